Background: an optimization exercise with open tools, aiming at small area, a short achievable clock period and few clock cycles. Do not read the settings as production practice. In this exercise RTL edits were held to simulation tests only and were not proved equivalent to the original. Order is by start time. A run may have started before the one above it ended, and the first run may already hold edits. The series may have gaps, and a smaller design here may also do less where the tests do not look. The flow treats the clock pin as an ideal source, which a real chip does not have. Power and IR drop assume default switching activity.

===== flow/config.mk =====
export PLATFORM = sky130hd
export DESIGN_NAME = gpu_property_tlv_parser
export DESIGN_NICKNAME = gpu_property_tlv_parser
export VERILOG_FILES = /design/flow/design.v
export SDC_FILE = /design/flow/constraint.sdc
export NUM_CORES = 4
export LEC_CHECK = 0
export CAP_MARGIN = 20
export CORE_MARGIN = 2
export CORE_UTILIZATION = 40
export SLEW_MARGIN = 20

===== flow/constraint.sdc =====
create_clock -name core_clock -period 5.0 [get_ports {clock}]
set_input_delay 1.0000 -clock core_clock [delete_from_list [all_inputs] [get_ports {clock}]]
set_output_delay 1.0000 -clock core_clock [all_outputs]
set_load 0.01 [all_outputs]

===== flow/design.v =====
package gptlv_pkg;
   localparam int unsigned NumFields = 10;
   localparam logic [6:0] IdProduct  = 7'd1;
   localparam logic [6:0] IdVersion  = 7'd2;
   localparam logic [6:0] IdMinorRev = 7'd3;
   localparam logic [6:0] IdMajorRev = 7'd4;
   localparam logic [6:0] IdFreq     = 7'd6;
   localparam logic [6:0] IdMemory   = 7'd12;
   localparam logic [6:0] IdShader   = 7'd25;
   localparam logic [6:0] IdTiler    = 7'd26;
   localparam logic [6:0] IdL2       = 7'd27;
   localparam logic [6:0] IdEngines  = 7'd82;
   localparam logic [1:0] STATUS_OK         = 2'd0;
   localparam logic [1:0] STATUS_TRUNCATED  = 2'd1;
   localparam logic [1:0] STATUS_NO_PRODUCT = 2'd2;
endpackage
module gpu_property_tlv_parser (
   input  logic         clock,
   input  logic         reset,
   input  logic         req_tvalid,
   output logic         req_tready,
   input  logic [7:0]   req_tdata,
   input  logic         req_tlast,
   output logic         rsp_tvalid,
   input  logic         rsp_tready,
   output logic [399:0] rsp_tdata,
   output logic [1:0]   rsp_tuser
);
   logic        val_ff;       
   logic [2:0]  pos_ff;       
   logic [1:0]  len_ff;       
   logic [6:0]  idlo_ff;      
   logic        hiz_ff;       
   logic [7:0][7:0] acc_ff;   
   logic [9:0]  csel_ff;      
   logic [1:0]  clen_ff;      
   logic        seen_ff;      
   logic        fin_ff;       
   logic        trunc_ff;     
   logic        busy_ff;      
   logic        clr_ff;       
   logic        p2_ff;        
   logic        p2st_ff;      
   logic        rvalid_ff;
   logic [1:0]  status_ff;
   logic        rdy_ff;
   logic [399:0] store_ff;
   logic        accept, tl_acc, hand, pres;
   logic [2:0]  last_pos;
   logic        val_done;
   logic        val_d;
   logic        busy_d, p2_d;
   logic [9:0]  match;
   logic        trunc_now;
   assign accept = req_tvalid && rdy_ff;
   assign tl_acc = accept && req_tlast;
   assign hand   = rvalid_ff && rsp_tready;
   assign pres   = p2_ff && (clr_ff || !busy_ff);
   always_comb begin
      case (len_ff)
         2'd0:    last_pos = 3'd0;
         2'd1:    last_pos = 3'd1;
         2'd2:    last_pos = 3'd3;
         default: last_pos = 3'd7;
      endcase
   end
   assign val_done  = val_ff && (pos_ff == last_pos);
   assign trunc_now = val_ff ? !val_done : (pos_ff[1:0] == 2'd3);
   always_comb begin
      match = '0;
      if (hiz_ff) begin
         case (idlo_ff)
            gptlv_pkg::IdProduct:  match[0] = 1'b1;
            gptlv_pkg::IdVersion:  match[1] = 1'b1;
            gptlv_pkg::IdMinorRev: match[2] = 1'b1;
            gptlv_pkg::IdMajorRev: match[3] = 1'b1;
            gptlv_pkg::IdFreq:     match[4] = 1'b1;
            gptlv_pkg::IdMemory:   match[5] = 1'b1;
            gptlv_pkg::IdShader:   match[6] = 1'b1;
            gptlv_pkg::IdTiler:    match[7] = 1'b1;
            gptlv_pkg::IdL2:       match[8] = 1'b1;
            gptlv_pkg::IdEngines:  match[9] = 1'b1;
            default: ;
         endcase
      end
   end
   always_comb begin
      val_d = val_ff;
      if (reset) val_d = 1'b0;
      else if (accept) begin
         if (req_tlast) val_d = 1'b0;
         else if (val_ff) val_d = !val_done;
         else val_d = (pos_ff[1:0] == 2'd3);
      end
   end
   always_comb begin
      busy_d = busy_ff;
      p2_d   = p2_ff;
      if (reset) begin
         busy_d = 1'b0;
         p2_d   = 1'b0;
      end else begin
         if (tl_acc && !busy_ff) busy_d = 1'b1;
         else if (pres) busy_d = 1'b1;
         else if (clr_ff) busy_d = 1'b0;
         if (tl_acc && busy_ff) p2_d = 1'b1;
         else if (pres) p2_d = 1'b0;
      end
   end
   always_ff @(posedge clock) begin
      if (reset) begin
         val_ff <= 1'b0;
         pos_ff <= '0;
      end else if (accept) begin
         val_ff <= val_d;
         if (req_tlast) begin
            pos_ff <= '0;
         end else if (val_ff) begin
            pos_ff <= val_done ? 3'd0 : pos_ff + 3'd1;
         end else begin
            pos_ff <= (pos_ff[1:0] == 2'd3) ? 3'd0 : pos_ff + 3'd1;
         end
      end
   end
   always_ff @(posedge clock) begin
      if (accept && !val_ff) begin
         case (pos_ff[1:0])
            2'd0: begin
               len_ff       <= req_tdata[1:0];
               idlo_ff[5:0] <= req_tdata[7:2];
            end
            2'd1: begin
               idlo_ff[6] <= req_tdata[0];
               hiz_ff     <= (req_tdata[7:1] == 7'd0);
            end
            default: hiz_ff <= hiz_ff && (req_tdata == 8'd0);
         endcase
      end
   end
   for (genvar i = 0; i < 8; i++) begin : g_lane
      always_ff @(posedge clock) begin
         if (accept && val_ff && pos_ff == 3'(i)) acc_ff[i] <= req_tdata;
      end
   end
   always_ff @(posedge clock) begin
      if (reset) begin
         csel_ff <= '0;
         fin_ff  <= 1'b0;
         seen_ff <= 1'b0;
      end else begin
         csel_ff <= (accept && val_done) ? match : 10'd0;
         fin_ff  <= tl_acc && !busy_ff;
         if (fin_ff) seen_ff <= 1'b0;
         else if (csel_ff[0]) seen_ff <= 1'b1;
      end
      clen_ff  <= len_ff;
      trunc_ff <= trunc_now;
   end
   always_ff @(posedge clock) begin
      if (reset) begin
         rvalid_ff <= 1'b0;
         clr_ff    <= 1'b1;
         rdy_ff    <= 1'b1;
      end else begin
         if (fin_ff || pres) rvalid_ff <= 1'b1;
         else if (hand) rvalid_ff <= 1'b0;
         clr_ff <= hand;
         rdy_ff <= !p2_d && !(busy_d && val_d);
      end
      busy_ff <= busy_d;
      p2_ff   <= p2_d;
      if (tl_acc && busy_ff) p2st_ff <= trunc_now;
      if (fin_ff) begin
         if (trunc_ff) status_ff <= gptlv_pkg::STATUS_TRUNCATED;
         else if (seen_ff || csel_ff[0]) status_ff <= gptlv_pkg::STATUS_OK;
         else status_ff <= gptlv_pkg::STATUS_NO_PRODUCT;
      end else if (pres) begin
         status_ff <= p2st_ff ? gptlv_pkg::STATUS_TRUNCATED : gptlv_pkg::STATUS_NO_PRODUCT;
      end
   end
   logic [63:0] src;
   logic [9:0]  load;
   for (genvar b = 0; b < 8; b++) begin : g_src
      logic keep;
      assign keep = !clr_ff && (clen_ff == 2'd3 || (clen_ff == 2'd2 && b < 4) ||
                                (clen_ff == 2'd1 && b < 2) || b == 0);
      assign src[8*b +: 8] = keep ? acc_ff[b] : 8'd0;
   end
   assign load = csel_ff | {10{clr_ff}};
   always_ff @(posedge clock) begin
      if (load[0]) store_ff[31:0]    <= src[31:0];
      if (load[1]) store_ff[47:32]   <= src[15:0];
      if (load[2]) store_ff[63:48]   <= src[15:0];
      if (load[3]) store_ff[79:64]   <= src[15:0];
      if (load[4]) store_ff[111:80]  <= src[31:0];
      if (load[5]) store_ff[175:112] <= src;
      if (load[6]) store_ff[239:176] <= src;
      if (load[7]) store_ff[303:240] <= src;
      if (load[8]) store_ff[367:304] <= src;
      if (load[9]) store_ff[399:368] <= src[31:0];
   end
   assign req_tready = rdy_ff;
   assign rsp_tvalid = rvalid_ff;
   assign rsp_tuser  = status_ff;
   assign rsp_tdata  = store_ff;
endmodule

===== flow/run.sh =====
#!/bin/bash
# synth_recipe.tcl (not shown) runs the flow's synth.tcl, then flattens the netlist and writes it again
# the make line also repeats each setting of config.mk as NAME=value (left out here)
make -C /OpenROAD-flow-scripts/flow DESIGN_CONFIG=/design/flow/config.mk WORK_HOME=/design/flow/orfs CLKGATE_MAP_FILE= SYNTH_SCRIPT=/design/flow/synth_recipe.tcl finish

==> reports/metrics.csv, run 1 <==
stage,metric,value,unit
status,status,"complete, no violations",
route,via_per_inst,4.747,
floorplan,dieArea,0.04171,mm2
layout,num_antenna_cells,0,
sta,maxSlewHeadroom,28.85,%
clock_network,cts_resized,0,
critical_path,crit_buf_inv,1,
route,first_pass_iters,4,
route,finalWirelength,40540,um
power_and_ir_drop,max-vdd-ir-drop,0.0002620,V
placement,place_area,0.02085,mm2
power_and_ir_drop,report.power.total,9.071,mW
clock_network,postCtsHoldBufs,0,
critical_path,r2r_end,store_ff[227],
route,wl_per_cell,23.69,um
critical_path,cpLargestDelayFamily,buffers and inverters,
hold_path,hold-path-endpoint,clen_ff[0],
clock_network,post_cts_buffers,0,
power_and_ir_drop,power_density,405.6,mW/mm2
layout,fin_area,0.02236,mm2
global_route,grt_pass1_vias,7994,
route,via_count,8122,
clock_network,cts_max_level,2,
sta,min_period_over_period,50.92,%
critical_path,crit_type,reg -> out,
critical_path,rr_worst_depth,2,
yosys,ys.warnings.count,1,
yosys,ys_ff_latch,501,
layout,fin_util,56.42,%
critical_path,cp_max_fo,5,
floorplan,core.rowCount,73,
floorplan,io_pins,417,
yosys,async_flop_share,0,%
floorplan,die_x,204.2,um
route,drc,0,
placement,port_buffers,416,
clock_network,clk_pin_slew,0.06,ns
power_and_ir_drop,p_leak,7.930,nW
clock_network,cts_made_buffers,48,
placement,gp_congestion,0.7759,
sta,skew,0.02140,ns
yosys,syn_avg_cell_area,23.18,um2
critical_path,path_cells,clkdlybuf4s50_1,
sta,report.final.slew_viol_count,0,
yosys,synthCells,692,
floorplan,dieHeight,204.2,um
layout,syn_to_final_growth,39.44,%
sta,holdWs,0.4210,ns
critical_path,crit_path_end_kind,primary output,
hold_path,holdCritStartpoint,len_ff[0],
yosys,synth_edf_count,477,
global_route,overflow,0,
critical_path,crit_required,4.00,ns
floorplan,core_area,0.03964,mm2
route,ant_nets,0,
clock_network,clk_path_buf_depth,3,
critical_path,arrival,1.55,ns
layout,drive_above_1_share,7.926,%
critical_path,crit_slowest_cell,clkdlybuf4s50_1,
sta,finalHoldViolCount,0,
clock_network,cts.sinks,501,
critical_path,r2r-start,clr_ff,
yosys,syn_area,0.01604,mm2
clock_network,clk_latency,0.57,ns
sta,rsz0062_at_grt,no,
floorplan,initial_utilization,40.46,%
global_route,grt_pass1_wl,56890,um
clock_network,cts_tree,done,
critical_path,start_kind,register,
global_route,grt.total_usage,19.20,%
hold_path,hold_path_depth,0,
sta,fin_setup_tns,0,ns
clock_network,cts_root_buf,clkbuf_16,
yosys,syn_nets,712,
layout,finish.net_count,1168,
sta,worst_pin_slew,1.065,ns
yosys,ys_types,43,
yosys,ys.flop_type,edfxtp_1,
global_route,antenna_found_initial,0,
run,maxCapViolCount,0,
global_route,grt_max_degree,49,
placement,dpl.hpwl,26950,um
sta,fmax,392.8,MHz
hold_path,hold_path.class,reg -> reg,
route,drt_iter0_drc,582,
critical_path,rrSetupSlack,2.55,ns
sta,finalCriticalPeriod,2.546,ns
critical_path,crit_path_max_incr_delay,0.58,ns
sta,setup_viol_count_final,0,
yosys,yosysSeqAreaShare,92.31,%
==> metal layers <==
metal | share of wire [%] | routed length, um | vias up | track usage [%]
met1 | 41 | 16700 | 4076 | 25.11
li1 | - | - | 3620 | -
met4 | 3.1 | 1262 | 0 | 6.573
met3 | 6.5 | 2617 | 68 | 4.528
met5 | 0 | 0 | - | 0
met2 | 49 | 19960 | 358 | 31.67
==> layout by cell type, fill, tap and decap left out, drive strengths merged, types with 10 or more instances in the layout <==
cell / synthesis / final
edfxtp: 477 / 477
clkdlybuf4s50: 0 / 416
clkbuf: 13 / 68
and3: 40 / 40
and2: 28 / 28
dfxtp: 24 / 24
clkinv: 0 / 15
nor2: 14 / 14
nor2b: 12 / 12
or2: 11 / 11
nor4: 10 / 10
==> flip-flops by register name, summed over array words and instances (netlist names), 2 cells and up <==
signal,count
store_ff,400
acc_ff,64
csel_ff,10
idlo_ff,7
pos_ff,3
clen_ff,2
len_ff,2
status_ff,2
==> cell usage after synthesis, types with 2 or more instances <==
| library cell | n | area (um2) |
|---|---|---|
| a21oi_1 | 5 | 25.02 |
| nor4_1 | 9 | 56.30 |
| dfxtp_1 | 24 | 480.5 |
| inv_1 | 6 | 22.52 |
| buf_6 | 2 | 22.52 |
| nand2_1 | 5 | 18.77 |
| a22o_1 | 2 | 17.52 |
| and3_1 | 38 | 237.7 |
| nor3_1 | 6 | 30.03 |
| nor2b_1 | 12 | 75.07 |
| edfxtp_1 | 477 | 14320 |
| and3_2 | 2 | 15.01 |
| and2_1 | 27 | 168.9 |
| clkbuf_1 | 13 | 48.80 |
| or2_2 | 11 | 68.82 |
| nor2_1 | 14 | 52.55 |
| ha_1 | 7 | 87.58 |
| nand3_1 | 2 | 10.01 |
| nor3b_1 | 2 | 15.01 |
| nand2b_1 | 3 | 18.77 |
| o21ai_0 | 3 | 15.01 |
==> cells by family (layout without fill, tap and decap cells) <==
family / after synthesis / count (layout) / synth area share, %
XOR/XNOR: 1 / 1 / 0.05462
AND/OR/NAND/NOR: 141 / 141 / 5.438
adder cells (fa/ha/maj): 7 / 7 / 0.5461
flip-flops: 501 / 501 / 92.31
buffers and inverters: 21 / 515 / 0.5851
AO/OA/AOI/OAI: 20 / 20 / 0.9987
multiplexers: 1 / 1 / 0.07021
==> power breakdown <==
part	switching [mW]	internal (mW)
Sequential	0.0701	4.82
Clock	1.45	2.04
Combinational	0.363	0.331
==> cell type report <==
type / count / area (um2)
clock buffer: 68 / 1318
clock inverter: 20 / 198.9
fill: 3042 / 17280
inverter: 6 / 22.52
multi-input combinational: 170 / 1162
sequential: 501 / 14800
tap: 525 / 656.9
timing repair buffer: 421 / 4202
==> how the worst max path moves through the flow <==
stage | from | end | slack [ns] | cells past startpoint
detailed placement | reset | csel_ff[3] | 1.99 | 4
floorplan | req_tvalid | csel_ff[3] | 2.72 | 5
global placement | reset | csel_ff[3] | 2.02 | 4
finish | rdy_ff | req_tready | 2.45 | 1
CTS | rdy_ff | req_tready | 2.42 | 1
global route | clr_ff | store_ff[160] | 2.38 | 2
==> through the flow <==
step                      setup slack, ns  instances
after floorplan                     2.720        692
after global placement              2.018       1623
after detailed placement            1.993       1623
after CTS                           2.417       1711
after global routing                2.380       1711
final                               2.454       1711
Testbench counts, summed over its fixed seeds: cycles 28,137.
==> inputs of run 2 (changes only) <==
--- a/flow/config.mk
+++ b/flow/config.mk
@@ -8,4 +8,5 @@
 export CAP_MARGIN = 20
 export CORE_MARGIN = 2
 export CORE_UTILIZATION = 40
+export SETUP_SLACK_MARGIN = 3.2
 export SLEW_MARGIN = 20
==> reports/metrics.csv, run 2 <==
stage,metric,value,unit
sta,finalCriticalPeriod,2.178,ns
critical_path,start_kind,register,
yosys,yosys.cell_count.top_type,edfxtp_1,
global_route,overflow,0,
route,drc,0,
sta,fmax,459.2,MHz
layout,final_common_cell,edfxtp_1,
critical_path,path_cells,buf_6,
placement,port_buffers,416,
global_route,grt_pass1_wl,59820,um
yosys,ys.warnings.count,1,
global_route,grt.met2_usage,33.16,%
critical_path,crit_buf_inv,1,
yosys,yosysSeqAreaShare,92.31,%
power_and_ir_drop,power_density,442.5,mW/mm2
sta,skew,0.009606,ns
critical_path,arrival,1.18,ns
sta,fin_setup_tns,0,ns
sta,worst_pin_slew,0.9405,ns
power_and_ir_drop,swShare,21.25,%
yosys,async_flop_share,0,%
layout,syn_to_final_growth,29.93,%
clock_network,clk_pin_slew,0.06,ns
sta,maxSlewHeadroom,37.17,%
global_route,grt_pass1_vias,8212,
power_and_ir_drop,p_leak,8.358,nW
route,wl_per_cell,24.90,um
route,drt_iter0_drc,550,
sta,rsz0062_at_grt,yes,
global_route,grt_use_met3,5.198,%
global_route,antenna_found_initial,0,
yosys,ys_ff_latch,501,
route,first_pass_iters,5,
power_and_ir_drop,seqPwrFrac,52.9,%
layout,final_cell_mix,"edfxtp_1, buf_2, clkbuf_16",
critical_path,crit_path_max_incr_delay,0.45,ns
sta,setup_viol_count_final,0,
layout,largest-register,store_ff,
critical_path,crit_slowest_cell,edfxtp_1,
floorplan,dieArea,0.04171,mm2
floorplan,core.rowCount,73,
yosys,synth_edf_count,477,
clock_network,cts_tree,done,
yosys,ys.flop_type,edfxtp_1,
layout,reg.largest.list,"store_ff x400, acc_ff x64, csel_ff x10",
global_route,grt.total_usage,20.15,%
yosys,synth_common_cells,"edfxtp_1, and3_1, and2_1, dfxtp_1, nor2_1",
layout,fin_util,52.57,%
power_and_ir_drop,clkPwrFrac,41.1,%
run,maxCapViolCount,0,
sta,report.final.slew_viol_count,0,
placement,dpl.hpwl,26600,um
yosys,syn_avg_cell_area,23.18,um2
yosys,syn_area,0.01604,mm2
placement,place_area,0.02088,mm2
critical_path,crit_path_end_kind,primary output,
clock_network,clk_path_buf_depth,3,
sta,finalHoldViolCount,0,
layout,num_antenna_cells,0,
floorplan,dieHeight,204.2,um
power_and_ir_drop,internal_power,7.261,mW
status,status,"complete, no violations",
route,via_count,8297,
floorplan,io_pins,417,
clock_network,cts_root_buf,clkbuf_16,
clock_network,cts.sinks,501,
layout,largest_reg_flops,400,
floorplan,initial_utilization,40.46,%
layout,fin_area,0.02084,mm2
route,finalWirelength,42990,um
critical_path,crit_required,4.00,ns
route,ant_nets,0,
clock_network,cts_made_buffers,50,
route,via_per_inst,4.804,
critical_path,cpLargestDelayFamily,flip-flops,
sta,min_period_over_period,43.56,%
yosys,synth_top_area_share,89.31,%
global_route,grt-busiest-layer,met2,
layout,finish.net_count,1184,
critical_path,cp_max_fo,1,
yosys,synth_top_area_cell,edfxtp_1,
power_and_ir_drop,max-vdd-ir-drop,0.0002907,V
yosys,syn_nets,712,
clock_network,cts_max_level,2,
hold_path,hold_path.class,reg -> reg,
power_and_ir_drop,combPwrFrac,6.0,%
yosys,synthCells,692,
global_route,use_met1,26.27,%
yosys,ys_top_cells_by_area,"edfxtp_1, dfxtp_1, and3_1, and2_1, ha_1",
floorplan,core_area,0.03964,mm2
power_and_ir_drop,switching_power,1.960,mW
global_route,grt_max_degree,34,
floorplan,die_x,204.2,um
sta,holdWs,0.4624,ns
placement,gp_congestion,0.7765,
layout,drive_above_1_share,45.26,%
critical_path,crit_type,reg -> out,
yosys,ys_types,43,
clock_network,clk_latency,0.57,ns
-- run 2: cell counts after synthesis --
No cell type changed its count.
-- run 2: area by class of cell --
type | instances | area, um2
Timing Repair Buffer | 427 | 2331
Inverter | 6 | 22.52
Sequential cell | 501 | 14820
Multi-Input combinational cell | 178 | 1344
Tap cell | 525 | 656.9
Clock buffer | 59 | 1306
Clock inverter | 31 | 360.3
Fill cell | 3271 | 18800
-- run 2: what timing repair did --
action                                   CTS  global route
pin swaps                                  5             9
hold buffers                               0             0
endpoints found under the setup margin  1209           519
setup buffers                              5             2
gates cloned                               7             1
gates resized for setup                 1647            41
-- run 2: routing by layer --
layer	up-vias	wire, um	part of all wire, %
met2	340	21220	49
met5	-	0	0
met4	0	1082	2.5
met3	60	3169	7.4
li1	3670	-	-
met1	4227	17520	41
-- run 2: power by group through the flow --
stage | Clock (mW) | Combinational, mW | Sequential [mW]
after floorplan | 0 | 0.114 | 5.06
after global placement | 0 | 0.703 | 4.98
after detailed placement | 0 | 0.707 | 4.98
after CTS | 3.87 | 0.552 | 4.88
after global routing | 4.03 | 0.584 | 4.90
final | 3.79 | 0.549 | 4.88
-- run 2: final timing paths --
path | from | end | slack (ns) | cells past startpoint
worst min-delay path | len_ff[0] | clen_ff[0] | 0.46 | 0
worst min register to register | len_ff[0] | clen_ff[0] | 0.46 | 0
worst max-delay path | store_ff[191] | rsp_tdata[191] | 2.82 | 1
worst max register to register | len_ff[0] | pos_ff[1] | 3.16 | 4
-- run 2: cell families (layout without fill, tap and decap cells) --
| group | count (synthesis) | count (layout) | synth area share, % |
|---|---|---|---|
| adder cells (fa/ha/maj) | 7 | 7 | 0.5461 |
| XOR/XNOR | 1 | 1 | 0.05462 |
| flip-flops | 501 | 501 | 92.31 |
| multiplexers | 1 | 1 | 0.07021 |
| buffers and inverters | 21 | 523 | 0.5851 |
| AND/OR/NAND/NOR | 141 | 148 | 5.438 |
| AO/OA/AOI/OAI | 20 | 21 | 0.9987 |
-- run 2: per-stage QoR --
step | cells | setup slack [ns] | power, mW
finish | 1727 | 2.822 | 9.221
global placement | 1622 | 2.072 | 5.679
CTS | 1724 | 2.781 | 9.305
global route | 1727 | 2.791 | 9.518
floorplan | 692 | 2.786 | 5.178
detailed placement | 1622 | 2.014 | 5.685
==> inputs of run 3 (changes only) <==
--- a/flow/config.mk
+++ b/flow/config.mk
@@ -8,5 +8,7 @@
 export CAP_MARGIN = 20
 export CORE_MARGIN = 2
 export CORE_UTILIZATION = 40
-export SETUP_SLACK_MARGIN = 3.2
+export CTS_BUF_LIST = sky130_fd_sc_hd__clkbuf_8
+export CTS_CLUSTER_SIZE = 30
+export SETUP_SLACK_MARGIN = 3.4
 export SLEW_MARGIN = 20
==> reports/metrics.csv, run 3 <==
stage,metric,value,unit
status,status,"complete, no violations",
yosys,syn_area,0.01604,mm2
sta,skew,0.03011,ns
layout,final_cell_mix,"edfxtp_1, buf_2, clkbuf_8",
sta,finalCriticalPeriod,2.241,ns
critical_path,arrival,1.24,ns
layout,num_antenna_cells,0,
route,drc,0,
layout,reg.largest.list,"store_ff x400, acc_ff x64, csel_ff x10",
global_route,grt_max_degree,35,
global_route,antenna_found_initial,0,
sta,setup_viol_count_final,0,
sta,rsz0062_at_grt,yes,
hold_path,hold_path.class,reg -> reg,
route,ant_nets,0,
yosys,ys.warnings.count,1,
placement,gp_congestion,0.7528,
layout,drive_above_1_share,48.77,%
clock_network,postCtsHoldBufs,0,
route,highest_layer,met4,
yosys,ys_top_cells_by_area,"edfxtp_1, dfxtp_1, and3_1, and2_1, ha_1",
route,wl_per_cell,25.29,um
clock_network,clk_latency,0.62,ns
placement,post-place-ws,1.965,ns
global_route,overflow,0,
route,first_pass_iters,5,
power_and_ir_drop,report.power.total,8.651,mW
critical_path,crit_cells,1,
layout,largest-register,store_ff,
global_route,grt.total_usage,21.35,%
sta,maxSlewHeadroom,37.27,%
yosys,synth_edf_count,477,
run,maxCapViolCount,0,
yosys,synth_common_cells,"edfxtp_1, and3_1, and2_1, dfxtp_1, nor2_1",
route,met1Wirelength,18090,um
yosys,yosysSeqAreaShare,92.31,%
critical_path,crit_type,reg -> out,
critical_path,cp_max_fo,1,
critical_path,rr_worst_depth,5,
clock_network,clk_pin_slew,0.06,ns
layout,seq_area,0.01482,mm2
layout,fillerInstances,3291,
route,finalWirelength,45210,um
yosys,async_flop_share,0,%
sta,finalHoldViolCount,0,
critical_path,crit_path_end_kind,primary output,
sta,fmax,446.2,MHz
sta,worst_pin_slew,0.9391,ns
yosys,syn_nets,712,
layout,fin_util,52.74,%
critical_path,r2r-start,len_ff[0],
clock_network,cts_root_buf,clkbuf_8,
critical_path,crit_required,4.00,ns
critical_path,r2r_end,p2st_ff,
sta,report.final.slew_viol_count,0,
layout,largest_reg_flops,400,
yosys,synth_top_area_share,89.31,%
critical_path,start_kind,register,
power_and_ir_drop,p_leak,8.549,nW
floorplan,dieArea,0.04171,mm2
critical_path,crit_path_max_incr_delay,0.46,ns
floorplan,io_pins,417,
floorplan,initial_utilization,40.46,%
clock_network,cts.sinks,501,
placement,dpl.hpwl,27140,um
critical_path,crit_end,rsp_tdata[180],
clock_network,cts_max_level,3,
power_and_ir_drop,max-vdd-ir-drop,0.0002371,V
critical_path,crit_buf_inv,1,
yosys,ys_types,43,
yosys,syn_avg_cell_area,23.18,um2
placement,port_buffers,416,
clock_network,cts_made_buffers,80,
floorplan,core_area,0.03964,mm2
layout,syn_to_final_growth,30.35,%
yosys,synth_top_area_cell,edfxtp_1,
floorplan,dieHeight,204.2,um
clock_network,clk_path_buf_depth,3,
critical_path,crit_slowest_cell,edfxtp_1,
yosys,ys.flop_type,edfxtp_1,
clock_network,cts_tree,done,
critical_path,path_cells,buf_2,
floorplan,core.rowCount,73,
route,via_per_inst,4.806,
layout,multi_input_area,0.001496,mm2
critical_path,rrSetupSlack,3.30,ns
sta,final.setup.worst_slack,2.759,ns
critical_path,crit_path_start,store_ff[180],
sta,fin_setup_tns,0,ns
layout,final_common_cell,edfxtp_1,
global_route,grt_pass1_vias,8754,
route,drt_iter0_drc,625,
yosys,synthCells,692,
critical_path,cpLargestDelayFamily,flip-flops,
sta,min_period_over_period,44.82,%
yosys,yosys.cell_count.top_type,edfxtp_1,
route,met2RoutedLength,22690,um
route,via_count,8593,
floorplan,die_x,204.2,um
global_route,grt_pass1_wl,62630,um
yosys,ys_ff_latch,501,
route,dr_wl_met3,3269,um
layout,finish.net_count,1226,
power_and_ir_drop,power_density,413.8,mW/mm2
[run 3: changes by cell type in the layout (fill, tap and decap cells not counted), moves of 4 or more]
cell / before / now
and2_1: 22 / 12
and2_2: 4 / 13
buf_6: 19 / 26
bufinv_16: 8 / 1
clkbuf_1: 8 / 0
clkbuf_16: 51 / 0
clkbuf_8: 0 / 88
clkinv_1: 10 / 14
clkinv_2: 7 / 13
inv_1: 6 / 26
nor4_2: 6 / 2
nor4_4: 1 / 7
[run 3: cell families (layout without fill, tap and decap cells)]
kind of cell | count (synthesis) | in the layout | synth area share [%]
AOI/OAI and AO/OA | 20 | 21 | 0.9987
muxes | 1 | 1 | 0.07021
and+or+nand+nor | 141 | 150 | 5.438
buffers and inverters | 21 | 582 | 0.5851
DFF | 501 | 501 | 92.31
xor gates and xnor gates | 1 | 1 | 0.05462
adders and majority gates | 7 | 7 | 0.5461
[run 3: timing repair]
action	in CTS	in global routing
pin swaps	16	5
setup buffers	13	3
gates resized for setup	1678	60
setup endpoints to repair	1277	787
gates cloned	10	0
[run 3: worst min-delay path by stage]
stage	startpoint	endpoint	slack [ns]	cells past startpoint
finish	len_ff[1]	clen_ff[1]	0.46	0
global route	len_ff[1]	clen_ff[1]	0.47	0
CTS	len_ff[0]	clen_ff[0]	0.45	0
detailed placement	len_ff[0]	clen_ff[0]	0.45	0
global placement	len_ff[0]	clen_ff[0]	0.45	0
floorplan	len_ff[0]	clen_ff[0]	0.41	0
[run 3: metal layers]
| layer | vias to the layer above | track usage (%) |
|---|---|---|
| li1 | 3752 | - |
| met2 | 385 | 35.27 |
| met5 | - | 0 |
| met3 | 70 | 5.453 |
| met1 | 4386 | 27.30 |
| met4 | 0 | 7.945 |
[run 3: power by group]
part / internal (mW) / total (mW) / switching [mW]
Sequential: 4.82 / 4.88 / 0.0664
Clock: 1.67 / 3.19 / 1.53
Combinational: 0.181 / 0.575 / 0.394
[run 3: cell type report]
cell class	instances	share of cell area [%]
repair buffers	437	11.72
inverters	6	0.1077
well taps	525	3.142
clock inverters	51	1.179
multi-input cells	180	7.158
clock buffers	88	5.794
flip-flops and latches	501	70.90
[run 3: through the flow]
stage / std cells / instance area (um2) / hold slack [ns]
floorplan: 692 / 16140 / 0.4113
global placement: 1623 / 20900 / 0.4489
detailed placement: 1623 / 20900 / 0.4474
CTS: 1785 / 20660 / 0.4496
global route: 1788 / 20910 / 0.4721
finish: 1788 / 20910 / 0.4629
==> inputs of run 4 (changes only) <==
--- a/flow/config.mk
+++ b/flow/config.mk
@@ -8,7 +8,7 @@
 export CAP_MARGIN = 20
 export CORE_MARGIN = 2
 export CORE_UTILIZATION = 40
-export CTS_BUF_LIST = sky130_fd_sc_hd__clkbuf_8
-export CTS_CLUSTER_SIZE = 30
-export SETUP_SLACK_MARGIN = 3.4
+export CTS_CLUSTER_DIAMETER = 50
+export CTS_CLUSTER_SIZE = 35
+export SETUP_SLACK_MARGIN = 3.3
 export SLEW_MARGIN = 20
==> reports/metrics.csv, run 4 <==
stage,metric,value,unit
status,status,"complete, no violations",
route,finalWirelength,43090,um
sta,holdWs,0.4789,ns
layout,final_cells,1728,
yosys,syn_nets,712,
global_route,grt_max_degree,49,
floorplan,io_pins,417,
layout,final_common_cell,edfxtp_1,
floorplan,die_x,204.2,um
clock_network,cts_root_buf,clkbuf_16,
route,first_pass_iters,5,
clock_network,cts_tree,done,
route,via_per_inst,4.813,
global_route,grt_pass1_wl,58230,um
critical_path,crit_path_end_kind,primary output,
sta,fin_setup_tns,0,ns
yosys,yosysSeqAreaShare,92.31,%
run,maxCapViolCount,0,
yosys,ys.warnings.count,1,
sta,finalHoldViolCount,0,
layout,largest-register,store_ff,
clock_network,clk_pin_slew,0.08,ns
layout,finish.net_count,1190,
critical_path,crit_type,reg -> out,
power_and_ir_drop,max-vdd-ir-drop,0.0003057,V
hold_path,hold_path.class,reg -> reg,
sta,min_period_over_period,43.00,%
yosys,synth_common_cells,"edfxtp_1, and3_1, and2_1, dfxtp_1, nor2_1",
power_and_ir_drop,p_leak,8.363,nW
route,drt_iter0_drc,618,
critical_path,path_cells,buf_6,
clock_network,cts_made_buffers,43,
route,ant_nets,0,
critical_path,crit_slowest_cell,edfxtp_1,
power_and_ir_drop,power_density,428.1,mW/mm2
layout,reg.largest.list,"store_ff x400, acc_ff x64, csel_ff x10",
placement,port_buffers,416,
clock_network,cts_max_level,2,
sta,setup_viol_count_final,0,
critical_path,cp_max_fo,1,
layout,largest_reg_flops,400,
layout,multi_input_area,0.001354,mm2
sta,maxSlewHeadroom,45.75,%
route,drc,0,
sta,skew,0.02711,ns
global_route,grt_pass1_vias,8052,
yosys,ys_top_cells_by_area,"edfxtp_1, dfxtp_1, and3_1, and2_1, ha_1",
yosys,syn_area,0.01604,mm2
floorplan,dieHeight,204.2,um
yosys,synth_top_area_share,89.31,%
yosys,synth_edf_count,477,
yosys,ys.flop_type,edfxtp_1,
critical_path,cpLargestDelayFamily,flip-flops,
yosys,async_flop_share,0,%
yosys,yosys.cell_count.top_type,edfxtp_1,
clock_network,postCtsHoldBufs,0,
critical_path,crit_buf_inv,1,
layout,syn_to_final_growth,29.51,%
global_route,grt.total_usage,19.41,%
route,via_count,8317,
placement,dpl.hpwl,26940,um
floorplan,initial_utilization,40.46,%
layout,final_cell_mix,"edfxtp_1, buf_2, clkbuf_16",
floorplan,core_area,0.03964,mm2
floorplan,core.rowCount,73,
sta,final.setup.worst_slack,2.850,ns
clock_network,clk_latency,0.58,ns
global_route,overflow,0,
yosys,synthCells,692,
layout,fin_util,52.40,%
placement,dp.cells,1624,
layout,num_antenna_cells,0,
clock_network,cts.sinks,501,
yosys,synth_top_area_cell,edfxtp_1,
critical_path,arrival,1.15,ns
critical_path,start_kind,register,
critical_path,crit_required,4.00,ns
layout,seq_area,0.01481,mm2
sta,fmax,465.1,MHz
sta,finalCriticalPeriod,2.150,ns
yosys,ys_types,43,
placement,gp_congestion,0.8064,
global_route,antenna_found_initial,0,
yosys,ys_ff_latch,501,
floorplan,dieArea,0.04171,mm2
clock_network,clk_path_buf_depth,3,
sta,worst_pin_slew,0.8120,ns
placement,post-place-ws,1.954,ns
sta,rsz0062_at_grt,yes,
layout,drive_above_1_share,46.97,%
critical_path,crit_path_max_incr_delay,0.44,ns
yosys,syn_avg_cell_area,23.18,um2
layout,fillerInstances,3280,
sta,report.final.slew_viol_count,0,
route,wl_per_cell,24.93,um
run 4: cell count changes in the layout (fill, tap and decap cells not counted), sizes merged:
cell / before / now
clkbuf: 91 / 50
clkinv: 27 / 12
inv: 27 / 22
buf: 426 / 429
or2: 19 / 17
clkdlybuf4s15: 1 / 0
nor2b: 13 / 14
run 4: metrics by stage:
| step | instance area (um2) | power [mW] |
|---|---|---|
| after floorplan | 16110 | 5.178 |
| after global placement | 20900 | 5.682 |
| after detailed placement | 20920 | 5.690 |
| after CTS | 20540 | 8.961 |
| after global routing | 20770 | 9.180 |
| final | 20770 | 8.893 |
run 4: worst paths after layout:
check	slack (ns)	cells after the start	start	end
max reg2reg	3.23	3	clr_ff	store_ff[391]
max	2.85	1	store_ff[128]	rsp_tdata[128]
min reg2reg	0.48	0	len_ff[1]	clen_ff[1]
min	0.48	0	len_ff[1]	clen_ff[1]
run 4: layout make-up:
cell class / count / share of cell area, %
Clock buffer: 47 / 5.458
Clock inverter: 31 / 1.747
Inverter: 6 / 0.1084
Multi-Input combinational cell: 179 / 6.518
Sequential cell: 501 / 71.32
Tap cell: 525 / 3.162
Timing Repair Buffer: 439 / 11.69
run 4: metal layers:
metal,wire (um),vias up,track usage (%)
li1,-,3686,-
met1,18150,4254,25.59
met4,859,0,6.082
met5,0,-,0
met2,21190,320,31.96
met3,2881,57,4.688
run 4: repair_timing:
item                                    in CTS  in global routing
gates cloned                                 1                  8
pin swaps                                   10                 12
resized for setup                         1659                 45
endpoints found under the setup margin     927                877
setup buffers                                9                  8
run 4: where the power goes:
group | internal, mW | leakage [nW] | switching [mW]
Sequential | 4.81 | 5.02 | 0.0584
Clock | 1.80 | 0.728 | 1.66
Combinational | 0.179 | 2.61 | 0.390
Total | 6.79 | 8.36 | 2.10
run 4: kinds of logic after synthesis:
kind of cell	Yosys count	synth area share [%]
AO/OA/AOI/OAI	20	0.9987
XOR/XNOR	1	0.05462
adder cells (fa/ha/maj)	7	0.5461
buffers and inverters	21	0.5851
flip-flops	501	92.31
multiplexers	1	0.07021
AND/OR/NAND/NOR	141	5.438
==> inputs of run 5 (changes only) <==
--- a/flow/config.mk
+++ b/flow/config.mk
@@ -8,7 +8,7 @@
 export CAP_MARGIN = 20
 export CORE_MARGIN = 2
 export CORE_UTILIZATION = 40
-export CTS_CLUSTER_DIAMETER = 50
-export CTS_CLUSTER_SIZE = 35
+export CTS_CLUSTER_DIAMETER = 60
+export CTS_CLUSTER_SIZE = 25
 export SETUP_SLACK_MARGIN = 3.3
 export SLEW_MARGIN = 20
==> reports/metrics.csv, run 5 <==
stage,metric,value,unit
route,drt_iter0_drc,647,
sta,skew,0.02262,ns
power_and_ir_drop,power_density,412.9,mW/mm2
clock_network,cts_tree,done,
yosys,synth_edf_count,477,
status,status,"complete, no violations",
critical_path,start_kind,register,
sta,worst_pin_slew,0.8524,ns
sta,fin_setup_tns,0,ns
global_route,overflow,0,
yosys,synthCells,692,
run,maxCapViolCount,0,
route,drc,0,
sta,min_period_over_period,42.84,%
placement,place_area,0.02092,mm2
sta,report.final.slew_viol_count,0,
layout,seq_area,0.01481,mm2
yosys,synth_top_area_share,89.31,%
hold_path,hold_path.class,reg -> reg,
placement,gp_congestion,0.8064,
clock_network,cts_made_buffers,35,
hold_path,hold-path-endpoint,clen_ff[1],
global_route,grt_pass1_wl,59280,um
layout,num_antenna_cells,0,
yosys,yosys.cell_count.top_type,edfxtp_1,
global_route,grt.total_usage,20.05,%
sta,setup_viol_count_final,0,
layout,largest_reg_flops,400,
floorplan,core.rowCount,73,
critical_path,crit_buf_inv,1,
floorplan,initial_utilization,40.46,%
yosys,ys.warnings.count,1,
route,wl_per_cell,25.22,um
power_and_ir_drop,p_leak,8.301,nW
route,via_per_inst,4.790,
floorplan,dieArea,0.04171,mm2
sta,final.setup.worst_slack,2.858,ns
sta,rsz0062_at_grt,yes,
critical_path,r2r-start,pos_ff[0],
sta,maxSlewHeadroom,43.06,%
yosys,yosysSeqAreaShare,92.31,%
global_route,antenna_found_initial,1,
layout,reg.largest.list,"store_ff x400, acc_ff x64, csel_ff x10",
sta,holdWs,0.4908,ns
yosys,ys.flop_type,edfxtp_1,
power_and_ir_drop,max-vdd-ir-drop,0.0003463,V
critical_path,rrSetupSlack,3.27,ns
layout,multi_input_area,0.001383,mm2
sta,finalCriticalPeriod,2.142,ns
critical_path,path_cells,buf_6,
floorplan,core_area,0.03964,mm2
yosys,ys_top_cells_by_area,"edfxtp_1, dfxtp_1, and3_1, and2_1, ha_1",
clock_network,clk_pin_slew,0.09,ns
critical_path,crit_required,4.00,ns
critical_path,rr_worst_depth,5,
clock_network,clk_latency,0.56,ns
layout,fillerInstances,3300,
sta,fmax,466.9,MHz
yosys,syn_area,0.01604,mm2
route,via_count,8244,
critical_path,crit_path_end_kind,primary output,
hold_path,hold_path_depth,0,
yosys,syn_nets,712,
yosys,ys_types,43,
route,ant_nets,0,
global_route,grt_max_degree,39,
route,first_pass_iters,5,
floorplan,io_pins,417,
layout,final_cell_mix,"edfxtp_1, buf_2, clkbuf_16",
placement,dp.cells,1624,
placement,dpl.hpwl,26940,um
floorplan,dieHeight,204.2,um
yosys,async_flop_share,0,%
layout,largest-register,store_ff,
critical_path,cp_max_fo,1,
layout,fin_util,52.06,%
critical_path,cpLargestDelayFamily,flip-flops,
yosys,synth_top_area_cell,edfxtp_1,
global_route,grt_pass1_vias,8000,
power_and_ir_drop,report.power.total,8.521,mW
yosys,ys_ff_latch,501,
layout,finish.net_count,1191,
clock_network,cts.sinks,501,
critical_path,r2r_end,p2st_ff,
layout,fin_area,0.02064,mm2
layout,final_cells,1721,
route,finalWirelength,43410,um
sta,finalHoldViolCount,0,
placement,post-place-ws,1.954,ns
layout,drive_above_1_share,47.07,%
clock_network,cts_root_buf,clkbuf_16,
yosys,synth_common_cells,"edfxtp_1, and3_1, and2_1, dfxtp_1, nor2_1",
critical_path,arrival,1.14,ns
layout,syn_to_final_growth,28.67,%
floorplan,die_x,204.2,um
clock_network,postCtsHoldBufs,0,
yosys,syn_avg_cell_area,23.18,um2
hold_path,holdCritStartpoint,len_ff[1],
critical_path,crit_type,reg -> out,
critical_path,crit_slowest_cell,edfxtp_1,
layout,final_common_cell,edfxtp_1,
critical_path,crit_path_max_incr_delay,0.44,ns
clock_network,clk_path_buf_depth,3,
clock_network,cts_max_level,2,
placement,port_buffers,416,
## run 5: worst max-delay path by stage
| stage | startpoint | to | cells past startpoint |
|---|---|---|---|
| after global placement | req_tvalid | idlo_ff[4] | 3 |
| final | store_ff[128] | rsp_tdata[128] | 1 |
| after global routing | store_ff[128] | rsp_tdata[128] | 1 |
| after detailed placement | req_tvalid | idlo_ff[0] | 3 |
| after floorplan | req_tvalid | csel_ff[3] | 5 |
| after CTS | store_ff[128] | rsp_tdata[128] | 1 |
## run 5: logic make-up after synthesis
| kind of cell | Yosys count | share of synthesized area [%] |
|---|---|---|
| flops | 501 | 92.31 |
| xor+xnor | 1 | 0.05462 |
| compound gates | 20 | 0.9987 |
| simple gates | 141 | 5.438 |
| fa+ha+maj | 7 | 0.5461 |
| buf+inv | 21 | 0.5851 |
| mux | 1 | 0.07021 |
## run 5: layout make-up
type | instances | share of cell area, %
sequential | 501 | 71.79
timing repair buffer | 447 | 12.14
multi-input combinational | 180 | 6.700
clock buffer | 39 | 4.541
tap | 525 | 3.183
clock inverter | 23 | 1.534
inverter | 6 | 0.1091
## run 5: routing by layer
layer / vias up / part of all wire (%) / GRT usage (%)
met1: 4190 / 42 / 26.84
li1: 3681 / - / -
met4: 0 / 2.1 / 6.211
met5: - / 0 / 0
met2: 318 / 49 / 32.71
met3: 55 / 6.6 / 4.703
## run 5: what timing repair did
| action | 4_1_cts | 5_1_grt |
|---|---|---|
| cloned | 8 | 2 |
| resized for setup | 1671 | 50 |
| setup buffers | 11 | 14 |
| pin swaps | 13 | 15 |
| setup endpoints to repair | 925 | 670 |
## run 5: report_power, final
| group | switching [mW] | leakage [nW] | internal, mW |
|---|---|---|---|
| Combinational | 0.393 | 2.67 | 0.187 |
| Sequential | 0.0582 | 5.02 | 4.81 |
| Clock | 1.52 | 0.608 | 1.55 |
==> inputs of run 6 (changes only) <==
--- a/flow/design.v
+++ b/flow/design.v
@@ -32,8 +32,7 @@
    logic [6:0]  idlo_ff;      
    logic        hiz_ff;       
    logic [7:0][7:0] acc_ff;   
-   logic [9:0]  csel_ff;      
-   logic [1:0]  clen_ff;      
+   logic        cm_ff;        
    logic        seen_ff;      
    logic        fin_ff;       
    logic        trunc_ff;     
@@ -51,6 +50,7 @@
    logic        val_d;
    logic        busy_d, p2_d;
    logic [9:0]  match;
+   logic [9:0]  csel;         
    logic        trunc_now;
    assign accept = req_tvalid && rdy_ff;
    assign tl_acc = accept && req_tlast;
@@ -84,6 +84,7 @@
          endcase
       end
    end
+   assign csel = cm_ff ? match : 10'd0;
    always_comb begin
       val_d = val_ff;
       if (reset) val_d = 1'b0;
@@ -144,16 +145,15 @@
    end
    always_ff @(posedge clock) begin
       if (reset) begin
-         csel_ff <= '0;
+         cm_ff   <= 1'b0;
          fin_ff  <= 1'b0;
          seen_ff <= 1'b0;
       end else begin
-         csel_ff <= (accept && val_done) ? match : 10'd0;
+         cm_ff   <= accept && val_done;
          fin_ff  <= tl_acc && !busy_ff;
          if (fin_ff) seen_ff <= 1'b0;
-         else if (csel_ff[0]) seen_ff <= 1'b1;
-      end
-      clen_ff  <= len_ff;
+         else if (csel[0]) seen_ff <= 1'b1;
+      end
       trunc_ff <= trunc_now;
    end
    always_ff @(posedge clock) begin
@@ -172,7 +172,7 @@
       if (tl_acc && busy_ff) p2st_ff <= trunc_now;
       if (fin_ff) begin
          if (trunc_ff) status_ff <= gptlv_pkg::STATUS_TRUNCATED;
-         else if (seen_ff || csel_ff[0]) status_ff <= gptlv_pkg::STATUS_OK;
+         else if (seen_ff || csel[0]) status_ff <= gptlv_pkg::STATUS_OK;
          else status_ff <= gptlv_pkg::STATUS_NO_PRODUCT;
       end else if (pres) begin
          status_ff <= p2st_ff ? gptlv_pkg::STATUS_TRUNCATED : gptlv_pkg::STATUS_NO_PRODUCT;
@@ -182,11 +182,11 @@
    logic [9:0]  load;
    for (genvar b = 0; b < 8; b++) begin : g_src
       logic keep;
-      assign keep = !clr_ff && (clen_ff == 2'd3 || (clen_ff == 2'd2 && b < 4) ||
-                                (clen_ff == 2'd1 && b < 2) || b == 0);
+      assign keep = !clr_ff && (len_ff == 2'd3 || (len_ff == 2'd2 && b < 4) ||
+                                (len_ff == 2'd1 && b < 2) || b == 0);
       assign src[8*b +: 8] = keep ? acc_ff[b] : 8'd0;
    end
-   assign load = csel_ff | {10{clr_ff}};
+   assign load = csel | {10{clr_ff}};
    always_ff @(posedge clock) begin
       if (load[0]) store_ff[31:0]    <= src[31:0];
       if (load[1]) store_ff[47:32]   <= src[15:0];
==> reports/metrics.csv, run 6 <==
stage,metric,value,unit
layout,largest_reg_flops,400,
critical_path,cpLargestDelayFamily,flip-flops,
critical_path,crit_type,reg -> out,
yosys,syn_avg_cell_area,23.37,um2
clock_network,postCtsHoldBufs,0,
sta,fin_setup_tns,0,ns
layout,fin_util,57.37,%
route,ant_nets,0,
placement,dp.cells,1601,
layout,final_cells,1774,
global_route,grt_max_degree,49,
clock_network,cts_root_buf,clkbuf_16,
floorplan,die_x,202.7,um
yosys,synth.area.mux_share,0.07128,%
clock_network,clk_latency,0.56,ns
route,wl_per_cell,27.15,um
yosys,syn_nets,696,
critical_path,path_cells,buf_2,
hold_path,hold_path.class,reg -> reg,
yosys,ys_top_cells_by_area,"edfxtp_1, dfxtp_1, and3_1, and2_1, ha_1",
layout,fin_area,0.02228,mm2
floorplan,core.rowCount,72,
yosys,yosys.cell_count.top_type,edfxtp_1,
route,drt_iter0_drc,608,
critical_path,crit_path_end_kind,primary output,
layout,final_common_cell,edfxtp_1,
global_route,antenna_found_initial,0,
layout,syn_to_final_growth,41.00,%
sta,finalHoldViolCount,0,
power_and_ir_drop,report.power.total,8.616,mW
critical_path,start_kind,register,
yosys,synth_top_area_share,90.67,%
floorplan,dieHeight,202.7,um
route,first_pass_iters,5,
clock_network,cts.sinks,490,
floorplan,dieArea,0.04110,mm2
global_route,grt.total_usage,22.63,%
run,maxCapViolCount,0,
sta,maxSlewHeadroom,41.50,%
route,via_per_inst,4.986,
clock_network,cts_tree,done,
status,status,"complete, no violations",
sta,fmax,462.0,MHz
power_and_ir_drop,power_density,386.8,mW/mm2
yosys,ys_ff_latch,490,
yosys,synth_xor_area_share,0,%
floorplan,io_pins,417,
placement,gp_congestion,0.7663,
sta,finalCriticalPeriod,2.164,ns
critical_path,cp_max_fo,1,
global_route,grt_pass1_vias,8788,
clock_network,cts_made_buffers,37,
sta,rsz0062_at_grt,yes,
clock_network,cts_max_level,2,
yosys,synth_top_area_cell,edfxtp_1,
critical_path,arrival,1.16,ns
placement,port_buffers,416,
layout,finish.net_count,1252,
sta,setup_viol_count_final,0,
layout,largest-register,store_ff,
yosys,ys_types,49,
global_route,grt_pass1_wl,65480,um
layout,final_cell_mix,"edfxtp_1, buf_2, clkbuf_16",
sta,worst_pin_slew,0.8758,ns
sta,min_period_over_period,43.29,%
critical_path,crit_required,4.00,ns
floorplan,initial_utilization,40.69,%
yosys,yosysSeqAreaShare,92.32,%
critical_path,crit_buf_inv,1,
clock_network,clk_pin_slew,0.09,ns
global_route,overflow,0,
yosys,synth_compound_area_share,1.378,%
clock_network,clk_path_buf_depth,3,
placement,dpl.hpwl,26510,um
yosys,ys.flop_type,edfxtp_1,
yosys,synthCells,676,
yosys,synthSimpleGateAreaFrac,5.140,%
yosys,syn_area,0.01580,mm2
yosys,synth_edf_count,477,
layout,num_antenna_cells,0,
yosys,ys.warnings.count,1,
yosys,synth_common_cells,"edfxtp_1, and3_1, and2_1, clkbuf_1, dfxtp_1",
sta,report.final.slew_viol_count,0,
power_and_ir_drop,p_leak,9.006,nW
layout,fillerInstances,2997,
route,drc,0,
floorplan,core_area,0.03883,mm2
critical_path,crit_slowest_cell,edfxtp_1,
power_and_ir_drop,max-vdd-ir-drop,0.0003584,V
route,finalWirelength,48160,um
layout,reg.largest.list,"store_ff x400, acc_ff x64, idlo_ff x7",
critical_path,crit_path_max_incr_delay,0.44,ns
yosys,synth-adder-area-share,0.5544,%
yosys,synth_comb_area_leader,simple AND/OR/NAND/NOR gates,
route,via_count,8846,
yosys,async_flop_share,0,%
placement,place_area,0.02087,mm2
sta,skew,0.02114,ns
layout,drive_above_1_share,51.67,%
-- run 6: what timing repair did --
action,in CTS,in global routing
pin swaps,20,10
endpoints found under the setup margin,1045,957
gates resized for setup,1732,72
setup buffers,59,7
cloned,35,9
-- run 6: path summary, 6_finish.rpt --
path                      start        endpoint  slack, ns  depth (start not counted)
setup / recovery  store_ff[261]  rsp_tdata[261]       2.84                          1
hold / removal          busy_ff           p2_ff       0.52                          2
setup reg to reg     idlo_ff[5]    store_ff[75]       2.86                          8
hold reg to reg         busy_ff           p2_ff       0.52                          2
-- run 6: tightest hold or removal path, stage by stage, from the launching register on --
cell	delay, ns
dfxtp_1	0.37
nand2_1	0.08
nor2_1	0.03
-- run 6: stage by stage --
step	hold WS [ns]	setup WS [ns]
floorplan	0.4640	2.474
global placement	0.4943	2.331
detailed placement	0.4949	2.398
CTS	0.5057	2.790
global route	0.5519	2.787
finish	0.5205	2.836
-- run 6: cell type report --
class | instances | area (um2) | area share (%)
clock buffers | 41 | 950.9 | 4.269
inverters | 6 | 26.28 | 0.1180
well taps | 518 | 648.1 | 2.910
multi-input cells | 183 | 1813 | 8.139
flip-flops and latches | 490 | 14590 | 65.52
clock inverters | 22 | 302.8 | 1.359
repair buffers | 514 | 3940 | 17.69
-- run 6: kinds of logic (layout without fill, tap and decap cells) --
| logic type | after synthesis | after routing |
|---|---|---|
| AO/OA/AOI/OAI | 29 | 29 |
| adder cells (fa/ha/maj) | 7 | 7 |
| buffers and inverters | 22 | 583 |
| flip-flops | 490 | 490 |
| multiplexers | 1 | 1 |
| AND/OR/NAND/NOR | 127 | 146 |
-- run 6: report_power, final --
part           switching, mW  leakage (nW)  internal [mW]
clock network           1.50         0.603           1.55
logic                  0.469          3.47          0.315
registers             0.0628          4.93           4.72
total                   2.03          9.01           6.59
-- run 6: per-layer routing --
metal | share of wire, % | track usage, %
met4 | 3.0 | 7.508
met3 | 6.4 | 5.538
met5 | 0 | 0
met2 | 50 | 37.67
met1 | 41 | 29.30
Testbench counts for the RTL of run 6, summed over its fixed seeds: cycles 28,137.
==> inputs of run 7 (changes only) <==
==> flow/flow/run.sh (new file) <==
#!/bin/bash
# Standard ORFS layout, with one change after clock tree synthesis
# (post_cts.tcl): the tree's root buffer, which only relays the clock port to
# the first branching buffers, is removed so that the port drives those
# buffers directly. This takes one buffer stage off every register's clock
# path alike; the clock tree below it is untouched.
set -euo pipefail
bash standard.sh "POST_CTS_TCL=$PWD/flow/post_cts.tcl" finish > standard_flow.log 2>&1
==> flow/flow/post_cts.tcl (new file) <==
set block [ord::get_db_block]
set port_net [[$block findBTerm clock] getNet]
set sinks [$port_net getITerms]
if {[llength $sinks] == 1} {
  set root [[lindex $sinks 0] getInst]
  set out_net [[$root findITerm X] getNet]
  set loads {}
  foreach it [$out_net getITerms] {
    if {[$it getInst] != $root} { lappend loads $it }
  }
  if {[llength $loads] <= 4 && [[$root getMaster] getName] eq "sky130_fd_sc_hd__clkbuf_16"} {
    puts "post_cts: bypassing root buffer [$root getName] ([llength $loads] loads)"
    [$root findITerm A] disconnect
    [$root findITerm X] disconnect
    foreach it $loads {
      $it disconnect
      $it connect $port_net
    }
    odb::dbInst_destroy $root
    odb::dbNet_destroy $out_net
    estimate_parasitics -placement
    repair_timing_helper
    detailed_placement
    check_placement -verbose
    estimate_parasitics -placement
    report_clock_latency
  }
}
==> flow/standard.sh (new file) <==
#!/bin/bash
# synth_recipe.tcl (not shown) runs the flow's synth.tcl, then flattens the netlist and writes it again
# the make line also repeats each setting of config.mk as NAME=value (left out here)
make -C /OpenROAD-flow-scripts/flow DESIGN_CONFIG=/design/flow/config.mk WORK_HOME=/design/flow/orfs CLKGATE_MAP_FILE= SYNTH_SCRIPT=/design/flow/synth_recipe.tcl "${@:-finish}"
removed: flow/run.sh
==> reports/metrics.csv, run 7 <==
stage,metric,value,unit
placement,port_buffers,416,
yosys,syn_avg_cell_area,23.37,um2
sta,fin_setup_tns,0,ns
floorplan,core_area,0.03883,mm2
yosys,ys_top_cells_by_area,"edfxtp_1, dfxtp_1, and3_1, and2_1, ha_1",
critical_path,r2r_end,store_ff[316],
yosys,ys_ff_latch,490,
yosys,syn_area,0.01580,mm2
layout,fillerInstances,2939,
floorplan,die_x,202.7,um
layout,num_antenna_cells,0,
critical_path,cp_max_fo,5,
yosys,yosysSeqAreaShare,92.32,%
global_route,grt.total_usage,22.99,%
power_and_ir_drop,max-vdd-ir-drop,0.0003581,V
critical_path,r2r-start,idlo_ff[5],
hold_path,hold_path.class,reg -> reg,
yosys,ys.warnings.count,1,
route,finalWirelength,48380,um
yosys,async_flop_share,0,%
layout,reg.largest.list,"store_ff x400, acc_ff x64, idlo_ff x7",
layout,largest-register,store_ff,
clock_network,cts.sinks,490,
critical_path,start_kind,register,
global_route,grt.met2_usage,39.16,%
layout,final_cells,1794,
layout,syn_to_final_growth,43.09,%
global_route,grt_pass1_wl,66740,um
placement,gp_congestion,0.7663,
sta,setup_viol_count_final,0,
layout,finish.net_count,1272,
sta,holdWs,0.5199,ns
route,ant_nets,0,
sta,skew,0.02001,ns
critical_path,crit_path_end_kind,register,
sta,rsz0062_at_grt,yes,
sta,finalCriticalPeriod,2.071,ns
run,maxCapViolCount,0,
yosys,ys_types,49,
yosys,synth_top_area_cell,edfxtp_1,
yosys,synth_top_area_share,90.67,%
global_route,overflow,0,
critical_path,rrSetupSlack,2.93,ns
layout,largest_reg_flops,400,
floorplan,dieArea,0.04110,mm2
sta,finalHoldViolCount,0,
power_and_ir_drop,p_leak,9.167,nW
clock_network,clk_latency,0.37,ns
placement,dp.cells,1601,
clock_network,clk_pin_slew,0.08,ns
sta,maxSlewHeadroom,37.64,%
global_route,grt_max_degree,49,
clock_network,cts_tree,done,
route,drc,0,
route,via_per_inst,4.996,
sta,min_period_over_period,41.42,%
layout,final_common_cell,edfxtp_1,
critical_path,crit_required,5.08,ns
floorplan,core.rowCount,72,
floorplan,dieHeight,202.7,um
yosys,synth_edf_count,477,
critical_path,arrival,2.15,ns
yosys,synthCells,676,
status,status,"complete, no violations",
layout,drive_above_1_share,52.82,%
route,via_count,8962,
global_route,use_met1,29.86,%
placement,dpl.hpwl,26510,um
global_route,grt-busiest-layer,met2,
floorplan,io_pins,417,
layout,final_cell_mix,"edfxtp_1, buf_2, clkbuf_16",
yosys,syn_nets,696,
power_and_ir_drop,power_density,379.6,mW/mm2
sta,fmax,482.9,MHz
yosys,yosys.cell_count.top_type,edfxtp_1,
yosys,ys.flop_type,edfxtp_1,
global_route,antenna_found_initial,0,
sta,worst_pin_slew,0.9335,ns
sta,report.final.slew_viol_count,0,
global_route,grt_pass1_vias,8914,
global_route,grt_use_met3,4.270,%
critical_path,crit_type,reg -> reg,
layout,fin_util,58.22,%
critical_path,rr_worst_depth,9,
critical_path,crit_path_start,idlo_ff[5],
power_and_ir_drop,report.power.total,8.581,mW
floorplan,initial_utilization,40.69,%
route,first_pass_iters,5,
critical_path,crit_end,store_ff[316],
yosys,synth_common_cells,"edfxtp_1, and3_1, and2_1, clkbuf_1, dfxtp_1",
route,drt_iter0_drc,519,
route,wl_per_cell,26.97,um
-- run 7: how the worst min path moves through the flow --
stage,start,endpoint,slack [ns],cells past startpoint
after floorplan,busy_ff,p2_ff,0.46,2
after global placement,busy_ff,p2_ff,0.49,2
after detailed placement,busy_ff,p2_ff,0.49,2
after global routing,busy_ff,p2_ff,0.55,2
final,busy_ff,p2_ff,0.52,2
-- run 7: stage by stage --
step                setup WS [ns]  area (um2)
finish                      2.929       22600
global placement            2.331       20810
floorplan                   2.474       16000
detailed placement          2.398       20870
global route                2.897       22600
-- run 7: worst max-delay path, stage by stage, from the launching register on --
cell,delay [ns]
edfxtp_1,0.41
and4bb_2,0.35
nand4b_1,0.11
buf_6,0.16
o21ai_4,0.15
buf_6,0.15
buf_12,0.10
buf_12,0.12
buf_12,0.12
buf_16,0.11
-- run 7: where the power goes --
part / internal (mW) / switching, mW
logic: 0.347 / 0.478
clock network: 1.52 / 1.46
registers: 4.72 / 0.0623
-- run 7: final cells by class --
type	count	area [um2]	area share, %
Clock buffer	40	925.9	4.096
Clock inverter	22	302.8	1.340
Inverter	6	26.28	0.1162
Multi-Input combinational cell	183	1844	8.159
Sequential cell	490	14590	64.56
Tap cell	518	648.1	2.867
Timing Repair Buffer	535	4263	18.86
-- run 7: per-layer routing --
| metal | part of all wire [%] | vias up |
|---|---|---|
| li1 | - | 3865 |
| met1 | 41 | 4658 |
| met2 | 51 | 365 |
| met3 | 5.5 | 74 |
| met4 | 2.8 | 0 |
| met5 | 0 | - |
-- run 7: cells by family (layout without fill, tap and decap cells) --
| logic type | count (synthesis) | count (layout) | synth area share (%) |
|---|---|---|---|
| compound gates | 29 | 29 | 1.378 |
| fa+ha+maj | 7 | 7 | 0.5544 |
| buf+inv | 22 | 603 | 0.5386 |
| flops | 490 | 490 | 92.32 |
| mux | 1 | 1 | 0.07128 |
| simple gates | 127 | 146 | 5.140 |
==> inputs of run 8 (changes only) <==
--- a/flow/design.v
+++ b/flow/design.v
@@ -32,7 +32,7 @@
    logic [6:0]  idlo_ff;      
    logic        hiz_ff;       
    logic [7:0][7:0] acc_ff;   
-   logic        cm_ff;        
+   logic [9:0]  lsel_ff;      
    logic        seen_ff;      
    logic        fin_ff;       
    logic        trunc_ff;     
@@ -84,7 +84,7 @@
          endcase
       end
    end
-   assign csel = cm_ff ? match : 10'd0;
+   assign csel = clr_ff ? 10'd0 : lsel_ff;
    always_comb begin
       val_d = val_ff;
       if (reset) val_d = 1'b0;
@@ -145,11 +145,12 @@
    end
    always_ff @(posedge clock) begin
       if (reset) begin
-         cm_ff   <= 1'b0;
+         lsel_ff <= '1;
          fin_ff  <= 1'b0;
          seen_ff <= 1'b0;
       end else begin
-         cm_ff   <= accept && val_done;
+         lsel_ff <= (accept && val_done) ? match : 10'd0;
+         if (hand) lsel_ff <= '1;
          fin_ff  <= tl_acc && !busy_ff;
          if (fin_ff) seen_ff <= 1'b0;
          else if (csel[0]) seen_ff <= 1'b1;
@@ -186,7 +187,7 @@
                                 (len_ff == 2'd1 && b < 2) || b == 0);
       assign src[8*b +: 8] = keep ? acc_ff[b] : 8'd0;
    end
-   assign load = csel | {10{clr_ff}};
+   assign load = lsel_ff;
    always_ff @(posedge clock) begin
       if (load[0]) store_ff[31:0]    <= src[31:0];
       if (load[1]) store_ff[47:32]   <= src[15:0];
==> flow/run.sh (new file) <==
#!/bin/bash
# synth_recipe.tcl (not shown) runs the flow's synth.tcl, then flattens the netlist and writes it again
# the make line also repeats each setting of config.mk as NAME=value (left out here)
make -C /OpenROAD-flow-scripts/flow DESIGN_CONFIG=/design/flow/config.mk WORK_HOME=/design/flow/orfs CLKGATE_MAP_FILE= SYNTH_SCRIPT=/design/flow/synth_recipe.tcl finish
removed: flow/flow/run.sh
removed: flow/flow/post_cts.tcl
removed: flow/standard.sh
==> reports/metrics.csv, run 8 <==
stage,metric,value,unit
clock_network,clk_pin_slew,0.08,ns
global_route,grt_max_degree,38,
layout,syn_to_final_growth,28.51,%
sta,final.setup.worst_slack,2.782,ns
sta,fin_setup_tns,0,ns
yosys,ys_ff_latch,499,
layout,drive_above_1_share,46.14,%
placement,post-place-ws,2.249,ns
route,drc,0,
hold_path,hold_path.class,reg -> reg,
power_and_ir_drop,swShare,22.82,%
power_and_ir_drop,combPwrFrac,6.1,%
floorplan,core.rowCount,73,
global_route,grt_pass1_wl,58050,um
power_and_ir_drop,report.power.total,8.499,mW
global_route,grt_pass1_vias,8038,
route,wl_per_cell,24.56,um
global_route,grt.total_usage,19.61,%
sta,setup_viol_count_final,0,
yosys,yosysSeqAreaShare,92.52,%
critical_path,crit_buf_inv,1,
run,maxCapViolCount,0,
sta,maxSlewHeadroom,28.82,%
yosys,syn_area,0.01596,mm2
route,drt_iter0_drc,582,
sta,finalHoldViolCount,0,
yosys,synth_edf_count,477,
floorplan,core_area,0.03955,mm2
clock_network,cts_made_buffers,36,
critical_path,start_kind,register,
route,ant_nets,0,
sta,min_period_over_period,44.36,%
yosys,synth_top_area_share,89.76,%
clock_network,cts_max_level,2,
yosys,ys_types,38,
clock_network,clk_path_buf_depth,3,
power_and_ir_drop,seqPwrFrac,57.8,%
global_route,antenna_found_initial,2,
placement,gp_congestion,0.7958,
critical_path,rrSetupSlack,3.23,ns
power_and_ir_drop,clkPwrFrac,36.1,%
power_and_ir_drop,p_leak,8.195,nW
yosys,ys.warnings.count,1,
critical_path,crit_type,reg -> out,
power_and_ir_drop,power_density,414.4,mW/mm2
floorplan,dieHeight,203.7,um
route,finalWirelength,41880,um
critical_path,cp_max_fo,1,
yosys,yosys.cell_count.top_type,edfxtp_1,
clock_network,clk_latency,0.56,ns
sta,rsz0062_at_grt,yes,
critical_path,crit_path_max_incr_delay,0.48,ns
sta,holdWs,0.5102,ns
placement,dpl.hpwl,27500,um
clock_network,cts.sinks,499,
clock_network,cts_tree,done,
floorplan,io_pins,417,
critical_path,path_cells,buf_2,
yosys,ys_top_cells_by_area,"edfxtp_1, dfxtp_1, and3_1, and2_1, ha_1",
power_and_ir_drop,switching_power,1.940,mW
layout,fin_area,0.02051,mm2
yosys,syn_avg_cell_area,23.23,um2
layout,final_common_cell,edfxtp_1,
sta,worst_pin_slew,1.066,ns
critical_path,crit_path_end_kind,primary output,
floorplan,dieArea,0.04151,mm2
sta,fmax,450.8,MHz
global_route,overflow,0,
power_and_ir_drop,max-vdd-ir-drop,0.0003094,V
layout,largest_reg_flops,400,
clock_network,cts_root_buf,clkbuf_16,
layout,final_cells,1705,
critical_path,crit_slowest_cell,edfxtp_1,
route,first_pass_iters,4,
yosys,synth_top_area_cell,edfxtp_1,
sta,report.final.slew_viol_count,0,
route,via_count,8118,
placement,port_buffers,416,
placement,dp.cells,1619,
critical_path,crit_required,4.00,ns
layout,finish.net_count,1173,
route,via_per_inst,4.761,
floorplan,initial_utilization,40.35,%
floorplan,die_x,203.7,um
critical_path,arrival,1.22,ns
sta,skew,0.02956,ns
layout,reg.largest.list,"store_ff x400, acc_ff x64, lsel_ff x10",
yosys,syn_nets,707,
yosys,ys.flop_type,edfxtp_1,
sta,finalCriticalPeriod,2.218,ns
yosys,synth_common_cells,"edfxtp_1, and3_1, and2_1, dfxtp_1, clkbuf_1",
power_and_ir_drop,internal_power,6.559,mW
yosys,synthCells,687,
layout,largest-register,store_ff,
critical_path,cpLargestDelayFamily,flip-flops,
yosys,async_flop_share,0,%
status,status,"complete, no violations",
layout,fin_util,51.85,%
layout,final_cell_mix,"edfxtp_1, buf_2, clkbuf_16",
placement,place_area,0.02083,mm2
## run 8: worst paths after layout
check,start,end,cells after the start
setup / recovery,store_ff[23],rsp_tdata[23],1
hold / removal,busy_ff,p2_ff,2
hold reg to reg,busy_ff,p2_ff,2
setup reg to reg,len_ff[1],lsel_ff[6],6
## run 8: worst reg2reg max path: stages, from the launching register on
cell	delay (ns)
edfxtp_1	0.44
buf_6	0.15
or3_4	0.36
nor3_4	0.21
o31ai_4	0.13
buf_6	0.18
o41ai_2	0.19
## run 8: layer usage
layer  vias up  track usage [%]  wire, um  part of all wire [%]
li1       3645                -         -                     -
met1      4111            26.49     17430                    42
met2       296            31.72     20460                    49
met3        64            4.219      2918                   7.0
met4         2            6.726      1055                   2.5
met5         -                0        13                 0.031
## run 8: repair_timing
action,in CTS,in global routing
endpoints found under the setup margin,918,618
gates cloned,4,0
pin swaps,5,13
setup buffers,10,7
hold buffers,0,0
gates resized for setup,1653,42
## run 8: power groups by stage
stage	clock [mW]	sequential, mW	combinational (mW)
after detailed placement	0	5.02	0.674
final	3.07	4.91	0.520
after global routing	3.29	4.94	0.553
after CTS	3.14	4.92	0.515
after global placement	0	5.02	0.672
after floorplan	0	5.11	0.0647
## run 8: final cells by class
cell class / count / area (um2)
well taps: 525 / 656.9
multi-input cells: 166 / 1363
inverters: 9 / 33.78
fillers: 3205 / 19040
clock buffers: 42 / 944.7
repair buffers: 441 / 2425
clock inverters: 22 / 292.8
flip-flops and latches: 499 / 14790
diodes: 1 / 2.502
## run 8: kinds of logic (layout without fill, tap and decap cells)
kind of cell,after synthesis,in the layout,share of synthesized area [%]
AO/OA/AOI/OAI,31,31,1.490
multiplexers,1,1,0.07056
adder cells (fa/ha/maj),7,7,0.5488
AND/OR/NAND/NOR,124,127,4.689
other,0,1,0
flip-flops,499,499,92.52
buffers and inverters,25,514,0.6821
Testbench counts for the RTL of run 8, summed over its fixed seeds: cycles 28,137.
==> inputs of run 9 (changes only) <==
==> flow/flow/run.sh (new file) <==
#!/bin/bash
# Standard ORFS layout, with one change after clock tree synthesis
# (post_cts.tcl): the tree's root buffer, which only relays the clock port to
# the first branching buffers, is removed so that the port drives those
# buffers directly. This takes one buffer stage off every register's clock
# path alike; the clock tree below it is untouched.
set -euo pipefail
bash standard.sh "POST_CTS_TCL=$PWD/flow/post_cts.tcl" finish > standard_flow.log 2>&1
==> flow/flow/post_cts.tcl (new file) <==
set block [ord::get_db_block]
set port_net [[$block findBTerm clock] getNet]
set sinks [$port_net getITerms]
if {[llength $sinks] == 1} {
  set root [[lindex $sinks 0] getInst]
  set out_net [[$root findITerm X] getNet]
  set loads {}
  foreach it [$out_net getITerms] {
    if {[$it getInst] != $root} { lappend loads $it }
  }
  if {[llength $loads] <= 4 && [[$root getMaster] getName] eq "sky130_fd_sc_hd__clkbuf_16"} {
    puts "post_cts: bypassing root buffer [$root getName] ([llength $loads] loads)"
    [$root findITerm A] disconnect
    [$root findITerm X] disconnect
    foreach it $loads {
      $it disconnect
      $it connect $port_net
    }
    odb::dbInst_destroy $root
    odb::dbNet_destroy $out_net
    estimate_parasitics -placement
    repair_timing_helper
    detailed_placement
    check_placement -verbose
    estimate_parasitics -placement
    report_clock_latency
  }
}
==> flow/standard.sh (new file) <==
#!/bin/bash
# synth_recipe.tcl (not shown) runs the flow's synth.tcl, then flattens the netlist and writes it again
# the make line also repeats each setting of config.mk as NAME=value (left out here)
make -C /OpenROAD-flow-scripts/flow DESIGN_CONFIG=/design/flow/config.mk WORK_HOME=/design/flow/orfs CLKGATE_MAP_FILE= SYNTH_SCRIPT=/design/flow/synth_recipe.tcl "${@:-finish}"
removed: flow/run.sh
==> reports/metrics.csv, run 9 <==
stage,metric,value,unit
route,ant_nets,0,
power_and_ir_drop,clkPwrFrac,35.4,%
critical_path,cp_max_fo,1,
sta,final.setup.worst_slack,2.973,ns
sta,report.final.slew_viol_count,0,
critical_path,crit_path_start,store_ff[23],
global_route,grt_pass1_wl,58550,um
critical_path,crit_slowest_cell,edfxtp_1,
yosys,synth_common_cells,"edfxtp_1, and3_1, and2_1, dfxtp_1, clkbuf_1",
layout,largest-register,store_ff,
yosys,syn_area,0.01596,mm2
sta,fin_setup_tns,0,ns
power_and_ir_drop,max-vdd-ir-drop,0.0003095,V
layout,largest_reg_flops,400,
critical_path,arrival,1.03,ns
yosys,ys_top_cells_by_area,"edfxtp_1, dfxtp_1, and3_1, and2_1, ha_1",
global_route,use_met1,26.59,%
critical_path,crit_type,reg -> out,
floorplan,dieArea,0.04151,mm2
clock_network,clk_latency,0.37,ns
hold_path,holdCritStartpoint,busy_ff,
floorplan,die_x,203.7,um
global_route,antenna_found_initial,1,
floorplan,initial_utilization,40.35,%
placement,dp.cells,1619,
critical_path,crit_path_max_incr_delay,0.48,ns
power_and_ir_drop,internal_power,6.524,mW
yosys,synthSimpleGateAreaFrac,4.689,%
floorplan,dieHeight,203.7,um
yosys,syn_avg_cell_area,23.23,um2
placement,dpl.hpwl,27500,um
global_route,grt_max_degree,38,
floorplan,core_area,0.03955,mm2
route,first_pass_iters,5,
yosys,ys_ff_latch,499,
power_and_ir_drop,seqPwrFrac,58.4,%
yosys,ys.flop_type,edfxtp_1,
sta,skew,0.02814,ns
floorplan,io_pins,417,
power_and_ir_drop,swShare,22.42,%
power_and_ir_drop,p_leak,8.206,nW
placement,gp_congestion,0.7958,
clock_network,clk_pin_slew,0.08,ns
status,status,"complete, no violations",
layout,drive_above_1_share,47.08,%
route,drt_iter0_drc,519,
route,via_per_inst,4.762,
yosys,synth_xor_area_share,0,%
floorplan,core.rowCount,73,
yosys,synth_top_area_cell,edfxtp_1,
clock_network,cts.sinks,499,
placement,port_buffers,416,
power_and_ir_drop,switching_power,1.886,mW
global_route,grt_pass1_vias,8118,
yosys,syn_nets,707,
layout,final_cells,1709,
sta,rsz0062_at_grt,yes,
hold_path,hold_path.class,reg -> reg,
yosys,ys.warnings.count,1,
route,wl_per_cell,24.56,um
layout,final_cell_mix,"edfxtp_1, buf_2, clkbuf_16",
sta,min_period_over_period,40.54,%
layout,reg.largest.list,"store_ff x400, acc_ff x64, lsel_ff x10",
layout,final_common_cell,edfxtp_1,
yosys,synthCells,687,
critical_path,crit_buf_inv,1,
route,finalWirelength,41970,um
global_route,grt_use_met3,3.931,%
critical_path,path_cells,buf_2,
sta,finalHoldViolCount,0,
critical_path,r2r-start,len_ff[1],
yosys,yosysSeqAreaShare,92.52,%
placement,post-place-ws,2.249,ns
sta,maxSlewHeadroom,30.57,%
critical_path,crit_path_end_kind,primary output,
layout,syn_to_final_growth,28.69,%
power_and_ir_drop,power_density,409.5,mW/mm2
sta,finalCriticalPeriod,2.027,ns
run,maxCapViolCount,0,
layout,seq_area,0.01479,mm2
power_and_ir_drop,combPwrFrac,6.2,%
layout,finish.net_count,1177,
yosys,synth-adder-area-share,0.5488,%
yosys,synth.area.mux_share,0.07057,%
route,via_count,8139,
layout,fillerInstances,3203,
route,drc,0,
yosys,ys_types,38,
global_route,overflow,0,
yosys,yosys.cell_count.top_type,edfxtp_1,
yosys,synth_edf_count,477,
layout,multi_input_area,0.001369,mm2
global_route,grt-busiest-layer,met2,
yosys,synth_top_area_share,89.76,%
critical_path,start_kind,register,
sta,worst_pin_slew,1.040,ns
yosys,synth_comb_area_leader,simple AND/OR/NAND/NOR gates,
yosys,synth_compound_area_share,1.490,%
critical_path,crit_required,4.00,ns
layout,fin_util,51.93,%
critical_path,cpLargestDelayFamily,flip-flops,
sta,setup_viol_count_final,0,
clock_network,cts_tree,done,
global_route,grt.met2_usage,32.24,%
sta,fmax,493.3,MHz
yosys,async_flop_share,0,%
global_route,grt.total_usage,19.65,%
[run 9: cell counts after synthesis]
Identical to the previous run, type by type.
[run 9: worst paths after layout]
kind | end | slack (ns) | cells after the start
setup / recovery | rsp_tdata[23] | 2.97 | 1
hold / removal | p2_ff | 0.51 | 2
setup reg to reg | p2st_ff | 3.22 | 6
hold reg to reg | p2_ff | 0.51 | 2
[run 9: stage by stage]
| step | hold slack [ns] | total power [mW] | area [um2] |
|---|---|---|---|
| global route | 0.5401 | 8.688 | 20540 |
| finish | 0.5092 | 8.410 | 20540 |
| floorplan | 0.4517 | 5.178 | 16030 |
| detailed placement | 0.4857 | 5.692 | 20830 |
| global placement | 0.4766 | 5.688 | 20830 |
[run 9: power groups by stage]
stage	Sequential, mW	Clock, mW	Combinational [mW]
floorplan	5.11	0	0.0647
global placement	5.02	0	0.672
detailed placement	5.02	0	0.674
global route	4.94	3.20	0.554
finish	4.91	2.98	0.519
[run 9: layout make-up]
type | count | share of cell area [%]
Inverter | 9 | 0.1645
Clock inverter | 22 | 1.426
Antenna cell | 1 | 0.01219
Clock buffer | 41 | 4.478
Tap cell | 525 | 3.199
Multi-Input combinational cell | 166 | 6.665
Timing Repair Buffer | 446 | 12.04
Sequential cell | 499 | 72.02
[run 9: layer usage]
layer	share of wire, %	wire, um	up-vias
met1	42	17500	4133
met4	2.5	1054	0
met5	0	0	-
met3	6.5	2737	61
li1	-	-	3650
met2	49	20680	295
[run 9: logic make-up (layout without fill, tap and decap cells)]
kind of cell | Yosys count | count (layout)
adders and majority gates | 7 | 7
muxes | 1 | 1
DFF | 499 | 499
and+or+nand+nor | 124 | 127
other | 0 | 1
buffers and inverters | 25 | 518
AOI/OAI and AO/OA | 31 | 31
==> inputs of run 10 (changes only) <==
--- a/flow/config.mk
+++ b/flow/config.mk
@@ -7,8 +7,9 @@
 export LEC_CHECK = 0
 export CAP_MARGIN = 20
 export CORE_MARGIN = 2
-export CORE_UTILIZATION = 40
+export CORE_UTILIZATION = 55
 export CTS_CLUSTER_DIAMETER = 60
 export CTS_CLUSTER_SIZE = 25
-export SETUP_SLACK_MARGIN = 3.3
+export PLACE_DENSITY = 0.65
+export SETUP_SLACK_MARGIN = 3.1
 export SLEW_MARGIN = 20
==> reports/metrics.csv, run 10 <==
stage,metric,value,unit
status,status,"complete, no violations",
floorplan,io_pins,417,
sta,setup_viol_count_final,0,
critical_path,rr_worst_depth,2,
clock_network,cts_tree,done,
route,drt_iter0_drc,759,
floorplan,core_area,0.02863,mm2
yosys,synth_top_area_share,89.76,%
layout,finish.net_count,1147,
layout,drive_above_1_share,43.27,%
yosys,synth_top_area_cell,edfxtp_1,
power_and_ir_drop,p_leak,7.973,nW
sta,finalCriticalPeriod,2.031,ns
layout,final_cells,1535,
floorplan,die_x,174.3,um
layout,largest-register,store_ff,
route,drc,0,
critical_path,start_kind,register,
yosys,ys_types,38,
floorplan,dieArea,0.03039,mm2
sta,finalHoldViolCount,0,
route,via_count,8151,
sta,fmax,492.3,MHz
critical_path,crit_path_end_kind,primary output,
layout,final_common_cell,edfxtp_1,
layout,multi_input_area,0.001186,mm2
layout,largest_reg_flops,400,
yosys,yosysSeqAreaShare,92.52,%
sta,report.final.slew_viol_count,0,
global_route,antenna_found_initial,0,
clock_network,clk_latency,0.45,ns
critical_path,crit_required,4.00,ns
yosys,ys.warnings.count,1,
clock_network,clk_pin_slew,0.09,ns
critical_path,crit_path_start,store_ff[384],
yosys,async_flop_share,0,%
yosys,syn_area,0.01596,mm2
placement,dp.cells,1471,
yosys,yosys.cell_count.top_type,edfxtp_1,
clock_network,cts.sinks,499,
layout,final_cell_mix,"edfxtp_1, buf_2, and3_1",
critical_path,crit_cells,1,
placement,gp_congestion,0.8230,
sta,rsz0062_at_grt,yes,
critical_path,crit_type,reg -> out,
yosys,synth_edf_count,477,
yosys,ys.flop_type,edfxtp_1,
sta,holdWs,0.5001,ns
route,ant_nets,0,
critical_path,r2r_end,store_ff[153],
critical_path,crit_buf_inv,1,
power_and_ir_drop,power_density,405.0,mW/mm2
placement,dpl.hpwl,24290,um
global_route,grt_pass1_vias,7872,
layout,seq_area,0.01479,mm2
layout,reg.largest.list,"store_ff x400, acc_ff x64, lsel_ff x10",
sta,fin_setup_tns,0,ns
sta,worst_pin_slew,1.118,ns
yosys,synthCells,687,
run,maxCapViolCount,0,
yosys,ys_top_cells_by_area,"edfxtp_1, dfxtp_1, and3_1, and2_1, ha_1",
global_route,grt.total_usage,24.32,%
placement,place_area,0.02057,mm2
yosys,syn_nets,707,
critical_path,crit_path_max_incr_delay,0.43,ns
critical_path,cpLargestDelayFamily,flip-flops,
critical_path,crit_end,rsp_tdata[384],
layout,num_antenna_cells,0,
sta,min_period_over_period,40.63,%
power_and_ir_drop,report.power.total,8.027,mW
sta,skew,0.01747,ns
yosys,ys_ff_latch,499,
critical_path,path_cells,buf_2,
layout,fillerInstances,1944,
floorplan,initial_utilization,55.75,%
route,via_per_inst,5.310,
sta,maxSlewHeadroom,25.48,%
yosys,synth_common_cells,"edfxtp_1, and3_1, and2_1, dfxtp_1, clkbuf_1",
route,wl_per_cell,24.81,um
critical_path,r2r-start,clr_ff,
global_route,grt_pass1_wl,54150,um
critical_path,arrival,1.03,ns
critical_path,rrSetupSlack,3.19,ns
hold_path,hold_path.class,reg -> reg,
route,finalWirelength,38090,um
floorplan,core.rowCount,62,
yosys,syn_avg_cell_area,23.23,um2
layout,syn_to_final_growth,24.19,%
floorplan,dieHeight,174.3,um
layout,fin_area,0.01982,mm2
global_route,grt_max_degree,65,
critical_path,cp_max_fo,1,
power_and_ir_drop,max-vdd-ir-drop,0.0002918,V
placement,port_buffers,416,
critical_path,crit_slowest_cell,edfxtp_1,
route,first_pass_iters,4,
global_route,overflow,0,
==> run 10: area by class of cell <==
cell class | instances | share of cell area [%]
clock buffers | 30 | 3.681
clock inverters | 25 | 1.515
inverters | 9 | 0.1705
multi-input cells | 164 | 5.985
flip-flops and latches | 499 | 74.64
well taps | 384 | 2.424
repair buffers | 424 | 11.59
==> run 10: worst reg2reg max path, cell delays in order (launching register included) <==
cell and delay [ns]:
dfxtp_1 0.54, nor2b_2 0.73, and3_1 0.37
==> run 10: how the worst min path moves through the flow <==
stage	depth (start not counted)	from	end
final	2	busy_ff	p2_ff
after global routing	2	busy_ff	p2_ff
after detailed placement	2	busy_ff	p2_ff
after global placement	2	busy_ff	p2_ff
after floorplan	2	busy_ff	p2_ff
==> run 10: routing by layer <==
layer	GRT usage, %	part of all wire [%]	up-vias
li1	-	-	3579
met1	31.71	38	4145
met2	41.44	51	363
met3	5.162	7.5	64
met4	7.668	3.1	0
met5	0	0	-
==> run 10: cells by family (layout without fill, tap and decap cells) <==
kind of cell | after synthesis | after routing | synth area share, %
AOI/OAI and AO/OA | 31 | 31 | 1.490
buffers and inverters | 25 | 488 | 0.6821
DFF | 499 | 499 | 92.52
muxes | 1 | 1 | 0.07056
adders and majority gates | 7 | 7 | 0.5488
and+or+nand+nor | 124 | 125 | 4.689
==> run 10: stage by stage <==
step | utilization (%) | worst slack (ns)
6_report | 69.23 | 2.969
5_1_grt | 69.23 | 2.928
3_5_place_dp | 71.88 | 2.173
3_3_place_gp | 71.88 | 2.192
2_1_floorplan | - | 3.084
==> run 10: where the power goes <==
part	internal [mW]	total (mW)	switching (mW)
logic	0.163	0.456	0.293
registers	4.80	4.95	0.148
clock network	1.24	2.62	1.38
total	6.20	8.03	1.82
==> inputs of run 11 (changes only) <==
--- a/flow/config.mk
+++ b/flow/config.mk
@@ -7,9 +7,9 @@
 export LEC_CHECK = 0
 export CAP_MARGIN = 20
 export CORE_MARGIN = 2
-export CORE_UTILIZATION = 55
+export CORE_UTILIZATION = 40
 export CTS_CLUSTER_DIAMETER = 60
 export CTS_CLUSTER_SIZE = 25
-export PLACE_DENSITY = 0.65
+export PLACE_DENSITY = 0.45
 export SETUP_SLACK_MARGIN = 3.1
 export SLEW_MARGIN = 20
==> reports/metrics.csv, run 11 <==
stage,metric,value,unit
yosys,syn_nets,707,
route,via_per_inst,4.826,
placement,port_buffers,416,
hold_path,holdCritStartpoint,busy_ff,
sta,final.setup.worst_slack,3.064,ns
sta,rsz0062_at_grt,yes,
critical_path,r2r_end,lsel_ff[6],
global_route,grt.met2_usage,31.24,%
yosys,yosys.cell_count.top_type,edfxtp_1,
layout,final_common_cell,edfxtp_1,
critical_path,path_cells,buf_2,
layout,reg.largest.list,"store_ff x400, acc_ff x64, lsel_ff x10",
critical_path,crit_buf_inv,1,
global_route,grt_pass1_wl,57760,um
placement,place_area,0.02080,mm2
sta,finalHoldViolCount,0,
power_and_ir_drop,p_leak,8.088,nW
floorplan,core_area,0.03955,mm2
layout,fin_area,0.02024,mm2
critical_path,crit_slowest_cell,edfxtp_1,
critical_path,crit_type,reg -> out,
floorplan,io_pins,417,
floorplan,initial_utilization,40.35,%
critical_path,rr_worst_depth,5,
global_route,overflow,0,
floorplan,dieHeight,203.7,um
layout,finish.net_count,1158,
yosys,syn_area,0.01596,mm2
global_route,grt_max_degree,49,
layout,drive_above_1_share,43.70,%
route,finalWirelength,41670,um
critical_path,rrSetupSlack,3.16,ns
clock_network,clk_latency,0.38,ns
yosys,ys.flop_type,edfxtp_1,
placement,post-place-ws,2.125,ns
yosys,synthCells,687,
route,wl_per_cell,24.61,um
yosys,syn_avg_cell_area,23.23,um2
global_route,grt.total_usage,19.39,%
yosys,ys_top_cells_by_area,"edfxtp_1, dfxtp_1, and3_1, and2_1, ha_1",
yosys,async_flop_share,0,%
critical_path,cp_max_fo,1,
yosys,synth_top_area_share,89.76,%
yosys,ys_ff_latch,499,
power_and_ir_drop,power_density,412.8,mW/mm2
yosys,ys_types,38,
yosys,ys.warnings.count,1,
floorplan,core.rowCount,73,
status,status,"complete, no violations",
clock_network,cts_tree,done,
global_route,grt_pass1_vias,7886,
critical_path,cpLargestDelayFamily,flip-flops,
floorplan,dieArea,0.04151,mm2
route,ant_nets,0,
critical_path,r2r-start,len_ff[1],
yosys,synth_edf_count,477,
global_route,antenna_found_initial,0,
clock_network,clk_pin_slew,0.08,ns
sta,finalCriticalPeriod,1.936,ns
sta,min_period_over_period,38.72,%
route,first_pass_iters,4,
run,maxCapViolCount,0,
yosys,yosysSeqAreaShare,92.52,%
floorplan,die_x,203.7,um
sta,worst_pin_slew,1.044,ns
critical_path,crit_path_max_incr_delay,0.40,ns
global_route,use_met1,25.73,%
hold_path,hold_path.class,reg -> reg,
sta,maxSlewHeadroom,30.41,%
sta,setup_viol_count_final,0,
layout,largest-register,store_ff,
sta,fin_setup_tns,0,ns
sta,report.final.slew_viol_count,0,
hold_path,hold-path-endpoint,p2_ff,
critical_path,crit_path_end_kind,primary output,
layout,final_cell_mix,"edfxtp_1, buf_2, clkbuf_16",
route,via_count,8170,
yosys,synth_top_area_cell,edfxtp_1,
route,drt_iter0_drc,523,
placement,gp_congestion,0.7618,
critical_path,arrival,0.94,ns
global_route,grt_use_met3,5.641,%
layout,fin_util,51.18,%
global_route,grt-busiest-layer,met2,
route,drc,0,
hold_path,hold_path_depth,2,
clock_network,cts.sinks,499,
critical_path,start_kind,register,
sta,skew,0.02319,ns
placement,dpl.hpwl,27080,um
power_and_ir_drop,max-vdd-ir-drop,0.0002414,V
yosys,synth_common_cells,"edfxtp_1, and3_1, and2_1, dfxtp_1, clkbuf_1",
critical_path,crit_required,4.00,ns
layout,syn_to_final_growth,26.84,%
sta,fmax,516.5,MHz
layout,largest_reg_flops,400,
run 11: worst max path at each step:
stage / start / endpoint / slack (ns) / depth (start not counted)
finish: store_ff[184] / rsp_tdata[184] / 3.06 / 1
global route: store_ff[229] / rsp_tdata[229] / 3.03 / 1
detailed placement: reset / lsel_ff[5] / 2.13 / 3
global placement: req_tvalid / acc_ff[32] / 2.10 / 4
floorplan: req_tvalid / idlo_ff[0] / 3.08 / 4
run 11: power breakdown:
group / total (mW) / switching [mW] / internal [mW]
clock: 2.93 / 1.43 / 1.50
sequential: 4.92 / 0.121 / 4.80
combinational: 0.500 / 0.331 / 0.169
total: 8.35 / 1.88 / 6.47
run 11: metrics by stage:
step	hold slack [ns]	std cells	power [mW]
finish	0.4870	1693	8.355
global route	0.5004	1692	8.622
detailed placement	0.4783	1617	5.698
global placement	0.4757	1616	5.695
floorplan	0.4523	687	5.177
run 11: layout make-up:
type | count | area (um2)
fill | 3282 | 19310
sequential | 499 | 14790
timing repair buffer | 428 | 2366
multi-input combinational | 164 | 1184
clock buffer | 41 | 962.2
tap | 525 | 656.9
clock inverter | 26 | 246.5
inverter | 9 | 33.78
antenna | 1 | 2.502
run 11: worst min-delay path: stages, from the launching register on:
cell,delay [ns]
dfxtp_1,0.35
nand2_1,0.07
nor2_1,0.03
run 11: logic make-up after synthesis:
kind of cell | after synthesis | synth area share, %
AO/OA/AOI/OAI | 31 | 1.490
AND/OR/NAND/NOR | 124 | 4.689
adder cells (fa/ha/maj) | 7 | 0.5488
buffers and inverters | 25 | 0.6821
multiplexers | 1 | 0.07056
flip-flops | 499 | 92.52
run 11: per-layer routing:
layer  vias up  wire length (um)
met5         -                 0
met1      4192             17370
li1       3607                 -
met3        61              3217
met2       310             20020
met4         0              1067
==> inputs of run 12 (changes only) <==
--- a/flow/config.mk
+++ b/flow/config.mk
@@ -7,9 +7,9 @@
 export LEC_CHECK = 0
 export CAP_MARGIN = 20
 export CORE_MARGIN = 2
-export CORE_UTILIZATION = 40
+export CORE_UTILIZATION = 30
 export CTS_CLUSTER_DIAMETER = 60
 export CTS_CLUSTER_SIZE = 25
-export PLACE_DENSITY = 0.45
-export SETUP_SLACK_MARGIN = 3.1
+export PLACE_DENSITY = 0.35
+export SETUP_SLACK_MARGIN = 3.15
 export SLEW_MARGIN = 20
==> reports/metrics.csv, run 12 <==
stage,metric,value,unit
yosys,synth_top_area_share,89.76,%
global_route,grt_max_degree,43,
hold_path,hold-path-endpoint,p2_ff,
clock_network,cts_tree,done,
sta,setup_viol_count_final,0,
layout,num_antenna_cells,0,
critical_path,cpLargestDelayFamily,flip-flops,
critical_path,cp_max_fo,1,
yosys,synth_top_area_cell,edfxtp_1,
yosys,synth_common_cells,"edfxtp_1, and3_1, and2_1, dfxtp_1, clkbuf_1",
route,via_count,8132,
sta,report.final.slew_viol_count,0,
floorplan,core_area,0.05255,mm2
clock_network,cts.sinks,499,
global_route,grt_pass1_vias,8346,
placement,dp.cells,1782,
sta,finalHoldViolCount,0,
layout,syn_to_final_growth,30.43,%
layout,finish.net_count,1173,
layout,largest-register,store_ff,
placement,gp_congestion,0.7273,
critical_path,crit_required,4.00,ns
critical_path,start_kind,register,
yosys,syn_area,0.01596,mm2
floorplan,dieHeight,234.6,um
yosys,ys.flop_type,edfxtp_1,
yosys,yosys.cell_count.top_type,edfxtp_1,
layout,final_cell_mix,"edfxtp_1, buf_2, clkbuf_16",
critical_path,path_cells,buf_6,
yosys,yosysSeqAreaShare,92.52,%
yosys,async_flop_share,0,%
clock_network,clk_latency,0.39,ns
power_and_ir_drop,max-vdd-ir-drop,0.0002546,V
route,via_per_inst,4.337,
sta,rsz0062_at_grt,yes,
run,maxCapViolCount,0,
yosys,ys.warnings.count,1,
yosys,syn_avg_cell_area,23.23,um2
layout,seq_area,0.01480,mm2
sta,worst_pin_slew,0.8977,ns
route,finalWirelength,47360,um
floorplan,dieArea,0.05505,mm2
yosys,ys_top_cells_by_area,"edfxtp_1, dfxtp_1, and3_1, and2_1, ha_1",
critical_path,rrSetupSlack,3.22,ns
hold_path,holdCritStartpoint,busy_ff,
status,status,"complete, no violations",
critical_path,r2r-start,pos_ff[2],
critical_path,crit_type,reg -> out,
global_route,antenna_found_initial,0,
critical_path,crit_buf_inv,1,
layout,largest_reg_flops,400,
hold_path,hold_path.class,reg -> reg,
layout,drive_above_1_share,45.41,%
floorplan,die_x,234.6,um
route,ant_nets,0,
route,drt_iter0_drc,340,
critical_path,r2r_end,lsel_ff[0],
layout,multi_input_area,0.001214,mm2
layout,reg.largest.list,"store_ff x400, acc_ff x64, lsel_ff x10",
yosys,synthCells,687,
route,drc,0,
layout,fillerInstances,4902,
route,wl_per_cell,25.26,um
floorplan,initial_utilization,30.37,%
critical_path,crit_slowest_cell,edfxtp_1,
sta,finalCriticalPeriod,1.965,ns
hold_path,hold_path_depth,2,
layout,final_common_cell,edfxtp_1,
placement,port_buffers,416,
sta,fin_setup_tns,0,ns
global_route,grt.total_usage,16.77,%
layout,final_cells,1875,
yosys,ys_types,38,
global_route,overflow,0,
critical_path,rr_worst_depth,5,
yosys,syn_nets,707,
power_and_ir_drop,power_density,423.6,mW/mm2
layout,fin_util,39.61,%
yosys,ys_ff_latch,499,
power_and_ir_drop,p_leak,8.259,nW
route,first_pass_iters,4,
critical_path,crit_path_end_kind,primary output,
global_route,grt_pass1_wl,66300,um
critical_path,crit_path_max_incr_delay,0.43,ns
placement,dpl.hpwl,30410,um
sta,maxSlewHeadroom,40.07,%
yosys,synth_edf_count,477,
clock_network,clk_pin_slew,0.08,ns
floorplan,io_pins,417,
critical_path,arrival,0.97,ns
sta,skew,0.01312,ns
sta,fmax,508.9,MHz
floorplan,core.rowCount,84,
sta,min_period_over_period,39.30,%
[run 12: metrics by stage]
| step | hold WS (ns) | cell area, um2 | total power [mW] | worst slack [ns] |
|---|---|---|---|---|
| floorplan | 0.4523 | 16020 | 5.178 | 3.084 |
| global placement | 0.4886 | 21030 | 5.730 | 2.205 |
| detailed placement | 0.4885 | 21030 | 5.722 | 2.175 |
| global route | 0.5333 | 20810 | 9.130 | 3.007 |
| finish | 0.4970 | 20810 | 8.817 | 3.035 |
[run 12: power breakdown]
part / switching, mW / internal [mW] / total [mW]
combinational: 0.370 / 0.178 / 0.547
clock: 1.60 / 1.77 / 3.37
sequential: 0.102 / 4.80 / 4.90
[run 12: area by class of cell]
class / instances / area share, %
tap: 688 / 4.136
timing repair buffer: 437 / 11.85
multi-input combinational: 164 / 5.831
sequential: 499 / 71.10
clock inverter: 27 / 1.389
inverter: 9 / 0.1623
clock buffer: 51 / 5.530
[run 12: how the worst max path moves through the flow]
stage	from	endpoint	slack (ns)	cells past startpoint
after global routing	store_ff[16]	rsp_tdata[16]	3.01	1
after detailed placement	reset	lsel_ff[5]	2.18	3
after floorplan	req_tvalid	idlo_ff[0]	3.08	4
final	store_ff[16]	rsp_tdata[16]	3.03	1
after global placement	reset	lsel_ff[3]	2.20	3
[run 12: cells by family (layout without fill, tap and decap cells)]
logic type	after synthesis	count (layout)	synth area share, %
buffers and inverters	25	524	0.6821
DFF	499	499	92.52
and+or+nand+nor	124	125	4.689
adders and majority gates	7	7	0.5488
AOI/OAI and AO/OA	31	31	1.490
muxes	1	1	0.07056
[run 12: metal layers]
layer | GRT usage [%] | vias to the layer above | share of wire, %
met5 | 0 | - | 0
met4 | 5.082 | 0 | 2.5
met3 | 4.288 | 62 | 6.5
met2 | 27.10 | 274 | 48
met1 | 22.26 | 4142 | 43
li1 | - | 3654 | -
==> inputs of run 13 (changes only) <==
--- a/flow/flow/post_cts.tcl
+++ b/flow/flow/post_cts.tcl
@@ -8,7 +8,7 @@
   foreach it [$out_net getITerms] {
     if {[$it getInst] != $root} { lappend loads $it }
   }
-  if {[llength $loads] <= 4 && [[$root getMaster] getName] eq "sky130_fd_sc_hd__clkbuf_16"} {
+  if {[llength $loads] <= 4 && [string match "sky130_fd_sc_hd__clkbuf_*" [[$root getMaster] getName]]} {
     puts "post_cts: bypassing root buffer [$root getName] ([llength $loads] loads)"
     [$root findITerm A] disconnect
     [$root findITerm X] disconnect
--- a/flow/config.mk
+++ b/flow/config.mk
@@ -7,9 +7,10 @@
 export LEC_CHECK = 0
 export CAP_MARGIN = 20
 export CORE_MARGIN = 2
-export CORE_UTILIZATION = 30
+export CORE_UTILIZATION = 40
+export CTS_BUF_LIST = sky130_fd_sc_hd__clkbuf_8
 export CTS_CLUSTER_DIAMETER = 60
-export CTS_CLUSTER_SIZE = 25
-export PLACE_DENSITY = 0.35
-export SETUP_SLACK_MARGIN = 3.15
+export CTS_CLUSTER_SIZE = 20
+export PLACE_DENSITY = 0.45
+export SETUP_SLACK_MARGIN = 3.1
 export SLEW_MARGIN = 20
==> reports/metrics.csv, run 13 <==
stage,metric,value,unit
status,status,"complete, no violations",
placement,dp.cells,1617,
sta,finalHoldViolCount,0,
layout,final_common_cell,edfxtp_1,
layout,largest_reg_flops,400,
hold_path,hold_path.class,reg -> reg,
yosys,ys.warnings.count,1,
route,drc,0,
yosys,syn_nets,707,
layout,final_cells,1691,
route,finalWirelength,41610,um
layout,finish.net_count,1161,
global_route,grt_pass1_wl,57820,um
critical_path,crit_buf_inv,1,
yosys,synth_top_area_cell,edfxtp_1,
critical_path,arrival,0.98,ns
power_and_ir_drop,switching_power,1.773,mW
route,first_pass_iters,5,
critical_path,r2r_end,lsel_ff[6],
critical_path,crit_slowest_cell,edfxtp_1,
route,via_count,8174,
yosys,synthCells,687,
sta,min_period_over_period,39.68,%
power_and_ir_drop,p_leak,7.906,nW
sta,maxSlewHeadroom,31.58,%
global_route,grt_pass1_vias,7878,
clock_network,cts.sinks,499,
yosys,yosysSeqAreaShare,92.52,%
sta,setup_viol_count_final,0,
placement,dpl.hpwl,27080,um
sta,rsz0062_at_grt,yes,
yosys,synth_top_area_share,89.76,%
floorplan,dieHeight,203.7,um
yosys,ys_ff_latch,499,
power_and_ir_drop,power_density,382.2,mW/mm2
floorplan,dieArea,0.04151,mm2
yosys,synth_common_cells,"edfxtp_1, and3_1, and2_1, dfxtp_1, clkbuf_1",
critical_path,rrSetupSlack,3.16,ns
yosys,async_flop_share,0,%
yosys,ys_top_cells_by_area,"edfxtp_1, dfxtp_1, and3_1, and2_1, ha_1",
hold_path,hold-path-endpoint,p2_ff,
placement,gp_congestion,0.7618,
route,via_per_inst,4.834,
critical_path,crit_path_max_incr_delay,0.42,ns
sta,report.final.slew_viol_count,0,
layout,fin_util,50.13,%
yosys,syn_area,0.01596,mm2
hold_path,hold_path_depth,2,
critical_path,crit_required,4.00,ns
route,wl_per_cell,24.61,um
floorplan,core.rowCount,73,
layout,drive_above_1_share,43.74,%
power_and_ir_drop,seqPwrFrac,64.9,%
critical_path,r2r-start,len_ff[1],
sta,fmax,504.0,MHz
sta,fin_setup_tns,0,ns
global_route,grt_max_degree,45,
critical_path,start_kind,register,
yosys,ys_types,38,
power_and_ir_drop,clkPwrFrac,28.4,%
layout,fin_area,0.01982,mm2
sta,worst_pin_slew,1.026,ns
layout,largest-register,store_ff,
placement,post-place-ws,2.125,ns
placement,place_area,0.02080,mm2
sta,skew,0.02491,ns
layout,fillerInstances,3338,
floorplan,core_area,0.03955,mm2
critical_path,path_cells,buf_2,
layout,num_antenna_cells,0,
critical_path,cp_max_fo,1,
run,maxCapViolCount,0,
layout,reg.largest.list,"store_ff x400, acc_ff x64, lsel_ff x10",
global_route,overflow,0,
placement,port_buffers,416,
power_and_ir_drop,max-vdd-ir-drop,0.0002518,V
power_and_ir_drop,internal_power,5.803,mW
route,ant_nets,0,
critical_path,cpLargestDelayFamily,flip-flops,
yosys,syn_avg_cell_area,23.23,um2
global_route,grt.total_usage,19.47,%
critical_path,crit_path_end_kind,primary output,
hold_path,holdCritStartpoint,busy_ff,
floorplan,die_x,203.7,um
sta,finalCriticalPeriod,1.984,ns
sta,final.setup.worst_slack,3.016,ns
floorplan,initial_utilization,40.35,%
clock_network,cts_tree,done,
critical_path,crit_type,reg -> out,
power_and_ir_drop,combPwrFrac,6.6,%
yosys,yosys.cell_count.top_type,edfxtp_1,
clock_network,clk_pin_slew,0.12,ns
power_and_ir_drop,swShare,23.40,%
layout,final_cell_mix,"edfxtp_1, buf_2, clkbuf_8",
floorplan,io_pins,417,
critical_path,rr_worst_depth,5,
clock_network,clk_latency,0.41,ns
yosys,ys.flop_type,edfxtp_1,
yosys,synth_edf_count,477,
layout,syn_to_final_growth,24.23,%
route,drt_iter0_drc,530,
global_route,antenna_found_initial,0,
[run 13: cell types whose count changed in the layout (fill, tap and decap cells not counted), sizes merged]
cell	previous run	this run
inv	19	17
dlygate4sd2	10	9
clkinvlp	3	4
clkdlybuf4s50	1	2
buf	425	419
clkinv	13	11
clkbuf	51	39
[run 13: per-layer routing]
| metal | wire length [um] | global-route usage (%) | vias to the layer above |
|---|---|---|---|
| li1 | - | - | 3592 |
| met3 | 3180 | 5.545 | 66 |
| met4 | 1195 | 5.839 | 0 |
| met1 | 17400 | 25.88 | 4205 |
| met2 | 19830 | 31.29 | 311 |
| met5 | 0 | 0 | - |
[run 13: stage by stage]
step	power, mW	hold slack [ns]
after floorplan	5.177	0.4523
after global routing	7.833	0.4921
final	7.576	0.4843
after detailed placement	5.698	0.4783
after global placement	5.695	0.4757
[run 13: cells by family (layout without fill, tap and decap cells)]
group	after synthesis	in the layout	share of synthesized area, %
DFF	499	499	92.52
and+or+nand+nor	124	125	4.689
AOI/OAI and AO/OA	31	31	1.490
buffers and inverters	25	503	0.6821
adders and majority gates	7	7	0.5488
muxes	1	1	0.07056
[run 13: final cells by class]
class / instances / area, um2 / area share [%]
clock buffers: 39 / 536.8 / 2.708
clock inverters: 24 / 220.2 / 1.111
flip-flops and latches: 499 / 14790 / 74.62
inverters: 9 / 33.78 / 0.1704
multi-input cells: 164 / 1182 / 5.964
repair buffers: 431 / 2402 / 12.12
well taps: 525 / 656.9 / 3.314
[run 13: power groups by stage]
stage	combinational, mW	clock [mW]	sequential (mW)
2_1_floorplan	0.0641	0	5.11
5_1_grt	0.534	2.35	4.95
3_3_place_gp	0.661	0	5.03
6_report	0.502	2.15	4.92
3_5_place_dp	0.667	0	5.03
[run 13: worst max path at each step]
stage | from | to | slack [ns] | cells after the start
2_1_floorplan | req_tvalid | idlo_ff[0] | 3.08 | 4
3_3_place_gp | req_tvalid | acc_ff[32] | 2.10 | 4
3_5_place_dp | reset | lsel_ff[5] | 2.13 | 3
5_1_grt | store_ff[229] | rsp_tdata[229] | 2.96 | 1
6_report | store_ff[184] | rsp_tdata[184] | 3.02 | 1
==> inputs of run 14 (changes only) <==
--- a/flow/config.mk
+++ b/flow/config.mk
@@ -8,9 +8,8 @@
 export CAP_MARGIN = 20
 export CORE_MARGIN = 2
 export CORE_UTILIZATION = 40
-export CTS_BUF_LIST = sky130_fd_sc_hd__clkbuf_8
 export CTS_CLUSTER_DIAMETER = 60
-export CTS_CLUSTER_SIZE = 20
-export PLACE_DENSITY = 0.45
-export SETUP_SLACK_MARGIN = 3.1
+export CTS_CLUSTER_SIZE = 25
+export PLACE_DENSITY = 0.5
+export SETUP_SLACK_MARGIN = 3.2
 export SLEW_MARGIN = 20
==> reports/metrics.csv, run 14 <==
stage,metric,value,unit
route,via_per_inst,4.816,
yosys,synthCells,687,
route,ant_nets,0,
floorplan,core.rowCount,73,
layout,fin_util,51.32,%
placement,place_area,0.02082,mm2
floorplan,initial_utilization,40.35,%
global_route,grt_max_degree,40,
layout,drive_above_1_share,44.56,%
yosys,syn_avg_cell_area,23.23,um2
yosys,syn_area,0.01596,mm2
sta,finalCriticalPeriod,1.930,ns
route,drc,0,
yosys,ys_types,38,
route,drt_iter0_drc,480,
yosys,synth_edf_count,477,
floorplan,io_pins,417,
placement,dpl.hpwl,27510,um
critical_path,crit_path_max_incr_delay,0.41,ns
yosys,synth_top_area_share,89.76,%
yosys,ys.warnings.count,1,
critical_path,path_cells,buf_2,
yosys,ys.flop_type,edfxtp_1,
clock_network,cts.sinks,499,
global_route,grt_pass1_wl,59660,um
placement,port_buffers,416,
floorplan,core_area,0.03955,mm2
sta,worst_pin_slew,1.073,ns
sta,final.setup.worst_slack,3.070,ns
sta,maxSlewHeadroom,28.45,%
critical_path,crit_buf_inv,1,
floorplan,dieArea,0.04151,mm2
layout,largest_reg_flops,400,
yosys,yosysSeqAreaShare,92.52,%
sta,fin_setup_tns,0,ns
run,maxCapViolCount,0,
sta,min_period_over_period,38.61,%
layout,fillerInstances,3294,
route,finalWirelength,42720,um
yosys,synth.area.mux_share,0.07057,%
placement,gp_congestion,0.7861,
status,status,"complete, no violations",
sta,skew,0.01345,ns
global_route,overflow,0,
power_and_ir_drop,p_leak,8.108,nW
yosys,syn_nets,707,
placement,post-place-ws,2.235,ns
yosys,synth_compound_area_share,1.490,%
global_route,antenna_found_initial,1,
route,wl_per_cell,25.23,um
yosys,synth_comb_area_leader,simple AND/OR/NAND/NOR gates,
floorplan,die_x,203.7,um
clock_network,cts_tree,done,
critical_path,crit_required,4.00,ns
yosys,synth-adder-area-share,0.5488,%
layout,seq_area,0.01479,mm2
critical_path,start_kind,register,
critical_path,crit_path_end_kind,primary output,
yosys,synthSimpleGateAreaFrac,4.689,%
yosys,ys_ff_latch,499,
critical_path,crit_slowest_cell,edfxtp_1,
layout,finish.net_count,1162,
layout,final_common_cell,edfxtp_1,
sta,fmax,518.1,MHz
critical_path,cpLargestDelayFamily,flip-flops,
yosys,async_flop_share,0,%
power_and_ir_drop,power_density,410.6,mW/mm2
sta,report.final.slew_viol_count,0,
critical_path,arrival,0.93,ns
yosys,synth_top_area_cell,edfxtp_1,
sta,setup_viol_count_final,0,
sta,rsz0062_at_grt,yes,
critical_path,crit_type,reg -> out,
hold_path,hold_path.class,reg -> reg,
layout,syn_to_final_growth,27.18,%
floorplan,dieHeight,203.7,um
layout,reg.largest.list,"store_ff x400, acc_ff x64, lsel_ff x10",
global_route,grt_pass1_vias,8148,
yosys,synth_common_cells,"edfxtp_1, and3_1, and2_1, dfxtp_1, clkbuf_1",
power_and_ir_drop,max-vdd-ir-drop,0.0003207,V
clock_network,clk_pin_slew,0.08,ns
yosys,ys_top_cells_by_area,"edfxtp_1, dfxtp_1, and3_1, and2_1, ha_1",
yosys,yosys.cell_count.top_type,edfxtp_1,
critical_path,cp_max_fo,1,
layout,fin_area,0.02030,mm2
layout,largest-register,store_ff,
global_route,grt.total_usage,20.03,%
layout,multi_input_area,0.001222,mm2
clock_network,clk_latency,0.37,ns
yosys,synth_xor_area_share,0,%
sta,finalHoldViolCount,0,
route,via_count,8153,
layout,final_cell_mix,"edfxtp_1, buf_2, clkbuf_16",
route,first_pass_iters,5,
==> run 14: layer usage <==
layer	up-vias	track usage [%]	part of all wire (%)
li1	3616	-	-
met1	4184	25.74	40
met2	279	33.95	50
met3	74	3.771	5.9
met4	0	7.508	3.4
met5	-	0	0
==> run 14: worst paths after layout <==
check        slack (ns)  depth (start not counted)             end     startpoint
max                3.07                          1  rsp_tdata[197]  store_ff[197]
min                0.49                          2           p2_ff        busy_ff
max reg2reg        3.30                          1   store_ff[363]     lsel_ff[8]
min reg2reg        0.49                          2           p2_ff        busy_ff
==> run 14: cell families (layout without fill, tap and decap cells) <==
family	after synthesis	in the layout
AO/OA/AOI/OAI	31	31
adder cells (fa/ha/maj)	7	7
buffers and inverters	25	503
flip-flops	499	499
multiplexers	1	1
other	0	1
AND/OR/NAND/NOR	124	126
==> run 14: through the flow <==
stage | instances | hold slack, ns | total power [mW]
2_1_floorplan | 687 | 0.4517 | 5.178
3_3_place_gp | 1618 | 0.4873 | 5.700
3_5_place_dp | 1618 | 0.4826 | 5.700
5_1_grt | 1693 | 0.5173 | 8.607
6_report | 1693 | 0.4946 | 8.334
==> run 14: layout make-up <==
type	instances	share of cell area (%)
Antenna cell	1	0.01233
Clock buffer	36	4.439
Clock inverter	27	1.375
Inverter	9	0.1665
Multi-Input combinational cell	165	6.023
Sequential cell	499	72.89
Tap cell	525	3.237
Timing Repair Buffer	431	11.86
==> run 14: report_power, final <==
part           switching, mW  leakage [nW]  internal (mW)
registers              0.112          5.01           4.80
logic                  0.345          2.54          0.172
clock network           1.49         0.559           1.41
==> inputs of run 15 (changes only) <==
--- a/flow/config.mk
+++ b/flow/config.mk
@@ -10,6 +10,6 @@
 export CORE_UTILIZATION = 40
 export CTS_CLUSTER_DIAMETER = 60
 export CTS_CLUSTER_SIZE = 25
-export PLACE_DENSITY = 0.5
-export SETUP_SLACK_MARGIN = 3.2
+export PLACE_DENSITY = 0.45
+export SETUP_SLACK_MARGIN = 2.85
 export SLEW_MARGIN = 20
==> reports/metrics.csv, run 15 <==
stage,metric,value,unit
route,drt_iter0_drc,487,
layout,finish.net_count,1156,
critical_path,crit_path_start,req_tvalid,
floorplan,initial_utilization,40.35,%
critical_path,cp_max_fo,16,
critical_path,start_kind,input pin,
layout,drive_above_1_share,43.86,%
yosys,ys_top_cells_by_area,"edfxtp_1, dfxtp_1, and3_1, and2_1, ha_1",
power_and_ir_drop,power_density,421.9,mW/mm2
sta,setup_viol_count_final,0,
placement,post-place-ws,2.018,ns
run,maxCapViolCount,0,
yosys,ys.warnings.count,1,
status,status,"complete, no violations",
critical_path,rrSetupSlack,3.09,ns
power_and_ir_drop,p_leak,8.074,nW
layout,reg.largest.list,"store_ff x400, acc_ff x64, lsel_ff x10",
route,drc,0,
global_route,grt.total_usage,19.65,%
sta,finalHoldViolCount,0,
critical_path,crit_end,idlo_ff[3],
sta,worst_pin_slew,0.9816,ns
critical_path,crit_type,in -> reg,
route,wl_per_cell,24.72,um
clock_network,cts_tree,done,
global_route,grt_max_degree,49,
placement,dpl.hpwl,26930,um
floorplan,core.rowCount,73,
floorplan,dieHeight,203.7,um
critical_path,crit_required,5.06,ns
global_route,overflow,0,
yosys,synth_edf_count,477,
yosys,yosys.cell_count.top_type,edfxtp_1,
yosys,ys_ff_latch,499,
critical_path,crit_path_end_kind,register,
sta,final.setup.worst_slack,2.860,ns
layout,largest_reg_flops,400,
layout,final_cell_mix,"edfxtp_1, buf_2, clkbuf_16",
critical_path,crit_slowest_cell,clkdlybuf4s50_1,
route,ant_nets,0,
sta,fmax,467.4,MHz
yosys,async_flop_share,0,%
yosys,yosysSeqAreaShare,92.52,%
clock_network,clk_pin_slew,0.07,ns
power_and_ir_drop,max-vdd-ir-drop,0.0002429,V
yosys,ys.flop_type,edfxtp_1,
yosys,synth_common_cells,"edfxtp_1, and3_1, and2_1, dfxtp_1, clkbuf_1",
critical_path,r2r_end,store_ff[132],
yosys,ys_types,38,
global_route,antenna_found_initial,0,
sta,fin_setup_tns,0,ns
sta,min_period_over_period,42.79,%
critical_path,arrival,2.20,ns
sta,finalCriticalPeriod,2.140,ns
route,via_per_inst,4.756,
yosys,syn_avg_cell_area,23.23,um2
floorplan,core_area,0.03955,mm2
critical_path,path_cells,clkdlybuf4s50_1 > and2_4 > and3_2,
critical_path,rr_worst_depth,2,
hold_path,hold_path.class,reg -> reg,
global_route,grt_pass1_vias,7976,
clock_network,cts.sinks,499,
placement,port_buffers,416,
sta,maxSlewHeadroom,34.47,%
yosys,synth_top_area_share,89.76,%
route,first_pass_iters,4,
layout,final_common_cell,edfxtp_1,
sta,report.final.slew_viol_count,0,
yosys,synth_top_area_cell,edfxtp_1,
sta,skew,0.02661,ns
clock_network,clk_latency,0.38,ns
yosys,syn_area,0.01596,mm2
sta,rsz0062_at_grt,yes,
layout,largest-register,store_ff,
yosys,syn_nets,707,
critical_path,r2r-start,clr_ff,
placement,gp_congestion,0.7731,
floorplan,dieArea,0.04151,mm2
route,via_count,8038,
route,finalWirelength,41780,um
floorplan,io_pins,417,
floorplan,die_x,203.7,um
layout,num_antenna_cells,0,
layout,syn_to_final_growth,26.60,%
critical_path,crit_path_max_incr_delay,0.56,ns
yosys,synthCells,687,
layout,fillerInstances,3327,
layout,fin_util,51.08,%
global_route,grt_pass1_wl,58260,um
-- run 15: cell type report --
| cell class | count | area (um2) | share of cell area (%) |
|---|---|---|---|
| flip-flops and latches | 499 | 14790 | 73.20 |
| repair buffers | 427 | 2266 | 11.22 |
| multi-input cells | 163 | 1151 | 5.698 |
| clock buffers | 40 | 968.4 | 4.794 |
| well taps | 525 | 656.9 | 3.252 |
| clock inverters | 27 | 337.8 | 1.672 |
| inverters | 9 | 33.78 | 0.1672 |
-- run 15: worst min-delay path by stage --
| stage | depth (start not counted) | start | end |
|---|---|---|---|
| after floorplan | 2 | busy_ff | p2_ff |
| after global placement | 2 | busy_ff | p2_ff |
| after detailed placement | 2 | busy_ff | p2_ff |
| after global routing | 2 | seen_ff | seen_ff |
| final | 2 | seen_ff | seen_ff |
-- run 15: kinds of logic (layout without fill, tap and decap cells) --
family	count (synthesis)	in the layout	share of synthesized area (%)
adders and majority gates	7	7	0.5488
AOI/OAI and AO/OA	31	31	1.490
DFF	499	499	92.52
buffers and inverters	25	503	0.6821
muxes	1	1	0.07056
and+or+nand+nor	124	124	4.689
-- run 15: critical path: cells and delay by family --
| kind | cells | cell delay (ns) |
|---|---|---|
| buf+inv | 1 | 0.56 |
| simple gates | 2 | 0.63 |
-- run 15: where the power goes --
part	switching, mW	internal [mW]	total, mW
registers	0.107	4.80	4.91
clock network	1.48	1.64	3.12
logic	0.339	0.161	0.500
total	1.93	6.60	8.52
-- run 15: stage by stage --
step / hold WS (ns) / instances / cell area (um2) / power, mW
after floorplan: 0.4523 / 687 / 15960 / 5.178
after global placement: 0.4792 / 1618 / 20780 / 5.695
after detailed placement: 0.4949 / 1618 / 20780 / 5.696
after global routing: 0.5393 / 1690 / 20200 / 8.799
final: 0.5084 / 1690 / 20200 / 8.523
-- run 15: routing by layer --
metal  vias to the layer above  wire, um  GRT usage (%)
li1                       3600         -              -
met1                      4065     17310          25.72
met2                       306     20530          32.75
met3                        67      2677          4.043
met4                         0      1265          6.830
met5                         -         0              0
==> inputs of run 16 (changes only) <==
--- a/flow/config.mk
+++ b/flow/config.mk
@@ -11,5 +11,6 @@
 export CTS_CLUSTER_DIAMETER = 60
 export CTS_CLUSTER_SIZE = 25
 export PLACE_DENSITY = 0.45
-export SETUP_SLACK_MARGIN = 2.85
+export SETUP_SLACK_MARGIN = 3.0
 export SLEW_MARGIN = 20
+export TNS_END_PERCENT = 0
==> reports/metrics.csv, run 16 <==
stage,metric,value,unit
status,status,"complete, no violations",
sta,skew,0.01662,ns
sta,fin_setup_tns,0,ns
yosys,ys_top_cells_by_area,"edfxtp_1, dfxtp_1, and3_1, and2_1, ha_1",
global_route,overflow,0,
layout,largest_reg_flops,400,
route,first_pass_iters,4,
sta,final.setup.worst_slack,3.001,ns
placement,post-place-ws,2.058,ns
route,drt_iter0_drc,522,
floorplan,die_x,203.7,um
critical_path,crit_required,5.13,ns
layout,finish.net_count,1157,
yosys,syn_nets,707,
critical_path,crit_slowest_cell,clkdlybuf4s50_1,
sta,finalHoldViolCount,0,
yosys,ys_types,38,
global_route,grt.total_usage,19.62,%
yosys,ys.flop_type,edfxtp_1,
floorplan,dieHeight,203.7,um
sta,setup_viol_count_final,0,
floorplan,core.rowCount,73,
placement,gp_congestion,0.7792,
yosys,synth_top_area_share,89.76,%
global_route,grt_pass1_wl,58480,um
sta,worst_pin_slew,1.022,ns
route,ant_nets,0,
layout,drive_above_1_share,43.77,%
critical_path,cp_max_fo,11,
critical_path,crit_path_max_incr_delay,0.83,ns
clock_network,clk_latency,0.36,ns
yosys,ys.warnings.count,1,
sta,rsz0062_at_grt,yes,
critical_path,path_cells,clkdlybuf4s50_1 > inv_1 > a21oi_1 > nor2_1,
yosys,yosysSeqAreaShare,92.52,%
clock_network,clk_pin_slew,0.08,ns
critical_path,crit_type,in -> reg,
yosys,synthCells,687,
global_route,grt_max_degree,49,
placement,port_buffers,416,
yosys,ys_ff_latch,499,
global_route,antenna_found_initial,0,
route,finalWirelength,41580,um
layout,largest-register,store_ff,
placement,place_area,0.02078,mm2
yosys,yosys.cell_count.top_type,edfxtp_1,
layout,final_common_cell,edfxtp_1,
yosys,synth_edf_count,477,
hold_path,hold_path.class,reg -> reg,
sta,min_period_over_period,39.98,%
yosys,synth_top_area_cell,edfxtp_1,
layout,final_cell_mix,"edfxtp_1, buf_2, clkbuf_16",
critical_path,arrival,2.12,ns
placement,dpl.hpwl,26860,um
power_and_ir_drop,max-vdd-ir-drop,0.0002845,V
critical_path,start_kind,input pin,
yosys,async_flop_share,0,%
power_and_ir_drop,power_density,411.8,mW/mm2
sta,maxSlewHeadroom,31.84,%
sta,finalCriticalPeriod,1.999,ns
floorplan,initial_utilization,40.35,%
route,wl_per_cell,24.63,um
floorplan,core_area,0.03955,mm2
route,drc,0,
layout,num_antenna_cells,0,
layout,fin_area,0.02012,mm2
global_route,grt_pass1_vias,7956,
sta,report.final.slew_viol_count,0,
power_and_ir_drop,p_leak,8.039,nW
clock_network,cts.sinks,499,
critical_path,crit_path_end_kind,register,
layout,reg.largest.list,"store_ff x400, acc_ff x64, lsel_ff x10",
layout,syn_to_final_growth,26.10,%
clock_network,cts_tree,done,
yosys,synth_common_cells,"edfxtp_1, and3_1, and2_1, dfxtp_1, clkbuf_1",
yosys,syn_area,0.01596,mm2
route,via_count,7970,
run,maxCapViolCount,0,
floorplan,io_pins,417,
sta,holdWs,0.5054,ns
route,via_per_inst,4.722,
sta,fmax,500.3,MHz
floorplan,dieArea,0.04151,mm2
yosys,syn_avg_cell_area,23.23,um2
## run 16: power breakdown
part           internal, mW  switching, mW
registers              4.80          0.110
clock network          1.40           1.47
logic                 0.163          0.335
total                  6.37           1.92
## run 16: layout make-up
class,count,area (um2)
fillers,3310,19430
clock inverters,28,266.5
flip-flops and latches,499,14790
clock buffers,36,900.9
multi-input cells,163,1151
inverters,9,33.78
repair buffers,428,2328
well taps,525,656.9
## run 16: routing by layer
metal / vias to the layer above / part of all wire [%] / track usage [%]
met3: 52 / 6.5 / 4.187
met4: 0 / 2.2 / 5.761
met2: 263 / 50 / 32.90
li1: 3605 / - / -
met5: - / 0 / 0
met1: 4050 / 42 / 25.86
## run 16: worst paths after layout
check	startpoint	to	slack, ns	depth (start not counted)
setup / recovery	req_tdata[0]	hiz_ff	3.00	4
hold / removal	busy_ff	p2_ff	0.51	2
setup reg to reg	clr_ff	store_ff[393]	3.07	2
hold reg to reg	busy_ff	p2_ff	0.51	2
## run 16: per-stage QoR
step / utilization [%] / cells / power (mW)
after detailed placement: 52.54 / 1618 / 5.695
after global routing: 50.88 / 1688 / 8.575
after floorplan: - / 687 / 5.177
final: 50.88 / 1688 / 8.286
after global placement: 52.54 / 1618 / 5.697
## run 16: logic make-up (layout without fill, tap and decap cells)
kind of cell	after synthesis	count (layout)	share of synthesized area (%)
flip-flops	499	499	92.52
AND/OR/NAND/NOR	124	124	4.689
AO/OA/AOI/OAI	31	31	1.490
buffers and inverters	25	501	0.6821
adder cells (fa/ha/maj)	7	7	0.5488
multiplexers	1	1	0.07056
## run 16: worst max-delay path, delay by kind of cell
kind / cells / cell delay, ns
and+or+nand+nor: 1 / 0.05
buffers and inverters: 2 / 0.91
AOI/OAI and AO/OA: 1 / 0.16
==> inputs of run 17 (changes only) <==
--- a/flow/config.mk
+++ b/flow/config.mk
@@ -13,4 +13,3 @@
 export PLACE_DENSITY = 0.45
 export SETUP_SLACK_MARGIN = 3.0
 export SLEW_MARGIN = 20
-export TNS_END_PERCENT = 0
==> reports/metrics.csv, run 17 <==
stage,metric,value,unit
floorplan,core.rowCount,73,
global_route,antenna_found_initial,0,
floorplan,initial_utilization,40.35,%
critical_path,cp_max_fo,1,
yosys,syn_avg_cell_area,23.23,um2
yosys,ys.warnings.count,1,
critical_path,start_kind,register,
layout,fillerInstances,3365,
floorplan,die_x,203.7,um
layout,seq_area,0.01479,mm2
critical_path,crit_type,reg -> out,
clock_network,clk_pin_slew,0.08,ns
yosys,syn_nets,707,
yosys,ys_ff_latch,499,
route,via_count,8037,
sta,maxSlewHeadroom,38.81,%
route,via_per_inst,4.761,
clock_network,cts.sinks,499,
sta,finalCriticalPeriod,1.916,ns
global_route,grt_max_degree,49,
yosys,yosys.cell_count.top_type,edfxtp_1,
yosys,ys.flop_type,edfxtp_1,
power_and_ir_drop,report.power.total,8.255,mW
route,finalWirelength,41570,um
layout,finish.net_count,1160,
power_and_ir_drop,max-vdd-ir-drop,0.0002674,V
route,drc,0,
placement,post-place-ws,2.066,ns
layout,reg.largest.list,"store_ff x400, acc_ff x64, lsel_ff x10",
global_route,grt_pass1_wl,57610,um
placement,gp_congestion,0.7550,
layout,final_common_cell,edfxtp_1,
critical_path,crit_slowest_cell,edfxtp_1,
hold_path,hold_path.class,reg -> reg,
critical_path,crit_buf_inv,1,
layout,multi_input_area,0.001184,mm2
status,status,"complete, no violations",
yosys,synth_top_area_share,89.76,%
yosys,yosysSeqAreaShare,92.52,%
sta,rsz0062_at_grt,no,
global_route,grt_pass1_vias,7887,
yosys,synth_common_cells,"edfxtp_1, and3_1, and2_1, dfxtp_1, clkbuf_1",
yosys,ys_top_cells_by_area,"edfxtp_1, dfxtp_1, and3_1, and2_1, ha_1",
layout,drive_above_1_share,43.68,%
floorplan,core_area,0.03955,mm2
run,maxCapViolCount,0,
critical_path,crit_path_max_incr_delay,0.39,ns
sta,min_period_over_period,38.32,%
route,first_pass_iters,5,
floorplan,io_pins,417,
critical_path,path_cells,buf_2,
yosys,async_flop_share,0,%
layout,largest-register,store_ff,
floorplan,dieArea,0.04151,mm2
yosys,syn_area,0.01596,mm2
floorplan,dieHeight,203.7,um
global_route,overflow,0,
sta,fmax,521.9,MHz
power_and_ir_drop,power_density,411.1,mW/mm2
yosys,synth_edf_count,477,
yosys,synth_top_area_cell,edfxtp_1,
placement,dpl.hpwl,26510,um
layout,largest_reg_flops,400,
sta,setup_viol_count_final,0,
sta,skew,0.01839,ns
critical_path,crit_path_end_kind,primary output,
power_and_ir_drop,p_leak,8.043,nW
clock_network,clk_latency,0.36,ns
layout,final_cell_mix,"edfxtp_1, buf_2, clkbuf_16",
route,ant_nets,0,
yosys,ys_types,38,
critical_path,arrival,0.92,ns
global_route,grt.total_usage,19.39,%
layout,syn_to_final_growth,25.83,%
critical_path,cpLargestDelayFamily,flip-flops,
sta,finalHoldViolCount,0,
route,wl_per_cell,24.63,um
layout,num_antenna_cells,0,
sta,fin_setup_tns,0,ns
sta,report.final.slew_viol_count,0,
placement,port_buffers,416,
sta,worst_pin_slew,0.9166,ns
critical_path,crit_required,4.00,ns
route,drt_iter0_drc,459,
clock_network,cts_tree,done,
yosys,synthCells,687,
sta,final.setup.worst_slack,3.084,ns
## run 17: cell counts after synthesis
No cell type changed its count.
## run 17: final cells by class
class | instances | share of cell area, %
Clock inverter | 19 | 1.041
Clock buffer | 42 | 4.648
Timing Repair Buffer | 430 | 11.32
Sequential cell | 499 | 73.66
Inverter | 9 | 0.1682
Multi-Input combinational cell | 164 | 5.894
Tap cell | 525 | 3.271
## run 17: cell families (layout without fill, tap and decap cells)
family | count (synthesis) | in the layout | share of synthesized area, %
DFF | 499 | 499 | 92.52
and+or+nand+nor | 124 | 125 | 4.689
AOI/OAI and AO/OA | 31 | 31 | 1.490
buffers and inverters | 25 | 500 | 0.6821
adders and majority gates | 7 | 7 | 0.5488
muxes | 1 | 1 | 0.07056
## run 17: power breakdown
group	switching (mW)	internal [mW]	total (mW)
clock	1.40	1.45	2.85
sequential	0.114	4.80	4.91
combinational	0.333	0.161	0.493
## run 17: per-stage QoR
| step | hold WS [ns] | instances | area, um2 | util, % |
|---|---|---|---|---|
| finish | 0.4961 | 1688 | 20080 | 50.77 |
| floorplan | 0.4523 | 687 | 15980 | - |
| global route | 0.5325 | 1688 | 20080 | 50.77 |
| detailed placement | 0.4866 | 1617 | 20780 | 52.55 |
| global placement | 0.4851 | 1617 | 20780 | 52.55 |
## run 17: worst paths after layout
| kind | startpoint | endpoint | slack, ns | depth (start not counted) |
|---|---|---|---|---|
| max | store_ff[91] | rsp_tdata[91] | 3.08 | 1 |
| max reg2reg | pos_ff[2] | lsel_ff[0] | 3.14 | 5 |
| min reg2reg | busy_ff | p2_ff | 0.50 | 2 |
| min | busy_ff | p2_ff | 0.50 | 2 |
## run 17: metal layers
metal / wire [um] / GRT usage, % / vias to the layer above
met5: 0 / 0 / -
met4: 1125 / 5.709 / 0
met3: 3114 / 5.449 / 54
met2: 20380 / 32.09 / 284
met1: 16950 / 25.04 / 4098
li1: - / - / 3601
==> inputs of run 18 (changes only) <==
--- a/flow/flow/run.sh
+++ b/flow/flow/run.sh
@@ -5,4 +5,4 @@
 # buffers directly. This takes one buffer stage off every register's clock
 # path alike; the clock tree below it is untouched.
 set -euo pipefail
-bash standard.sh "POST_CTS_TCL=$PWD/flow/post_cts.tcl" finish > standard_flow.log 2>&1
+bash standard.sh "POST_CTS_TCL=$PWD/flow/post_cts.tcl" "BUFFER_PORTS_ARGS=-buffer_cell sky130_fd_sc_hd__buf_1" finish > standard_flow.log 2>&1
==> reports/metrics.csv, run 18 <==
stage,metric,value,unit
critical_path,cpLargestDelayFamily,flip-flops,
route,via_per_inst,4.772,
floorplan,core.rowCount,73,
layout,largest-register,store_ff,
power_and_ir_drop,power_density,415.4,mW/mm2
sta,worst_pin_slew,0.9819,ns
hold_path,hold_path.class,reg -> reg,
floorplan,die_x,203.7,um
status,status,"complete, no violations",
sta,min_period_over_period,38.19,%
floorplan,core_area,0.03955,mm2
global_route,grt_max_degree,49,
floorplan,dieArea,0.04151,mm2
hold_path,holdCritStartpoint,busy_ff,
layout,reg.largest.list,"store_ff x400, acc_ff x64, lsel_ff x10",
route,first_pass_iters,4,
critical_path,crit_path_end_kind,primary output,
critical_path,arrival,0.91,ns
critical_path,crit_buf_inv,1,
sta,fmax,523.8,MHz
yosys,yosysSeqAreaShare,92.52,%
route,finalWirelength,39750,um
power_and_ir_drop,p_leak,7.166,nW
global_route,grt.total_usage,18.73,%
yosys,ys.flop_type,edfxtp_1,
route,wl_per_cell,23.59,um
power_and_ir_drop,clkPwrFrac,34.2,%
layout,final_cell_mix,"edfxtp_1, buf_1, buf_2",
yosys,synthCells,687,
critical_path,crit_path_max_incr_delay,0.40,ns
yosys,syn_area,0.01596,mm2
sta,skew,0.01891,ns
route,via_count,8041,
power_and_ir_drop,swShare,22.43,%
critical_path,crit_required,4.00,ns
sta,finalHoldViolCount,0,
critical_path,crit_type,reg -> out,
critical_path,path_cells,buf_1,
global_route,antenna_found_initial,0,
critical_path,r2r_end,lsel_ff[6],
layout,drive_above_1_share,22.16,%
layout,final_common_cell,edfxtp_1,
sta,report.final.slew_viol_count,0,
power_and_ir_drop,switching_power,1.827,mW
route,drc,0,
sta,holdWs,0.5164,ns
yosys,async_flop_share,0,%
yosys,ys_top_cells_by_area,"edfxtp_1, dfxtp_1, and3_1, and2_1, ha_1",
sta,maxSlewHeadroom,34.45,%
power_and_ir_drop,max-vdd-ir-drop,0.0002787,V
sta,fin_setup_tns,0,ns
sta,finalCriticalPeriod,1.909,ns
sta,final.setup.worst_slack,3.091,ns
power_and_ir_drop,internal_power,6.317,mW
critical_path,crit_cells,1,
layout,largest_reg_flops,400,
global_route,overflow,0,
yosys,yosys.cell_count.top_type,edfxtp_1,
route,ant_nets,0,
hold_path,hold_path_depth,2,
yosys,synth_edf_count,477,
yosys,synth_top_area_share,89.76,%
yosys,synth_top_area_cell,edfxtp_1,
floorplan,dieHeight,203.7,um
critical_path,start_kind,register,
clock_network,clk_latency,0.37,ns
placement,dpl.hpwl,25560,um
sta,rsz0062_at_grt,yes,
yosys,ys.warnings.count,1,
power_and_ir_drop,combPwrFrac,5.7,%
yosys,syn_avg_cell_area,23.23,um2
global_route,grt_pass1_wl,55630,um
clock_network,clk_pin_slew,0.09,ns
yosys,ys_types,38,
sta,setup_viol_count_final,0,
layout,num_antenna_cells,0,
floorplan,io_pins,417,
yosys,syn_nets,707,
placement,gp_congestion,0.7736,
hold_path,hold-path-endpoint,p2_ff,
critical_path,rr_worst_depth,5,
layout,finish.net_count,1157,
power_and_ir_drop,seqPwrFrac,60.2,%
route,drt_iter0_drc,522,
critical_path,crit_slowest_cell,edfxtp_1,
critical_path,rrSetupSlack,3.18,ns
layout,syn_to_final_growth,22.84,%
run,maxCapViolCount,0,
clock_network,cts.sinks,499,
clock_network,cts_tree,done,
critical_path,r2r-start,pos_ff[2],
yosys,ys_ff_latch,499,
placement,post-place-ws,2.399,ns
floorplan,initial_utilization,40.35,%
placement,port_buffers,416,
yosys,synth_common_cells,"edfxtp_1, and3_1, and2_1, dfxtp_1, clkbuf_1",
global_route,grt_pass1_vias,7875,
critical_path,cp_max_fo,1,
[run 18: layout make-up]
cell class	instances	area (um2)
clock buffer	38	887.1
clock inverter	21	216.5
fill	3397	19950
inverter	9	33.78
multi-input combinational	164	1139
sequential	499	14790
tap	525	656.9
timing repair buffer	429	1884
[run 18: worst max path at each step]
stage / start / endpoint / slack [ns]
after detailed placement: req_tvalid / acc_ff[20] / 2.40
final: store_ff[269] / rsp_tdata[269] / 3.09
after global routing: pos_ff[2] / lsel_ff[6] / 2.98
after global placement: req_tvalid / acc_ff[2] / 2.39
after floorplan: req_tvalid / acc_ff[0] / 3.02
[run 18: logic make-up after synthesis]
| group | count (synthesis) | share of synthesized area [%] |
|---|---|---|
| adders and majority gates | 7 | 0.5488 |
| and+or+nand+nor | 124 | 4.689 |
| muxes | 1 | 0.07056 |
| AOI/OAI and AO/OA | 31 | 1.490 |
| buffers and inverters | 25 | 0.6821 |
| DFF | 499 | 92.52 |
[run 18: tightest hold or removal path: stages, from the launching register on]
cell and delay, ns:
dfxtp_1 0.36, nand2_1 0.08, nor2_1 0.04
[run 18: metrics by stage]
step	cells	instance area [um2]	total power, mW	utilization (%)
floorplan	687	15980	5.175	-
global placement	1620	18200	5.453	46.02
detailed placement	1620	18200	5.450	46.02
global route	1685	19600	8.444	49.57
finish	1685	19600	8.144	49.57
[run 18: per-layer routing]
layer	routed length, um	global-route usage, %
met5	0	0
met4	1031	5.344
met3	2661	4.698
met2	19330	30.72
met1	16730	24.88
[run 18: power groups by stage]
stage / registers [mW] / clock network (mW) / logic [mW]
global placement: 5.00 / 0 / 0.449
detailed placement: 5.01 / 0 / 0.445
floorplan: 5.11 / 0 / 0.0622
global route: 4.93 / 3.02 / 0.499
finish: 4.90 / 2.78 / 0.463
==> inputs of run 19 (changes only) <==
--- a/flow/config.mk
+++ b/flow/config.mk
@@ -8,8 +8,9 @@
 export CAP_MARGIN = 20
 export CORE_MARGIN = 2
 export CORE_UTILIZATION = 40
-export CTS_CLUSTER_DIAMETER = 60
-export CTS_CLUSTER_SIZE = 25
+export CTS_BUF_LIST = sky130_fd_sc_hd__clkbuf_8
+export CTS_CLUSTER_DIAMETER = 50
+export CTS_CLUSTER_SIZE = 18
 export PLACE_DENSITY = 0.45
 export SETUP_SLACK_MARGIN = 3.0
 export SLEW_MARGIN = 20
==> reports/metrics.csv, run 19 <==
stage,metric,value,unit
status,status,"complete, no violations",
critical_path,crit_slowest_cell,edfxtp_1,
sta,report.final.slew_viol_count,0,
route,via_per_inst,4.745,
layout,syn_to_final_growth,22.02,%
sta,fmax,510.1,MHz
floorplan,dieHeight,203.7,um
layout,largest_reg_flops,400,
global_route,overflow,0,
yosys,ys_ff_latch,499,
critical_path,crit_required,4.00,ns
layout,num_antenna_cells,0,
route,via_count,8076,
route,wl_per_cell,23.53,um
layout,fillerInstances,3410,
yosys,synthCells,687,
critical_path,arrival,0.96,ns
yosys,ys_types,38,
layout,drive_above_1_share,24.38,%
critical_path,cpLargestDelayFamily,flip-flops,
sta,setup_viol_count_final,0,
layout,finish.net_count,1165,
clock_network,cts_tree,done,
critical_path,crit_type,reg -> out,
layout,multi_input_area,0.001132,mm2
floorplan,dieArea,0.04151,mm2
yosys,ys.warnings.count,1,
critical_path,crit_cells,1,
placement,port_buffers,416,
critical_path,crit_end,rsp_tdata[97],
route,ant_nets,0,
run,maxCapViolCount,0,
sta,maxSlewHeadroom,33.58,%
critical_path,rr_worst_depth,5,
route,finalWirelength,40040,um
yosys,ys.flop_type,edfxtp_1,
floorplan,io_pins,417,
clock_network,clk_pin_slew,0.11,ns
critical_path,cp_max_fo,1,
yosys,ys_top_cells_by_area,"edfxtp_1, dfxtp_1, and3_1, and2_1, ha_1",
route,drt_iter0_drc,499,
yosys,syn_nets,707,
power_and_ir_drop,p_leak,7.152,nW
clock_network,cts.sinks,499,
global_route,grt_max_degree,49,
sta,skew,0.03170,ns
critical_path,crit_path_end_kind,primary output,
yosys,synth_top_area_cell,edfxtp_1,
critical_path,r2r-start,pos_ff[2],
yosys,yosys.cell_count.top_type,edfxtp_1,
route,first_pass_iters,5,
clock_network,clk_latency,0.42,ns
global_route,grt.total_usage,18.88,%
yosys,synth_edf_count,477,
global_route,grt_pass1_vias,7983,
floorplan,initial_utilization,40.35,%
sta,rsz0062_at_grt,yes,
power_and_ir_drop,power_density,403.4,mW/mm2
critical_path,crit_buf_inv,1,
placement,gp_congestion,0.7736,
sta,fin_setup_tns,0,ns
sta,finalCriticalPeriod,1.960,ns
yosys,syn_avg_cell_area,23.23,um2
floorplan,core.rowCount,73,
layout,reg.largest.list,"store_ff x400, acc_ff x64, lsel_ff x10",
sta,worst_pin_slew,0.9950,ns
yosys,async_flop_share,0,%
placement,dpl.hpwl,25560,um
critical_path,path_cells,clkbuf_2,
critical_path,crit_path_start,store_ff[97],
layout,seq_area,0.01479,mm2
critical_path,start_kind,register,
sta,finalHoldViolCount,0,
yosys,syn_area,0.01596,mm2
yosys,synth_top_area_share,89.76,%
floorplan,core_area,0.03955,mm2
power_and_ir_drop,report.power.total,7.854,mW
layout,final_cell_mix,"edfxtp_1, buf_1, buf_2",
power_and_ir_drop,max-vdd-ir-drop,0.0002704,V
layout,largest-register,store_ff,
route,drc,0,
yosys,yosysSeqAreaShare,92.52,%
hold_path,hold_path.class,reg -> reg,
global_route,grt_pass1_wl,56000,um
sta,min_period_over_period,39.21,%
global_route,antenna_found_initial,0,
critical_path,r2r_end,lsel_ff[6],
critical_path,crit_path_max_incr_delay,0.41,ns
layout,final_common_cell,edfxtp_1,
critical_path,rrSetupSlack,3.17,ns
floorplan,die_x,203.7,um
yosys,synth_common_cells,"edfxtp_1, and3_1, and2_1, dfxtp_1, clkbuf_1",
-- run 19: kinds of logic (layout without fill, tap and decap cells) --
| logic type | count (synthesis) | after routing | synth area share, % |
|---|---|---|---|
| DFF | 499 | 499 | 92.52 |
| and+or+nand+nor | 124 | 125 | 4.689 |
| AOI/OAI and AO/OA | 31 | 31 | 1.490 |
| buffers and inverters | 25 | 514 | 0.6821 |
| adders and majority gates | 7 | 7 | 0.5488 |
| muxes | 1 | 1 | 0.07056 |
-- run 19: routing by layer --
layer  part of all wire [%]  vias up  global-route usage, %
met5                      0        -                      0
li1                       -     3611                      -
met4                    2.5        0                  5.240
met2                     49      303                  30.81
met3                    7.4       60                  5.225
met1                     42     4102                  24.95
-- run 19: worst min-delay path, delay by kind of cell, from the launching register on --
family,cells,cell delay (ns)
flops,1,0.37
simple gates,2,0.12
-- run 19: how the worst min path moves through the flow --
| stage | from | end | slack [ns] | cells after the start |
|---|---|---|---|---|
| 2_1_floorplan | busy_ff | p2_ff | 0.45 | 2 |
| 3_3_place_gp | busy_ff | p2_ff | 0.48 | 2 |
| 3_5_place_dp | busy_ff | p2_ff | 0.49 | 2 |
| 5_1_grt | busy_ff | p2_ff | 0.55 | 2 |
| 6_report | busy_ff | p2_ff | 0.51 | 2 |
-- run 19: cell type report --
class,instances,area share [%]
flip-flops and latches,499,75.93
repair buffers,429,9.767
multi-input cells,164,5.815
well taps,525,3.373
clock buffers,44,3.110
clock inverters,32,1.831
inverters,9,0.1735
-- run 19: power by group --
part	internal, mW	switching, mW	leakage, nW	total, mW
Sequential	4.80	0.100	5.01	4.90
Combinational	0.125	0.338	1.67	0.464
Clock	1.10	1.39	0.477	2.49
-- run 19: per-stage QoR --
stage | utilization [%] | std cells | hold WS (ns) | area [um2] | setup WS [ns]
2_1_floorplan | - | 687 | 0.4523 | 15980 | 3.017
3_3_place_gp | 46.02 | 1620 | 0.4840 | 18200 | 2.395
3_5_place_dp | 46.02 | 1620 | 0.4937 | 18200 | 2.399
5_1_grt | 49.24 | 1702 | 0.5527 | 19470 | 2.965
6_report | 49.24 | 1702 | 0.5073 | 19470 | 3.040
==> inputs of run 20 (changes only) <==
--- a/flow/config.mk
+++ b/flow/config.mk
@@ -8,9 +8,8 @@
 export CAP_MARGIN = 20
 export CORE_MARGIN = 2
 export CORE_UTILIZATION = 40
-export CTS_BUF_LIST = sky130_fd_sc_hd__clkbuf_8
-export CTS_CLUSTER_DIAMETER = 50
-export CTS_CLUSTER_SIZE = 18
+export CTS_CLUSTER_DIAMETER = 80
+export CTS_CLUSTER_SIZE = 30
 export PLACE_DENSITY = 0.45
 export SETUP_SLACK_MARGIN = 3.0
 export SLEW_MARGIN = 20
==> reports/metrics.csv, run 20 <==
stage,metric,value,unit
route,first_pass_iters,4,
yosys,synth_top_area_cell,edfxtp_1,
sta,finalHoldViolCount,0,
critical_path,crit_path_end_kind,primary output,
sta,fin_setup_tns,0,ns
critical_path,crit_slowest_cell,edfxtp_1,
global_route,grt_max_degree,49,
power_and_ir_drop,p_leak,7.405,nW
layout,fin_area,0.01950,mm2
layout,seq_area,0.01479,mm2
floorplan,core.rowCount,73,
hold_path,holdCritStartpoint,busy_ff,
global_route,grt_pass1_vias,7767,
sta,holdWs,0.5175,ns
route,ant_nets,0,
sta,fmax,499.5,MHz
floorplan,dieArea,0.04151,mm2
placement,dp.cells,1620,
layout,finish.net_count,1147,
clock_network,clk_pin_slew,0.11,ns
status,status,"complete, no violations",
route,finalWirelength,39620,um
yosys,ys_top_cells_by_area,"edfxtp_1, dfxtp_1, and3_1, and2_1, ha_1",
sta,rsz0062_at_grt,yes,
layout,reg.largest.list,"store_ff x400, acc_ff x64, lsel_ff x10",
sta,finalCriticalPeriod,2.002,ns
yosys,ys.flop_type,edfxtp_1,
critical_path,start_kind,register,
hold_path,hold_path.class,reg -> reg,
critical_path,rrSetupSlack,3.17,ns
layout,largest_reg_flops,400,
run,maxCapViolCount,0,
placement,gp_congestion,0.7736,
critical_path,path_cells,clkbuf_2,
clock_network,cts_tree,done,
placement,place_area,0.01820,mm2
global_route,grt.total_usage,18.43,%
route,drt_iter0_drc,426,
layout,final_common_cell,edfxtp_1,
layout,num_antenna_cells,0,
yosys,syn_nets,707,
sta,maxSlewHeadroom,33.82,%
yosys,ys_ff_latch,499,
global_route,grt_pass1_wl,55120,um
yosys,ys_types,38,
yosys,ys.warnings.count,1,
global_route,overflow,0,
critical_path,cp_max_fo,1,
critical_path,crit_buf_inv,1,
yosys,synthCells,687,
power_and_ir_drop,power_density,397.2,mW/mm2
sta,final.setup.worst_slack,2.998,ns
hold_path,hold-path-endpoint,p2_ff,
clock_network,clk_latency,0.44,ns
power_and_ir_drop,report.power.total,7.744,mW
route,drc,0,
critical_path,crit_required,4.00,ns
sta,report.final.slew_viol_count,0,
yosys,yosysSeqAreaShare,92.52,%
floorplan,initial_utilization,40.35,%
sta,setup_viol_count_final,0,
layout,fin_util,49.30,%
layout,largest-register,store_ff,
layout,final_cell_mix,"edfxtp_1, buf_2, buf_1",
critical_path,arrival,1.00,ns
yosys,synth_edf_count,477,
critical_path,crit_type,reg -> out,
layout,syn_to_final_growth,22.18,%
yosys,async_flop_share,0,%
yosys,synth_top_area_share,89.76,%
layout,multi_input_area,0.001132,mm2
placement,dpl.hpwl,25560,um
critical_path,r2r-start,val_ff,
hold_path,hold_path_depth,2,
placement,port_buffers,416,
floorplan,core_area,0.03955,mm2
sta,worst_pin_slew,0.9913,ns
critical_path,crit_path_max_incr_delay,0.42,ns
floorplan,die_x,203.7,um
yosys,yosys.cell_count.top_type,edfxtp_1,
placement,post-place-ws,2.399,ns
clock_network,cts.sinks,499,
floorplan,dieHeight,203.7,um
route,via_count,7991,
sta,min_period_over_period,40.04,%
route,via_per_inst,4.791,
yosys,syn_area,0.01596,mm2
critical_path,rr_worst_depth,3,
route,wl_per_cell,23.75,um
layout,drive_above_1_share,31.32,%
sta,skew,0.03483,ns
layout,final_cells,1668,
global_route,antenna_found_initial,0,
yosys,syn_avg_cell_area,23.23,um2
critical_path,cpLargestDelayFamily,flip-flops,
yosys,synth_common_cells,"edfxtp_1, and3_1, and2_1, dfxtp_1, clkbuf_1",
layout,fillerInstances,3391,
critical_path,r2r_end,acc_ff[37],
power_and_ir_drop,max-vdd-ir-drop,0.0002739,V
floorplan,io_pins,417,
run 20: cell types whose count changed in the layout (fill, tap and decap cells not counted), moves of 5 or more:
cell        before  now
buf_1          245  141
clkbuf_2        13  112
clkbuf_8        44    0
clkbuf_16        0   24
clkinvlp_4       6    1
run 20: worst register-to-register path, stage by stage, from the launching register on:
cell and delay, ns:
dfxtp_1 0.57, inv_1 0.23, nor2_2 0.35, and3_2 0.37
run 20: final cells by class:
class / count / share of cell area [%]
tap: 525 / 3.369
inverter: 9 / 0.1733
timing repair buffer: 429 / 10.49
multi-input combinational: 164 / 5.808
clock inverter: 17 / 1.232
sequential: 499 / 75.83
clock buffer: 25 / 3.100
run 20: kinds of logic (layout without fill, tap and decap cells):
family | count (synthesis) | in the layout | synth area share, %
and+or+nand+nor | 124 | 125 | 4.689
buffers and inverters | 25 | 480 | 0.6821
muxes | 1 | 1 | 0.07056
AOI/OAI and AO/OA | 31 | 31 | 1.490
DFF | 499 | 499 | 92.52
adders and majority gates | 7 | 7 | 0.5488
run 20: worst max path at each step:
stage,start,endpoint,slack [ns],cells after the start
final,store_ff[269],rsp_tdata[269],3.00,1
after global routing,store_ff[62],rsp_tdata[62],2.94,1
after detailed placement,req_tvalid,acc_ff[20],2.40,4
after global placement,req_tvalid,acc_ff[2],2.39,4
after floorplan,req_tvalid,acc_ff[0],3.02,3
run 20: per-layer routing:
| metal | track usage, % | up-vias | wire [um] | part of all wire, % |
|---|---|---|---|---|
| met5 | 0 | - | 0 | 0 |
| met4 | 4.745 | 0 | 888 | 2.2 |
| met3 | 3.835 | 53 | 2728 | 6.9 |
| met2 | 30.64 | 278 | 19460 | 49 |
| met1 | 24.88 | 4095 | 16550 | 42 |
| li1 | - | 3565 | - | - |
run 20: power by group:
part | switching, mW | internal, mW | total (mW)
sequential | 0.101 | 4.80 | 4.90
clock | 1.35 | 1.02 | 2.37
combinational | 0.338 | 0.139 | 0.477
total | 1.79 | 5.95 | 7.74
==> inputs of run 21 (changes only) <==
--- a/flow/config.mk
+++ b/flow/config.mk
@@ -5,11 +5,12 @@
 export SDC_FILE = /design/flow/constraint.sdc
 export NUM_CORES = 4
 export LEC_CHECK = 0
+export ABC_AREA = 1
 export CAP_MARGIN = 20
 export CORE_MARGIN = 2
 export CORE_UTILIZATION = 40
-export CTS_CLUSTER_DIAMETER = 80
-export CTS_CLUSTER_SIZE = 30
+export CTS_CLUSTER_DIAMETER = 60
+export CTS_CLUSTER_SIZE = 25
 export PLACE_DENSITY = 0.45
 export SETUP_SLACK_MARGIN = 3.0
 export SLEW_MARGIN = 20
==> reports/metrics.csv, run 21 <==
stage,metric,value,unit
power_and_ir_drop,clkPwrFrac,35.9,%
layout,syn_to_final_growth,23.81,%
layout,drive_above_1_share,20.50,%
yosys,synth_top_area_cell,edfxtp_1,
floorplan,dieHeight,204.3,um
sta,rsz0062_at_grt,yes,
power_and_ir_drop,power_density,421.6,mW/mm2
layout,finish.net_count,1262,
power_and_ir_drop,internal_power,6.472,mW
layout,largest_reg_flops,400,
hold_path,hold_path.class,reg -> reg,
placement,port_buffers,416,
global_route,grt_pass1_wl,55700,um
route,finalWirelength,39560,um
power_and_ir_drop,max-vdd-ir-drop,0.0002613,V
critical_path,cpLargestDelayFamily,flip-flops,
status,status,"complete, no violations",
clock_network,cts_tree,done,
power_and_ir_drop,seqPwrFrac,58.6,%
clock_network,cts.sinks,499,
layout,final_common_cell,edfxtp_1,
route,wl_per_cell,22.06,um
layout,multi_input_area,998.5,um2
yosys,yosys.cell_count.top_type,edfxtp_1,
global_route,overflow,0,
layout,seq_area,0.01478,mm2
power_and_ir_drop,swShare,22.74,%
yosys,ys.flop_type,edfxtp_1,
yosys,ys_types,25,
route,drc,0,
floorplan,dieArea,0.04174,mm2
critical_path,path_cells,buf_1,
power_and_ir_drop,combPwrFrac,5.5,%
power_and_ir_drop,switching_power,1.905,mW
global_route,grt.total_usage,18.55,%
critical_path,crit_slowest_cell,edfxtp_1,
sta,fin_setup_tns,0,ns
sta,min_period_over_period,38.62,%
critical_path,crit_type,reg -> out,
critical_path,arrival,0.93,ns
placement,dpl.hpwl,25600,um
yosys,ys_ff_latch,499,
run,maxCapViolCount,0,
layout,largest-register,store_ff,
critical_path,crit_path_max_incr_delay,0.41,ns
sta,report.final.slew_viol_count,0,
yosys,synth_edf_count,477,
route,via_count,8257,
layout,fillerInstances,3489,
yosys,syn_avg_cell_area,20.47,um2
sta,worst_pin_slew,1.034,ns
yosys,syn_area,0.01605,mm2
layout,reg.largest.list,"store_ff x400, acc_ff x64, lsel_ff x10",
floorplan,die_x,204.3,um
route,via_per_inst,4.605,
critical_path,crit_buf_inv,1,
floorplan,initial_utilization,40.49,%
yosys,yosysSeqAreaShare,91.99,%
yosys,synth_top_area_share,89.25,%
yosys,syn_nets,804,
power_and_ir_drop,report.power.total,8.377,mW
yosys,ys.warnings.count,1,
global_route,grt_pass1_vias,8065,
floorplan,core.rowCount,73,
clock_network,clk_latency,0.37,ns
route,ant_nets,0,
yosys,synthCells,784,
sta,fmax,517.9,MHz
critical_path,start_kind,register,
placement,gp_congestion,0.7629,
sta,finalHoldViolCount,0,
critical_path,crit_path_end_kind,primary output,
yosys,async_flop_share,0,%
sta,skew,0.02061,ns
floorplan,io_pins,417,
power_and_ir_drop,p_leak,7.523,nW
layout,final_cell_mix,"edfxtp_1, buf_1, buf_2",
global_route,antenna_found_initial,1,
layout,num_antenna_cells,0,
route,first_pass_iters,5,
clock_network,clk_pin_slew,0.09,ns
sta,finalCriticalPeriod,1.931,ns
critical_path,cp_max_fo,1,
yosys,ys_top_cells_by_area,"edfxtp_1, dfxtp_1, inv_1, nor2_1, nand2_1",
route,drt_iter0_drc,487,
floorplan,core_area,0.03964,mm2
sta,maxSlewHeadroom,31.04,%
yosys,synth_common_cells,"edfxtp_1, inv_1, nor2_1, nand2_1, dfxtp_1",
critical_path,crit_required,4.00,ns
sta,setup_viol_count_final,0,
global_route,grt_max_degree,50,
[run 21: changes by cell type in the layout (fill, tap and decap cells not counted), moves of 12 or more]
cell       previous run  this run
inv_1                 9        93
and2_1               26         0
and3_1               34         1
clkbuf_16            24        36
buf_1               141       263
nand2_1               8        32
nor2_1                8        84
clkbuf_2            112         0
[run 21: stage by stage]
step,utilization [%],cell area (um2),setup WS [ns],hold slack (ns),cells
after floorplan,-,16150,3.055,0.4504,784
after global placement,46.51,18440,2.702,0.4776,1729
after detailed placement,46.51,18440,2.652,0.4793,1729
after global routing,50.13,19870,2.963,0.5239,1793
final,50.13,19870,3.069,0.4875,1793
[run 21: final timing paths]
| check | from | to | slack, ns | cells past startpoint |
|---|---|---|---|---|
| setup reg to reg | clr_ff | store_ff[193] | 3.17 | 3 |
| hold / removal | fin_ff | seen_ff | 0.49 | 1 |
| hold reg to reg | fin_ff | seen_ff | 0.49 | 1 |
| setup / recovery | store_ff[94] | rsp_tdata[94] | 3.07 | 1 |
[run 21: cell families (layout without fill, tap and decap cells)]
| family | Yosys count | in the layout | synth area share (%) |
|---|---|---|---|
| buffers and inverters | 103 | 587 | 2.432 |
| DFF | 499 | 499 | 91.99 |
| adders and majority gates | 7 | 7 | 0.5457 |
| AOI/OAI and AO/OA | 23 | 23 | 0.8888 |
| and+or+nand+nor | 152 | 152 | 4.140 |
[run 21: worst reg2reg max path: stages (launching register included)]
cell	delay (ns)
dfxtp_1	0.60
nor2_1	0.14
inv_1	0.49
nor2_1	0.28
[run 21: area by class of cell]
class	instances	area share (%)
clock inverters	26	1.599
well taps	525	3.306
multi-input cells	182	5.025
inverters	96	1.826
clock buffers	38	4.572
repair buffers	427	9.269
flip-flops and latches	499	74.40
[run 21: power groups by stage]
| stage | clock network [mW] | registers (mW) | logic (mW) |
|---|---|---|---|
| after floorplan | 0 | 5.12 | 0.0589 |
| after global placement | 0 | 5.01 | 0.453 |
| after detailed placement | 0 | 5.01 | 0.450 |
| after global routing | 3.23 | 4.93 | 0.495 |
| final | 3.01 | 4.91 | 0.457 |
[run 21: layer usage]
metal	up-vias	share of wire (%)	GRT usage [%]
met2	288	49	30.50
met4	0	2.4	5.668
li1	3760	-	-
met3	58	7.2	4.831
met5	-	0	0
met1	4151	42	24.28
==> inputs of run 22 (changes only) <==
--- a/flow/config.mk
+++ b/flow/config.mk
@@ -5,12 +5,11 @@
 export SDC_FILE = /design/flow/constraint.sdc
 export NUM_CORES = 4
 export LEC_CHECK = 0
-export ABC_AREA = 1
 export CAP_MARGIN = 20
 export CORE_MARGIN = 2
-export CORE_UTILIZATION = 40
+export CORE_UTILIZATION = 45
 export CTS_CLUSTER_DIAMETER = 60
 export CTS_CLUSTER_SIZE = 25
 export PLACE_DENSITY = 0.45
-export SETUP_SLACK_MARGIN = 3.0
+export SETUP_SLACK_MARGIN = 3.05
 export SLEW_MARGIN = 20
==> reports/metrics.csv, run 22 <==
stage,metric,value,unit
status,status,"complete, no violations",
placement,post-place-ws,2.544,ns
sta,worst_pin_slew,1.104,ns
critical_path,crit_path_max_incr_delay,0.45,ns
hold_path,hold_path.class,reg -> reg,
power_and_ir_drop,clkPwrFrac,36.7,%
hold_path,hold_path_depth,2,
sta,fin_setup_tns,0,ns
global_route,grt_use_met3,4.892,%
power_and_ir_drop,report.power.total,8.477,mW
global_route,grt-busiest-layer,met2,
route,finalWirelength,39160,um
power_and_ir_drop,internal_power,6.515,mW
sta,finalHoldViolCount,0,
critical_path,cpLargestDelayFamily,flip-flops,
sta,rsz0062_at_grt,yes,
global_route,grt_pass1_wl,54030,um
sta,report.final.slew_viol_count,0,
yosys,synth_edf_count,477,
yosys,syn_nets,707,
sta,final.setup.worst_slack,3.041,ns
yosys,yosysSeqAreaShare,92.52,%
route,drc,0,
power_and_ir_drop,seqPwrFrac,58.1,%
yosys,synth_common_cells,"edfxtp_1, and3_1, and2_1, dfxtp_1, clkbuf_1",
layout,syn_to_final_growth,23.62,%
yosys,synth_xor_area_share,0,%
critical_path,crit_path_end_kind,primary output,
global_route,use_met1,27.26,%
layout,largest_reg_flops,400,
route,ant_nets,0,
critical_path,path_cells,buf_6,
sta,skew,0.02707,ns
floorplan,die_x,192.3,um
critical_path,start_kind,register,
layout,final_cell_mix,"edfxtp_1, buf_1, buf_2",
route,drt_iter0_drc,493,
clock_network,clk_pin_slew,0.09,ns
layout,finish.net_count,1159,
global_route,grt_max_degree,49,
yosys,synthSimpleGateAreaFrac,4.689,%
run,maxCapViolCount,0,
placement,dpl.hpwl,24900,um
floorplan,dieHeight,192.3,um
yosys,ys_ff_latch,499,
power_and_ir_drop,combPwrFrac,5.2,%
yosys,ys.warnings.count,1,
yosys,synth_top_area_share,89.76,%
critical_path,r2r_end,lsel_ff[6],
layout,drive_above_1_share,23.09,%
yosys,synth_top_area_cell,edfxtp_1,
yosys,synth_compound_area_share,1.490,%
critical_path,crit_type,reg -> out,
clock_network,cts.sinks,499,
yosys,async_flop_share,0,%
yosys,synth-adder-area-share,0.5488,%
hold_path,hold-path-endpoint,p2_ff,
hold_path,holdCritStartpoint,busy_ff,
global_route,grt.met2_usage,33.95,%
clock_network,cts_tree,done,
floorplan,core_area,0.03471,mm2
yosys,ys_top_cells_by_area,"edfxtp_1, dfxtp_1, and3_1, and2_1, ha_1",
route,via_count,8143,
critical_path,rr_worst_depth,5,
floorplan,io_pins,417,
route,wl_per_cell,24.17,um
placement,port_buffers,416,
placement,place_area,0.01810,mm2
floorplan,dieArea,0.03699,mm2
placement,gp_congestion,0.7542,
layout,largest-register,store_ff,
layout,reg.largest.list,"store_ff x400, acc_ff x64, lsel_ff x10",
critical_path,crit_slowest_cell,edfxtp_1,
layout,final_common_cell,edfxtp_1,
critical_path,crit_buf_inv,1,
yosys,syn_avg_cell_area,23.23,um2
floorplan,initial_utilization,45.97,%
yosys,yosys.cell_count.top_type,edfxtp_1,
critical_path,crit_path_start,store_ff[11],
clock_network,clk_latency,0.37,ns
power_and_ir_drop,power_density,429.7,mW/mm2
global_route,antenna_found_initial,1,
yosys,synthCells,687,
layout,num_antenna_cells,0,
power_and_ir_drop,p_leak,7.263,nW
power_and_ir_drop,max-vdd-ir-drop,0.0003717,V
power_and_ir_drop,switching_power,1.962,mW
sta,finalCriticalPeriod,1.959,ns
sta,fmax,510.4,MHz
sta,maxSlewHeadroom,26.41,%
yosys,syn_area,0.01596,mm2
sta,min_period_over_period,39.19,%
layout,fin_area,0.01973,mm2
critical_path,crit_required,4.00,ns
global_route,overflow,0,
yosys,synth.area.mux_share,0.07057,%
yosys,ys_types,38,
route,first_pass_iters,4,
global_route,grt.total_usage,20.37,%
power_and_ir_drop,swShare,23.15,%
global_route,grt_pass1_vias,7998,
critical_path,rrSetupSlack,3.17,ns
yosys,synth_comb_area_leader,simple AND/OR/NAND/NOR gates,
critical_path,cp_max_fo,1,
critical_path,arrival,0.96,ns
yosys,ys.flop_type,edfxtp_1,
route,via_per_inst,5.027,
sta,setup_viol_count_final,0,
critical_path,r2r-start,len_ff[1],
floorplan,core.rowCount,68,
-- run 22: area by class of cell --
cell class | count | area (um2)
timing repair buffer | 429 | 1912
clock buffer | 36 | 900.9
inverter | 9 | 33.78
tap | 455 | 569.3
sequential | 499 | 14790
multi-input combinational | 164 | 1139
fill | 2772 | 14990
clock inverter | 28 | 385.4
-- run 22: kinds of logic after synthesis --
logic type,Yosys count
buffers and inverters,25
adder cells (fa/ha/maj),7
AO/OA/AOI/OAI,31
flip-flops,499
multiplexers,1
AND/OR/NAND/NOR,124
-- run 22: worst max path at each step --
stage	to	slack (ns)	depth (start not counted)
global route	rsp_tdata[11]	3.00	1
floorplan	acc_ff[56]	3.06	4
finish	rsp_tdata[11]	3.04	1
global placement	acc_ff[34]	2.46	4
detailed placement	acc_ff[7]	2.54	4
-- run 22: through the flow --
stage	std cells	hold slack [ns]	util [%]
5_1_grt	1620	0.5430	56.83
3_3_place_gp	1547	0.4850	52.13
2_1_floorplan	687	0.4523	-
6_report	1620	0.5058	56.83
3_5_place_dp	1547	0.4867	52.13
-- run 22: per-layer routing --
layer | wire (um) | part of all wire, % | vias up
met4 | 786 | 2.0 | 0
met5 | 0 | 0 | -
li1 | - | - | 3616
met1 | 16190 | 41 | 4160
met2 | 19340 | 49 | 325
met3 | 2847 | 7.3 | 42
-- run 22: power groups by stage --
| stage | registers [mW] | logic [mW] | clock network (mW) |
|---|---|---|---|
| 6_report | 4.93 | 0.439 | 3.11 |
| 5_1_grt | 4.95 | 0.476 | 3.34 |
| 3_3_place_gp | 5.03 | 0.417 | 0 |
| 3_5_place_dp | 5.03 | 0.413 | 0 |
| 2_1_floorplan | 5.11 | 0.0630 | 0 |
==> inputs of run 23 (changes only) <==
==> flow/config.mk (replaced) <==
export PLATFORM = sky130hd
export DESIGN_NAME = gpu_property_tlv_parser
export DESIGN_NICKNAME = gpu_property_tlv_parser
export VERILOG_FILES = /design/flow/design.v
export SDC_FILE = /design/flow/constraint.sdc
export NUM_CORES = 4
export LEC_CHECK = 0
export CAP_MARGIN = 10
export CORE_MARGIN = 2
export CORE_UTILIZATION = 40
export CTS_CLUSTER_DIAMETER = 60
export CTS_CLUSTER_SIZE = 25
export PLACE_DENSITY = 0.45
export SETUP_SLACK_MARGIN = 3.0
export SLEW_MARGIN = 10
==> reports/metrics.csv, run 23 <==
stage,metric,value,unit
yosys,ys_top_cells_by_area,"edfxtp_1, dfxtp_1, and3_1, and2_1, ha_1",
yosys,ys_types,38,
route,drc,0,
layout,syn_to_final_growth,22.84,%
route,first_pass_iters,4,
yosys,yosys.cell_count.top_type,edfxtp_1,
floorplan,die_x,203.7,um
critical_path,r2r_end,lsel_ff[6],
clock_network,cts.sinks,499,
critical_path,arrival,0.91,ns
critical_path,crit_cells,1,
layout,num_antenna_cells,0,
sta,finalCriticalPeriod,1.909,ns
critical_path,start_kind,register,
hold_path,hold_path.class,reg -> reg,
placement,dp.cells,1620,
sta,maxSlewHeadroom,34.45,%
global_route,grt_pass1_wl,55630,um
yosys,synth_top_area_cell,edfxtp_1,
route,via_per_inst,4.772,
power_and_ir_drop,power_density,415.4,mW/mm2
route,drt_iter0_drc,522,
status,status,"complete, no violations",
yosys,synth_top_area_share,89.76,%
sta,setup_viol_count_final,0,
floorplan,core.rowCount,73,
global_route,grt_max_degree,49,
floorplan,core_area,0.03955,mm2
critical_path,crit_required,4.00,ns
layout,final_common_cell,edfxtp_1,
sta,min_period_over_period,38.19,%
placement,port_buffers,416,
sta,worst_pin_slew,0.9819,ns
yosys,ys_ff_latch,499,
placement,gp_congestion,0.7736,
power_and_ir_drop,p_leak,7.166,nW
power_and_ir_drop,max-vdd-ir-drop,0.0002787,V
layout,largest_reg_flops,400,
yosys,synthCells,687,
hold_path,holdCritStartpoint,busy_ff,
critical_path,crit_buf_inv,1,
floorplan,dieHeight,203.7,um
route,wl_per_cell,23.59,um
critical_path,rr_worst_depth,5,
sta,rsz0062_at_grt,yes,
global_route,overflow,0,
clock_network,clk_latency,0.37,ns
yosys,syn_area,0.01596,mm2
yosys,yosysSeqAreaShare,92.52,%
route,via_count,8041,
yosys,async_flop_share,0,%
critical_path,crit_path_start,store_ff[269],
layout,reg.largest.list,"store_ff x400, acc_ff x64, lsel_ff x10",
layout,largest-register,store_ff,
global_route,grt_pass1_vias,7875,
placement,dpl.hpwl,25560,um
hold_path,hold_path_depth,2,
critical_path,rrSetupSlack,3.18,ns
layout,final_cells,1685,
hold_path,hold-path-endpoint,p2_ff,
critical_path,crit_path_max_incr_delay,0.40,ns
critical_path,cpLargestDelayFamily,flip-flops,
yosys,synth_common_cells,"edfxtp_1, and3_1, and2_1, dfxtp_1, clkbuf_1",
yosys,syn_avg_cell_area,23.23,um2
yosys,synth_edf_count,477,
sta,skew,0.01891,ns
layout,final_cell_mix,"edfxtp_1, buf_1, buf_2",
critical_path,r2r-start,pos_ff[2],
yosys,ys.flop_type,edfxtp_1,
critical_path,crit_path_end_kind,primary output,
layout,drive_above_1_share,22.16,%
sta,fmax,523.8,MHz
yosys,syn_nets,707,
critical_path,path_cells,buf_1,
critical_path,crit_slowest_cell,edfxtp_1,
layout,finish.net_count,1157,
yosys,ys.warnings.count,1,
route,ant_nets,0,
sta,finalHoldViolCount,0,
clock_network,cts_tree,done,
sta,report.final.slew_viol_count,0,
global_route,grt.total_usage,18.73,%
global_route,antenna_found_initial,0,
layout,fillerInstances,3397,
sta,fin_setup_tns,0,ns
route,finalWirelength,39750,um
floorplan,dieArea,0.04151,mm2
clock_network,clk_pin_slew,0.09,ns
critical_path,crit_type,reg -> out,
run,maxCapViolCount,0,
floorplan,initial_utilization,40.35,%
critical_path,cp_max_fo,1,
floorplan,io_pins,417,
run 23: cell counts after synthesis:
No cell type changed its count.
run 23: layer usage:
layer	routed length, um	track usage (%)
met1	16730	24.88
met2	19330	30.72
met3	2661	4.698
met4	1031	5.344
met5	0	0
run 23: cell type report:
cell class	instances	area [um2]	share of cell area, %
Inverter	9	33.78	0.1723
Clock inverter	21	216.5	1.104
Tap cell	525	656.9	3.351
Multi-Input combinational cell	164	1139	5.808
Clock buffer	38	887.1	4.525
Timing Repair Buffer	429	1884	9.613
Sequential cell	499	14790	75.43
run 23: cells by family after synthesis:
logic type                 Yosys count  synth area share (%)
DFF                                499                 92.52
muxes                                1               0.07056
and+or+nand+nor                    124                 4.689
buffers and inverters               25                0.6821
AOI/OAI and AO/OA                   31                 1.490
adders and majority gates            7                0.5488
run 23: stage by stage:
step / cell area (um2) / setup WS (ns) / total power [mW] / util [%] / hold slack (ns)
after floorplan: 15980 / 3.017 / 5.175 / - / 0.4523
after global placement: 18200 / 2.395 / 5.453 / 46.02 / 0.4840
after detailed placement: 18200 / 2.399 / 5.450 / 46.02 / 0.4937
after global routing: 19600 / 2.984 / 8.444 / 49.57 / 0.5435
final: 19600 / 3.091 / 8.144 / 49.57 / 0.5164
run 23: worst max path at each step:
stage	to	slack (ns)
floorplan	acc_ff[0]	3.02
global placement	acc_ff[2]	2.39
detailed placement	acc_ff[20]	2.40
global route	lsel_ff[6]	2.98
finish	rsp_tdata[269]	3.09
run 23: power by group:
group          total, mW  internal [mW]  switching, mW
Clock               2.78           1.39           1.39
Sequential          4.90           4.80         0.0998
Combinational      0.463          0.124          0.339
==> inputs of run 24 (changes only) <==
--- a/flow/config.mk
+++ b/flow/config.mk
@@ -5,11 +5,12 @@
 export SDC_FILE = /design/flow/constraint.sdc
 export NUM_CORES = 4
 export LEC_CHECK = 0
-export CAP_MARGIN = 10
+export CAP_MARGIN = 20
 export CORE_MARGIN = 2
 export CORE_UTILIZATION = 40
 export CTS_CLUSTER_DIAMETER = 60
 export CTS_CLUSTER_SIZE = 25
+export GPL_TIMING_DRIVEN = 0
 export PLACE_DENSITY = 0.45
 export SETUP_SLACK_MARGIN = 3.0
-export SLEW_MARGIN = 10
+export SLEW_MARGIN = 20
==> reports/metrics.csv, run 24 <==
stage,metric,value,unit
sta,worst_pin_slew,0.9113,ns
global_route,grt_max_degree,41,
critical_path,crit_path_end_kind,register,
floorplan,die_x,203.7,um
sta,report.final.slew_viol_count,0,
yosys,async_flop_share,0,%
yosys,ys_ff_latch,499,
layout,largest_reg_flops,400,
yosys,synth_top_area_cell,edfxtp_1,
critical_path,cp_max_fo,10,
layout,final_cell_mix,"edfxtp_1, buf_1, buf_2",
power_and_ir_drop,power_density,420.9,mW/mm2
sta,skew,0.01362,ns
global_route,antenna_found_initial,0,
yosys,ys_types,38,
clock_network,cts.sinks,499,
status,status,"complete, no violations",
sta,setup_viol_count_final,0,
yosys,yosys.cell_count.top_type,edfxtp_1,
yosys,synth.area.mux_share,0.07057,%
route,drt_iter0_drc,427,
yosys,synth_top_area_share,89.76,%
critical_path,start_kind,input pin,
route,drc,0,
yosys,synth_edf_count,477,
sta,fin_setup_tns,0,ns
layout,num_antenna_cells,0,
route,finalWirelength,39500,um
sta,finalHoldViolCount,0,
sta,fmax,518.3,MHz
route,via_per_inst,4.728,
floorplan,core_area,0.03955,mm2
yosys,ys.warnings.count,1,
layout,fin_area,0.01981,mm2
sta,finalCriticalPeriod,1.929,ns
yosys,synth_xor_area_share,0,%
route,met1Wirelength,15900,um
clock_network,clk_latency,0.38,ns
yosys,synth_comb_area_leader,simple AND/OR/NAND/NOR gates,
global_route,grt.total_usage,18.78,%
hold_path,hold_path.class,reg -> reg,
yosys,synth_compound_area_share,1.490,%
route,first_pass_iters,5,
yosys,yosysSeqAreaShare,92.52,%
route,ant_nets,0,
floorplan,dieArea,0.04151,mm2
critical_path,crit_path_max_incr_delay,0.31,ns
yosys,syn_nets,707,
global_route,grt_pass1_wl,55790,um
clock_network,cts_tree,done,
placement,place_area,0.01836,mm2
route,highest_layer,met4,
floorplan,initial_utilization,40.35,%
yosys,synth_common_cells,"edfxtp_1, and3_1, and2_1, dfxtp_1, clkbuf_1",
yosys,synthSimpleGateAreaFrac,4.689,%
floorplan,dieHeight,203.7,um
layout,syn_to_final_growth,24.16,%
power_and_ir_drop,max-vdd-ir-drop,0.0002800,V
floorplan,io_pins,417,
yosys,syn_area,0.01596,mm2
placement,dpl.hpwl,25620,um
layout,fillerInstances,3370,
yosys,synth-adder-area-share,0.5488,%
yosys,synthCells,687,
layout,seq_area,0.01479,mm2
placement,port_buffers,415,
yosys,syn_avg_cell_area,23.23,um2
layout,multi_input_area,0.001111,mm2
critical_path,path_cells,buf_1 > and2_1 > clkbuf_2 > buf_2 > and3_4,
yosys,ys_top_cells_by_area,"edfxtp_1, dfxtp_1, and3_1, and2_1, ha_1",
sta,min_period_over_period,38.58,%
layout,largest-register,store_ff,
layout,final_common_cell,edfxtp_1,
critical_path,crit_slowest_cell,and3_4,
layout,reg.largest.list,"store_ff x400, acc_ff x64, lsel_ff x10",
sta,maxSlewHeadroom,39.25,%
layout,finish.net_count,1167,
power_and_ir_drop,report.power.total,8.339,mW
power_and_ir_drop,p_leak,7.291,nW
sta,rsz0062_at_grt,no,
floorplan,core.rowCount,73,
global_route,grt_pass1_vias,7882,
route,via_count,8024,
yosys,ys.flop_type,edfxtp_1,
global_route,overflow,0,
route,wl_per_cell,23.27,um
clock_network,clk_pin_slew,0.09,ns
critical_path,arrival,2.00,ns
layout,drive_above_1_share,23.29,%
placement,gp_congestion,0.7565,
critical_path,crit_required,5.07,ns
run,maxCapViolCount,0,
route,dr_wl_met3,2973,um
route,met2RoutedLength,19840,um
critical_path,crit_type,in -> reg,
## run 24: kinds of logic (layout without fill, tap and decap cells)
kind of cell	after synthesis	count (layout)
flops	499	499
simple gates	124	124
compound gates	31	31
buf+inv	25	510
fa+ha+maj	7	7
mux	1	1
## run 24: routing by layer
| metal | vias to the layer above | GRT usage [%] |
|---|---|---|
| met4 | 0 | 4.301 |
| met1 | 4035 | 23.97 |
| met5 | - | 0 |
| met3 | 52 | 5.113 |
| li1 | 3626 | - |
| met2 | 311 | 32.07 |
## run 24: layout make-up
cell class,instances,share of cell area (%)
flip-flops and latches,499,74.63
repair buffers,422,9.769
multi-input cells,163,5.607
clock buffers,36,4.547
well taps,525,3.315
clock inverters,27,1.547
plain buffers,16,0.4105
inverters,9,0.1705
## run 24: per-stage QoR
stage / hold WS, ns / setup WS, ns / std cells / utilization, %
3_3_place_gp: 0.4826 / 2.460 / 1627 / 46.01
2_1_floorplan: 0.4523 / 3.017 / 687 / -
6_report: 0.4960 / 3.071 / 1697 / 50.10
3_5_place_dp: 0.4844 / 2.470 / 1633 / 46.43
5_1_grt: 0.5282 / 3.002 / 1697 / 50.10
## run 24: report_power, final
part	leakage (nW)	internal [mW]	total [mW]	switching, mW
sequential	5.01	4.80	4.91	0.112
clock	0.586	1.43	2.97	1.53
combinational	1.70	0.135	0.464	0.329
total	7.29	6.37	8.34	1.97
## run 24: path summary, 6_finish.rpt
| check | depth (start not counted) | start | slack (ns) | endpoint |
|---|---|---|---|---|
| worst max-delay path | 5 | req_tvalid | 3.07 | acc_ff[30] |
| worst min-delay path | 2 | busy_ff | 0.50 | p2_ff |
| worst max register to register | 5 | pos_ff[2] | 3.14 | p2st_ff |
| worst min register to register | 2 | busy_ff | 0.50 | p2_ff |
## run 24: worst max-delay path: cells and delay by family
family | cells | cell delay, ns
buffers and inverters | 3 | 0.55
and+or+nand+nor | 2 | 0.43
==> inputs of run 25 (changes only) <==
--- a/flow/flow/run.sh
+++ b/flow/flow/run.sh
@@ -5,4 +5,4 @@
 # buffers directly. This takes one buffer stage off every register's clock
 # path alike; the clock tree below it is untouched.
 set -euo pipefail
-bash standard.sh "POST_CTS_TCL=$PWD/flow/post_cts.tcl" "BUFFER_PORTS_ARGS=-buffer_cell sky130_fd_sc_hd__buf_1" finish > standard_flow.log 2>&1
+bash standard.sh "POST_CTS_TCL=$PWD/flow/post_cts.tcl" "BUFFER_PORTS_ARGS=-buffer_cell sky130_fd_sc_hd__buf_1" "CTS_ARGS=-sink_clustering_enable -repair_clock_nets -sink_clustering_size 20 -sink_clustering_max_diameter 45 -buf_list sky130_fd_sc_hd__clkbuf_16 -sink_clustering_buffer sky130_fd_sc_hd__clkbuf_8" finish > standard_flow.log 2>&1
--- a/flow/config.mk
+++ b/flow/config.mk
@@ -10,7 +10,6 @@
 export CORE_UTILIZATION = 40
 export CTS_CLUSTER_DIAMETER = 60
 export CTS_CLUSTER_SIZE = 25
-export GPL_TIMING_DRIVEN = 0
 export PLACE_DENSITY = 0.45
 export SETUP_SLACK_MARGIN = 3.0
 export SLEW_MARGIN = 20
==> reports/metrics.csv, run 25 <==
stage,metric,value,unit
clock_network,cts.sinks,499,
yosys,synthCells,687,
critical_path,cp_max_fo,1,
status,status,"complete, no violations",
clock_network,clk_latency,0.37,ns
placement,gp_congestion,0.7736,
sta,skew,0.02108,ns
placement,place_area,0.01820,mm2
critical_path,arrival,0.91,ns
yosys,ys_types,38,
route,ant_nets,0,
placement,port_buffers,416,
critical_path,crit_required,4.00,ns
power_and_ir_drop,p_leak,7.210,nW
sta,final.setup.worst_slack,3.086,ns
power_and_ir_drop,power_density,417.2,mW/mm2
critical_path,crit_buf_inv,1,
route,first_pass_iters,4,
clock_network,clk_pin_slew,0.10,ns
yosys,yosysSeqAreaShare,92.52,%
sta,worst_pin_slew,0.9663,ns
critical_path,path_cells,buf_1,
power_and_ir_drop,clkPwrFrac,34.6,%
yosys,ys.warnings.count,1,
route,drt_iter0_drc,531,
clock_network,cts_tree,done,
layout,reg.largest.list,"store_ff x400, acc_ff x64, lsel_ff x10",
placement,post-place-ws,2.399,ns
critical_path,rrSetupSlack,3.17,ns
layout,largest-register,store_ff,
route,drc,0,
global_route,grt_pass1_vias,8020,
route,finalWirelength,40280,um
critical_path,crit_slowest_cell,edfxtp_1,
sta,fin_setup_tns,0,ns
floorplan,core.rowCount,73,
yosys,syn_nets,707,
yosys,async_flop_share,0,%
global_route,grt_pass1_wl,56030,um
layout,fin_util,49.72,%
sta,rsz0062_at_grt,yes,
layout,final_cell_mix,"edfxtp_1, buf_1, buf_2",
yosys,synth_top_area_share,89.76,%
layout,syn_to_final_growth,23.23,%
floorplan,initial_utilization,40.35,%
yosys,synth_common_cells,"edfxtp_1, and3_1, and2_1, dfxtp_1, clkbuf_1",
global_route,grt.total_usage,18.87,%
power_and_ir_drop,seqPwrFrac,59.7,%
critical_path,crit_path_end_kind,primary output,
yosys,ys.flop_type,edfxtp_1,
yosys,ys_top_cells_by_area,"edfxtp_1, dfxtp_1, and3_1, and2_1, ha_1",
power_and_ir_drop,report.power.total,8.204,mW
power_and_ir_drop,internal_power,6.265,mW
hold_path,hold_path.class,reg -> reg,
run,maxCapViolCount,0,
layout,fin_area,0.01967,mm2
placement,dpl.hpwl,25560,um
floorplan,dieHeight,203.7,um
sta,finalHoldViolCount,0,
sta,setup_viol_count_final,0,
critical_path,rr_worst_depth,5,
yosys,synth_edf_count,477,
sta,report.final.slew_viol_count,0,
critical_path,cpLargestDelayFamily,flip-flops,
global_route,antenna_found_initial,0,
yosys,yosys.cell_count.top_type,edfxtp_1,
sta,min_period_over_period,38.27,%
hold_path,hold_path_depth,2,
global_route,overflow,0,
yosys,syn_area,0.01596,mm2
floorplan,dieArea,0.04151,mm2
floorplan,die_x,203.7,um
critical_path,crit_type,reg -> out,
power_and_ir_drop,max-vdd-ir-drop,0.0002626,V
power_and_ir_drop,switching_power,1.939,mW
route,via_count,8163,
route,wl_per_cell,23.50,um
layout,num_antenna_cells,0,
floorplan,io_pins,417,
sta,fmax,522.6,MHz
layout,finish.net_count,1171,
layout,fillerInstances,3375,
critical_path,crit_cells,1,
yosys,synth_top_area_cell,edfxtp_1,
power_and_ir_drop,swShare,23.63,%
layout,largest_reg_flops,400,
power_and_ir_drop,combPwrFrac,5.6,%
floorplan,core_area,0.03955,mm2
sta,finalCriticalPeriod,1.914,ns
sta,maxSlewHeadroom,35.49,%
layout,drive_above_1_share,23.89,%
critical_path,start_kind,register,
global_route,grt_max_degree,49,
yosys,ys_ff_latch,499,
yosys,syn_avg_cell_area,23.23,um2
critical_path,crit_path_max_incr_delay,0.40,ns
route,via_per_inst,4.763,
layout,final_common_cell,edfxtp_1,
==> run 25: cell counts after synthesis <==
Identical to the previous run, type by type.
==> run 25: power by group through the flow <==
stage | Clock (mW) | Sequential, mW | Combinational, mW
detailed placement | 0 | 5.01 | 0.445
finish | 2.84 | 4.90 | 0.463
global route | 3.09 | 4.93 | 0.499
global placement | 0 | 5.00 | 0.449
floorplan | 0 | 5.11 | 0.0622
==> run 25: layout make-up <==
type | count | area (um2) | area share, %
Timing Repair Buffer | 429 | 1884 | 9.582
Clock buffer | 48 | 705.7 | 3.588
Clock inverter | 40 | 460.4 | 2.341
Inverter | 9 | 33.78 | 0.1718
Sequential cell | 499 | 14790 | 75.19
Multi-Input combinational cell | 164 | 1139 | 5.790
Tap cell | 525 | 656.9 | 3.340
==> run 25: metal layers <==
layer  track usage [%]  up-vias  wire [um]  part of all wire, %
li1                  -     3631          -                    -
met1             24.64     4157      16700                   41
met2             31.09      311      19600                   49
met3             5.257       64       2957                  7.3
met4             5.318        0       1025                  2.5
met5                 0        -          0                    0
==> run 25: kinds of logic (layout without fill, tap and decap cells) <==
kind of cell / after synthesis / in the layout / synth area share [%]
fa+ha+maj: 7 / 7 / 0.5488
mux: 1 / 1 / 0.07056
simple gates: 124 / 125 / 4.689
buf+inv: 25 / 526 / 0.6821
compound gates: 31 / 31 / 1.490
flops: 499 / 499 / 92.52
==> run 25: worst paths after layout <==
path | end | start
max reg2reg | lsel_ff[6] | pos_ff[2]
min | p2_ff | busy_ff
max | rsp_tdata[53] | store_ff[53]
min reg2reg | p2_ff | busy_ff
==> run 25: per-stage QoR <==
stage,hold WS (ns),std cells
finish,0.4995,1714
global route,0.5403,1714
detailed placement,0.4937,1620
global placement,0.4840,1620
floorplan,0.4523,687
==> inputs of run 26 (changes only) <==
==> flow/run.sh (new file) <==
#!/bin/bash
# synth_recipe.tcl (not shown) runs the flow's synth.tcl, then flattens the netlist and writes it again
# the make line also repeats each setting of config.mk as NAME=value (left out here)
make -C /OpenROAD-flow-scripts/flow DESIGN_CONFIG=/design/flow/config.mk WORK_HOME=/design/flow/orfs CLKGATE_MAP_FILE= SYNTH_SCRIPT=/design/flow/synth_recipe.tcl finish
--- a/flow/config.mk
+++ b/flow/config.mk
@@ -11,5 +11,5 @@
 export CTS_CLUSTER_DIAMETER = 60
 export CTS_CLUSTER_SIZE = 25
 export PLACE_DENSITY = 0.45
-export SETUP_SLACK_MARGIN = 3.0
+export SETUP_SLACK_MARGIN = 2.9
 export SLEW_MARGIN = 20
removed: flow/flow/run.sh
removed: flow/flow/post_cts.tcl
removed: flow/standard.sh
==> reports/metrics.csv, run 26 <==
stage,metric,value,unit
status,status,"complete, no violations",
clock_network,cts_made_buffers,37,
global_route,grt.met2_usage,32.77,%
route,drt_iter0_drc,487,
global_route,grt-busiest-layer,met2,
critical_path,cpLargestDelayFamily,flip-flops,
critical_path,start_kind,register,
power_and_ir_drop,p_leak,8.113,nW
layout,syn_to_final_growth,27.25,%
yosys,ys_ff_latch,499,
critical_path,arrival,1.14,ns
clock_network,postCtsHoldBufs,0,
critical_path,cp_max_fo,1,
yosys,async_flop_share,0,%
floorplan,dieArea,0.04151,mm2
global_route,antenna_found_initial,0,
critical_path,r2r-start,clr_ff,
sta,finalCriticalPeriod,2.145,ns
run,maxCapViolCount,0,
hold_path,hold_path.class,reg -> reg,
sta,finalHoldViolCount,0,
floorplan,dieHeight,203.7,um
critical_path,path_cells,buf_2,
critical_path,crit_buf_inv,1,
layout,reg.largest.list,"store_ff x400, acc_ff x64, lsel_ff x10",
sta,worst_pin_slew,0.9709,ns
clock_network,cts_tree,done,
layout,final_common_cell,edfxtp_1,
power_and_ir_drop,switching_power,1.985,mW
clock_network,cts.sinks,499,
power_and_ir_drop,combPwrFrac,5.9,%
global_route,grt_pass1_wl,58480,um
critical_path,r2r_end,store_ff[132],
route,first_pass_iters,4,
sta,min_period_over_period,42.90,%
floorplan,core_area,0.03955,mm2
yosys,syn_area,0.01596,mm2
route,drc,0,
global_route,grt_pass1_vias,7992,
yosys,ys.flop_type,edfxtp_1,
clock_network,cts_max_level,2,
critical_path,crit_cells,1,
global_route,grt_max_degree,49,
critical_path,crit_path_end_kind,primary output,
clock_network,clk_path_buf_depth,3,
power_and_ir_drop,internal_power,6.639,mW
layout,largest_reg_flops,400,
critical_path,crit_slowest_cell,edfxtp_1,
placement,post-place-ws,2.018,ns
layout,finish.net_count,1157,
clock_network,cts_root_buf,clkbuf_16,
route,finalWirelength,41820,um
placement,port_buffers,416,
sta,fin_setup_tns,0,ns
critical_path,crit_end,rsp_tdata[207],
critical_path,crit_path_start,store_ff[207],
yosys,syn_nets,707,
placement,dpl.hpwl,26930,um
placement,gp_congestion,0.7731,
global_route,grt.total_usage,19.86,%
floorplan,core.rowCount,73,
yosys,ys_top_cells_by_area,"edfxtp_1, dfxtp_1, and3_1, and2_1, ha_1",
critical_path,crit_path_max_incr_delay,0.42,ns
yosys,syn_avg_cell_area,23.23,um2
power_and_ir_drop,clkPwrFrac,37.2,%
route,via_count,8007,
critical_path,crit_required,4.00,ns
clock_network,clk_pin_slew,0.08,ns
sta,setup_viol_count_final,0,
critical_path,crit_type,reg -> out,
global_route,overflow,0,
yosys,synth_edf_count,477,
floorplan,io_pins,417,
sta,fmax,466.2,MHz
yosys,ys_types,38,
layout,drive_above_1_share,44.00,%
yosys,yosys.cell_count.top_type,edfxtp_1,
sta,skew,0.02476,ns
yosys,synth_top_area_cell,edfxtp_1,
yosys,synthCells,687,
route,ant_nets,0,
route,via_per_inst,4.735,
route,wl_per_cell,24.73,um
layout,num_antenna_cells,0,
sta,final.setup.worst_slack,2.855,ns
global_route,grt_use_met3,5.002,%
yosys,synth_common_cells,"edfxtp_1, and3_1, and2_1, dfxtp_1, clkbuf_1",
yosys,yosysSeqAreaShare,92.52,%
power_and_ir_drop,power_density,424.7,mW/mm2
yosys,ys.warnings.count,1,
global_route,use_met1,25.82,%
floorplan,initial_utilization,40.35,%
clock_network,clk_latency,0.57,ns
power_and_ir_drop,seqPwrFrac,56.9,%
power_and_ir_drop,max-vdd-ir-drop,0.0002429,V
layout,final_cell_mix,"edfxtp_1, buf_2, clkbuf_16",
sta,report.final.slew_viol_count,0,
floorplan,die_x,203.7,um
layout,fillerInstances,3303,
sta,rsz0062_at_grt,yes,
critical_path,rr_worst_depth,2,
sta,maxSlewHeadroom,35.19,%
critical_path,rrSetupSlack,3.05,ns
layout,largest-register,store_ff,
power_and_ir_drop,swShare,23.02,%
yosys,synth_top_area_share,89.76,%
## run 26: cell counts after synthesis
Identical to the previous run, type by type.
## run 26: metal layers
metal  vias up  part of all wire, %
met1      4066                   42
met5         -                    0
li1       3600                    -
met2       283                   49
met4         0                  2.4
met3        58                  6.5
## run 26: cell type report
class	count	area, um2	share of cell area [%]
well taps	525	656.9	3.235
multi-input cells	163	1130	5.564
repair buffers	427	2366	11.65
clock inverters	27	337.8	1.664
flip-flops and latches	499	14790	72.83
inverters	9	33.78	0.1664
clock buffers	41	993.5	4.892
## run 26: timing repair
action / 4_1_cts / 5_1_grt
setup buffers: 4 / 1
pin swaps: 1 / 2
resized for setup: 1632 / 30
setup endpoints to repair: 500 / 416
## run 26: stage by stage
stage / total power, mW / cell area [um2] / util (%) / hold WS (ns) / std cells
4_1_cts: 8.720 / 20170 / 50.99 / 0.5089 / 1690
5_1_grt: 8.906 / 20310 / 51.34 / 0.5393 / 1691
6_report: 8.624 / 20310 / 51.34 / 0.5101 / 1691
2_1_floorplan: 5.178 / 15960 / - / 0.4523 / 687
3_3_place_gp: 5.695 / 20780 / 52.54 / 0.4792 / 1618
3_5_place_dp: 5.696 / 20780 / 52.54 / 0.4949 / 1618
## run 26: cell families (layout without fill, tap and decap cells)
kind of cell	Yosys count	after routing	synth area share, %
compound gates	31	31	1.490
fa+ha+maj	7	7	0.5488
buf+inv	25	504	0.6821
flops	499	499	92.52
mux	1	1	0.07056
simple gates	124	124	4.689
## run 26: power groups by stage
stage / Clock, mW / Sequential [mW] / Combinational, mW
global route: 3.43 / 4.93 / 0.544
floorplan: 0 / 5.12 / 0.0614
finish: 3.21 / 4.91 / 0.508
CTS: 3.29 / 4.91 / 0.514
detailed placement: 0 / 5.02 / 0.677
global placement: 0 / 5.01 / 0.681
## run 26: how the worst min path moves through the flow
stage	to	slack, ns	startpoint	cells after the start
final	seen_ff	0.51	seen_ff	2
after global placement	p2_ff	0.48	busy_ff	2
after floorplan	p2_ff	0.45	busy_ff	2
after global routing	seen_ff	0.54	seen_ff	2
after detailed placement	p2_ff	0.49	busy_ff	2
after CTS	p2_ff	0.51	busy_ff	2
==> inputs of run 27 (changes only) <==
--- a/flow/design.v
+++ b/flow/design.v
@@ -138,9 +138,11 @@
          endcase
       end
    end
+   logic [7:0] acc_din;
+   assign acc_din = (val_ff && !reset) ? req_tdata : 8'd0;
    for (genvar i = 0; i < 8; i++) begin : g_lane
       always_ff @(posedge clock) begin
-         if (accept && val_ff && pos_ff == 3'(i)) acc_ff[i] <= req_tdata;
+         if (reset || !val_ff || (accept && pos_ff == 3'(i))) acc_ff[i] <= acc_din;
       end
    end
    always_ff @(posedge clock) begin
@@ -181,12 +183,7 @@
    end
    logic [63:0] src;
    logic [9:0]  load;
-   for (genvar b = 0; b < 8; b++) begin : g_src
-      logic keep;
-      assign keep = !clr_ff && (len_ff == 2'd3 || (len_ff == 2'd2 && b < 4) ||
-                                (len_ff == 2'd1 && b < 2) || b == 0);
-      assign src[8*b +: 8] = keep ? acc_ff[b] : 8'd0;
-   end
+   assign src  = acc_ff;
    assign load = lsel_ff;
    always_ff @(posedge clock) begin
       if (load[0]) store_ff[31:0]    <= src[31:0];
==> flow/flow/run.sh (new file) <==
#!/bin/bash
# Standard ORFS layout, with one change after clock tree synthesis
# (post_cts.tcl): the tree's root buffer, which only relays the clock port to
# the first branching buffers, is removed so that the port drives those
# buffers directly. This takes one buffer stage off every register's clock
# path alike; the clock tree below it is untouched.
set -euo pipefail
bash standard.sh "POST_CTS_TCL=$PWD/flow/post_cts.tcl" "BUFFER_PORTS_ARGS=-buffer_cell sky130_fd_sc_hd__buf_1" finish > standard_flow.log 2>&1
==> flow/flow/post_cts.tcl (new file) <==
set block [ord::get_db_block]
set port_net [[$block findBTerm clock] getNet]
set sinks [$port_net getITerms]
if {[llength $sinks] == 1} {
  set root [[lindex $sinks 0] getInst]
  set out_net [[$root findITerm X] getNet]
  set loads {}
  foreach it [$out_net getITerms] {
    if {[$it getInst] != $root} { lappend loads $it }
  }
  if {[llength $loads] <= 4 && [string match "sky130_fd_sc_hd__clkbuf_*" [[$root getMaster] getName]]} {
    puts "post_cts: bypassing root buffer [$root getName] ([llength $loads] loads)"
    [$root findITerm A] disconnect
    [$root findITerm X] disconnect
    foreach it $loads {
      $it disconnect
      $it connect $port_net
    }
    odb::dbInst_destroy $root
    odb::dbNet_destroy $out_net
    estimate_parasitics -placement
    repair_timing_helper
    detailed_placement
    check_placement -verbose
    estimate_parasitics -placement
    report_clock_latency
  }
}
==> flow/standard.sh (new file) <==
#!/bin/bash
# synth_recipe.tcl (not shown) runs the flow's synth.tcl, then flattens the netlist and writes it again
# the make line also repeats each setting of config.mk as NAME=value (left out here)
make -C /OpenROAD-flow-scripts/flow DESIGN_CONFIG=/design/flow/config.mk WORK_HOME=/design/flow/orfs CLKGATE_MAP_FILE= SYNTH_SCRIPT=/design/flow/synth_recipe.tcl "${@:-finish}"
--- a/flow/config.mk
+++ b/flow/config.mk
@@ -11,5 +11,5 @@
 export CTS_CLUSTER_DIAMETER = 60
 export CTS_CLUSTER_SIZE = 25
 export PLACE_DENSITY = 0.45
-export SETUP_SLACK_MARGIN = 2.9
+export SETUP_SLACK_MARGIN = 3.0
 export SLEW_MARGIN = 20
removed: flow/run.sh
==> reports/metrics.csv, run 27 <==
stage,metric,value,unit
status,status,"complete, no violations",
floorplan,initial_utilization,40.42,%
layout,largest-register,store_ff,
critical_path,crit_path_max_incr_delay,0.41,ns
global_route,grt_pass1_vias,7551,
sta,rsz0062_at_grt,no,
critical_path,cp_max_fo,1,
yosys,syn_area,0.01555,mm2
route,wl_per_cell,23.70,um
critical_path,cpLargestDelayFamily,flip-flops,
layout,syn_to_final_growth,24.24,%
floorplan,core_area,0.03847,mm2
power_and_ir_drop,power_density,415.5,mW/mm2
hold_path,hold_path.class,reg -> reg,
sta,min_period_over_period,38.57,%
placement,gp_congestion,0.7704,
yosys,synth_common_cells,"edfxtp_1, dfxtp_1, nand2_1, a21oi_1, and2_1",
layout,final_common_cell,edfxtp_1,
sta,report.final.slew_viol_count,0,
layout,finish.net_count,1108,
yosys,ys.warnings.count,1,
sta,skew,0.02039,ns
yosys,ys_top_cells_by_area,"edfxtp_1, dfxtp_1, ha_1, nand2_1, and2_1",
route,drc,0,
layout,reg.largest.list,"store_ff x400, acc_ff x64, lsel_ff x10",
power_and_ir_drop,p_leak,7.196,nW
clock_network,cts.sinks,499,
critical_path,arrival,0.93,ns
yosys,ys.flop_type,edfxtp_1,
sta,fin_setup_tns,0,ns
yosys,ys_types,37,
floorplan,die_x,201.2,um
layout,largest_reg_flops,400,
global_route,grt.total_usage,18.91,%
sta,worst_pin_slew,1.074,ns
sta,setup_viol_count_final,0,
critical_path,crit_type,reg -> out,
route,drt_iter0_drc,601,
floorplan,dieArea,0.04046,mm2
route,via_count,7609,
placement,port_buffers,416,
yosys,synth_top_area_share,92.13,%
layout,num_antenna_cells,0,
route,ant_nets,0,
yosys,async_flop_share,0,%
yosys,syn_avg_cell_area,24.80,um2
yosys,synth_edf_count,477,
run,maxCapViolCount,0,
route,first_pass_iters,4,
critical_path,crit_path_end_kind,primary output,
global_route,antenna_found_initial,0,
route,via_per_inst,4.662,
global_route,grt_pass1_wl,55190,um
clock_network,clk_latency,0.37,ns
global_route,overflow,0,
route,finalWirelength,38680,um
layout,drive_above_1_share,23.70,%
critical_path,crit_slowest_cell,edfxtp_1,
sta,finalCriticalPeriod,1.928,ns
critical_path,crit_required,4.00,ns
critical_path,crit_buf_inv,1,
power_and_ir_drop,max-vdd-ir-drop,0.0002522,V
layout,fin_area,0.01932,mm2
layout,final_cell_mix,"edfxtp_1, buf_1, buf_2",
placement,dpl.hpwl,25680,um
global_route,grt_max_degree,39,
sta,maxSlewHeadroom,28.40,%
floorplan,core.rowCount,72,
critical_path,path_cells,buf_1,
placement,place_area,0.01780,mm2
yosys,yosysSeqAreaShare,94.96,%
yosys,ys_ff_latch,499,
sta,finalHoldViolCount,0,
sta,fmax,518.6,MHz
power_and_ir_drop,report.power.total,8.026,mW
yosys,synthCells,627,
clock_network,clk_pin_slew,0.09,ns
floorplan,io_pins,417,
floorplan,dieHeight,201.2,um
critical_path,start_kind,register,
yosys,synth_top_area_cell,edfxtp_1,
yosys,syn_nets,647,
clock_network,cts_tree,done,
yosys,yosys.cell_count.top_type,edfxtp_1,
## run 27: cell types whose count changed in the layout (fill, tap and decap cells not counted), moves of 10 or more
| cell | previous run | this run |
|---|---|---|
| and2_1 | 25 | 9 |
| and3_1 | 34 | 1 |
| buf_1 | 0 | 252 |
| buf_2 | 384 | 162 |
| buf_6 | 21 | 2 |
| clkdlybuf4s50_1 | 12 | 0 |
| nand2_1 | 7 | 17 |
## run 27: cells by family (layout without fill, tap and decap cells)
group / after synthesis / count (layout) / share of synthesized area, %
flip-flops: 499 / 499 / 94.96
AND/OR/NAND/NOR: 72 / 72 / 2.575
AO/OA/AOI/OAI: 32 / 32 / 1.441
buffers and inverters: 16 / 503 / 0.3863
adder cells (fa/ha/maj): 7 / 7 / 0.5633
multiplexers: 1 / 1 / 0.07242
## run 27: routing by layer
metal | global-route usage [%] | wire length (um) | share of wire [%]
met1 | 25.46 | 16600 | 43
met2 | 30.87 | 18770 | 49
met5 | 0 | 0 | 0
met4 | 5.026 | 940 | 2.4
met3 | 4.827 | 2364 | 6.1
## run 27: cell type report
type	instances	area, um2
Clock buffer	38	908.4
Fill cell	3270	19150
Clock inverter	26	266.5
Tap cell	518	648.1
Timing Repair Buffer	431	1904
Multi-Input combinational cell	112	768.2
Inverter	8	30.03
Sequential cell	499	14790
## run 27: where the power goes
part / leakage, nW / internal (mW) / switching, mW
clock network: 0.575 / 1.45 / 1.45
registers: 5.25 / 4.71 / 0.110
logic: 1.37 / 0.0897 / 0.210
total: 7.20 / 6.25 / 1.77
## run 27: path summary, 6_finish.rpt
kind,startpoint,endpoint,depth (start not counted),slack (ns)
worst max-delay path,store_ff[248],rsp_tdata[248],1,3.07
worst min-delay path,acc_ff[34],store_ff[274],0,0.51
worst max register to register,pos_ff[2],lsel_ff[8],5,3.09
worst min register to register,acc_ff[34],store_ff[274],0,0.51
## run 27: per-stage QoR
stage | utilization, % | setup slack [ns] | instances | hold slack, ns
floorplan | - | 2.988 | 627 | 0.4587
global placement | 46.26 | 1.749 | 1557 | 0.4877
detailed placement | 46.27 | 2.239 | 1557 | 0.5005
global route | 50.21 | 3.008 | 1632 | 0.5277
finish | 50.21 | 3.072 | 1632 | 0.5061
Testbench counts for the RTL of run 27, summed over its fixed seeds: cycles 28,137.
==> inputs of run 28 (changes only) <==
==> flow/run.sh (new file) <==
#!/bin/bash
# synth_recipe.tcl (not shown) runs the flow's synth.tcl, then flattens the netlist and writes it again
# the make line also repeats each setting of config.mk as NAME=value (left out here)
make -C /OpenROAD-flow-scripts/flow DESIGN_CONFIG=/design/flow/config.mk WORK_HOME=/design/flow/orfs CLKGATE_MAP_FILE= SYNTH_SCRIPT=/design/flow/synth_recipe.tcl finish
--- a/flow/config.mk
+++ b/flow/config.mk
@@ -11,5 +11,5 @@
 export CTS_CLUSTER_DIAMETER = 60
 export CTS_CLUSTER_SIZE = 25
 export PLACE_DENSITY = 0.45
-export SETUP_SLACK_MARGIN = 3.0
+export SETUP_SLACK_MARGIN = 2.9
 export SLEW_MARGIN = 20
removed: flow/flow/run.sh
removed: flow/flow/post_cts.tcl
removed: flow/standard.sh
==> reports/metrics.csv, run 28 <==
stage,metric,value,unit
status,status,"complete, no violations",
critical_path,crit_type,reg -> out,
route,via_per_inst,4.657,
power_and_ir_drop,max-vdd-ir-drop,0.0003015,V
layout,drive_above_1_share,44.63,%
layout,finish.net_count,1103,
global_route,grt_pass1_vias,7563,
yosys,synth_comb_area_leader,simple AND/OR/NAND/NOR gates,
layout,final_common_cell,edfxtp_1,
sta,fmax,479.8,MHz
clock_network,cts.sinks,499,
route,drt_iter0_drc,545,
layout,final_cell_mix,"edfxtp_1, buf_2, clkbuf_16",
yosys,synth_edf_count,477,
route,first_pass_iters,4,
yosys,synth_top_area_cell,edfxtp_1,
yosys,syn_nets,647,
floorplan,core_area,0.03847,mm2
critical_path,start_kind,register,
layout,fin_area,0.01970,mm2
layout,largest-register,store_ff,
sta,min_period_over_period,41.69,%
layout,num_antenna_cells,0,
yosys,ys_ff_latch,499,
clock_network,cts_tree,done,
power_and_ir_drop,p_leak,8.013,nW
placement,port_buffers,416,
yosys,ys.flop_type,edfxtp_1,
route,via_count,7577,
global_route,antenna_found_initial,0,
critical_path,crit_buf_inv,1,
run,maxCapViolCount,0,
clock_network,clk_path_buf_depth,3,
yosys,synth_top_area_share,92.13,%
global_route,overflow,0,
floorplan,dieHeight,201.2,um
placement,dpl.hpwl,27290,um
sta,skew,0.01926,ns
hold_path,hold_path.class,reg -> reg,
sta,finalCriticalPeriod,2.084,ns
route,drc,0,
critical_path,cpLargestDelayFamily,flip-flops,
yosys,yosys.cell_count.top_type,edfxtp_1,
critical_path,crit_slowest_cell,edfxtp_1,
sta,setup_viol_count_final,0,
floorplan,core.rowCount,72,
floorplan,io_pins,417,
clock_network,cts_max_level,2,
yosys,synth-adder-area-share,0.5633,%
power_and_ir_drop,power_density,409.7,mW/mm2
yosys,yosysSeqAreaShare,94.96,%
global_route,grt.total_usage,19.90,%
sta,worst_pin_slew,0.9944,ns
floorplan,dieArea,0.04046,mm2
yosys,synth_common_cells,"edfxtp_1, dfxtp_1, nand2_1, a21oi_1, and2_1",
route,finalWirelength,40650,um
clock_network,clk_latency,0.53,ns
global_route,grt_pass1_wl,57840,um
yosys,synth_compound_area_share,1.441,%
sta,report.final.slew_viol_count,0,
yosys,synth.area.mux_share,0.07243,%
layout,reg.largest.list,"store_ff x400, acc_ff x64, lsel_ff x10",
clock_network,cts_root_buf,clkbuf_16,
route,ant_nets,0,
critical_path,cp_max_fo,1,
sta,fin_setup_tns,0,ns
floorplan,die_x,201.2,um
critical_path,arrival,1.08,ns
sta,final.setup.worst_slack,2.916,ns
sta,maxSlewHeadroom,33.71,%
placement,gp_congestion,0.7727,
yosys,syn_avg_cell_area,24.80,um2
placement,place_area,0.02039,mm2
yosys,synthCells,627,
clock_network,clk_pin_slew,0.09,ns
sta,holdWs,0.5145,ns
global_route,grt_max_degree,47,
yosys,synth_xor_area_share,0,%
sta,finalHoldViolCount,0,
floorplan,initial_utilization,40.42,%
clock_network,cts_made_buffers,37,
yosys,async_flop_share,0,%
layout,syn_to_final_growth,26.69,%
yosys,ys_top_cells_by_area,"edfxtp_1, dfxtp_1, ha_1, nand2_1, and2_1",
layout,largest_reg_flops,400,
route,wl_per_cell,24.99,um
sta,rsz0062_at_grt,yes,
layout,fin_util,51.20,%
critical_path,path_cells,buf_2,
yosys,syn_area,0.01555,mm2
critical_path,crit_path_max_incr_delay,0.40,ns
clock_network,postCtsHoldBufs,0,
critical_path,crit_path_end_kind,primary output,
yosys,synthSimpleGateAreaFrac,2.575,%
yosys,ys.warnings.count,1,
placement,post-place-ws,1.414,ns
critical_path,crit_required,4.00,ns
yosys,ys_types,37,
## run 28: layer usage
metal  track usage, %  routed length, um  share of wire, %  vias up
met3            5.394               2611               6.4       52
met1            26.07              17100                42     3848
met5                0                  0                 0        -
met4            5.159                888               2.2        0
met2            33.11              20050                49      274
li1                 -                  -                 -     3403
## run 28: area by class of cell
type / instances / area (um2)
Timing Repair Buffer: 425 / 2310
Sequential cell: 499 / 14790
Multi-Input combinational cell: 112 / 759.5
Tap cell: 518 / 648.1
Inverter: 8 / 30.03
Fill cell: 3217 / 18770
Clock buffer: 43 / 948.4
Clock inverter: 22 / 214.0
## run 28: kinds of logic (layout without fill, tap and decap cells)
logic type / after synthesis / after routing
fa+ha+maj: 7 / 7
compound gates: 32 / 32
flops: 499 / 499
buf+inv: 16 / 498
simple gates: 72 / 72
mux: 1 / 1
## run 28: path summary, 6_finish.rpt
check	cells after the start	to	slack, ns	start
max	1	rsp_tdata[377]	2.92	store_ff[377]
min	2	rvalid_ff	0.51	rvalid_ff
max reg2reg	5	lsel_ff[7]	2.98	pos_ff[2]
min reg2reg	2	rvalid_ff	0.51	rvalid_ff
## run 28: where the power goes
group          switching, mW  internal [mW]  leakage (nW)
clock network           1.47           1.43         0.572
registers             0.0947           4.71          5.25
logic                  0.234          0.125          2.19
## run 28: what timing repair did
item                       in CTS  in global routing
pin swaps                       0                  1
setup endpoints to repair     548                 98
setup buffers                   3                  0
gates resized for setup      1630                 16
## run 28: through the flow
| step | std cells | total power, mW |
|---|---|---|
| floorplan | 627 | 5.016 |
| global placement | 1558 | 5.400 |
| detailed placement | 1558 | 5.399 |
| CTS | 1626 | 8.161 |
| global route | 1627 | 8.335 |
| finish | 1627 | 8.070 |
==> inputs of run 29 (changes only) <==
==> flow/flow/run.sh (new file) <==
#!/bin/bash
# Standard ORFS layout, with one change after clock tree synthesis
# (post_cts.tcl): the tree's root buffer, which only relays the clock port to
# the first branching buffers, is removed so that the port drives those
# buffers directly. This takes one buffer stage off every register's clock
# path alike; the clock tree below it is untouched.
set -euo pipefail
bash standard.sh "POST_CTS_TCL=$PWD/flow/post_cts.tcl" "BUFFER_PORTS_ARGS=-buffer_cell sky130_fd_sc_hd__buf_1" finish > standard_flow.log 2>&1
==> flow/flow/post_cts.tcl (new file) <==
set block [ord::get_db_block]
set port_net [[$block findBTerm clock] getNet]
set sinks [$port_net getITerms]
if {[llength $sinks] == 1} {
  set root [[lindex $sinks 0] getInst]
  set out_net [[$root findITerm X] getNet]
  set loads {}
  foreach it [$out_net getITerms] {
    if {[$it getInst] != $root} { lappend loads $it }
  }
  if {[llength $loads] <= 4 && [string match "sky130_fd_sc_hd__clkbuf_*" [[$root getMaster] getName]]} {
    puts "post_cts: bypassing root buffer [$root getName] ([llength $loads] loads)"
    [$root findITerm A] disconnect
    [$root findITerm X] disconnect
    foreach it $loads {
      $it disconnect
      $it connect $port_net
    }
    odb::dbInst_destroy $root
    odb::dbNet_destroy $out_net
    estimate_parasitics -placement
    repair_timing_helper
    detailed_placement
    check_placement -verbose
    estimate_parasitics -placement
    report_clock_latency
  }
}
==> flow/standard.sh (new file) <==
#!/bin/bash
# synth_recipe.tcl (not shown) runs the flow's synth.tcl, then flattens the netlist and writes it again
# the make line also repeats each setting of config.mk as NAME=value (left out here)
make -C /OpenROAD-flow-scripts/flow DESIGN_CONFIG=/design/flow/config.mk WORK_HOME=/design/flow/orfs CLKGATE_MAP_FILE= SYNTH_SCRIPT=/design/flow/synth_recipe.tcl "${@:-finish}"
--- a/flow/config.mk
+++ b/flow/config.mk
@@ -5,11 +5,12 @@
 export SDC_FILE = /design/flow/constraint.sdc
 export NUM_CORES = 4
 export LEC_CHECK = 0
+export ABC_CLOCK_PERIOD_IN_PS = 1900
 export CAP_MARGIN = 20
 export CORE_MARGIN = 2
 export CORE_UTILIZATION = 40
 export CTS_CLUSTER_DIAMETER = 60
 export CTS_CLUSTER_SIZE = 25
 export PLACE_DENSITY = 0.45
-export SETUP_SLACK_MARGIN = 2.9
+export SETUP_SLACK_MARGIN = 3.0
 export SLEW_MARGIN = 20
removed: flow/run.sh
==> reports/metrics.csv, run 29 <==
stage,metric,value,unit
yosys,synthCells,627,
yosys,yosysSeqAreaShare,94.96,%
floorplan,core_area,0.03847,mm2
placement,dpl.hpwl,25680,um
sta,min_period_over_period,38.57,%
yosys,ys_ff_latch,499,
sta,fmax,518.6,MHz
floorplan,core.rowCount,72,
route,drt_iter0_drc,601,
layout,syn_to_final_growth,24.24,%
placement,port_buffers,416,
yosys,synth_edf_count,477,
route,via_per_inst,4.662,
yosys,ys.flop_type,edfxtp_1,
clock_network,cts_tree,done,
floorplan,die_x,201.2,um
sta,report.final.slew_viol_count,0,
power_and_ir_drop,switching_power,1.774,mW
layout,final_common_cell,edfxtp_1,
critical_path,crit_type,reg -> out,
global_route,grt_max_degree,39,
global_route,antenna_found_initial,0,
yosys,ys_top_cells_by_area,"edfxtp_1, dfxtp_1, ha_1, nand2_1, and2_1",
yosys,yosys.cell_count.top_type,edfxtp_1,
sta,finalHoldViolCount,0,
sta,rsz0062_at_grt,no,
power_and_ir_drop,max-vdd-ir-drop,0.0002522,V
layout,largest_reg_flops,400,
hold_path,hold_path.class,reg -> reg,
yosys,synth_top_area_cell,edfxtp_1,
route,drc,0,
route,ant_nets,0,
power_and_ir_drop,seqPwrFrac,60.1,%
layout,drive_above_1_share,23.70,%
critical_path,crit_path_max_incr_delay,0.41,ns
sta,setup_viol_count_final,0,
sta,holdWs,0.5061,ns
critical_path,crit_path_end_kind,primary output,
layout,largest-register,store_ff,
global_route,grt_pass1_vias,7551,
critical_path,path_cells,buf_1,
yosys,syn_avg_cell_area,24.80,um2
clock_network,cts.sinks,499,
yosys,syn_area,0.01555,mm2
route,first_pass_iters,4,
floorplan,dieArea,0.04046,mm2
sta,skew,0.02039,ns
global_route,grt_pass1_wl,55190,um
yosys,ys.warnings.count,1,
route,wl_per_cell,23.70,um
power_and_ir_drop,internal_power,6.252,mW
critical_path,arrival,0.93,ns
yosys,syn_nets,647,
sta,finalCriticalPeriod,1.928,ns
status,status,"complete, no violations",
critical_path,cpLargestDelayFamily,flip-flops,
sta,worst_pin_slew,1.074,ns
layout,reg.largest.list,"store_ff x400, acc_ff x64, lsel_ff x10",
critical_path,cp_max_fo,1,
yosys,async_flop_share,0,%
power_and_ir_drop,clkPwrFrac,36.2,%
floorplan,dieHeight,201.2,um
layout,fin_area,0.01932,mm2
yosys,ys_types,37,
power_and_ir_drop,swShare,22.11,%
global_route,overflow,0,
placement,gp_congestion,0.7704,
critical_path,rrSetupSlack,3.09,ns
layout,fillerInstances,3270,
floorplan,initial_utilization,40.42,%
power_and_ir_drop,p_leak,7.196,nW
placement,place_area,0.01780,mm2
layout,final_cell_mix,"edfxtp_1, buf_1, buf_2",
yosys,synth_top_area_share,92.13,%
route,finalWirelength,38680,um
floorplan,io_pins,417,
critical_path,crit_required,4.00,ns
route,via_count,7609,
power_and_ir_drop,combPwrFrac,3.7,%
power_and_ir_drop,power_density,415.5,mW/mm2
power_and_ir_drop,report.power.total,8.026,mW
clock_network,clk_latency,0.37,ns
clock_network,clk_pin_slew,0.09,ns
yosys,synth_common_cells,"edfxtp_1, dfxtp_1, nand2_1, a21oi_1, and2_1",
global_route,grt.total_usage,18.91,%
run,maxCapViolCount,0,
critical_path,crit_slowest_cell,edfxtp_1,
sta,fin_setup_tns,0,ns
layout,finish.net_count,1108,
critical_path,start_kind,register,
sta,maxSlewHeadroom,28.40,%
critical_path,crit_buf_inv,1,
layout,num_antenna_cells,0,
[run 29: cell count changes in the layout (fill, tap and decap cells not counted), moves of 5 or more]
cell	change
clkdlybuf4s50_1	-11
buf_2	-233
buf_1	+252
buf_6	-7
inv_6	-5
buf_4	+8
[run 29: cell families after synthesis]
kind of cell               Yosys count  share of synthesized area (%)
AOI/OAI and AO/OA                   32                          1.441
adders and majority gates            7                         0.5633
buffers and inverters               16                         0.3863
DFF                                499                          94.96
muxes                                1                        0.07242
and+or+nand+nor                     72                          2.575
[run 29: path summary, 6_finish.rpt]
check / startpoint / cells past startpoint / endpoint
max: store_ff[248] / 1 / rsp_tdata[248]
min: acc_ff[34] / 0 / store_ff[274]
max reg2reg: pos_ff[2] / 5 / lsel_ff[8]
min reg2reg: acc_ff[34] / 0 / store_ff[274]
[run 29: layout make-up]
| class | instances | area, um2 | area share (%) |
|---|---|---|---|
| Multi-Input combinational cell | 112 | 768.2 | 3.977 |
| Sequential cell | 499 | 14790 | 76.57 |
| Clock inverter | 26 | 266.5 | 1.380 |
| Tap cell | 518 | 648.1 | 3.355 |
| Clock buffer | 38 | 908.4 | 4.703 |
| Inverter | 8 | 30.03 | 0.1555 |
| Timing Repair Buffer | 431 | 1904 | 9.859 |
[run 29: power groups by stage]
stage | registers [mW] | logic (mW) | clock network [mW]
5_1_grt | 4.84 | 0.320 | 3.13
3_5_place_dp | 4.93 | 0.286 | 0
2_1_floorplan | 4.99 | 0.0275 | 0
6_report | 4.82 | 0.300 | 2.90
3_3_place_gp | 4.92 | 0.289 | 0
[run 29: per-stage QoR]
step | std cells | util, % | worst slack [ns]
after floorplan | 627 | - | 2.988
after global placement | 1557 | 46.26 | 1.749
after detailed placement | 1557 | 46.27 | 2.239
after global routing | 1632 | 50.21 | 3.008
final | 1632 | 50.21 | 3.072
[run 29: layer usage]
metal / GRT usage (%) / vias up / wire length [um]
li1: - / 3413 / -
met1: 25.46 / 3860 / 16600
met2: 30.87 / 281 / 18770
met3: 4.827 / 55 / 2364
met4: 5.026 / 0 / 940
met5: 0 / - / 0
==> inputs of run 30 (changes only) <==
--- a/flow/config.mk
+++ b/flow/config.mk
@@ -5,12 +5,11 @@
 export SDC_FILE = /design/flow/constraint.sdc
 export NUM_CORES = 4
 export LEC_CHECK = 0
-export ABC_CLOCK_PERIOD_IN_PS = 1900
 export CAP_MARGIN = 20
 export CORE_MARGIN = 2
 export CORE_UTILIZATION = 40
 export CTS_CLUSTER_DIAMETER = 60
 export CTS_CLUSTER_SIZE = 25
 export PLACE_DENSITY = 0.45
-export SETUP_SLACK_MARGIN = 3.0
+export SETUP_SLACK_MARGIN = 3.06
 export SLEW_MARGIN = 20
==> reports/metrics.csv, run 30 <==
stage,metric,value,unit
sta,setup_viol_count_final,0,
yosys,async_flop_share,0,%
clock_network,clk_pin_slew,0.08,ns
power_and_ir_drop,combPwrFrac,3.7,%
power_and_ir_drop,seqPwrFrac,59.4,%
yosys,synthCells,627,
sta,finalHoldViolCount,0,
yosys,ys.warnings.count,1,
floorplan,initial_utilization,40.42,%
placement,gp_congestion,0.7707,
sta,skew,0.02335,ns
power_and_ir_drop,switching_power,1.763,mW
layout,largest-register,store_ff,
critical_path,r2r_end,lsel_ff[7],
yosys,syn_avg_cell_area,24.80,um2
yosys,synth_top_area_share,92.13,%
yosys,syn_area,0.01555,mm2
yosys,yosysSeqAreaShare,94.96,%
critical_path,cp_max_fo,3,
run,maxCapViolCount,0,
route,via_count,7613,
floorplan,core_area,0.03847,mm2
layout,num_antenna_cells,0,
sta,report.final.slew_viol_count,0,
layout,drive_above_1_share,24.35,%
layout,reg.largest.list,"store_ff x400, acc_ff x64, lsel_ff x10",
yosys,ys_types,37,
global_route,grt_pass1_vias,7468,
global_route,overflow,0,
sta,min_period_over_period,38.30,%
yosys,syn_nets,647,
route,first_pass_iters,5,
critical_path,rrSetupSlack,3.09,ns
route,wl_per_cell,23.67,um
yosys,synth_common_cells,"edfxtp_1, dfxtp_1, nand2_1, a21oi_1, and2_1",
clock_network,cts.sinks,499,
power_and_ir_drop,swShare,21.74,%
layout,final_cell_mix,"edfxtp_1, buf_1, buf_2",
hold_path,holdCritStartpoint,acc_ff[50],
yosys,synth_edf_count,477,
critical_path,arrival,2.20,ns
hold_path,hold_path_depth,0,
critical_path,crit_path_max_incr_delay,0.55,ns
route,ant_nets,0,
route,finalWirelength,38610,um
floorplan,io_pins,417,
yosys,ys_ff_latch,499,
critical_path,r2r-start,pos_ff[2],
sta,fin_setup_tns,0,ns
power_and_ir_drop,p_leak,7.209,nW
hold_path,hold-path-endpoint,store_ff[162],
critical_path,start_kind,register,
placement,port_buffers,416,
clock_network,clk_latency,0.36,ns
floorplan,die_x,201.2,um
power_and_ir_drop,internal_power,6.345,mW
yosys,synth_top_area_cell,edfxtp_1,
sta,fmax,522.2,MHz
sta,finalCriticalPeriod,1.915,ns
placement,dpl.hpwl,25810,um
sta,rsz0062_at_grt,yes,
global_route,antenna_found_initial,0,
power_and_ir_drop,max-vdd-ir-drop,0.0002152,V
power_and_ir_drop,clkPwrFrac,36.8,%
layout,syn_to_final_growth,24.59,%
floorplan,dieHeight,201.2,um
global_route,grt.total_usage,18.69,%
global_route,grt_pass1_wl,54790,um
layout,largest_reg_flops,400,
sta,worst_pin_slew,1.005,ns
yosys,yosys.cell_count.top_type,edfxtp_1,
status,status,"complete, no violations",
hold_path,hold_path.class,reg -> reg,
power_and_ir_drop,power_density,418.6,mW/mm2
yosys,ys.flop_type,edfxtp_1,
critical_path,crit_type,reg -> reg,
critical_path,path_cells,or4b_4 > a31oi_4 > o21ai_4 > or4_4 > o21ai_1,
layout,finish.net_count,1108,
route,drt_iter0_drc,635,
sta,maxSlewHeadroom,33.01,%
critical_path,crit_path_end_kind,register,
layout,final_common_cell,edfxtp_1,
critical_path,crit_required,5.28,ns
floorplan,dieArea,0.04046,mm2
layout,fin_util,50.35,%
critical_path,crit_slowest_cell,or4b_4,
route,drc,0,
global_route,grt_max_degree,39,
route,via_per_inst,4.668,
yosys,ys_top_cells_by_area,"edfxtp_1, dfxtp_1, ha_1, nand2_1, and2_1",
critical_path,rr_worst_depth,5,
clock_network,cts_tree,done,
floorplan,core.rowCount,72,
run 30: cell counts after synthesis:
Identical to the previous run, type by type.
run 30: worst max path at each step:
stage | end | startpoint | depth (start not counted) | slack (ns)
2_1_floorplan | acc_ff[24] | reset | 4 | 2.99
3_3_place_gp | acc_ff[49] | reset | 3 | 1.74
3_5_place_dp | acc_ff[51] | reset | 3 | 2.23
5_1_grt | lsel_ff[0] | pos_ff[2] | 6 | 3.04
6_report | lsel_ff[7] | pos_ff[2] | 5 | 3.09
run 30: power by group through the flow:
stage	clock network [mW]	registers (mW)	logic, mW
2_1_floorplan	0	4.99	0.0275
3_3_place_gp	0	4.92	0.289
3_5_place_dp	0	4.92	0.286
5_1_grt	3.21	4.84	0.321
6_report	2.99	4.82	0.302
run 30: through the flow:
stage	cell area, um2	instances	total power [mW]	hold WS [ns]	worst slack [ns]
3_5_place_dp	17800	1557	5.210	0.4864	2.228
6_report	19370	1631	8.108	0.4889	3.085
3_3_place_gp	17790	1557	5.212	0.4902	1.743
5_1_grt	19370	1631	8.369	0.5098	3.039
2_1_floorplan	15570	627	5.014	0.4587	2.988
run 30: critical path: cells and delay by family (launching register included):
kind / cells / cell delay, ns
and+or+nand+nor: 2 / 1.01
AOI/OAI and AO/OA: 3 / 0.48
DFF: 1 / 0.35
run 30: cells by family after synthesis:
group	share of synthesized area, %
AND/OR/NAND/NOR	2.575
multiplexers	0.07242
AO/OA/AOI/OAI	1.441
flip-flops	94.96
buffers and inverters	0.3863
adder cells (fa/ha/maj)	0.5633
run 30: routing by layer:
metal	GRT usage, %	vias up	wire length [um]
li1	-	3407	-
met2	31.88	281	19580
met1	24.50	3885	15890
met4	4.206	0	712
met5	0	-	0
met3	4.406	40	2429
run 30: final cells by class:
| cell class | count | area, um2 |
|---|---|---|
| Multi-Input combinational cell | 112 | 775.7 |
| Fill cell | 3264 | 19100 |
| Inverter | 8 | 30.03 |
| Timing Repair Buffer | 432 | 1917 |
| Sequential cell | 499 | 14800 |
| Clock buffer | 38 | 908.4 |
| Clock inverter | 24 | 295.3 |
| Tap cell | 518 | 648.1 |

separate check: timing with driven ports:
In the flow no input, the clock included, has a driving cell. The finished layouts below were timed again as built, in two steps. Step 1 (the two cells are an assumption about what drives the block):
set clk [get_ports {clock}]
set_driving_cell -lib_cell sky130_fd_sc_hd__clkbuf_16 $clk
set_driving_cell -lib_cell sky130_fd_sc_hd__buf_2 [delete_from_list [all_inputs] $clk]
Step 2 also shifts input and output timing later by t, the mid clock arrival at the registers, as if the neighbouring blocks saw the same clock. a / b / c = ideal ports / drivers / drivers and shift; a / b = the first two.
run | t (ns) | slack for setup (ns) | hold WS [ns] | latest minus earliest clock arrival (ns)
run 1 | 0.612 | 2.454 / 2.405 / 1.975 | 0.421 / 0.421 / 0.421 | 0.026 / 0.026
run 2 | 0.615 | 2.822 / 2.771 / 2.608 | 0.462 / 0.462 / 0.462 | 0.012 / 0.012
run 3 | 0.657 | 2.759 / 2.711 / 2.667 | 0.463 / 0.463 / 0.463 | 0.031 / 0.031
run 4 | 0.613 | 2.850 / 2.799 / 2.720 | 0.479 / 0.479 / 0.479 | 0.031 / 0.031
run 5 | 0.597 | 2.858 / 2.807 / 2.656 | 0.491 / 0.491 / 0.491 | 0.025 / 0.025
run 6 | 0.597 | 2.836 / 2.781 / 2.805 | 0.520 / 0.520 / 0.520 | 0.026 / 0.026
run 7 | 0.469 | 2.929 / 2.897 / 2.915 | 0.520 / 0.520 / 0.520 | 0.023 / 0.024
run 8 | 0.594 | 2.782 / 2.732 / 2.713 | 0.510 / 0.510 / 0.510 | 0.030 / 0.030
run 9 | 0.466 | 2.973 / 2.865 / 2.867 | 0.509 / 0.509 / 0.509 | 0.029 / 0.028
run 10 | 0.504 | 2.969 / 2.909 / 2.642 | 0.500 / 0.500 / 0.500 | 0.019 / 0.019
run 11 | 0.479 | 3.064 / 2.951 / 2.790 | 0.487 / 0.487 / 0.487 | 0.023 / 0.023
run 12 | 0.496 | 3.035 / 2.922 / 2.786 | 0.497 / 0.497 / 0.497 | 0.018 / 0.018
run 13 | 0.495 | 3.016 / 2.919 / 2.757 | 0.484 / 0.484 / 0.484 | 0.027 / 0.027
run 14 | 0.470 | 3.070 / 2.960 / 2.815 | 0.495 / 0.495 / 0.495 | 0.017 / 0.017
run 15 | 0.477 | 2.860 / 2.818 / 2.472 | 0.508 / 0.508 / 0.508 | 0.029 / 0.029
run 16 | 0.467 | 3.001 / 2.919 / 2.599 | 0.505 / 0.505 / 0.505 | 0.018 / 0.019
run 17 | 0.467 | 3.084 / 2.970 / 2.741 | 0.496 / 0.496 / 0.496 | 0.019 / 0.020
run 18 | 0.470 | 3.091 / 2.977 / 2.752 | 0.516 / 0.516 / 0.516 | 0.022 / 0.022
run 19 | 0.501 | 3.040 / 2.940 / 2.670 | 0.507 / 0.507 / 0.507 | 0.033 / 0.034
run 20 | 0.494 | 2.998 / 2.930 / 2.656 | 0.518 / 0.518 / 0.518 | 0.037 / 0.037
run 21 | 0.471 | 3.069 / 2.957 / 2.727 | 0.487 / 0.488 / 0.488 | 0.022 / 0.022
run 22 | 0.457 | 3.041 / 2.943 / 2.753 | 0.506 / 0.506 / 0.506 | 0.029 / 0.029
run 23 | 0.470 | 3.091 / 2.977 / 2.752 | 0.516 / 0.516 / 0.516 | 0.022 / 0.022
run 24 | 0.476 | 3.071 / 2.969 / 2.663 | 0.496 / 0.496 / 0.496 | 0.020 / 0.021
run 25 | 0.469 | 3.086 / 2.973 / 2.739 | 0.500 / 0.500 / 0.500 | 0.025 / 0.025
run 26 | 0.610 | 2.855 / 2.802 / 2.423 | 0.510 / 0.510 / 0.510 | 0.027 / 0.028
run 27 | 0.466 | 3.072 / 2.965 / 2.733 | 0.506 / 0.506 / 0.506 | 0.023 / 0.023
run 28 | 0.577 | 2.916 / 2.862 / 2.401 | 0.515 / 0.515 / 0.515 | 0.024 / 0.025
run 29 | 0.466 | 3.072 / 2.965 / 2.733 | 0.506 / 0.506 / 0.506 | 0.023 / 0.023
run 30 | 0.456 | 3.085 / 2.990 / 2.761 | 0.489 / 0.489 / 0.489 | 0.027 / 0.027
After both steps setup and hold are still met in every run listed. The setup slack of run 28, which loses most, moves by -0.054 ns with the drivers and by -0.515 ns with both steps.
